This is an optimization exercise on Yosys and OpenROAD, whose aim is small area and a short achievable clock period, not a production implementation. In this exercise RTL edits were held to simulation tests only and were not proved equivalent to the original. Order is by start time. A run may have started before the one above it ended, and the first run may already hold edits. Some runs may be left out. An edit can pass the tests and still lose a function that they never use. The clock port is modelled as an ideal driver; clocking choices that lean on that would not hold on a real chip. No activity file was given, so power comes from the tool's default toggle rates.

### flow/run.sh
#!/bin/bash
# synth_recipe.tcl (not shown) runs the flow's synth.tcl, then flattens the netlist and writes it again
# the make line also repeats each setting of config.mk as NAME=value (left out here)
make -C /OpenROAD-flow-scripts/flow DESIGN_CONFIG=/design/flow/config.mk WORK_HOME=/design/flow/orfs CLKGATE_MAP_FILE= SYNTH_SCRIPT=/design/flow/synth_recipe.tcl finish
### flow/config.mk
export PLATFORM = sky130hd
export DESIGN_NAME = memAccessTop
export DESIGN_NICKNAME = memAccessTop
export VERILOG_FILES = /design/flow/design.v
export SDC_FILE = /design/flow/constraint.sdc
export NUM_CORES = 8
export LEC_CHECK = 0
export CAP_MARGIN = 20
export CORE_MARGIN = 2
export CORE_UTILIZATION = 40
export SLEW_MARGIN = 20
export SYNTH_MEMORY_MAX_BITS = 16384
### flow/constraint.sdc
create_clock -name core_clock -period 5.5 [get_ports {clk}]
set_input_delay 1.1000 -clock core_clock [delete_from_list [all_inputs] [get_ports {clk}]]
set_output_delay 1.1000 -clock core_clock [all_outputs]
set_load 0.01 [all_outputs]
### flow/design.v
package memPkg;
  localparam int DATA_W = 32;
  localparam int BYTES_PER_WORD = 4;
  localparam int DEFAULT_DEPTH = 128;
  typedef logic [DATA_W-1:0] dataT;
  typedef logic [BYTES_PER_WORD-1:0] byteEnT;
  typedef logic [4:0] regIdxT;
  typedef enum logic [3:0] {
    MEM_NONE,
    MEM_LW,
    MEM_LH,
    MEM_LHU,
    MEM_LB,
    MEM_LBU,
    MEM_SW,
    MEM_SH,
    MEM_SB
  } memOpT;
  typedef enum logic [1:0] {
    WIDTH_WORD = 2'b00,
    WIDTH_HALF = 2'b01,
    WIDTH_BYTE = 2'b10
  } accessWidthT;
endpackage
`timescale 1ns/1ps
module memRequestStage (
  input  logic                clk,
  input  logic                rstN,
  input  memPkg::memOpT       op,
  input  memPkg::dataT        addr,
  input  memPkg::dataT        storeData,
  input  memPkg::regIdxT      regIdx,
  output logic                reqMemRead,
  output logic                reqMemWrite,
  output memPkg::accessWidthT reqWidth,
  output logic                reqLoadUnsigned,
  output memPkg::dataT        reqAddr,
  output memPkg::dataT        reqStoreData,
  output memPkg::regIdxT      reqRegIdx
);
  logic                isRead;
  logic                isWrite;
  logic                isUnsigned;
  memPkg::accessWidthT decWidth;
  always_comb begin
    isRead     = 1'b0;
    isWrite    = 1'b0;
    isUnsigned = 1'b0;
    decWidth   = memPkg::WIDTH_WORD;
    case (op)
      memPkg::MEM_LW: isRead = 1'b1;
      memPkg::MEM_LH: begin
        isRead   = 1'b1;
        decWidth = memPkg::WIDTH_HALF;
      end
      memPkg::MEM_LHU: begin
        isRead     = 1'b1;
        isUnsigned = 1'b1;
        decWidth   = memPkg::WIDTH_HALF;
      end
      memPkg::MEM_LB: begin
        isRead   = 1'b1;
        decWidth = memPkg::WIDTH_BYTE;
      end
      memPkg::MEM_LBU: begin
        isRead     = 1'b1;
        isUnsigned = 1'b1;
        decWidth   = memPkg::WIDTH_BYTE;
      end
      memPkg::MEM_SW: isWrite = 1'b1;
      memPkg::MEM_SH: begin
        isWrite  = 1'b1;
        decWidth = memPkg::WIDTH_HALF;
      end
      memPkg::MEM_SB: begin
        isWrite  = 1'b1;
        decWidth = memPkg::WIDTH_BYTE;
      end
      default: ;
    endcase
  end
  always_ff @(posedge clk) begin
    if (!rstN) begin
      reqMemRead  <= 1'b0;
      reqMemWrite <= 1'b0;
    end else begin
      reqMemRead  <= isRead;
      reqMemWrite <= isWrite;
    end
  end
  always_ff @(posedge clk) begin
    reqWidth        <= decWidth;
    reqLoadUnsigned <= isUnsigned;
    reqAddr         <= addr;
    reqStoreData    <= storeData;
    reqRegIdx       <= regIdx;
  end
endmodule
`timescale 1ns/1ps
module storeAlign (
  input  logic                memWrite,
  input  memPkg::accessWidthT width,
  input  memPkg::dataT        addr,
  input  memPkg::dataT        storeData,
  output logic                wrEn,
  output memPkg::byteEnT      byteEn,
  output memPkg::dataT        portAddr,
  output memPkg::dataT        wrData
);
  logic [1:0]      lane;
  memPkg::dataT    laneData;
  memPkg::byteEnT  laneEn;
  assign lane = addr[1:0];
  always_comb begin
    laneData = '0;
    laneEn   = '0;
    case (width)
      memPkg::WIDTH_WORD: begin
        laneData = storeData;
        laneEn   = 4'b1111;
      end
      memPkg::WIDTH_HALF: begin
        if (lane[1]) begin
          laneData = {storeData[15:0], 16'b0};
          laneEn   = 4'b1100;
        end else begin
          laneData = {16'b0, storeData[15:0]};
          laneEn   = 4'b0011;
        end
      end
      memPkg::WIDTH_BYTE: begin
        laneData = memPkg::dataT'(storeData[7:0]) << {lane, 3'b000};
        laneEn   = memPkg::byteEnT'(4'b0001 << lane);
      end
      default: ;
    endcase
  end
  assign wrEn     = memWrite;
  assign byteEn   = laneEn;
  assign wrData   = laneData;
  assign portAddr = addr;
endmodule
`timescale 1ns/1ps
module dataMemory #(
  parameter int depth = memPkg::DEFAULT_DEPTH
) (
  input  logic           clk,
  input  logic           wrEn,
  input  memPkg::byteEnT byteEn,
  input  memPkg::dataT   addr,
  input  memPkg::dataT   wrData,
  output memPkg::dataT   rdData
);
  localparam int idxW  = (depth > 1) ? $clog2(depth) : 1;
  localparam int laneW = $clog2(memPkg::BYTES_PER_WORD);
  memPkg::dataT   mem [depth];
  logic [idxW-1:0] wordIdx;
  assign wordIdx = idxW'(addr[memPkg::DATA_W-1:laneW] % depth);
  always_ff @(posedge clk) begin
    if (wrEn) begin
      for (int b = 0; b < memPkg::BYTES_PER_WORD; b++) begin
        if (byteEn[b]) begin
          mem[wordIdx][b*8 +: 8] <= wrData[b*8 +: 8];
        end
      end
    end
  end
  assign rdData = mem[wordIdx];
endmodule
`timescale 1ns/1ps
module loadUnit (
  input  logic                clk,
  input  logic                rstN,
  input  logic                memRead,
  input  memPkg::accessWidthT width,
  input  logic                loadUnsigned,
  input  memPkg::dataT        addr,
  input  memPkg::regIdxT      regIdx,
  input  memPkg::dataT        rdData,
  output logic                loadValid,
  output memPkg::dataT        loadData,
  output memPkg::regIdxT      loadReg
);
  logic [1:0]   lane;
  logic [15:0]  halfSel;
  logic [7:0]   byteSel;
  memPkg::dataT extData;
  assign lane = addr[1:0];
  assign halfSel = lane[1] ? rdData[31:16] : rdData[15:0];
  assign byteSel = rdData[{lane, 3'b000} +: 8];
  always_comb begin
    extData = rdData;
    case (width)
      memPkg::WIDTH_HALF: begin
        if (loadUnsigned) begin
          extData = {16'b0, halfSel};
        end else begin
          extData = {{16{halfSel[15]}}, halfSel};
        end
      end
      memPkg::WIDTH_BYTE: begin
        if (loadUnsigned) begin
          extData = {24'b0, byteSel};
        end else begin
          extData = {{24{byteSel[7]}}, byteSel};
        end
      end
      default: extData = rdData;
    endcase
  end
  always_ff @(posedge clk) begin
    if (!rstN) begin
      loadValid <= 1'b0;
    end else begin
      loadValid <= memRead;
    end
  end
  always_ff @(posedge clk) begin
    loadData <= extData;
    loadReg  <= regIdx;
  end
endmodule
`timescale 1ns/1ps
module memAccessTop #(
  parameter int memDepth = memPkg::DEFAULT_DEPTH
) (
  input  logic           clk,
  input  logic           rstN,
  input  memPkg::memOpT  op,
  input  memPkg::dataT   addr,
  input  memPkg::dataT   storeData,
  input  memPkg::regIdxT regIdx,
  output logic           loadValid,
  output memPkg::dataT   loadData,
  output memPkg::regIdxT loadReg
);
  logic                reqMemRead;
  logic                reqMemWrite;
  memPkg::accessWidthT reqWidth;
  logic                reqLoadUnsigned;
  memPkg::dataT        reqAddr;
  memPkg::dataT        reqStoreData;
  memPkg::regIdxT      reqRegIdx;
  logic                memWrEn;
  memPkg::byteEnT      memByteEn;
  memPkg::dataT        memAddr;
  memPkg::dataT        memWrData;
  memPkg::dataT        memRdData;
  memRequestStage reqStage (
    .clk             (clk),
    .rstN            (rstN),
    .op              (op),
    .addr            (addr),
    .storeData       (storeData),
    .regIdx          (regIdx),
    .reqMemRead      (reqMemRead),
    .reqMemWrite     (reqMemWrite),
    .reqWidth        (reqWidth),
    .reqLoadUnsigned (reqLoadUnsigned),
    .reqAddr         (reqAddr),
    .reqStoreData    (reqStoreData),
    .reqRegIdx       (reqRegIdx)
  );
  storeAlign storeLanes (
    .memWrite  (reqMemWrite),
    .width     (reqWidth),
    .addr      (reqAddr),
    .storeData (reqStoreData),
    .wrEn      (memWrEn),
    .byteEn    (memByteEn),
    .portAddr  (memAddr),
    .wrData    (memWrData)
  );
  dataMemory #(
    .depth (memDepth)
  ) dataMem (
    .clk    (clk),
    .wrEn   (memWrEn),
    .byteEn (memByteEn),
    .addr   (memAddr),
    .wrData (memWrData),
    .rdData (memRdData)
  );
  loadUnit loadPath (
    .clk          (clk),
    .rstN         (rstN),
    .memRead      (reqMemRead),
    .width        (reqWidth),
    .loadUnsigned (reqLoadUnsigned),
    .addr         (reqAddr),
    .regIdx       (reqRegIdx),
    .rdData       (memRdData),
    .loadValid    (loadValid),
    .loadData     (loadData),
    .loadReg      (loadReg)
  );
endmodule
==> results.toml, run 1 <==
[layout]
fin_nets = 10310
finalCoreUtilization = 0.4735
layout-drive-gt1-share = 0.2128
multi_input_area_um2 = 33130
nFillCells = 33300
syn_to_final_growth_pct = 17.78
final_common_cell = "edfxtp_1"
seqCellArea_um2 = 124800
layout_common_cells = "4096 x edfxtp_1, 1061 x buf_4, 680 x nor2_1"

[yosys]
yosysTopAreaCell = "edfxtp_1"
synthAdderAreaFrac = 0.0003114
ys_warn_count = 4
synth_compound_gate_area_share = 0.1008
netlist_area_um2 = 160700
synthDistinctLibCells = 90
synth-simple-area-share = 0.03581
avgSynthCellArea_um2 = 17.42
synth_edf_count = 4096
yosys.area_share.xor_xnor = 0.00005450
postSynthCellCount = 9227
yosys-top-cells-area = "edfxtp_1 77%, mux2i_1 3.3%, a22oi_1 2.5%"
ys_seq_area_frac = 0.7765
synth_flop_cell = "edfxtp_1"
synth_seq_cells = 4185
syn-num-nets = 9306
synth_comb_area_leader = "compound AO/OA/AOI/OAI gates"
async_flop_share = 0
synth_top_area_share = 0.7654
synthMuxAreaShare = 0.06579

[routing]
dr.first_iter.drc_count = 17710
wirelength_mm = 631.9
wl_met3_mm = 94.11
wl_per_cell_um = 39.64
routed_via_density = 6.554
post-route-drc-count = 0
firstDrtPassIters = 9
met2WireLength_mm = 266.9
route.vias.total = 104500
m1WireLength_mm = 217.2
top_layer = "met5"
ant_nets = 0

[outcome]
outcome = "complete, no violations"

[die]
die-area_um2 = 406800
initial_utilization = 0.4020
die_w_um = 637.8
core_area_um2 = 399700
fp.dieH_um = 637.8
rows = 232
pin_count = 113

[timing]
fmax_mhz = 184.6
slew_headroom = 0.08892
fin_worst_skew_ns = 0.09679
slew_violations = 0
setup_violations = 0
min_period_ns = 5.417
rsz0062_at_grt = "no"
period_share = 0.9849
tns_ns = 0
max_slew.worst_pin.slew_ns = 1.363
hold_violations = 0
layout_setup_ws_ns = 0.08278

[placement]
globalplace.congestion = 0.9855
dp_hpwl_mm = 413.2
port-buffer-count = 89
post-place-ws_ns = 0.4010

[cts]
root_buffer = "clkbuf_16"
cts_resized = 0
clk_latency_ns = 1.06
cts_made_buffers = 423
ctsHoldBuffers = 0
cts_tree = "built"
cts_max_level = 5
numClockSinks = 4185
clk_path_buf_depth = 4
cts.clk_slew.worst_paths_ns = 0.06
cts_setup_buffers = 0

[worst_setup_path]
arrival_ns = 6.29
max_stage_delay_ns = 0.92
cp_cell_sequence = "buf_4 > buf_4 > nor2_4 > buf_4 > a221o_1 > a222oi_1 > nor2_1 > a221oi_1 > and4_1 > a2bb2oi_1 > o221ai_1"
path_buf_inv = 3
worstSetupPathType = "flip-flop to flip-flop"
startpoint_type = "flip-flop"
required_ns = 6.37
worstPathMaxFanout = 25
cp_slowest_cell = "dfxtp_4"
cp-end-kind = "flip-flop"
path_common_cell = "buf_4"
cp_top_family = "compound AO/OA/AOI/OAI gates"

[global_routing]
grt_first_pass_wirelength_mm = 840.4
grt_pass1_vias = 96760
grt_usage = 0.3020
antenna_found_initial = 73
grt_overflow = 0
grt_max_degree = 129

[pwr]
powerDensity_nw_per_um2 = 365.9
p_leak_nw = 58.40
vdd_drop_max_v = 0.0002690

[worst_hold_path]
hold_path_class = "flip-flop to flip-flop"

[job]
drv_cap = 0
metrics by stage:
step | instances | hold WS, ns | total power, mW | area (µm²)
2_1_floorplan | 9227 | 0.3096 | 38.46 | 160700
3_3_place_gp | 15060 | 0.3104 | 40.85 | 175300
3_5_place_dp | 15070 | 0.3150 | 40.93 | 175400
4_1_cts | 15850 | 0.3290 | 69.09 | 188900
5_1_grt | 15860 | 0.3305 | 70.46 | 189100
6_report | 15940 | 0.3266 | 69.26 | 189300
power breakdown:
part,internal [mW],switching [mW],total [mW]
clock network,16.4,12.4,28.8
logic,1.29,3.58,4.86
registers,35.5,0.112,35.6
total,53.2,16.1,69.3
state kept, by name, summed over array words and instances, names as in the netlist, 2 cells and up:
| signal | flops |
|---|---|
| reqStage.reqWidth | 2 |
| loadPath.loadReg | 5 |
| reqStage.reqAddr | 9 |
| reqStage.reqStoreData | 32 |
| reqStage.reqRegIdx | 5 |
| loadPath.loadData | 32 |
| dataMem.mem | 4096 |
cell families after synthesis:
| kind of cell | Yosys count |
|---|---|
| DFF | 4185 |
| AOI/OAI and AO/OA | 2155 |
| and+or+nand+nor | 1300 |
| muxes | 892 |
| buffers and inverters | 690 |
| adders and majority gates | 4 |
| xor gates and xnor gates | 1 |
cells in the mapped netlist (30+ instances only):
master,n
a211oi_1,34
a21oi_1,219
a221o_1,115
a221oi_1,292
a222oi_1,44
a22o_1,116
a22oi_1,535
a31oi_1,80
a41oi_1,46
buf_1,99
buf_2,227
buf_4,69
clkbuf_1,247
dfxtp_1,89
edfxtp_1,4096
mux2_2,255
mux2i_1,523
mux4_2,105
nand2_1,302
nand3_1,30
nand4_1,40
nor2_1,725
o211ai_1,49
o21ai_0,193
o221ai_1,39
o22ai_1,171
o2bb2ai_1,71
routing by layer:
metal / up-vias / global-route usage
met5: - / 0.002481
met4: 42 / 0.2139
met3: 1840 / 0.1058
met2: 9052 / 0.4320
met1: 53600 / 0.3824
li1: 39930 / -
path summary, 6_finish.rpt:
check / start / endpoint / slack [ns] / cells after the start
max: reqStage.reqAddr[4] / loadPath.loadData[3] / 0.08 / 11
min: reqStage.reqRegIdx[3] / loadPath.loadReg[3] / 0.33 / 0
max reg2reg: reqStage.reqAddr[4] / loadPath.loadData[3] / 0.08 / 11
min reg2reg: reqStage.reqRegIdx[3] / loadPath.loadReg[3] / 0.33 / 0
layout make-up:
| type | instances | share of cell area |
|---|---|---|
| inverters | 21 | 0.0004958 |
| clock inverters | 270 | 0.01370 |
| multi-input cells | 4352 | 0.1750 |
| repair buffers | 1251 | 0.05739 |
| flip-flops and latches | 4185 | 0.6594 |
| well taps | 5265 | 0.03481 |
| diodes | 88 | 0.001163 |
| clock buffers | 508 | 0.05806 |
==> run 2: changes to the inputs <==
==> flow/design.v (replaced) <==
package memPkg;
  localparam int DATA_W = 32;
  localparam int BYTES_PER_WORD = 4;
  localparam int DEFAULT_DEPTH = 128;
  typedef logic [DATA_W-1:0] dataT;
  typedef logic [BYTES_PER_WORD-1:0] byteEnT;
  typedef logic [4:0] regIdxT;
  typedef enum logic [3:0] {
    MEM_NONE,
    MEM_LW,
    MEM_LH,
    MEM_LHU,
    MEM_LB,
    MEM_LBU,
    MEM_SW,
    MEM_SH,
    MEM_SB
  } memOpT;
  typedef struct packed {
    logic [3:0] lane0;   
    logic       b1Lane1;  
    logic       b1Lane3;  
    logic       b1Sign;   
    logic       hiWord;   
    logic       hiSign;   
    logic [3:0] signLane;  
  } extCtlT;
endpackage
`timescale 1ns/1ps
module memRequestStage #(
  parameter int depth = memPkg::DEFAULT_DEPTH
) (
  input  logic                clk,
  input  logic                rstN,
  input  memPkg::memOpT       op,
  input  memPkg::dataT        addr,
  input  memPkg::dataT        storeData,
  input  memPkg::regIdxT      regIdx,
  output logic                reqMemRead,
  output logic [depth-1:0]    reqWordSel,
  output memPkg::byteEnT      reqByteWr,
  output memPkg::dataT        reqWrData,
  output memPkg::extCtlT      reqExt,
  output memPkg::regIdxT      reqRegIdx
);
  localparam int idxW = (depth > 1) ? $clog2(depth) : 1;
  logic           isRead;
  logic           isWrite;
  logic           isUnsigned;
  logic           isHalf;
  logic           isByte;
  logic [1:0]     lane;
  logic [idxW-1:0] wordIdx;
  logic [depth-1:0] wordSel;
  memPkg::byteEnT laneEn;
  memPkg::dataT   laneData;
  memPkg::extCtlT ext;
  assign lane    = addr[1:0];
  assign wordIdx = idxW'(addr[memPkg::DATA_W-1:2] % depth);
  always_comb begin
    isRead     = 1'b0;
    isWrite    = 1'b0;
    isUnsigned = 1'b0;
    isHalf     = 1'b0;
    isByte     = 1'b0;
    case (op)
      memPkg::MEM_LW: isRead = 1'b1;
      memPkg::MEM_LH: begin
        isRead = 1'b1;
        isHalf = 1'b1;
      end
      memPkg::MEM_LHU: begin
        isRead     = 1'b1;
        isUnsigned = 1'b1;
        isHalf     = 1'b1;
      end
      memPkg::MEM_LB: begin
        isRead = 1'b1;
        isByte = 1'b1;
      end
      memPkg::MEM_LBU: begin
        isRead     = 1'b1;
        isUnsigned = 1'b1;
        isByte     = 1'b1;
      end
      memPkg::MEM_SW: isWrite = 1'b1;
      memPkg::MEM_SH: begin
        isWrite = 1'b1;
        isHalf  = 1'b1;
      end
      memPkg::MEM_SB: begin
        isWrite = 1'b1;
        isByte  = 1'b1;
      end
      default: ;
    endcase
  end
  always_comb begin
    for (int w = 0; w < depth; w++) begin
      wordSel[w] = (wordIdx == idxW'(w));
    end
  end
  storeAlign storeLanes (
    .isHalf    (isHalf),
    .isByte    (isByte),
    .lane      (lane),
    .storeData (storeData),
    .byteEn    (laneEn),
    .wrData    (laneData)
  );
  always_comb begin
    ext = '0;
    if (isByte) begin
      ext.lane0    = memPkg::byteEnT'(4'b0001 << lane);
      ext.b1Sign   = 1'b1;
      ext.hiSign   = 1'b1;
      ext.signLane = isUnsigned ? 4'b0000 : memPkg::byteEnT'(4'b0001 << lane);
    end else if (isHalf) begin
      ext.lane0    = lane[1] ? 4'b0100 : 4'b0001;
      ext.b1Lane1  = !lane[1];
      ext.b1Lane3  = lane[1];
      ext.hiSign   = 1'b1;
      ext.signLane = isUnsigned ? 4'b0000 : (lane[1] ? 4'b1000 : 4'b0010);
    end else begin
      ext.lane0    = 4'b0001;
      ext.b1Lane1  = 1'b1;
      ext.hiWord   = 1'b1;
    end
  end
  always_ff @(posedge clk) begin
    if (!rstN) begin
      reqMemRead <= 1'b0;
      reqByteWr  <= '0;
    end else begin
      reqMemRead <= isRead;
      reqByteWr  <= isWrite ? laneEn : '0;
    end
  end
  always_ff @(posedge clk) begin
    reqWordSel <= wordSel;
    reqWrData  <= laneData;
    reqExt     <= ext;
    reqRegIdx  <= regIdx;
  end
endmodule
`timescale 1ns/1ps
module storeAlign (
  input  logic           isHalf,
  input  logic           isByte,
  input  logic [1:0]     lane,
  input  memPkg::dataT   storeData,
  output memPkg::byteEnT byteEn,
  output memPkg::dataT   wrData
);
  always_comb begin
    if (isByte) begin
      byteEn = memPkg::byteEnT'(4'b0001 << lane);
    end else if (isHalf) begin
      byteEn = lane[1] ? 4'b1100 : 4'b0011;
    end else begin
      byteEn = 4'b1111;
    end
    wrData[7:0]   = storeData[7:0];
    wrData[15:8]  = isByte ? storeData[7:0] : storeData[15:8];
    wrData[23:16] = (isByte || isHalf) ? storeData[7:0] : storeData[23:16];
    wrData[31:24] = isByte ? storeData[7:0] :
                    isHalf ? storeData[15:8] : storeData[31:24];
  end
endmodule
`timescale 1ns/1ps
module dataMemory #(
  parameter int depth = memPkg::DEFAULT_DEPTH
) (
  input  logic             clk,
  input  logic [depth-1:0] wordSel,
  input  memPkg::byteEnT   byteWr,
  input  memPkg::dataT     wrData,
  output memPkg::dataT     rdData
);
  memPkg::dataT mem [depth];
  always_ff @(posedge clk) begin
    for (int w = 0; w < depth; w++) begin
      for (int b = 0; b < memPkg::BYTES_PER_WORD; b++) begin
        if (wordSel[w] && byteWr[b]) begin
          mem[w][b*8 +: 8] <= wrData[b*8 +: 8];
        end
      end
    end
  end
  always_comb begin
    rdData = '0;
    for (int w = 0; w < depth; w++) begin
      rdData = rdData | (mem[w] & {memPkg::DATA_W{wordSel[w]}});
    end
  end
endmodule
`timescale 1ns/1ps
module loadUnit (
  input  logic           clk,
  input  logic           rstN,
  input  logic           memRead,
  input  memPkg::extCtlT ext,
  input  memPkg::regIdxT regIdx,
  input  memPkg::dataT   rdData,
  output logic           loadValid,
  output memPkg::dataT   loadData,
  output memPkg::regIdxT loadReg
);
  logic [7:0]   rdByte [4];
  logic         sign;
  memPkg::dataT extData;
  always_comb begin
    for (int b = 0; b < 4; b++) begin
      rdByte[b] = rdData[b*8 +: 8];
    end
    sign = 1'b0;
    for (int b = 0; b < 4; b++) begin
      sign = sign | (ext.signLane[b] & rdByte[b][7]);
    end
    extData[7:0] = '0;
    for (int b = 0; b < 4; b++) begin
      extData[7:0] = extData[7:0] | (rdByte[b] & {8{ext.lane0[b]}});
    end
    extData[15:8]  = (rdByte[1] & {8{ext.b1Lane1}}) |
                     (rdByte[3] & {8{ext.b1Lane3}}) |
                     {8{ext.b1Sign & sign}};
    extData[31:16] = (rdData[31:16] & {16{ext.hiWord}}) |
                     {16{ext.hiSign & sign}};
  end
  always_ff @(posedge clk) begin
    if (!rstN) begin
      loadValid <= 1'b0;
    end else begin
      loadValid <= memRead;
    end
  end
  always_ff @(posedge clk) begin
    loadData <= extData;
    loadReg  <= regIdx;
  end
endmodule
`timescale 1ns/1ps
module memAccessTop #(
  parameter int memDepth = memPkg::DEFAULT_DEPTH
) (
  input  logic           clk,
  input  logic           rstN,
  input  memPkg::memOpT  op,
  input  memPkg::dataT   addr,
  input  memPkg::dataT   storeData,
  input  memPkg::regIdxT regIdx,
  output logic           loadValid,
  output memPkg::dataT   loadData,
  output memPkg::regIdxT loadReg
);
  logic                reqMemRead;
  logic [memDepth-1:0] reqWordSel;
  memPkg::byteEnT      reqByteWr;
  memPkg::dataT        reqWrData;
  memPkg::extCtlT      reqExt;
  memPkg::regIdxT      reqRegIdx;
  memPkg::dataT        memRdData;
  memRequestStage #(
    .depth (memDepth)
  ) reqStage (
    .clk        (clk),
    .rstN       (rstN),
    .op         (op),
    .addr       (addr),
    .storeData  (storeData),
    .regIdx     (regIdx),
    .reqMemRead (reqMemRead),
    .reqWordSel (reqWordSel),
    .reqByteWr  (reqByteWr),
    .reqWrData  (reqWrData),
    .reqExt     (reqExt),
    .reqRegIdx  (reqRegIdx)
  );
  dataMemory #(
    .depth (memDepth)
  ) dataMem (
    .clk     (clk),
    .wordSel (reqWordSel),
    .byteWr  (reqByteWr),
    .wrData  (reqWrData),
    .rdData  (memRdData)
  );
  loadUnit loadPath (
    .clk       (clk),
    .rstN      (rstN),
    .memRead   (reqMemRead),
    .ext       (reqExt),
    .regIdx    (reqRegIdx),
    .rdData    (memRdData),
    .loadValid (loadValid),
    .loadData  (loadData),
    .loadReg   (loadReg)
  );
endmodule
==> run 2 against run 1 <==
Net effect: clock-buffer cell count up 23; first-iteration DRC count rose by 44%; area after synthesis shrank 3.7%; non-clock buffer count fell by 779; via count increased by 1.1%; highest routed layer unchanged.
==> results.toml, run 2 <==
[outcome]
outcome = "complete, no violations"

[worst_setup_path]
worstSetupPathType = "flip-flop to flip-flop"
startpoint_type = "flip-flop"
cp_top_family = "simple AND/OR/NAND/NOR gates"
arrival_ns = 5.54
cp_slowest_cell = "nor4_1"
worstPathMaxFanout = 18
max_stage_delay_ns = 1.01
path_buf_inv = 0
cp_cell_sequence = "a22o_1 > a221oi_1 > nand4_1 > nor4_1 > and3_1 > o221ai_1"
cp-end-kind = "flip-flop"
required_ns = 6.33

[yosys]
yosys-top-cells-area = "edfxtp_1 79%, a22o_1 3.8%, a221oi_1 3.7%"
synthDistinctLibCells = 44
async_flop_share = 0
yosysTopAreaCell = "edfxtp_1"
synth_top_area_share = 0.7944
netlist_area_um2 = 154800
avgSynthCellArea_um2 = 18.68
ys_warn_count = 6
synth_seq_cells = 4317
postSynthCellCount = 8290
synth_edf_count = 4096
syn-num-nets = 8365
synth_common_cells = "4096 x edfxtp_1, 708 x a22oi_1, 674 x a22o_1"
yosysMostFrequentCell = "edfxtp_1"
ys_seq_area_frac = 0.8230
synth_flop_cell = "edfxtp_1"

[layout]
instances_no_fill = 14270
regMostFlops = "dataMem.mem"
final_common_cell = "edfxtp_1"
fin_nets = 8677
finalCoreUtilization = 0.4613
top_regs = "dataMem.mem (4096), reqStage.reqWordSel (128)"
nFillCells = 32290
largest_reg_flops = 4096
syn_to_final_growth_pct = 14.84
layout-drive-gt1-share = 0.1365
layout_common_cells = "4096 x edfxtp_1, 708 x a22oi_1, 674 x a22o_1"

[global_routing]
antenna_found_initial = 111
grt_overflow = 0
grt_first_pass_wirelength_mm = 975.2
grt_pass1_vias = 92460
grt_max_degree = 92
grt_usage = 0.3887

[pwr]
comb_power_share = 0.026
vdd_drop_max_v = 0.0002820
power.switching_mw = 15.30
p_int_mw = 53.61
power.total_mw = 68.91
p_leak_nw = 55.57
powerDensity_nw_per_um2 = 387.6
swShare = 0.2221
p_clk_frac = 0.437
power.share.sequential = 0.537

[timing]
max_slew.worst_pin.slew_ns = 1.394
slew_violations = 0
tns_ns = 0
slew_headroom = 0.07072
fin_worst_skew_ns = 0.08197
setup_violations = 0
rsz0062_at_grt = "no"
fmax_mhz = 212.5
hold_violations = 0
period_share = 0.8554
min_period_ns = 4.705

[die]
pin_count = 113
core_area_um2 = 385400
rows = 228
initial_utilization = 0.4017
fp.dieH_um = 626.2
die_w_um = 626.2
die-area_um2 = 392100

[routing]
dr.first_iter.drc_count = 25430
wl_per_cell_um = 54.76
route.vias.total = 105600
firstDrtPassIters = 7
ant_nets = 0
post-route-drc-count = 0
routed_via_density = 7.403
wirelength_mm = 781.4

[job]
drv_cap = 0

[placement]
dp_hpwl_mm = 494.8
port-buffer-count = 89
dp_cells = 13340
globalplace.congestion = 1.047

[cts]
ctsHoldBuffers = 0
cts_setup_buffers = 0
root_buffer = "clkbuf_16"
cts_tree = "built"
cts_made_buffers = 429
cts_max_level = 5
clk_latency_ns = 1.04
clk_path_buf_depth = 4
cts.clk_slew.worst_paths_ns = 0.06
numClockSinks = 4317
cts_resized = 0

[worst_hold_path]
hold_path_class = "flip-flop to flip-flop"
==> run 2: power by group through the flow <==
stage	registers [mW]	clock network, mW	logic (mW)
after floorplan	37.6	0	0.406
after global placement	37.6	0	1.65
after detailed placement	37.7	0	1.67
after CTS	37.0	29.7	1.67
after global routing	37.0	31.0	1.74
final	37.0	30.1	1.79
==> run 2: worst paths after layout <==
kind                                               from                    end  slack, ns  cells after the start
worst max-delay path            reqStage.reqWordSel[60]  loadPath.loadData[10]       0.80                      6
worst min-delay path              reqStage.reqRegIdx[3]    loadPath.loadReg[3]       0.33                      0
worst max register to register  reqStage.reqWordSel[60]  loadPath.loadData[10]       0.80                      6
worst min register to register    reqStage.reqRegIdx[3]    loadPath.loadReg[3]       0.33                      0
==> run 2: metrics by stage <==
stage                     instance area [µm²]  hold WS (ns)  worst slack [ns]
final                                  177800        0.3264            0.7951
after detailed placement               163400        0.3128             1.370
after CTS                              177400        0.3294             1.360
after global placement                 163400        0.3107             1.313
after global routing                   177600        0.3304             1.177
after floorplan                        154800        0.3096             2.879
==> run 2: cell families (layout without fill, tap and decap cells) <==
family | Yosys count | count (layout) | share of synthesized area
DFF | 4317 | 4317 | 0.8230
AOI/OAI and AO/OA | 2107 | 2107 | 0.1138
and+or+nand+nor | 1236 | 1236 | 0.04604
buffers and inverters | 613 | 1290 | 0.01596
muxes | 16 | 16 | 0.001164
xor gates and xnor gates | 1 | 1 | 0.00005658
other | 0 | 127 | 0
==> run 2: area by class of cell <==
| cell class | count | area, µm² | share of cell area |
|---|---|---|---|
| repair buffers | 472 | 4073 | 0.02291 |
| flip-flops and latches | 4317 | 127900 | 0.7192 |
| clock buffers | 531 | 11260 | 0.06335 |
| inverters | 22 | 82.58 | 0.0004644 |
| diodes | 127 | 317.8 | 0.001787 |
| multi-input cells | 3360 | 24990 | 0.1405 |
| clock inverters | 265 | 2736 | 0.01539 |
| well taps | 5175 | 6475 | 0.03642 |
==> run 2: worst register-to-register path, stage by stage, from the launching register on <==
cell and delay, ns:
dfxtp_4 0.65, a22o_1 0.36, a221oi_1 0.81, nand4_1 0.45, nor4_1 1.01, and3_1 0.97
o221ai_1 0.28
==> run 2: per-layer routing <==
layer	share of wire	vias up	GRT usage
met1	0.31	53420	0.4628
met3	0.19	3080	0.1937
met5	0.0012	-	0.007655
met4	0.10	60	0.3241
met2	0.40	13500	0.5222
li1	-	35570	-
==> run 3: changes to the inputs <==
--- a/flow/design.v
+++ b/flow/design.v
@@ -28,7 +28,10 @@
 endpackage
 `timescale 1ns/1ps
 module memRequestStage #(
-  parameter int depth = memPkg::DEFAULT_DEPTH
+  parameter int depth = memPkg::DEFAULT_DEPTH,
+  localparam int idxW = (depth > 1) ? $clog2(depth) : 1,
+  localparam int loW  = (idxW + 1) / 2,
+  localparam int hiW  = (idxW > loW) ? idxW - loW : 1
 ) (
   input  logic                clk,
   input  logic                rstN,
@@ -36,22 +39,21 @@
   input  memPkg::dataT        addr,
   input  memPkg::dataT        storeData,
   input  memPkg::regIdxT      regIdx,
+  output logic [idxW-1:0]     wordIdx,
   output logic                reqMemRead,
-  output logic [depth-1:0]    reqWordSel,
+  output logic [2**hiW-1:0]  reqWordHi,
+  output logic [2**loW-1:0]  reqWordLo,
   output memPkg::byteEnT      reqByteWr,
   output memPkg::dataT        reqWrData,
   output memPkg::extCtlT      reqExt,
   output memPkg::regIdxT      reqRegIdx
 );
-  localparam int idxW = (depth > 1) ? $clog2(depth) : 1;
   logic           isRead;
   logic           isWrite;
   logic           isUnsigned;
   logic           isHalf;
   logic           isByte;
   logic [1:0]     lane;
-  logic [idxW-1:0] wordIdx;
-  logic [depth-1:0] wordSel;
   memPkg::byteEnT laneEn;
   memPkg::dataT   laneData;
   memPkg::extCtlT ext;
@@ -95,11 +97,6 @@
       default: ;
     endcase
   end
-  always_comb begin
-    for (int w = 0; w < depth; w++) begin
-      wordSel[w] = (wordIdx == idxW'(w));
-    end
-  end
   storeAlign storeLanes (
     .isHalf    (isHalf),
     .isByte    (isByte),
@@ -137,7 +134,8 @@
     end
   end
   always_ff @(posedge clk) begin
-    reqWordSel <= wordSel;
+    reqWordHi  <= (2**hiW)'(1) << ((idxW > loW) ? (wordIdx >> loW) : 0);
+    reqWordLo  <= (2**loW)'(1) << wordIdx[loW-1:0];
     reqWrData  <= laneData;
     reqExt     <= ext;
     reqRegIdx  <= regIdx;
@@ -168,29 +166,107 @@
   end
 endmodule
 `timescale 1ns/1ps
+module rdGroup #(
+  parameter int n = 32
+) (
+  input  logic [n-1:0] sel,
+  input  logic [n-1:0] bits,
+  output logic         yN
+);
+  assign yN = !(|(sel & bits));
+endmodule
+module rdDecode #(
+  parameter int depth = memPkg::DEFAULT_DEPTH,
+  localparam int idxW = (depth > 1) ? $clog2(depth) : 1
+) (
+  input  logic [idxW-1:0]  idx,
+  output logic [depth-1:0] sel
+);
+  always_comb begin
+    for (int w = 0; w < depth; w++) begin
+      sel[w] = (idx == idxW'(w));
+    end
+  end
+endmodule
 module dataMemory #(
-  parameter int depth = memPkg::DEFAULT_DEPTH
+  parameter int depth = memPkg::DEFAULT_DEPTH,
+  localparam int idxW = (depth > 1) ? $clog2(depth) : 1,
+  localparam int loW  = (idxW + 1) / 2,
+  localparam int hiW  = (idxW > loW) ? idxW - loW : 1
 ) (
-  input  logic             clk,
-  input  logic [depth-1:0] wordSel,
-  input  memPkg::byteEnT   byteWr,
-  input  memPkg::dataT     wrData,
-  output memPkg::dataT     rdData
+  input  logic              clk,
+  input  logic [2**hiW-1:0] wrHi,
+  input  logic [2**loW-1:0] wrLo,
+  input  memPkg::byteEnT    byteWr,
+  input  memPkg::dataT      wrData,
+  input  logic [idxW-1:0]   rdIdx,
+  output memPkg::dataT      rdData
 );
-  memPkg::dataT mem [depth];
+  localparam int dataW = memPkg::DATA_W;
+  localparam int groupW = 32;
+  localparam int parts  = (depth + groupW - 1) / groupW;
+  memPkg::dataT   mem [depth];
+  logic [2**hiW-1:0]        rdHi;
+  logic [2**loW-1:0]        rdLo;
+  logic [parts*groupW-1:0]  rdSel;
+  logic                     sameWord;
+  logic [parts-1:0][dataW-1:0] partN;
+  logic [parts-1:0][dataW-1:0] partNQ;
+  memPkg::byteEnT           hitQ;
+  memPkg::dataT             bypassQ;
+  memPkg::dataT             memWord;
   always_ff @(posedge clk) begin
     for (int w = 0; w < depth; w++) begin
       for (int b = 0; b < memPkg::BYTES_PER_WORD; b++) begin
-        if (wordSel[w] && byteWr[b]) begin
+        if (wrHi[w >> loW] && wrLo[w % (2**loW)] && byteWr[b]) begin
           mem[w][b*8 +: 8] <= wrData[b*8 +: 8];
         end
       end
     end
   end
+  rdDecode #(
+    .depth (depth)
+  ) uRdDecode (
+    .idx (rdIdx),
+    .sel (rdSel[depth-1:0])
+  );
+  if (parts * groupW > depth) begin : gSelPad
+    assign rdSel[parts*groupW-1:depth] = '0;
+  end
   always_comb begin
-    rdData = '0;
-    for (int w = 0; w < depth; w++) begin
-      rdData = rdData | (mem[w] & {memPkg::DATA_W{wordSel[w]}});
+    rdHi = '0;
+    rdLo = '0;
+    rdHi[(idxW > loW) ? (rdIdx >> loW) : 0] = 1'b1;
+    rdLo[rdIdx[loW-1:0]] = 1'b1;
+    sameWord = |(rdHi & wrHi) && |(rdLo & wrLo);
+  end
+  for (genvar j = 0; j < dataW; j++) begin : gBit
+    for (genvar p = 0; p < parts; p++) begin : gPart
+      logic [groupW-1:0] bits;
+      for (genvar w = 0; w < groupW; w++) begin : gWord
+        assign bits[w] = (p*groupW+w < depth) ? mem[p*groupW+w][j] : 1'b0;
+      end
+      rdGroup #(
+        .n (groupW)
+      ) uGroup (
+        .sel  (rdSel[p*groupW +: groupW]),
+        .bits (bits),
+        .yN   (partN[p][j])
+      );
+    end
+  end
+  always_ff @(posedge clk) begin
+    partNQ  <= partN;
+    hitQ    <= byteWr & {memPkg::BYTES_PER_WORD{sameWord}};
+    bypassQ <= wrData;
+  end
+  always_comb begin
+    memWord = '0;
+    for (int p = 0; p < parts; p++) begin
+      memWord = memWord | ~partNQ[p];
+    end
+    for (int b = 0; b < memPkg::BYTES_PER_WORD; b++) begin
+      rdData[b*8 +: 8] = hitQ[b] ? bypassQ[b*8 +: 8] : memWord[b*8 +: 8];
     end
   end
 endmodule
@@ -253,8 +329,13 @@
   output memPkg::dataT   loadData,
   output memPkg::regIdxT loadReg
 );
+  localparam int idxW = (memDepth > 1) ? $clog2(memDepth) : 1;
+  localparam int loW  = (idxW + 1) / 2;
+  localparam int hiW  = (idxW > loW) ? idxW - loW : 1;
+  logic [idxW-1:0]     exWordIdx;
   logic                reqMemRead;
-  logic [memDepth-1:0] reqWordSel;
+  logic [2**hiW-1:0]   reqWordHi;
+  logic [2**loW-1:0]   reqWordLo;
   memPkg::byteEnT      reqByteWr;
   memPkg::dataT        reqWrData;
   memPkg::extCtlT      reqExt;
@@ -269,8 +350,10 @@
     .addr       (addr),
     .storeData  (storeData),
     .regIdx     (regIdx),
+    .wordIdx    (exWordIdx),
     .reqMemRead (reqMemRead),
-    .reqWordSel (reqWordSel),
+    .reqWordHi  (reqWordHi),
+    .reqWordLo  (reqWordLo),
     .reqByteWr  (reqByteWr),
     .reqWrData  (reqWrData),
     .reqExt     (reqExt),
@@ -279,11 +362,13 @@
   dataMemory #(
     .depth (memDepth)
   ) dataMem (
-    .clk     (clk),
-    .wordSel (reqWordSel),
-    .byteWr  (reqByteWr),
-    .wrData  (reqWrData),
-    .rdData  (memRdData)
+    .clk    (clk),
+    .wrHi   (reqWordHi),
+    .wrLo   (reqWordLo),
+    .byteWr (reqByteWr),
+    .wrData (reqWrData),
+    .rdIdx  (exWordIdx),
+    .rdData (memRdData)
   );
   loadUnit loadPath (
     .clk       (clk),
--- a/flow/config.mk
+++ b/flow/config.mk
@@ -7,6 +7,12 @@
 export LEC_CHECK = 0
 export CAP_MARGIN = 20
 export CORE_MARGIN = 2
-export CORE_UTILIZATION = 40
+export CORE_UTILIZATION = 70
+export CTS_CLUSTER_DIAMETER = 100
+export CTS_CLUSTER_SIZE = 30
+export PLACE_DENSITY = 0.75
+export SETUP_SLACK_MARGIN = 2.9
 export SLEW_MARGIN = 20
+export SYNTH_HIERARCHICAL = 1
 export SYNTH_MEMORY_MAX_BITS = 16384
+export SYNTH_MINIMUM_KEEP_SIZE = 0
==> run 3 against run 2 <==
Net effect: fmax rose by 76%; via count fell by 17%; routed wire length fell by 46%; clock skew fell by 0.050 ns; synthesized cell count fell by 0.21%; register-to-register slack improved by 2.0 ns; die area fell by 42%; sequential power rose by 2%; sequential share of layout area rose by 3.8 points; worst hold slack improved by 0.011 ns; still clean; first-iteration DRC count fell by 41%; area after synthesis rose by 1.2%.
==> results.toml, run 3 <==
[yosys]
syn-num-nets = 8357
avgSynthCellArea_um2 = 18.93
synth_flop_cell = "edfxtp_1"
ys_warn_count = 13
synth_compound_gate_area_share = 0.1061
postSynthCellCount = 8273
synth_seq_cells = 4377
netlist_area_um2 = 156600
yosysMostFrequentCell = "edfxtp_1"
synthDistinctLibCells = 68
yosys-top-cells-area = "edfxtp_1 79%, a22oi_1 9.3%, dfxtp_1 3.6%"
synth_top_area_share = 0.7852
synthMuxAreaShare = 0.003451
synth_edf_count = 4096
yosys.area_share.xor_xnor = 0.0002716
synth_comb_area_leader = "compound AO/OA/AOI/OAI gates"
ys_seq_area_frac = 0.8211
synth-simple-area-share = 0.06151
synth_common_cells = "4096 x edfxtp_1, 1940 x a22oi_1, 545 x nand4_1"
synthAdderAreaFrac = 0.0007189
yosysTopAreaCell = "edfxtp_1"
async_flop_share = 0

[layout]
multi_input_area_um2 = 28540
final_common_cell = "edfxtp_1"
layout_common_cells = "4096 x edfxtp_1, 1922 x a22oi_1, 545 x nand4_1"
largest_reg_flops = 4096
nFillCells = 12180
finalCoreUtilization = 0.7650
layout-drive-gt1-share = 0.1217
seqCellArea_um2 = 128800
fin_nets = 8746
regMostFlops = "dataMem.mem"
top_regs = "dataMem.mem (4096), dataMem.partNQ (128)"
syn_to_final_growth_pct = 8.571

[die]
die_w_um = 477.0
core_area_um2 = 222300
die-area_um2 = 227600
fp.dieH_um = 477.0
initial_utilization = 0.7046
pin_count = 113
rows = 173

[pwr]
comb_power_share = 0.033
p_int_mw = 43.28
powerDensity_nw_per_um2 = 321.3
power.total_mw = 54.63
power.switching_mw = 11.35
vdd_drop_max_v = 0.0003815
p_clk_frac = 0.277
p_leak_nw = 52.05
power.share.sequential = 0.690
swShare = 0.2078

[routing]
ant_nets = 0
firstDrtPassIters = 6
route.vias.total = 87530
wl_per_cell_um = 35.81
post-route-drc-count = 0
routed_via_density = 7.399
wirelength_mm = 423.6
dr.first_iter.drc_count = 14940

[timing]
hold_violations = 0
holdWs_ns = 0.3376
max_slew.worst_pin.slew_ns = 1.204
tns_ns = 0
min_period_ns = 2.679
setup_violations = 0
fmax_mhz = 373.2
period_share = 0.4872
rsz0062_at_grt = "yes"
fin_worst_skew_ns = 0.03183
slew_headroom = 0.1970
slew_violations = 0

[placement]
port-buffer-count = 89
globalplace.congestion = 0.9724
dp_hpwl_mm = 262.0

[global_routing]
antenna_found_initial = 32
grt_first_pass_wirelength_mm = 587.6
grt_overflow = 0
grt_max_degree = 99
grt_pass1_vias = 82410
grt_usage = 0.3669

[cts]
cts_made_buffers = 163
clk_latency_ns = 0.89
cts_tree = "built"
clk_path_buf_depth = 3
cts_max_level = 4
root_buffer = "clkbuf_16"
cts.clk_slew.worst_paths_ns = 0.10
numClockSinks = 4377
ctsHoldBuffers = 0

[worst_setup_path]
required_ns = 6.02
startpoint_type = "flip-flop"
arrival_ns = 3.20
r2r_slack_ns = 2.82
cp-end-kind = "flip-flop"
worstSetupPathType = "flip-flop to flip-flop"
worstPathMaxFanout = 26

[job]
drv_cap = 0

[outcome]
outcome = "complete, no violations"

[worst_hold_path]
hold_path_class = "flip-flop to flip-flop"
==> run 3: cell count changes in the layout (fill, tap and decap cells not counted), sizes merged, moves of 73 or more <==
| cell | before | now |
|---|---|---|
| a221oi | 674 | 0 |
| a22o | 674 | 4 |
| a22oi | 708 | 2068 |
| and2 | 514 | 5 |
| and3 | 21 | 515 |
| buf | 382 | 309 |
| clkbuf | 532 | 288 |
| clkinv | 185 | 1 |
| nand4 | 300 | 545 |
==> run 3: power by group through the flow <==
stage	Clock [mW]	Combinational, mW	Sequential, mW
finish	15.1	1.81	37.7
global route	16.2	1.86	37.7
CTS	15.1	1.71	37.7
detailed placement	0	1.63	38.4
global placement	0	1.57	38.4
floorplan	0	0.573	38.2
==> run 3: critical path, stage by stage, from the launching register on <==
cell and delay [ns]:
dfxtp_2 1.09, buf_4 0.61, and3_1 0.57
==> run 3: cell type report <==
cell class / count / area share
timing repair buffer: 396 / 0.02366
tap: 2975 / 0.02189
inverter: 17 / 0.0003752
multi-input combinational: 3707 / 0.1678
clock buffer: 281 / 0.02759
antenna: 72 / 0.001059
clock inverter: 4 / 0.0001839
sequential: 4377 / 0.7574
==> run 3: repair_timing <==
item / in CTS / in global routing
setup buffers: 96 / 15
gates resized for setup: 244 / 48
gates cloned: 52 / 4
setup endpoints to repair: 202 / 294
pin swaps: 125 / 32
==> run 3: cell families (layout without fill, tap and decap cells) <==
group	Yosys count	count (layout)
fa+ha+maj	9	9
mux	49	49
xor+xnor	4	4
simple gates	1467	1522
compound gates	2123	2123
other cells	0	72
buf+inv	244	698
flops	4377	4377
==> run 3: metrics by stage <==
stage,instances,instance area (µm²),setup WS (ns)
finish,11830,170100,2.821
CTS,11740,169500,2.831
detailed placement,11300,162600,0.6031
global placement,11300,162600,0.6246
global route,11790,170000,2.886
floorplan,8273,157500,2.322
==> run 3: path summary, 6_finish.rpt <==
check                                            from  depth (start not counted)                   to
worst max-delay path            reqStage.reqWordLo[7]                          2  dataMem.mem[39][13]
worst min-delay path            reqStage.reqRegIdx[0]                          0  loadPath.loadReg[0]
worst max register to register  reqStage.reqWordLo[7]                          2  dataMem.mem[39][13]
worst min register to register  reqStage.reqRegIdx[0]                          0  loadPath.loadReg[0]
==> run 3: metal layers <==
| metal | up-vias | GRT usage | part of all wire |
|---|---|---|---|
| met4 | 8 | 0.1772 | 0.056 |
| met5 | - | 0 | 0.00011 |
| met3 | 867 | 0.07879 | 0.13 |
| li1 | 36120 | - | - |
| met2 | 6090 | 0.5708 | 0.47 |
| met1 | 44440 | 0.5035 | 0.35 |
==> run 3: modules after synthesis (local to each module, per instance), excerpt <==
| module | copies in the design | area, µm² | cells |
|---|---|---|---|
| loadUnit | 1 | 1212 | 116 |
| storeAlign | 1 | 469.2 | 68 |
==> run 4: changes to the inputs <==
--- a/flow/design.v
+++ b/flow/design.v
@@ -175,17 +175,79 @@
 );
   assign yN = !(|(sel & bits));
 endmodule
+module gInv (
+  input  logic a,
+  output logic y
+);
+  assign y = !a;
+endmodule
+module gNand #(
+  parameter int n = 2
+) (
+  input  logic [n-1:0] a,
+  output logic         y
+);
+  assign y = !(&a);
+endmodule
+module gNor2 (
+  input  logic a,
+  input  logic b,
+  output logic y
+);
+  assign y = !(a || b);
+endmodule
 module rdDecode #(
   parameter int depth = memPkg::DEFAULT_DEPTH,
-  localparam int idxW = (depth > 1) ? $clog2(depth) : 1
+  localparam int idxW = (depth > 1) ? $clog2(depth) : 1,
+  localparam int loW  = (idxW + 1) / 2,
+  localparam int hiW  = (idxW > loW) ? idxW - loW : 1
 ) (
   input  logic [idxW-1:0]  idx,
   output logic [depth-1:0] sel
 );
-  always_comb begin
-    for (int w = 0; w < depth; w++) begin
-      sel[w] = (idx == idxW'(w));
+  logic [idxW-1:0]   idxN;
+  logic [2**hiW-1:0] hiN;
+  logic [2**loW-1:0] loN;
+  for (genvar i = 0; i < idxW; i++) begin : gIdx
+    gInv uInv (
+      .a (idx[i]),
+      .y (idxN[i])
+    );
+  end
+  for (genvar l = 0; l < 2**loW; l++) begin : gLo
+    logic [loW-1:0] lit;
+    for (genvar i = 0; i < loW; i++) begin : gLit
+      assign lit[i] = ((l >> i) & 1) ? idx[i] : idxN[i];
     end
+    gNand #(
+      .n (loW)
+    ) uNand (
+      .a (lit),
+      .y (loN[l])
+    );
+  end
+  if (idxW > loW) begin : gHiDec
+    for (genvar h = 0; h < 2**hiW; h++) begin : gHi
+      logic [hiW-1:0] lit;
+      for (genvar i = 0; i < hiW; i++) begin : gLit
+        assign lit[i] = ((h >> i) & 1) ? idx[loW+i] : idxN[loW+i];
+      end
+      gNand #(
+        .n (hiW)
+      ) uNand (
+        .a (lit),
+        .y (hiN[h])
+      );
+    end
+  end else begin : gHiNone
+    assign hiN = '0;
+  end
+  for (genvar w = 0; w < depth; w++) begin : gWord
+    gNor2 uNor (
+      .a (hiN[w >> loW]),
+      .b (loN[w % (2**loW)]),
+      .y (sel[w])
+    );
   end
 endmodule
 module dataMemory #(
==> flow/flow/run.sh (new file) <==
#!/bin/bash
# The standard flow, with the port buffers made of plain buffers
# (buf_4) instead of the delay cells buffer_ports picks by default.
# Synthesis is the standard one, run on its own first.
set -euo pipefail
bash standard.sh synth > synth.log 2>&1
bash standard.sh "BUFFER_PORTS_ARGS=-buffer_cell sky130_fd_sc_hd__buf_4" finish > layout.log 2>&1
==> flow/standard.sh (new file) <==
#!/bin/bash
# synth_recipe.tcl (not shown) runs the flow's synth.tcl, then flattens the netlist and writes it again
# the make line also repeats each setting of config.mk as NAME=value (left out here)
make -C /OpenROAD-flow-scripts/flow DESIGN_CONFIG=/design/flow/config.mk WORK_HOME=/design/flow/orfs CLKGATE_MAP_FILE= SYNTH_SCRIPT=/design/flow/synth_recipe.tcl "${@:-finish}"
--- a/flow/config.mk
+++ b/flow/config.mk
@@ -11,7 +11,7 @@
 export CTS_CLUSTER_DIAMETER = 100
 export CTS_CLUSTER_SIZE = 30
 export PLACE_DENSITY = 0.75
-export SETUP_SLACK_MARGIN = 2.9
+export SETUP_SLACK_MARGIN = 3.2
 export SLEW_MARGIN = 20
 export SYNTH_HIERARCHICAL = 1
 export SYNTH_MEMORY_MAX_BITS = 16384
removed: flow/run.sh
==> run 4 against run 3 <==
Net effect: still clean; critical path depth increased by 10; combinational power increased by 3%; worst setup slack improved by 0.072 ns; via count increased by 0.85%; non-clock buffer count increased by 90; design area increased by 1.4%; routed wire length increased by 0.20%; synthesized cell count decreased by 0.28%; register-to-register slack improved by 0.27 ns.
==> results.toml, run 4 <==
[outcome]
outcome = "complete, no violations"

[layout]
final_common_cell = "edfxtp_1"
stdcell_area_um2 = 172400
instances_no_fill = 11890
top_regs = "dataMem.mem (4096), dataMem.partNQ (128)"
layout-drive-gt1-share = 0.1659
syn_to_final_growth_pct = 10.24
layout_common_cells = "4096 x edfxtp_1, 1697 x a22oi_1, 560 x nand4_1"
regMostFlops = "dataMem.mem"
largest_reg_flops = 4096
finalCoreUtilization = 0.7762
fin_nets = 8792

[cts]
clk_path_buf_depth = 3
ctsHoldBuffers = 0
clk_latency_ns = 0.90
cts.clk_slew.worst_paths_ns = 0.11
cts_max_level = 4
cts_tree = "built"
cts_made_buffers = 164
root_buffer = "clkbuf_16"
numClockSinks = 4377

[worst_setup_path]
required_ns = 6.28
worstSetupPathType = "input port to flip-flop"
cp_cell_sequence = "buf_16 > clkinvlp_4 > buf_6 > nand4_1 > buf_4 > buf_8 > buf_8 > nor2_4 > buf_12 > a22oi_1 > nand4_1 > nor4_2"
r2r-start = "reqStage.reqWordLo[0]"
r2r_slack_ns = 3.09
ff2ff_path_depth = 6
max_stage_delay_ns = 0.39
worstPathMaxFanout = 16
cp_slowest_cell = "nor4_2"
arrival_ns = 3.39
worstReg2RegEnd = "dataMem.hitQ[2]"
cp-end-kind = "flip-flop"
startpoint_type = "input port"

[yosys]
synth_flop_cell = "edfxtp_1"
ys_warn_count = 12
async_flop_share = 0
synth_edf_count = 4096
synth_top_area_share = 0.7865
ys_seq_area_frac = 0.8225
avgSynthCellArea_um2 = 18.95
syn-num-nets = 8334
yosysMostFrequentCell = "edfxtp_1"
yosys-top-cells-area = "edfxtp_1 79%, a22oi_1 9.3%, dfxtp_1 3.6%"
synth_common_cells = "4096 x edfxtp_1, 1940 x a22oi_1, 560 x nand4_1"
synth_seq_cells = 4377
synthDistinctLibCells = 62
netlist_area_um2 = 156400
postSynthCellCount = 8250
yosysTopAreaCell = "edfxtp_1"

[die]
core_area_um2 = 222100
die_w_um = 476.7
rows = 173
initial_utilization = 0.7041
die-area_um2 = 227200
fp.dieH_um = 476.7
pin_count = 113

[routing]
dr.first_iter.drc_count = 15930
wl_per_cell_um = 35.68
firstDrtPassIters = 7
route.vias.total = 88270
wirelength_mm = 424.4
routed_via_density = 7.421
post-route-drc-count = 0
ant_nets = 0

[placement]
place_area_um2 = 162200
dp_hpwl_mm = 263.2
dp_cells = 11330
globalplace.congestion = 0.9854
port-buffer-count = 89

[global_routing]
grt_pass1_vias = 82410
grt_usage = 0.3600
grt_first_pass_wirelength_mm = 581.8
antenna_found_initial = 43
grt_max_degree = 75
grt_overflow = 0

[timing]
fmax_mhz = 383.6
slew_violations = 0
setup_violations = 0
tns_ns = 0
hold_violations = 0
min_period_ns = 2.607
max_slew.worst_pin.slew_ns = 1.103
holdWs_ns = 0.3259
rsz0062_at_grt = "yes"
period_share = 0.4740
slew_headroom = 0.2646
fin_worst_skew_ns = 0.04503

[pwr]
vdd_drop_max_v = 0.0003237
powerDensity_nw_per_um2 = 319.3
p_leak_nw = 53.03

[worst_hold_path]
hold_depth = 1
hold_path_class = "input port to flip-flop"
hold_end = "reqStage.reqRegIdx[2]"
min_from = "regIdx[2]"

[job]
drv_cap = 0
-- run 4: power by group --
part | internal (mW) | total (mW) | switching, mW
Combinational | 0.535 | 1.86 | 1.32
Sequential | 36.9 | 37.7 | 0.828
Clock | 6.10 | 15.4 | 9.35
Total | 43.5 | 55.0 | 11.5
-- run 4: per-layer routing --
layer	vias up	part of all wire	global-route usage
li1	36190	-	-
met3	907	0.12	0.07330
met2	6248	0.47	0.5502
met5	-	0.00027	0
met4	18	0.059	0.1755
met1	44900	0.35	0.5066
-- run 4: cell type report --
| cell class | count | area (µm²) |
|---|---|---|
| multi-input cells | 3655 | 28930 |
| inverters | 24 | 123.9 |
| fillers | 11820 | 49690 |
| well taps | 2975 | 3722 |
| flip-flops and latches | 4377 | 128900 |
| clock inverters | 2 | 38.79 |
| diodes | 86 | 215.2 |
| clock buffers | 289 | 4850 |
| repair buffers | 486 | 5632 |
-- run 4: cell families (layout without fill, tap and decap cells) --
logic type / count (synthesis) / after routing / share of synthesized area
flops: 4377 / 4377 / 0.8225
mux: 49 / 49 / 0.003457
xor+xnor: 4 / 4 / 0.0002721
simple gates: 1467 / 1470 / 0.06082
compound gates: 2123 / 2123 / 0.1063
buf+inv: 221 / 801 / 0.005889
other cells: 0 / 86 / 0
fa+ha+maj: 9 / 9 / 0.0007201
-- run 4: worst max path at each step --
stage | slack (ns) | from | end | depth (start not counted)
after floorplan | 2.10 | addr[4] | dataMem.partNQ[0] | 7
after global placement | 1.40 | addr[2] | dataMem.partNQ[94] | 8
after detailed placement | 1.31 | addr[2] | dataMem.partNQ[80] | 8
after CTS | 2.97 | loadPath.loadValid | loadValid | 1
after global routing | 2.97 | addr[2] | dataMem.partNQ[122] | 12
final | 2.89 | addr[2] | dataMem.partNQ[75] | 12
-- run 4: critical path: cells and delay by family --
family          cells  cell delay [ns]
compound gates      1             0.20
buf+inv             7             1.02
simple gates        4             1.02
-- run 4: per-module statistics from Yosys, one instance, submodules excluded, excerpt --
module	flip-flops and latches	cells
storeAlign	0	68
gNor2	0	1
loadUnit	38	116
gInv	0	1
-- run 4: per-stage QoR --
| step | power (mW) | worst slack, ns |
|---|---|---|
| CTS | 54.76 | 2.968 |
| floorplan | 38.67 | 2.101 |
| detailed placement | 39.99 | 1.308 |
| global route | 56.11 | 2.969 |
| finish | 55.04 | 2.893 |
| global placement | 39.88 | 1.398 |
-- run 4: what timing repair did --
action | in CTS | in global routing
gates resized for setup | 257 | 400
hold endpoints to repair | 0 | 0
setup endpoints to repair | 2372 | 392
cloned | 9 | 27
setup buffers | 80 | 69
pin swaps | 63 | 310
==> run 5: changes to the inputs <==
--- a/flow/design.v
+++ b/flow/design.v
@@ -33,20 +33,19 @@
   localparam int loW  = (idxW + 1) / 2,
   localparam int hiW  = (idxW > loW) ? idxW - loW : 1
 ) (
-  input  logic                clk,
-  input  logic                rstN,
-  input  memPkg::memOpT       op,
-  input  memPkg::dataT        addr,
-  input  memPkg::dataT        storeData,
-  input  memPkg::regIdxT      regIdx,
-  output logic [idxW-1:0]     wordIdx,
-  output logic                reqMemRead,
-  output logic [2**hiW-1:0]  reqWordHi,
-  output logic [2**loW-1:0]  reqWordLo,
-  output memPkg::byteEnT      reqByteWr,
-  output memPkg::dataT        reqWrData,
-  output memPkg::extCtlT      reqExt,
-  output memPkg::regIdxT      reqRegIdx
+  input  logic                    clk,
+  input  logic                    rstN,
+  input  memPkg::memOpT           op,
+  input  memPkg::dataT            addr,
+  input  memPkg::dataT            storeData,
+  input  memPkg::regIdxT          regIdx,
+  output logic [idxW-1:0]         wordIdx,
+  output logic                    reqMemRead,
+  output logic [2**hiW-1:0][3:0]  reqWrHiN,
+  output logic [2**loW-1:0]       reqWrLoN,
+  output memPkg::dataT            reqWrData,
+  output memPkg::extCtlT          reqExt,
+  output memPkg::regIdxT          reqRegIdx
 );
   logic           isRead;
   logic           isWrite;
@@ -57,6 +56,8 @@
   memPkg::byteEnT laneEn;
   memPkg::dataT   laneData;
   memPkg::extCtlT ext;
+  logic [2**hiW-1:0] hiSel;
+  logic [2**loW-1:0] loSel;
   assign lane    = addr[1:0];
   assign wordIdx = idxW'(addr[memPkg::DATA_W-1:2] % depth);
   always_comb begin
@@ -106,6 +107,12 @@
     .wrData    (laneData)
   );
   always_comb begin
+    hiSel = '0;
+    loSel = '0;
+    hiSel[(idxW > loW) ? (wordIdx >> loW) : 0] = 1'b1;
+    loSel[wordIdx[loW-1:0]] = 1'b1;
+  end
+  always_comb begin
     ext = '0;
     if (isByte) begin
       ext.lane0    = memPkg::byteEnT'(4'b0001 << lane);
@@ -127,18 +134,19 @@
   always_ff @(posedge clk) begin
     if (!rstN) begin
       reqMemRead <= 1'b0;
-      reqByteWr  <= '0;
+      reqWrHiN   <= '1;
     end else begin
       reqMemRead <= isRead;
-      reqByteWr  <= isWrite ? laneEn : '0;
+      for (int h = 0; h < 2**hiW; h++) begin
+        reqWrHiN[h] <= ~(laneEn & {4{isWrite && hiSel[h]}});
+      end
     end
   end
   always_ff @(posedge clk) begin
-    reqWordHi  <= (2**hiW)'(1) << ((idxW > loW) ? (wordIdx >> loW) : 0);
-    reqWordLo  <= (2**loW)'(1) << wordIdx[loW-1:0];
-    reqWrData  <= laneData;
-    reqExt     <= ext;
-    reqRegIdx  <= regIdx;
+    reqWrLoN  <= ~loSel;
+    reqWrData <= laneData;
+    reqExt    <= ext;
+    reqRegIdx <= regIdx;
   end
 endmodule
 `timescale 1ns/1ps
@@ -166,15 +174,6 @@
   end
 endmodule
 `timescale 1ns/1ps
-module rdGroup #(
-  parameter int n = 32
-) (
-  input  logic [n-1:0] sel,
-  input  logic [n-1:0] bits,
-  output logic         yN
-);
-  assign yN = !(|(sel & bits));
-endmodule
 module gInv (
   input  logic a,
   output logic y
@@ -189,12 +188,22 @@
 );
   assign y = !(&a);
 endmodule
-module gNor2 (
-  input  logic a,
-  input  logic b,
-  output logic y
+module gNor #(
+  parameter int n = 2
+) (
+  input  logic [n-1:0] a,
+  output logic         y
 );
-  assign y = !(a || b);
+  assign y = !(|a);
+endmodule
+module rdGroup #(
+  parameter int n = 32
+) (
+  input  logic [n-1:0] sel,
+  input  logic [n-1:0] bits,
+  output logic         yN
+);
+  assign yN = !(|(sel & bits));
 endmodule
 module rdDecode #(
   parameter int depth = memPkg::DEFAULT_DEPTH,
@@ -243,9 +252,10 @@
     assign hiN = '0;
   end
   for (genvar w = 0; w < depth; w++) begin : gWord
-    gNor2 uNor (
-      .a (hiN[w >> loW]),
-      .b (loN[w % (2**loW)]),
+    gNor #(
+      .n (2)
+    ) uNor (
+      .a ({hiN[w >> loW], loN[w % (2**loW)]}),
       .y (sel[w])
     );
   end
@@ -256,31 +266,41 @@
   localparam int loW  = (idxW + 1) / 2,
   localparam int hiW  = (idxW > loW) ? idxW - loW : 1
 ) (
-  input  logic              clk,
-  input  logic [2**hiW-1:0] wrHi,
-  input  logic [2**loW-1:0] wrLo,
-  input  memPkg::byteEnT    byteWr,
-  input  memPkg::dataT      wrData,
-  input  logic [idxW-1:0]   rdIdx,
-  output memPkg::dataT      rdData
+  input  logic                   clk,
+  input  logic [2**hiW-1:0][3:0] wrHiN,
+  input  logic [2**loW-1:0]      wrLoN,
+  input  memPkg::dataT           wrData,
+  input  logic [idxW-1:0]        rdIdx,
+  output memPkg::dataT           rdData
 );
-  localparam int dataW = memPkg::DATA_W;
+  localparam int dataW  = memPkg::DATA_W;
   localparam int groupW = 32;
   localparam int parts  = (depth + groupW - 1) / groupW;
-  memPkg::dataT   mem [depth];
-  logic [2**hiW-1:0]        rdHi;
-  logic [2**loW-1:0]        rdLo;
-  logic [parts*groupW-1:0]  rdSel;
-  logic                     sameWord;
+  memPkg::dataT mem [depth];
+  logic [depth-1:0][3:0]       wrEn;
+  logic [2**hiW-1:0]           rdHi;
+  logic [2**loW-1:0]           rdLo;
+  logic [parts*groupW-1:0]     rdSel;
+  memPkg::byteEnT              hitNext;
   logic [parts-1:0][dataW-1:0] partN;
   logic [parts-1:0][dataW-1:0] partNQ;
-  memPkg::byteEnT           hitQ;
-  memPkg::dataT             bypassQ;
-  memPkg::dataT             memWord;
+  memPkg::byteEnT              hitQ;
+  memPkg::dataT                bypassQ;
+  memPkg::dataT                memWord;
+  for (genvar w = 0; w < depth; w++) begin : gWrWord
+    for (genvar b = 0; b < memPkg::BYTES_PER_WORD; b++) begin : gWrByte
+      gNor #(
+        .n (2)
+      ) uEn (
+        .a ({wrHiN[w >> loW][b], wrLoN[w % (2**loW)]}),
+        .y (wrEn[w][b])
+      );
+    end
+  end
   always_ff @(posedge clk) begin
     for (int w = 0; w < depth; w++) begin
       for (int b = 0; b < memPkg::BYTES_PER_WORD; b++) begin
-        if (wrHi[w >> loW] && wrLo[w % (2**loW)] && byteWr[b]) begin
+        if (wrEn[w][b]) begin
           mem[w][b*8 +: 8] <= wrData[b*8 +: 8];
         end
       end
@@ -295,13 +315,6 @@
   if (parts * groupW > depth) begin : gSelPad
     assign rdSel[parts*groupW-1:depth] = '0;
   end
-  always_comb begin
-    rdHi = '0;
-    rdLo = '0;
-    rdHi[(idxW > loW) ? (rdIdx >> loW) : 0] = 1'b1;
-    rdLo[rdIdx[loW-1:0]] = 1'b1;
-    sameWord = |(rdHi & wrHi) && |(rdLo & wrLo);
-  end
   for (genvar j = 0; j < dataW; j++) begin : gBit
     for (genvar p = 0; p < parts; p++) begin : gPart
       logic [groupW-1:0] bits;
@@ -317,9 +330,22 @@
       );
     end
   end
+  always_comb begin
+    rdHi = '0;
+    rdLo = '0;
+    rdHi[(idxW > loW) ? (rdIdx >> loW) : 0] = 1'b1;
+    rdLo[rdIdx[loW-1:0]] = 1'b1;
+    for (int b = 0; b < memPkg::BYTES_PER_WORD; b++) begin
+      hitNext[b] = 1'b0;
+      for (int h = 0; h < 2**hiW; h++) begin
+        hitNext[b] = hitNext[b] | (rdHi[h] & !wrHiN[h][b]);
+      end
+    end
+    hitNext = hitNext & {memPkg::BYTES_PER_WORD{|(rdLo & ~wrLoN)}};
+  end
   always_ff @(posedge clk) begin
     partNQ  <= partN;
-    hitQ    <= byteWr & {memPkg::BYTES_PER_WORD{sameWord}};
+    hitQ    <= hitNext;
     bypassQ <= wrData;
   end
   always_comb begin
@@ -396,9 +422,8 @@
   localparam int hiW  = (idxW > loW) ? idxW - loW : 1;
   logic [idxW-1:0]     exWordIdx;
   logic                reqMemRead;
-  logic [2**hiW-1:0]   reqWordHi;
-  logic [2**loW-1:0]   reqWordLo;
-  memPkg::byteEnT      reqByteWr;
+  logic [2**hiW-1:0][3:0] reqWrHiN;
+  logic [2**loW-1:0]   reqWrLoN;
   memPkg::dataT        reqWrData;
   memPkg::extCtlT      reqExt;
   memPkg::regIdxT      reqRegIdx;
@@ -414,9 +439,8 @@
     .regIdx     (regIdx),
     .wordIdx    (exWordIdx),
     .reqMemRead (reqMemRead),
-    .reqWordHi  (reqWordHi),
-    .reqWordLo  (reqWordLo),
-    .reqByteWr  (reqByteWr),
+    .reqWrHiN   (reqWrHiN),
+    .reqWrLoN   (reqWrLoN),
     .reqWrData  (reqWrData),
     .reqExt     (reqExt),
     .reqRegIdx  (reqRegIdx)
@@ -425,9 +449,8 @@
     .depth (memDepth)
   ) dataMem (
     .clk    (clk),
-    .wrHi   (reqWordHi),
-    .wrLo   (reqWordLo),
-    .byteWr (reqByteWr),
+    .wrHiN  (reqWrHiN),
+    .wrLoN  (reqWrLoN),
     .wrData (reqWrData),
     .rdIdx  (exWordIdx),
     .rdData (memRdData)
==> flow/flow/run.sh (replaced) <==
#!/bin/bash
# The standard flow with two changes after synthesis, which is the
# standard one and runs on its own first:
# - port buffers are plain buffers (buf_4) instead of the delay cells
#   buffer_ports picks by default;
# - clock tree synthesis inserts no dummy loads.
set -euo pipefail
bash standard.sh synth > synth.log 2>&1
bash standard.sh \
  "BUFFER_PORTS_ARGS=-buffer_cell sky130_fd_sc_hd__buf_4" \
  "CTS_ARGS=-sink_clustering_enable -repair_clock_nets -sink_clustering_size 30 -sink_clustering_max_diameter 100 -dont_use_dummy_load" \
  finish > layout.log 2>&1
--- a/flow/config.mk
+++ b/flow/config.mk
@@ -7,10 +7,10 @@
 export LEC_CHECK = 0
 export CAP_MARGIN = 20
 export CORE_MARGIN = 2
-export CORE_UTILIZATION = 70
+export CORE_UTILIZATION = 80
 export CTS_CLUSTER_DIAMETER = 100
 export CTS_CLUSTER_SIZE = 30
-export PLACE_DENSITY = 0.75
+export PLACE_DENSITY = 0.86
 export SETUP_SLACK_MARGIN = 3.2
 export SLEW_MARGIN = 20
 export SYNTH_HIERARCHICAL = 1
==> run 5 against run 4 <==
Net effect: utilization is 9.9 points higher; largest power group unchanged; still clean; routed wire length rose by 5.8%; area after synthesis shrank 0.53%; worst setup slack better by 0.078 ns.
==> results.toml, run 5 <==
[layout]
fin_nets = 8823
layout_common_cells = "4096 x edfxtp_1, 1817 x a22oi_1, 560 x nand4_1"
regMostFlops = "dataMem.mem"
layout-drive-gt1-share = 0.1455
top_regs = "dataMem.mem (4096), dataMem.partNQ (128)"
largest_reg_flops = 4096
final_common_cell = "edfxtp_1"
syn_to_final_growth_pct = 8.486

[routing]
post-route-drc-count = 0
firstDrtPassIters = 9
ant_nets = 0
dr.first_iter.drc_count = 18760
route.vias.total = 92170
wl_per_cell_um = 39.79
wirelength_mm = 448.9
routed_via_density = 8.170

[timing]
fmax_mhz = 395.4
setup_violations = 0
hold_violations = 0
max_slew.worst_pin.slew_ns = 1.359
tns_ns = 0
rsz0062_at_grt = "yes"
slew_headroom = 0.09267
slew_violations = 0
min_period_ns = 2.529
fin_worst_skew_ns = 0.06119
period_share = 0.4598

[die]
initial_utilization = 0.8069
fp.dieH_um = 444.9
rows = 161
core_area_um2 = 192800
die_w_um = 444.9
pin_count = 113
die-area_um2 = 198000

[worst_hold_path]
hold_path_class = "input port to flip-flop"

[global_routing]
grt_usage = 0.4437
grt_overflow = 0
grt_max_degree = 73
grt_first_pass_wirelength_mm = 611.6
antenna_found_initial = 47
grt_pass1_vias = 86880

[cts]
clk_latency_ns = 0.91
numClockSinks = 4397
cts_tree = "built"
cts.clk_slew.worst_paths_ns = 0.12
root_buffer = "clkbuf_16"
clk_path_buf_depth = 3
cts_max_level = 4
cts_made_buffers = 164

[worst_setup_path]
path_buf_inv = 1
worstPathMaxFanout = 18
cp_top_family = "flip-flops"
arrival_ns = 3.30
cp_slowest_cell = "dfxtp_4"
max_stage_delay_ns = 0.85
required_ns = 6.27
worstSetupPathType = "flip-flop to flip-flop"
cp_cell_sequence = "buf_4 > nor3_1 > a21oi_2 > and3_4 > nor3_2"
startpoint_type = "flip-flop"
cp-end-kind = "flip-flop"

[yosys]
ys_warn_count = 12
ys_seq_area_frac = 0.8295
synthDistinctLibCells = 63
async_flop_share = 0
yosys-top-cells-area = "edfxtp_1 79%, a22oi_1 9.4%, dfxtp_1 3.9%"
synth_edf_count = 4096
netlist_area_um2 = 155500
syn-num-nets = 8306
synth_top_area_share = 0.7907
synth_flop_cell = "edfxtp_1"
yosysMostFrequentCell = "edfxtp_1"
yosysTopAreaCell = "edfxtp_1"
postSynthCellCount = 8216
synth_common_cells = "4096 x edfxtp_1, 1942 x a22oi_1, 657 x nor2_1"
synth_seq_cells = 4397
avgSynthCellArea_um2 = 18.93

[pwr]
power.share.sequential = 0.700
power.total_mw = 54.30
swShare = 0.2084
comb_power_share = 0.033
p_leak_nw = 49.55
power.switching_mw = 11.32
vdd_drop_max_v = 0.0003639
p_clk_frac = 0.266
powerDensity_nw_per_um2 = 321.8
p_int_mw = 42.98

[placement]
port-buffer-count = 89
globalplace.congestion = 1.036
dp_hpwl_mm = 270.4

[job]
drv_cap = 0

[outcome]
outcome = "complete, no violations"
-- run 5: changes by cell type in the layout (fill, tap and decap cells not counted), sizes merged, moves of 6 or more --
cell | before | now
and3 | 515 | 6
nor2 | 149 | 658
clkbuf | 309 | 183
buf | 463 | 375
diode | 86 | 24
nand3 | 11 | 36
dfxtp | 281 | 301
nand2 | 56 | 74
mux2i | 9 | 21
nor3 | 11 | 22
inv | 17 | 26
ha | 9 | 15
nor3b | 9 | 3
o21ai | 20 | 26
-- run 5: worst paths after layout --
path / slack, ns / end / from / depth (start not counted)
worst max-delay path: 2.97 / dataMem.hitQ[2] / reqStage.reqWrLoN[5] / 5
worst min-delay path: 0.33 / reqStage.reqRegIdx[0] / regIdx[0] / 1
worst max register to register: 2.97 / dataMem.hitQ[2] / reqStage.reqWrLoN[5] / 5
worst min register to register: 0.33 / loadPath.loadReg[1] / reqStage.reqRegIdx[1] / 0
-- run 5: cells by family after synthesis --
group / synth area share
flops: 0.8295
compound gates: 0.1079
simple gates: 0.05438
buf+inv: 0.002486
mux: 0.004247
fa+ha+maj: 0.001207
xor+xnor: 0.0002736
-- run 5: area by class of cell --
cell class | instances | area [µm²]
Tap cell | 2526 | 3161
Fill cell | 6974 | 24040
Sequential cell | 4397 | 129300
Antenna cell | 24 | 60.06
Multi-Input combinational cell | 3744 | 27530
Clock buffer | 164 | 4104
Timing Repair Buffer | 394 | 4419
Inverter | 32 | 167.7
-- run 5: modules after synthesis, one instance, submodules excluded, a selection --
module      cells  area (µm²)
loadUnit      116        1212
storeAlign     68       469.2
gInv            1       3.754
-- run 5: layer usage --
metal | wire [µm] | GRT usage | vias up
met5 | 451 | 0.006838 | -
met2 | 202200 | 0.6626 | 9781
met4 | 39340 | 0.2940 | 50
met1 | 131000 | 0.5736 | 44530
met3 | 75860 | 0.1374 | 2071
li1 | - | - | 35740
-- run 5: through the flow --
stage / area [µm²] / utilization / setup WS [ns] / hold slack (ns) / std cells
CTS: 167000 / 0.8661 / 2.973 / 0.2948 / 11200
global route: 168700 / 0.8751 / 2.978 / 0.3101 / 11260
finish: 168700 / 0.8753 / 2.971 / 0.3342 / 11280
floorplan: 155900 / - / 2.094 / 0.3096 / 8216
global placement: 161400 / 0.8373 / 1.321 / 0.3096 / 11000
detailed placement: 161400 / 0.8373 / 1.265 / 0.3121 / 11000
-- run 5: what timing repair did --
| item | 4_1_cts | 5_1_grt |
|---|---|---|
| hold buffers | 0 | 0 |
| setup buffers | 39 | 40 |
| cloned | 1 | 18 |
| endpoints found under the setup margin | 301 | 194 |
| resized for setup | 276 | 212 |
| pin swaps | 93 | 127 |
-- run 5: power by group through the flow --
stage               clock network (mW)  registers [mW]  logic [mW]
finish                            14.5            38.0        1.81
global route                      15.2            38.0        1.82
CTS                               14.2            37.9        1.65
detailed placement                   0            38.6        1.55
global placement                     0            38.6        1.47
floorplan                            0            38.3       0.539
==> run 6: changes to the inputs <==
==> flow/design.v (replaced) <==
package memPkg;
  localparam int DATA_W = 32;
  localparam int BYTES_PER_WORD = 4;
  localparam int DEFAULT_DEPTH = 128;
  typedef logic [DATA_W-1:0] dataT;
  typedef logic [BYTES_PER_WORD-1:0] byteEnT;
  typedef logic [4:0] regIdxT;
  typedef enum logic [3:0] {
    MEM_NONE,
    MEM_LW,
    MEM_LH,
    MEM_LHU,
    MEM_LB,
    MEM_LBU,
    MEM_SW,
    MEM_SH,
    MEM_SB
  } memOpT;
  typedef struct packed {
    logic [3:0] lane0;   
    logic       b1Lane1;  
    logic       b1Lane3;  
    logic       b1Sign;   
    logic       hiWord;   
    logic       hiSign;   
    logic [3:0] signLane;  
  } extCtlT;
endpackage
`timescale 1ns/1ps
module memRequestStage #(
  parameter int depth = memPkg::DEFAULT_DEPTH,
  localparam int idxW = (depth > 1) ? $clog2(depth) : 1
) (
  input  logic                    clk,
  input  logic                    rstN,
  input  memPkg::memOpT           op,
  input  memPkg::dataT            addr,
  input  memPkg::dataT            storeData,
  input  memPkg::regIdxT          regIdx,
  output logic                    reqMemRead,
  output logic [depth-1:0]        reqSelN,
  output memPkg::byteEnT          reqByteWrN,
  output memPkg::dataT            reqWrData,
  output memPkg::extCtlT          reqExt,
  output memPkg::regIdxT          reqRegIdx
);
  logic           isRead;
  logic           isWrite;
  logic           isUnsigned;
  logic           isHalf;
  logic           isByte;
  logic [1:0]     lane;
  memPkg::byteEnT laneEn;
  memPkg::dataT   laneData;
  memPkg::extCtlT ext;
  logic [idxW-1:0] wordIdx;
  logic [depth-1:0] selN;
  assign lane    = addr[1:0];
  assign wordIdx = idxW'(addr[memPkg::DATA_W-1:2] % depth);
  always_comb begin
    isRead     = 1'b0;
    isWrite    = 1'b0;
    isUnsigned = 1'b0;
    isHalf     = 1'b0;
    isByte     = 1'b0;
    case (op)
      memPkg::MEM_LW: isRead = 1'b1;
      memPkg::MEM_LH: begin
        isRead = 1'b1;
        isHalf = 1'b1;
      end
      memPkg::MEM_LHU: begin
        isRead     = 1'b1;
        isUnsigned = 1'b1;
        isHalf     = 1'b1;
      end
      memPkg::MEM_LB: begin
        isRead = 1'b1;
        isByte = 1'b1;
      end
      memPkg::MEM_LBU: begin
        isRead     = 1'b1;
        isUnsigned = 1'b1;
        isByte     = 1'b1;
      end
      memPkg::MEM_SW: isWrite = 1'b1;
      memPkg::MEM_SH: begin
        isWrite = 1'b1;
        isHalf  = 1'b1;
      end
      memPkg::MEM_SB: begin
        isWrite = 1'b1;
        isByte  = 1'b1;
      end
      default: ;
    endcase
  end
  storeAlign storeLanes (
    .isHalf    (isHalf),
    .isByte    (isByte),
    .lane      (lane),
    .storeData (storeData),
    .byteEn    (laneEn),
    .wrData    (laneData)
  );
  rdDecode #(
    .depth (depth)
  ) wordDecode (
    .idx  (wordIdx),
    .selN (selN)
  );
  always_comb begin
    ext = '0;
    if (isByte) begin
      ext.lane0    = memPkg::byteEnT'(4'b0001 << lane);
      ext.b1Sign   = 1'b1;
      ext.hiSign   = 1'b1;
      ext.signLane = isUnsigned ? 4'b0000 : memPkg::byteEnT'(4'b0001 << lane);
    end else if (isHalf) begin
      ext.lane0    = lane[1] ? 4'b0100 : 4'b0001;
      ext.b1Lane1  = !lane[1];
      ext.b1Lane3  = lane[1];
      ext.hiSign   = 1'b1;
      ext.signLane = isUnsigned ? 4'b0000 : (lane[1] ? 4'b1000 : 4'b0010);
    end else begin
      ext.lane0    = 4'b0001;
      ext.b1Lane1  = 1'b1;
      ext.hiWord   = 1'b1;
    end
  end
  always_ff @(posedge clk) begin
    if (!rstN) begin
      reqMemRead <= 1'b0;
      reqByteWrN <= '1;
    end else begin
      reqMemRead <= isRead;
      reqByteWrN <= ~(isWrite ? laneEn : '0);
    end
  end
  always_ff @(posedge clk) begin
    reqSelN   <= selN;
    reqWrData <= laneData;
    reqExt    <= ext;
    reqRegIdx <= regIdx;
  end
endmodule
`timescale 1ns/1ps
module storeAlign (
  input  logic           isHalf,
  input  logic           isByte,
  input  logic [1:0]     lane,
  input  memPkg::dataT   storeData,
  output memPkg::byteEnT byteEn,
  output memPkg::dataT   wrData
);
  always_comb begin
    if (isByte) begin
      byteEn = memPkg::byteEnT'(4'b0001 << lane);
    end else if (isHalf) begin
      byteEn = lane[1] ? 4'b1100 : 4'b0011;
    end else begin
      byteEn = 4'b1111;
    end
    wrData[7:0]   = storeData[7:0];
    wrData[15:8]  = isByte ? storeData[7:0] : storeData[15:8];
    wrData[23:16] = (isByte || isHalf) ? storeData[7:0] : storeData[23:16];
    wrData[31:24] = isByte ? storeData[7:0] :
                    isHalf ? storeData[15:8] : storeData[31:24];
  end
endmodule
`timescale 1ns/1ps
module gInv (
  input  logic a,
  output logic y
);
  assign y = !a;
endmodule
module gNand #(
  parameter int n = 2
) (
  input  logic [n-1:0] a,
  output logic         y
);
  assign y = !(&a);
endmodule
module gNor #(
  parameter int n = 2
) (
  input  logic [n-1:0] a,
  output logic         y
);
  assign y = !(|a);
endmodule
module rdGroup #(
  parameter int n = 32
) (
  input  logic [n-1:0]    selN,
  input  logic [n-1:0]    bits,
  output logic [n/16-1:0] zN
);
  for (genvar i = 0; i < n / 16; i++) begin : gOut
    assign zN[i] = !(&(selN[16*i +: 16] | bits[16*i +: 16]));
  end
endmodule
module rdDecode #(
  parameter int depth = memPkg::DEFAULT_DEPTH,
  localparam int idxW = (depth > 1) ? $clog2(depth) : 1,
  localparam int loW  = (idxW + 1) / 2,
  localparam int hiW  = (idxW > loW) ? idxW - loW : 1
) (
  input  logic [idxW-1:0]  idx,
  output logic [depth-1:0] selN
);
  logic [idxW-1:0]   idxN;
  logic [2**hiW-1:0] hiN;
  logic [2**loW-1:0] loN;
  logic [2**hiW-1:0] hi;
  logic [2**loW-1:0] lo;
  for (genvar i = 0; i < idxW; i++) begin : gIdx
    gInv uInv (
      .a (idx[i]),
      .y (idxN[i])
    );
  end
  for (genvar l = 0; l < 2**loW; l++) begin : gLo
    logic [loW-1:0] lit;
    for (genvar i = 0; i < loW; i++) begin : gLit
      assign lit[i] = ((l >> i) & 1) ? idx[i] : idxN[i];
    end
    gNand #(
      .n (loW)
    ) uNand (
      .a (lit),
      .y (loN[l])
    );
  end
  if (idxW > loW) begin : gHiDec
    for (genvar h = 0; h < 2**hiW; h++) begin : gHi
      logic [hiW-1:0] lit;
      for (genvar i = 0; i < hiW; i++) begin : gLit
        assign lit[i] = ((h >> i) & 1) ? idx[loW+i] : idxN[loW+i];
      end
      gNand #(
        .n (hiW)
      ) uNand (
        .a (lit),
        .y (hiN[h])
      );
    end
  end else begin : gHiNone
    assign hiN = '0;   
  end
  for (genvar h = 0; h < 2**hiW; h++) begin : gHiInv
    gInv uInv (
      .a (hiN[h]),
      .y (hi[h])
    );
  end
  for (genvar l = 0; l < 2**loW; l++) begin : gLoInv
    gInv uInv (
      .a (loN[l]),
      .y (lo[l])
    );
  end
  for (genvar w = 0; w < depth; w++) begin : gWord
    gNand #(
      .n (2)
    ) uNand (
      .a ({hi[w >> loW], lo[w % (2**loW)]}),
      .y (selN[w])
    );
  end
endmodule
module dataMemory #(
  parameter int depth = memPkg::DEFAULT_DEPTH,
  localparam int parts = 2 * ((depth + 31) / 32)
) (
  input  logic                                 clk,
  input  logic [depth-1:0]                     selN,
  input  memPkg::byteEnT                       byteWrN,
  input  memPkg::dataT                         wrData,
  output logic [parts-1:0][memPkg::DATA_W-1:0] zero
);
  localparam int dataW = memPkg::DATA_W;
  localparam int pairW = 32;
  localparam int pairs = parts / 2;
  memPkg::dataT mem [depth];
  logic [depth-1:0][3:0]   wrEn;
  logic [pairs*pairW-1:0]  rdSelN;
  for (genvar w = 0; w < depth; w++) begin : gWrWord
    for (genvar b = 0; b < memPkg::BYTES_PER_WORD; b++) begin : gWrByte
      gNor #(
        .n (2)
      ) uEn (
        .a ({selN[w], byteWrN[b]}),
        .y (wrEn[w][b])
      );
    end
  end
  always_ff @(posedge clk) begin
    for (int w = 0; w < depth; w++) begin
      for (int b = 0; b < memPkg::BYTES_PER_WORD; b++) begin
        if (wrEn[w][b]) begin
          mem[w][b*8 +: 8] <= wrData[b*8 +: 8];
        end
      end
    end
  end
  assign rdSelN[depth-1:0] = selN;
  if (pairs * pairW > depth) begin : gSelPad
    assign rdSelN[pairs*pairW-1:depth] = '1;
  end
  for (genvar j = 0; j < dataW; j++) begin : gBit
    for (genvar q = 0; q < pairs; q++) begin : gPair
      logic [pairW-1:0] bits;
      for (genvar w = 0; w < pairW; w++) begin : gWord
        assign bits[w] = (q*pairW+w < depth) ? mem[q*pairW+w][j] : 1'b1;
      end
      rdGroup #(
        .n (pairW)
      ) uGroup (
        .selN (rdSelN[q*pairW +: pairW]),
        .bits (bits),
        .zN   ({zero[2*q+1][j], zero[2*q][j]})
      );
    end
  end
endmodule
`timescale 1ns/1ps
module loadUnit #(
  parameter int parts = 8
) (
  input  logic           clk,
  input  logic           rstN,
  input  logic           memRead,
  input  memPkg::extCtlT ext,
  input  memPkg::regIdxT regIdx,
  input  logic [parts-1:0][memPkg::DATA_W-1:0] zero,
  output logic           loadValid,
  output memPkg::dataT   loadData,
  output memPkg::regIdxT loadReg
);
  localparam int dataW = memPkg::DATA_W;
  localparam int nors  = parts / 4;
  logic [nors-1:0][dataW-1:0] setPart;
  logic [3:0]                 signN;
  logic                       sign;
  logic                       b1SignN;
  logic                       hiSignN;
  memPkg::dataT               extData;
  for (genvar j = 0; j < dataW; j++) begin : gBit
    for (genvar k = 0; k < nors; k++) begin : gNor4
      logic [3:0] z;
      for (genvar i = 0; i < 4; i++) begin : gIn
        assign z[i] = zero[4*k+i][j];
      end
      gNor #(
        .n (4)
      ) uNor (
        .a (z),
        .y (setPart[k][j])
      );
    end
  end
  for (genvar b = 0; b < 4; b++) begin : gSign
    logic [nors:0] in;
    assign in[0] = ext.signLane[b];
    for (genvar k = 0; k < nors; k++) begin : gIn
      assign in[k+1] = setPart[k][8*b+7];
    end
    gNand #(
      .n (nors + 1)
    ) uNand (
      .a (in),
      .y (signN[b])
    );
  end
  gNand #(
    .n (4)
  ) uSign (
    .a (signN),
    .y (sign)
  );
  gNand #(
    .n (2)
  ) uB1Sign (
    .a ({ext.b1Sign, sign}),
    .y (b1SignN)
  );
  gNand #(
    .n (2)
  ) uHiSign (
    .a ({ext.hiSign, sign}),
    .y (hiSignN)
  );
  for (genvar j = 0; j < 8; j++) begin : gByte0
    logic [3:0] laneN;
    for (genvar b = 0; b < 4; b++) begin : gLane
      logic [nors:0] in;
      assign in[0] = ext.lane0[b];
      for (genvar k = 0; k < nors; k++) begin : gIn
        assign in[k+1] = setPart[k][8*b+j];
      end
      gNand #(
        .n (nors + 1)
      ) uNand (
        .a (in),
        .y (laneN[b])
      );
    end
    gNand #(
      .n (4)
    ) uOut (
      .a (laneN),
      .y (extData[j])
    );
  end
  for (genvar j = 8; j < 16; j++) begin : gByte1
    logic [nors:0] in1;
    logic [nors:0] in3;
    logic          lane1N;
    logic          lane3N;
    assign in1[0] = ext.b1Lane1;
    assign in3[0] = ext.b1Lane3;
    for (genvar k = 0; k < nors; k++) begin : gIn
      assign in1[k+1] = setPart[k][j];
      assign in3[k+1] = setPart[k][j+16];
    end
    gNand #(
      .n (nors + 1)
    ) uLane1 (
      .a (in1),
      .y (lane1N)
    );
    gNand #(
      .n (nors + 1)
    ) uLane3 (
      .a (in3),
      .y (lane3N)
    );
    gNand #(
      .n (3)
    ) uOut (
      .a ({lane1N, lane3N, b1SignN}),
      .y (extData[j])
    );
  end
  for (genvar j = 16; j < dataW; j++) begin : gHalf1
    logic [nors:0] in;
    logic          wordN;
    assign in[0] = ext.hiWord;
    for (genvar k = 0; k < nors; k++) begin : gIn
      assign in[k+1] = setPart[k][j];
    end
    gNand #(
      .n (nors + 1)
    ) uWord (
      .a (in),
      .y (wordN)
    );
    gNand #(
      .n (2)
    ) uOut (
      .a ({wordN, hiSignN}),
      .y (extData[j])
    );
  end
  always_ff @(posedge clk) begin
    if (!rstN) begin
      loadValid <= 1'b0;
    end else begin
      loadValid <= memRead;
    end
  end
  always_ff @(posedge clk) begin
    loadData <= extData;
    loadReg  <= regIdx;
  end
endmodule
`timescale 1ns/1ps
module memAccessTop #(
  parameter int memDepth = memPkg::DEFAULT_DEPTH
) (
  input  logic           clk,
  input  logic           rstN,
  input  memPkg::memOpT  op,
  input  memPkg::dataT   addr,
  input  memPkg::dataT   storeData,
  input  memPkg::regIdxT regIdx,
  output logic           loadValid,
  output memPkg::dataT   loadData,
  output memPkg::regIdxT loadReg
);
  localparam int readParts = 2 * ((memDepth + 31) / 32);
  logic                reqMemRead;
  logic [memDepth-1:0] reqSelN;
  memPkg::byteEnT      reqByteWrN;
  memPkg::dataT        reqWrData;
  memPkg::extCtlT      reqExt;
  memPkg::regIdxT      reqRegIdx;
  logic [readParts-1:0][memPkg::DATA_W-1:0] memZero;
  memRequestStage #(
    .depth (memDepth)
  ) reqStage (
    .clk        (clk),
    .rstN       (rstN),
    .op         (op),
    .addr       (addr),
    .storeData  (storeData),
    .regIdx     (regIdx),
    .reqMemRead (reqMemRead),
    .reqSelN    (reqSelN),
    .reqByteWrN (reqByteWrN),
    .reqWrData  (reqWrData),
    .reqExt     (reqExt),
    .reqRegIdx  (reqRegIdx)
  );
  dataMemory #(
    .depth (memDepth)
  ) dataMem (
    .clk     (clk),
    .selN    (reqSelN),
    .byteWrN (reqByteWrN),
    .wrData  (reqWrData),
    .zero    (memZero)
  );
  loadUnit #(
    .parts (readParts)
  ) loadPath (
    .clk       (clk),
    .rstN      (rstN),
    .memRead   (reqMemRead),
    .ext       (reqExt),
    .regIdx    (reqRegIdx),
    .zero      (memZero),
    .loadValid (loadValid),
    .loadData  (loadData),
    .loadReg   (loadReg)
  );
endmodule
--- a/flow/flow/run.sh
+++ b/flow/flow/run.sh
@@ -8,5 +8,5 @@
 bash standard.sh synth > synth.log 2>&1
 bash standard.sh \
   "BUFFER_PORTS_ARGS=-buffer_cell sky130_fd_sc_hd__buf_4" \
-  "CTS_ARGS=-sink_clustering_enable -repair_clock_nets -sink_clustering_size 30 -sink_clustering_max_diameter 100 -dont_use_dummy_load" \
+  "CTS_ARGS=-sink_clustering_enable -repair_clock_nets -sink_clustering_size 25 -sink_clustering_max_diameter 90 -dont_use_dummy_load" \
   finish > layout.log 2>&1
--- a/flow/config.mk
+++ b/flow/config.mk
@@ -8,8 +8,8 @@
 export CAP_MARGIN = 20
 export CORE_MARGIN = 2
 export CORE_UTILIZATION = 80
-export CTS_CLUSTER_DIAMETER = 100
-export CTS_CLUSTER_SIZE = 30
+export CTS_CLUSTER_DIAMETER = 90
+export CTS_CLUSTER_SIZE = 25
 export PLACE_DENSITY = 0.86
 export SETUP_SLACK_MARGIN = 3.2
 export SLEW_MARGIN = 20
==> run 6 against run 5 <==
Net effect: the layout now fails its checks (max-capacitance violations, max-slew violations); global-route usage increased by 4.7 points; combinational power increased by 8%; sequential share of layout area decreased by 0.48 points; final cell count increased by 6.9%; flip-flop and latch count decreased by 80; critical path depth increased by 3; utilization increased by 2.2 points; clock power increased by 11%; critical path type unchanged.
==> results.toml, run 6 <==
[outcome]
outcome = "finished with violations"
so.violations = "max-capacitance violations, max-slew violations"

[timing]
hold_violations = 0
slew_violations = 9
min_period_ns = 3.075
slew_headroom = -0.07877
tns_ns = 0
period_share = 0.5591
holdWs_ns = 0.3160
max_slew.worst_pin.slew_ns = 1.616
fin_worst_skew_ns = 0.05556
fmax_mhz = 325.2
layout_setup_ws_ns = 2.425
setup_violations = 0
rsz0062_at_grt = "yes"

[die]
die_w_um = 437.7
core_area_um2 = 187400
initial_utilization = 0.8029
rows = 159
fp.dieH_um = 437.7
die-area_um2 = 191600
pin_count = 113

[yosys]
synth_edf_count = 4096
yosys-top-cells-area = "edfxtp_1 82%, o22ai_1 8.5%, nor2_1 3.8%"
yosysMostFrequentCell = "edfxtp_1"
synthMuxAreaShare = 0.001131
netlist_area_um2 = 150500
avgSynthCellArea_um2 = 17.44
synth_flop_cell = "edfxtp_1"
synthDistinctLibCells = 40
postSynthCellCount = 8626
synth_seq_cells = 4317
yosysTopAreaCell = "edfxtp_1"
synth_common_cells = "4096 x edfxtp_1, 2048 x o22ai_1, 1541 x nor2_1"
syn-num-nets = 8701
ys_warn_count = 11
synth_top_area_share = 0.8175
synth_compound_gate_area_share = 0.08664
synth_comb_area_leader = "compound AO/OA/AOI/OAI gates"
synthAdderAreaFrac = 0
yosys.area_share.xor_xnor = 0.0001164
ys_seq_area_frac = 0.8469
synth-simple-area-share = 0.06334
async_flop_share = 0

[worst_hold_path]
hold_path_class = "input port to flip-flop"
hold_depth = 1

[layout]
finalCoreUtilization = 0.8976
stdcell_area_um2 = 168200
multi_input_area_um2 = 23860
instances_no_fill = 12060
largest_reg_flops = 4096
seqCellArea_um2 = 128100
regMostFlops = "dataMem.mem"
nFillCells = 5699
top_regs = "dataMem.mem (4096), reqStage.reqSelN (128)"
syn_to_final_growth_pct = 11.80
fin_nets = 9601
layout-drive-gt1-share = 0.1396
final_common_cell = "edfxtp_1"
layout_common_cells = "4096 x edfxtp_1, 2013 x o22ai_1, 1476 x nor2_1"

[global_routing]
grt_first_pass_wirelength_mm = 655.9
grt_usage = 0.4907
grt_max_degree = 129
grt_pass1_vias = 92200
grt_overflow = 0
antenna_found_initial = 32

[cts]
root_buffer = "clkbuf_16"
cts.clk_slew.worst_paths_ns = 0.11
cts_tree = "built"
clk_path_buf_depth = 3
ctsHoldBuffers = 0
cts_made_buffers = 190
numClockSinks = 4317
clk_latency_ns = 0.92
cts_max_level = 4

[pwr]
p_leak_nw = 51.57
powerDensity_nw_per_um2 = 327.8
power.total_mw = 55.15
vdd_drop_max_v = 0.0003516

[placement]
post-place-ws_ns = 1.682
globalplace.congestion = 1.015
place_area_um2 = 155700
port-buffer-count = 89
dp_hpwl_mm = 251.8
dp_cells = 11380

[worst_setup_path]
cp-end-kind = "flip-flop"
required_ns = 6.33
worstSetupPathType = "flip-flop to flip-flop"
startpoint_type = "flip-flop"
worstPathMaxFanout = 6
ff2ff_path_depth = 8
arrival_ns = 3.91

[routing]
ant_nets = 0
dr.first_iter.drc_count = 25530
route.vias.total = 101100
routed_via_density = 8.387
wl_per_cell_um = 41.77
post-route-drc-count = 0
firstDrtPassIters = 10
wirelength_mm = 503.6

[job]
drv_cap = 1
run 6: cell families after synthesis:
group | Yosys count
DFF | 4317
xor gates and xnor gates | 2
buffers and inverters | 60
muxes | 16
AOI/OAI and AO/OA | 2080
and+or+nand+nor | 2151
run 6: final timing paths:
check | startpoint | endpoint | slack [ns]
worst max-delay path | reqStage.reqSelN[44] | loadPath.loadData[5] | 2.42
worst max register to register | reqStage.reqSelN[44] | loadPath.loadData[5] | 2.42
worst min-delay path | storeData[3] | reqStage.reqWrData[3] | 0.32
worst min register to register | reqStage.reqRegIdx[3] | loadPath.loadReg[3] | 0.33
run 6: report_power, final:
group          total [mW]  internal, mW  switching, mW  leakage, nW
combinational        1.95         0.488           1.46         11.0
clock                16.1          6.20           9.89         2.34
sequential           37.1          36.3          0.763         38.3
total                55.1          43.0           12.1         51.6
run 6: layer usage:
metal	routed length [µm]	GRT usage
met1	133000	0.6161
met2	218300	0.7315
met3	97460	0.1736
met4	54530	0.3313
met5	305	0.005796
run 6: layout make-up:
type	instances	area share
tap	2495	0.01856
sequential	4317	0.7615
antenna	39	0.0005802
timing repair buffer	724	0.04833
clock buffer	190	0.02826
multi-input combinational	4250	0.1418
inverter	43	0.0009595
run 6: Yosys stat by module, one instance, submodules excluded, a selection:
module,flip-flops and latches,area (µm²),times used
gInv,0,3.754,31
storeAlign,0,469.2,1
run 6: what timing repair did:
action | CTS | global route
gates resized for setup | 714 | 161
endpoints found under the setup margin | 72 | 572
setup buffers | 271 | 140
pin swaps | 156 | 103
cloned | 32 | 5
run 6: critical path: stages, from the launching register on:
cell and delay (ns):
dfxtp_4 0.43, buf_4 0.14, buf_4 0.12, o22ai_1 0.10, nor2_1 0.52, nand4_1 0.63, nor4_4 0.74, nand3_2 0.17
nand4_1 0.13
==> run 7: changes to the inputs <==
--- a/flow/config.mk
+++ b/flow/config.mk
@@ -7,10 +7,10 @@
 export LEC_CHECK = 0
 export CAP_MARGIN = 20
 export CORE_MARGIN = 2
-export CORE_UTILIZATION = 80
+export CORE_UTILIZATION = 74
 export CTS_CLUSTER_DIAMETER = 90
 export CTS_CLUSTER_SIZE = 25
-export PLACE_DENSITY = 0.86
+export PLACE_DENSITY = 0.8
 export SETUP_SLACK_MARGIN = 3.2
 export SLEW_MARGIN = 20
 export SYNTH_HIERARCHICAL = 1
==> run 7 against run 6 <==
Net effect: the run now finishes clean; fmax grew 16%; via count fell by 12%; synthesized cell count is the same; highest routed layer is now met4; global-route usage fell by 11 points; die area increased by 8.0%; final cell count is essentially flat; critical path type unchanged.
==> results.toml, run 7 <==
[pwr]
vdd_drop_max_v = 0.0004042
power.total_mw = 54.17
p_clk_frac = 0.283
powerDensity_nw_per_um2 = 325.2
power.switching_mw = 11.13
p_leak_nw = 50.64
comb_power_share = 0.034
power.share.sequential = 0.683
swShare = 0.2055
p_int_mw = 43.04

[worst_setup_path]
r2r-start = "reqStage.reqSelN[101]"
worstPathMaxFanout = 16
worstSetupStartpoint = "reqStage.reqSelN[101]"
ff2ff_path_depth = 11
cp-end-kind = "flip-flop"
worstSetupPathType = "flip-flop to flip-flop"
startpoint_type = "flip-flop"
r2r_slack_ns = 2.85
max_stage_delay_ns = 0.50
arrival_ns = 3.49
required_ns = 6.34
cp_slowest_cell = "nand4_1"
worstReg2RegEnd = "loadPath.loadData[22]"
path_buf_inv = 3
cp_cell_sequence = "buf_12 > o22ai_1 > nor2_1 > nand4_1 > nor4_4 > buf_6 > nand3_1 > nand4_1 > buf_6 > nand2_8 > nand2_2"
cp_top_family = "simple AND/OR/NAND/NOR gates"

[timing]
period_share = 0.4814
slew_violations = 0
slew_headroom = 0.04527
hold_violations = 0
fmax_mhz = 377.7
min_period_ns = 2.648
tns_ns = 0
max_slew.worst_pin.slew_ns = 1.431
fin_worst_skew_ns = 0.07723
rsz0062_at_grt = "yes"
setup_violations = 0

[layout]
final_common_cell = "edfxtp_1"
regMostFlops = "dataMem.mem"
fin_nets = 9455
layout-drive-gt1-share = 0.1208
syn_to_final_growth_pct = 10.72
instances_no_fill = 12060
top_regs = "dataMem.mem (4096), reqStage.reqSelN (128)"
layout_common_cells = "4096 x edfxtp_1, 2027 x o22ai_1, 1501 x nor2_1"
largest_reg_flops = 4096

[routing]
dr.first_iter.drc_count = 16660
route.vias.total = 89450
routed_via_density = 7.415
wl_per_cell_um = 33.66
post-route-drc-count = 0
firstDrtPassIters = 8
wirelength_mm = 406.1
ant_nets = 0

[yosys]
synth_top_area_share = 0.8175
synthDistinctLibCells = 40
synth_seq_cells = 4317
yosys-top-cells-area = "edfxtp_1 82%, o22ai_1 8.5%, nor2_1 3.8%"
synth_edf_count = 4096
ys_warn_count = 11
synth_flop_cell = "edfxtp_1"
yosysTopAreaCell = "edfxtp_1"
async_flop_share = 0
avgSynthCellArea_um2 = 17.44
syn-num-nets = 8701
synth_common_cells = "4096 x edfxtp_1, 2048 x o22ai_1, 1541 x nor2_1"
yosysMostFrequentCell = "edfxtp_1"
postSynthCellCount = 8626
ys_seq_area_frac = 0.8469
netlist_area_um2 = 150500

[die]
initial_utilization = 0.7445
core_area_um2 = 202100
rows = 165
pin_count = 113
die-area_um2 = 207000
fp.dieH_um = 454.9
die_w_um = 454.9

[global_routing]
grt_usage = 0.3774
antenna_found_initial = 10
grt_max_degree = 81
grt_pass1_vias = 81970
grt_first_pass_wirelength_mm = 554.2
grt_overflow = 0

[cts]
ctsHoldBuffers = 0
cts_tree = "built"
root_buffer = "clkbuf_16"
cts_max_level = 4
cts.clk_slew.worst_paths_ns = 0.09
clk_path_buf_depth = 3
clk_latency_ns = 0.92
numClockSinks = 4317
cts_made_buffers = 191

[outcome]
outcome = "complete, no violations"

[worst_hold_path]
hold_depth = 1
hold_path_class = "input port to flip-flop"
hold_end = "reqStage.reqRegIdx[0]"
min_from = "regIdx[0]"

[placement]
port-buffer-count = 89
dp_hpwl_mm = 244.5
dp_cells = 11560
globalplace.congestion = 0.9891

[job]
drv_cap = 0
==> run 7: Yosys stat by module, one instance, submodules excluded, a selection <==
module / times used / area [µm²] / cells
storeAlign: 1 / 469.2 / 68
gInv: 31 / 3.754 / 1
==> run 7: layout make-up <==
type | count | area (µm²)
inverters | 43 | 161.4
multi-input cells | 4250 | 23690
repair buffers | 577 | 6544
flip-flops and latches | 4317 | 128000
diodes | 13 | 32.53
well taps | 2672 | 3343
fillers | 8908 | 35520
clock buffers | 191 | 4780
==> run 7: per-layer routing <==
metal	track usage	wire, µm
met1	0.5428	133500
met2	0.5624	186100
met3	0.09338	63390
met4	0.1703	23140
met5	0	0
==> run 7: what timing repair did <==
action | CTS | global route
endpoints found under the setup margin | 1303 | 332
pin swaps | 120 | 105
gates resized for setup | 558 | 181
gates cloned | 14 | 24
setup buffers | 125 | 134
==> run 7: cell families (layout without fill, tap and decap cells) <==
group                     after synthesis  count (layout)  synth area share
AOI/OAI and AO/OA                    2080            2080           0.08664
xor gates and xnor gates                2               2         0.0001164
buffers and inverters                  60             811          0.001904
DFF                                  4317            4317            0.8469
muxes                                  16              16          0.001131
other                                   0              13                 0
and+or+nand+nor                      2151            2152           0.06334
==> run 7: how the worst max path moves through the flow <==
| stage | slack [ns] | depth (start not counted) | to |
|---|---|---|---|
| finish | 2.85 | 11 | loadPath.loadData[22] |
| global route | 2.76 | 11 | loadPath.loadData[22] |
| CTS | 2.90 | 1 | loadData[12] |
| detailed placement | 1.74 | 9 | loadPath.loadData[21] |
| global placement | 1.79 | 9 | loadPath.loadData[29] |
| floorplan | 3.15 | 7 | reqStage.reqWrData[24] |
==> run 7: through the flow <==
stage | utilization | instance area [µm²] | hold WS, ns | worst slack [ns]
after floorplan | - | 150500 | 0.3096 | 3.148
after global placement | 0.7715 | 155900 | 0.3098 | 1.786
after detailed placement | 0.7716 | 155900 | 0.3147 | 1.743
after CTS | 0.8124 | 164200 | 0.2638 | 2.896
after global routing | 0.8241 | 166600 | 0.2721 | 2.761
final | 0.8242 | 166600 | 0.2907 | 2.852
==> run 7: power groups by stage <==
stage	combinational [mW]	sequential (mW)	clock, mW
floorplan	0.340	37.6	0
CTS	1.65	37.0	15.2
finish	1.82	37.0	15.3
global route	1.85	37.0	16.3
global placement	1.39	37.7	0
detailed placement	1.44	37.8	0
==> run 8: changes to the inputs <==
--- a/flow/design.v
+++ b/flow/design.v
@@ -29,7 +29,9 @@
 `timescale 1ns/1ps
 module memRequestStage #(
   parameter int depth = memPkg::DEFAULT_DEPTH,
-  localparam int idxW = (depth > 1) ? $clog2(depth) : 1
+  localparam int idxW = (depth > 1) ? $clog2(depth) : 1,
+  localparam int loW  = (idxW + 1) / 2,
+  localparam int hiW  = (idxW > loW) ? idxW - loW : 1
 ) (
   input  logic                    clk,
   input  logic                    rstN,
@@ -37,10 +39,13 @@
   input  memPkg::dataT            addr,
   input  memPkg::dataT            storeData,
   input  memPkg::regIdxT          regIdx,
+  output logic [idxW-1:0]         wordIdx,
   output logic                    reqMemRead,
-  output logic [depth-1:0]        reqSelN,
-  output memPkg::byteEnT          reqByteWrN,
+  output logic [2**hiW-1:0][3:0]  reqWrHiN,
+  output logic [2**loW-1:0]       reqWrLoN,
   output memPkg::dataT            reqWrData,
+  output logic [idxW-1:0]         reqWrIdx,
+  output memPkg::byteEnT          reqWrByte,
   output memPkg::extCtlT          reqExt,
   output memPkg::regIdxT          reqRegIdx
 );
@@ -53,8 +58,8 @@
   memPkg::byteEnT laneEn;
   memPkg::dataT   laneData;
   memPkg::extCtlT ext;
-  logic [idxW-1:0] wordIdx;
-  logic [depth-1:0] selN;
+  logic [2**hiW-1:0] hiSel;
+  logic [2**loW-1:0] loSel;
   assign lane    = addr[1:0];
   assign wordIdx = idxW'(addr[memPkg::DATA_W-1:2] % depth);
   always_comb begin
@@ -103,12 +108,12 @@
     .byteEn    (laneEn),
     .wrData    (laneData)
   );
-  rdDecode #(
-    .depth (depth)
-  ) wordDecode (
-    .idx  (wordIdx),
-    .selN (selN)
-  );
+  always_comb begin
+    hiSel = '0;
+    loSel = '0;
+    hiSel[(idxW > loW) ? (wordIdx >> loW) : 0] = 1'b1;
+    loSel[wordIdx[loW-1:0]] = 1'b1;
+  end
   always_comb begin
     ext = '0;
     if (isByte) begin
@@ -131,14 +136,19 @@
   always_ff @(posedge clk) begin
     if (!rstN) begin
       reqMemRead <= 1'b0;
-      reqByteWrN <= '1;
+      reqWrHiN   <= '1;
+      reqWrByte  <= '0;
     end else begin
+      reqWrByte  <= isWrite ? laneEn : '0;
       reqMemRead <= isRead;
-      reqByteWrN <= ~(isWrite ? laneEn : '0);
+      for (int h = 0; h < 2**hiW; h++) begin
+        reqWrHiN[h] <= ~(laneEn & {4{isWrite && hiSel[h]}});
+      end
     end
   end
   always_ff @(posedge clk) begin
-    reqSelN   <= selN;
+    reqWrLoN  <= ~loSel;
+    reqWrIdx  <= wordIdx;
     reqWrData <= laneData;
     reqExt    <= ext;
     reqRegIdx <= regIdx;
@@ -191,15 +201,15 @@
 );
   assign y = !(|a);
 endmodule
-module rdGroup #(
+module rdRuns #(
   parameter int n = 32
 ) (
-  input  logic [n-1:0]    selN,
-  input  logic [n-1:0]    bits,
-  output logic [n/16-1:0] zN
+  input  logic [n-1:0]   selN,
+  input  logic [n-1:0]   bits,
+  output logic [n/8-1:0] y
 );
-  for (genvar i = 0; i < n / 16; i++) begin : gOut
-    assign zN[i] = !(&(selN[16*i +: 16] | bits[16*i +: 16]));
+  for (genvar i = 0; i < n / 8; i++) begin : gOut
+    assign y[i] = &(selN[8*i +: 8] | bits[8*i +: 8]);
   end
 endmodule
 module rdDecode #(
@@ -273,26 +283,35 @@
 endmodule
 module dataMemory #(
   parameter int depth = memPkg::DEFAULT_DEPTH,
-  localparam int parts = 2 * ((depth + 31) / 32)
+  localparam int parts = (depth + 31) / 32,
+  localparam int idxW = (depth > 1) ? $clog2(depth) : 1,
+  localparam int loW  = (idxW + 1) / 2,
+  localparam int hiW  = (idxW > loW) ? idxW - loW : 1
 ) (
-  input  logic                                 clk,
-  input  logic [depth-1:0]                     selN,
-  input  memPkg::byteEnT                       byteWrN,
-  input  memPkg::dataT                         wrData,
-  output logic [parts-1:0][memPkg::DATA_W-1:0] zero
+  input  logic                   clk,
+  input  logic [2**hiW-1:0][3:0] wrHiN,
+  input  logic [2**loW-1:0]      wrLoN,
+  input  memPkg::dataT           wrData,
+  input  logic [idxW-1:0]        wrIdx,
+  input  memPkg::byteEnT         wrByte,
+  input  logic [idxW-1:0]        rdIdx,
+  output logic [parts-1:0][memPkg::DATA_W-1:0] zeroQ,
+  output memPkg::byteEnT         hitQ,
+  output memPkg::dataT           bypassQ
 );
-  localparam int dataW = memPkg::DATA_W;
-  localparam int pairW = 32;
-  localparam int pairs = parts / 2;
+  localparam int dataW  = memPkg::DATA_W;
+  localparam int groupW = 32;
   memPkg::dataT mem [depth];
-  logic [depth-1:0][3:0]   wrEn;
-  logic [pairs*pairW-1:0]  rdSelN;
+  logic [depth-1:0][3:0]       wrEn;
+  logic [parts*groupW-1:0]     rdSelN;
+  memPkg::byteEnT              hitNext;
+  logic [parts-1:0][dataW-1:0] zero;
   for (genvar w = 0; w < depth; w++) begin : gWrWord
     for (genvar b = 0; b < memPkg::BYTES_PER_WORD; b++) begin : gWrByte
       gNor #(
         .n (2)
       ) uEn (
-        .a ({selN[w], byteWrN[b]}),
+        .a ({wrHiN[w >> loW][b], wrLoN[w % (2**loW)]}),
         .y (wrEn[w][b])
       );
     end
@@ -306,25 +325,43 @@
       end
     end
   end
-  assign rdSelN[depth-1:0] = selN;
-  if (pairs * pairW > depth) begin : gSelPad
-    assign rdSelN[pairs*pairW-1:depth] = '1;
+  rdDecode #(
+    .depth (depth)
+  ) uRdDecode (
+    .idx (rdIdx),
+    .selN (rdSelN[depth-1:0])
+  );
+  if (parts * groupW > depth) begin : gSelPad
+    assign rdSelN[parts*groupW-1:depth] = '1;
   end
   for (genvar j = 0; j < dataW; j++) begin : gBit
-    for (genvar q = 0; q < pairs; q++) begin : gPair
-      logic [pairW-1:0] bits;
-      for (genvar w = 0; w < pairW; w++) begin : gWord
-        assign bits[w] = (q*pairW+w < depth) ? mem[q*pairW+w][j] : 1'b1;
-      end
-      rdGroup #(
-        .n (pairW)
-      ) uGroup (
-        .selN (rdSelN[q*pairW +: pairW]),
+    for (genvar p = 0; p < parts; p++) begin : gPart
+      logic [groupW-1:0]   bits;
+      logic [groupW/8-1:0] runs;
+      for (genvar w = 0; w < groupW; w++) begin : gWord
+        assign bits[w] = (p*groupW+w < depth) ? mem[p*groupW+w][j] : 1'b1;
+      end
+      rdRuns #(
+        .n (groupW)
+      ) uRuns (
+        .selN (rdSelN[p*groupW +: groupW]),
         .bits (bits),
-        .zN   ({zero[2*q+1][j], zero[2*q][j]})
+        .y    (runs)
+      );
+      gNand #(
+        .n (groupW / 8)
+      ) uPart (
+        .a (runs),
+        .y (zero[p][j])
       );
     end
   end
+  assign hitNext = (rdIdx == wrIdx) ? wrByte : '0;
+  always_ff @(posedge clk) begin
+    zeroQ   <= zero;
+    hitQ    <= hitNext;
+    bypassQ <= wrData;
+  end
 endmodule
 `timescale 1ns/1ps
 module loadUnit #(
@@ -336,134 +373,39 @@
   input  memPkg::extCtlT ext,
   input  memPkg::regIdxT regIdx,
   input  logic [parts-1:0][memPkg::DATA_W-1:0] zero,
+  input  memPkg::byteEnT hit,
+  input  memPkg::dataT   bypass,
   output logic           loadValid,
   output memPkg::dataT   loadData,
   output memPkg::regIdxT loadReg
 );
-  localparam int dataW = memPkg::DATA_W;
-  localparam int nors  = parts / 4;
-  logic [nors-1:0][dataW-1:0] setPart;
-  logic [3:0]                 signN;
-  logic                       sign;
-  logic                       b1SignN;
-  logic                       hiSignN;
-  memPkg::dataT               extData;
-  for (genvar j = 0; j < dataW; j++) begin : gBit
-    for (genvar k = 0; k < nors; k++) begin : gNor4
-      logic [3:0] z;
-      for (genvar i = 0; i < 4; i++) begin : gIn
-        assign z[i] = zero[4*k+i][j];
-      end
-      gNor #(
-        .n (4)
-      ) uNor (
-        .a (z),
-        .y (setPart[k][j])
-      );
-    end
-  end
-  for (genvar b = 0; b < 4; b++) begin : gSign
-    logic [nors:0] in;
-    assign in[0] = ext.signLane[b];
-    for (genvar k = 0; k < nors; k++) begin : gIn
-      assign in[k+1] = setPart[k][8*b+7];
-    end
-    gNand #(
-      .n (nors + 1)
-    ) uNand (
-      .a (in),
-      .y (signN[b])
-    );
-  end
-  gNand #(
-    .n (4)
-  ) uSign (
-    .a (signN),
-    .y (sign)
-  );
-  gNand #(
-    .n (2)
-  ) uB1Sign (
-    .a ({ext.b1Sign, sign}),
-    .y (b1SignN)
-  );
-  gNand #(
-    .n (2)
-  ) uHiSign (
-    .a ({ext.hiSign, sign}),
-    .y (hiSignN)
-  );
-  for (genvar j = 0; j < 8; j++) begin : gByte0
-    logic [3:0] laneN;
-    for (genvar b = 0; b < 4; b++) begin : gLane
-      logic [nors:0] in;
-      assign in[0] = ext.lane0[b];
-      for (genvar k = 0; k < nors; k++) begin : gIn
-        assign in[k+1] = setPart[k][8*b+j];
-      end
-      gNand #(
-        .n (nors + 1)
-      ) uNand (
-        .a (in),
-        .y (laneN[b])
-      );
+  memPkg::dataT rdData;
+  logic [7:0]   rdByte [4];
+  logic         sign;
+  memPkg::dataT extData;
+  always_comb begin
+    rdData = '1;
+    for (int p = 0; p < parts; p++) begin
+      rdData = rdData & ~zero[p];
     end
-    gNand #(
-      .n (4)
-    ) uOut (
-      .a (laneN),
-      .y (extData[j])
-    );
-  end
-  for (genvar j = 8; j < 16; j++) begin : gByte1
-    logic [nors:0] in1;
-    logic [nors:0] in3;
-    logic          lane1N;
-    logic          lane3N;
-    assign in1[0] = ext.b1Lane1;
-    assign in3[0] = ext.b1Lane3;
-    for (genvar k = 0; k < nors; k++) begin : gIn
-      assign in1[k+1] = setPart[k][j];
-      assign in3[k+1] = setPart[k][j+16];
+    for (int b = 0; b < 4; b++) begin
+      rdByte[b] = hit[b] ? bypass[b*8 +: 8] : rdData[b*8 +: 8];
     end
-    gNand #(
-      .n (nors + 1)
-    ) uLane1 (
-      .a (in1),
-      .y (lane1N)
-    );
-    gNand #(
-      .n (nors + 1)
-    ) uLane3 (
-      .a (in3),
-      .y (lane3N)
-    );
-    gNand #(
-      .n (3)
-    ) uOut (
-      .a ({lane1N, lane3N, b1SignN}),
-      .y (extData[j])
-    );
   end
-  for (genvar j = 16; j < dataW; j++) begin : gHalf1
-    logic [nors:0] in;
-    logic          wordN;
-    assign in[0] = ext.hiWord;
-    for (genvar k = 0; k < nors; k++) begin : gIn
-      assign in[k+1] = setPart[k][j];
-    end
-    gNand #(
-      .n (nors + 1)
-    ) uWord (
-      .a (in),
-      .y (wordN)
-    );
-    gNand #(
-      .n (2)
-    ) uOut (
-      .a ({wordN, hiSignN}),
-      .y (extData[j])
-    );
+  always_comb begin
+    sign = 1'b0;
+    for (int b = 0; b < 4; b++) begin
+      sign = sign | (ext.signLane[b] & rdByte[b][7]);
+    end
+    extData[7:0] = '0;
+    for (int b = 0; b < 4; b++) begin
+      extData[7:0] = extData[7:0] | (rdByte[b] & {8{ext.lane0[b]}});
+    end
+    extData[15:8]  = (rdByte[1] & {8{ext.b1Lane1}}) |
+                     (rdByte[3] & {8{ext.b1Lane3}}) |
+                     {8{ext.b1Sign & sign}};
+    extData[31:16] = ({rdByte[3], rdByte[2]} & {16{ext.hiWord}}) |
+                     {16{ext.hiSign & sign}};
   end
   always_ff @(posedge clk) begin
     if (!rstN) begin
@@ -491,14 +433,22 @@
   output memPkg::dataT   loadData,
   output memPkg::regIdxT loadReg
 );
-  localparam int readParts = 2 * ((memDepth + 31) / 32);
+  localparam int idxW = (memDepth > 1) ? $clog2(memDepth) : 1;
+  localparam int readParts = (memDepth + 31) / 32;
+  localparam int loW  = (idxW + 1) / 2;
+  localparam int hiW  = (idxW > loW) ? idxW - loW : 1;
+  logic [idxW-1:0]     exWordIdx;
   logic                reqMemRead;
-  logic [memDepth-1:0] reqSelN;
-  memPkg::byteEnT      reqByteWrN;
+  logic [2**hiW-1:0][3:0] reqWrHiN;
+  logic [2**loW-1:0]   reqWrLoN;
   memPkg::dataT        reqWrData;
+  logic [idxW-1:0]     reqWrIdx;
+  memPkg::byteEnT      reqWrByte;
   memPkg::extCtlT      reqExt;
   memPkg::regIdxT      reqRegIdx;
   logic [readParts-1:0][memPkg::DATA_W-1:0] memZero;
+  memPkg::byteEnT      memHit;
+  memPkg::dataT        memBypass;
   memRequestStage #(
     .depth (memDepth)
   ) reqStage (
@@ -508,10 +458,13 @@
     .addr       (addr),
     .storeData  (storeData),
     .regIdx     (regIdx),
+    .wordIdx    (exWordIdx),
     .reqMemRead (reqMemRead),
-    .reqSelN    (reqSelN),
-    .reqByteWrN (reqByteWrN),
+    .reqWrHiN   (reqWrHiN),
+    .reqWrLoN   (reqWrLoN),
     .reqWrData  (reqWrData),
+    .reqWrIdx   (reqWrIdx),
+    .reqWrByte  (reqWrByte),
     .reqExt     (reqExt),
     .reqRegIdx  (reqRegIdx)
   );
@@ -519,10 +472,15 @@
     .depth (memDepth)
   ) dataMem (
     .clk     (clk),
-    .selN    (reqSelN),
-    .byteWrN (reqByteWrN),
+    .wrHiN   (reqWrHiN),
+    .wrLoN   (reqWrLoN),
     .wrData  (reqWrData),
-    .zero    (memZero)
+    .wrIdx   (reqWrIdx),
+    .wrByte  (reqWrByte),
+    .rdIdx   (exWordIdx),
+    .zeroQ   (memZero),
+    .hitQ    (memHit),
+    .bypassQ (memBypass)
   );
   loadUnit #(
     .parts (readParts)
@@ -533,6 +491,8 @@
     .ext       (reqExt),
     .regIdx    (reqRegIdx),
     .zero      (memZero),
+    .hit       (memHit),
+    .bypass    (memBypass),
     .loadValid (loadValid),
     .loadData  (loadData),
     .loadReg   (loadReg)
--- a/flow/flow/run.sh
+++ b/flow/flow/run.sh
@@ -8,5 +8,5 @@
 bash standard.sh synth > synth.log 2>&1
 bash standard.sh \
   "BUFFER_PORTS_ARGS=-buffer_cell sky130_fd_sc_hd__buf_4" \
-  "CTS_ARGS=-sink_clustering_enable -repair_clock_nets -sink_clustering_size 25 -sink_clustering_max_diameter 90 -dont_use_dummy_load" \
+  "CTS_ARGS=-sink_clustering_enable -repair_clock_nets -sink_clustering_size 30 -sink_clustering_max_diameter 100 -dont_use_dummy_load" \
   finish > layout.log 2>&1
--- a/flow/config.mk
+++ b/flow/config.mk
@@ -7,10 +7,10 @@
 export LEC_CHECK = 0
 export CAP_MARGIN = 20
 export CORE_MARGIN = 2
-export CORE_UTILIZATION = 74
-export CTS_CLUSTER_DIAMETER = 90
-export CTS_CLUSTER_SIZE = 25
-export PLACE_DENSITY = 0.8
+export CORE_UTILIZATION = 80
+export CTS_CLUSTER_DIAMETER = 100
+export CTS_CLUSTER_SIZE = 30
+export PLACE_DENSITY = 0.86
 export SETUP_SLACK_MARGIN = 3.2
 export SLEW_MARGIN = 20
 export SYNTH_HIERARCHICAL = 1
==> run 8 against run 7 <==
Net effect: area after synthesis rose by 2.7%; synthesized cell count decreased by 4.8%; the run now fails in global routing (5_1_grt).
==> results.toml, run 8 <==
[yosys]
avgSynthCellArea_um2 = 18.81
yosysMostFrequentCell = "edfxtp_1"
async_flop_share = 0
yosys-top-cells-area = "edfxtp_1 80%, o22ai_1 8.3%, nor4_2 4.1%"
synth_flop_cell = "edfxtp_1"
synth_top_area_share = 0.7961
ys_seq_area_frac = 0.8365
synth_common_cells = "4096 x edfxtp_1, 2048 x o22ai_1, 522 x nor2_1"
yosysTopAreaCell = "edfxtp_1"
netlist_area_um2 = 154500
postSynthCellCount = 8213
syn-num-nets = 8297
synthDistinctLibCells = 58
synth_seq_cells = 4408
ys_warn_count = 12
synth_edf_count = 4096

[placement]
globalplace.congestion = 0.9735
port-buffer-count = 89
dp_hpwl_mm = 267.3

[outcome]
outcome = "aborted with a tool error"
stop_stage = "global routing (5_1_grt)"
firstError = "[ERROR GRT-0232] Routing congestion too high. Check the congestion heatmap in the GUI."

[cts]
ctsHoldBuffers = 0
cts_max_level = 4
cts_made_buffers = 164
clk_path_buf_depth = 3
numClockSinks = 4408
root_buffer = "clkbuf_16"

[timing]
worst-ep-kind = "output port"
worst_endpoint = "loadData[17]"

[die]
die_w_um = 443.5
rows = 161
fp.dieH_um = 443.5
initial_utilization = 0.8040
pin_count = 113

[global_routing]
grt_overflow = 4160
antenna_found_initial = 139
grt_max_degree = 70
grt_usage = 0.9467
-- run 8: changes by cell type after synthesis, sizes merged, moves of 7 or more --
| cell | change |
|---|---|
| nor2 | -1019 |
| nor4 | +448 |
| nand4 | -135 |
| nand2 | +92 |
| dfxtp | +91 |
| nand3 | -72 |
| o21ai | +36 |
| or4 | +31 |
| a22oi | +15 |
| buf | +12 |
| clkbuf | +12 |
| a221o | +9 |
| ha | +9 |
| a21oi | +7 |
-- run 8: worst max-delay path by stage --
stage               slack, ns  cells past startpoint           endpoint
detailed placement       1.16                      9  dataMem.zeroQ[35]
global placement         1.38                      8  dataMem.zeroQ[59]
floorplan                2.74                      8   dataMem.zeroQ[0]
CTS                      2.92                      1       loadData[17]
-- run 8: layer usage --
layer  GRT usage  overflow
met3      0.8832       304
met1      0.9260       365
met4      0.9736      1337
met2       1.024      2073
met5      0.7443        81
-- run 8: timing repair --
| item | 4_1_cts |
|---|---|
| endpoints found under the setup margin | 220 |
| cloned | 70 |
| pin swaps | 281 |
| setup buffers | 255 |
| gates resized for setup | 1017 |
-- run 8: metrics by stage --
stage          std cells  area [µm²]  setup WS (ns)  power [mW]
3_5_place_dp       10970      159700          1.160       40.16
4_1_cts            11460      173500          2.923       53.99
2_1_floorplan       8213      154600          2.738       38.82
3_3_place_gp       10970      159700          1.378       40.05
-- run 8: kinds of logic after synthesis --
logic type	Yosys count	synth area share
DFF	4408	0.8365
AOI/OAI and AO/OA	2157	0.08786
and+or+nand+nor	1523	0.07037
buffers and inverters	90	0.002843
muxes	17	0.001166
xor gates and xnor gates	9	0.0005102
adders and majority gates	9	0.0007289
-- run 8: power by group through the flow --
stage          registers (mW)  logic [mW]  clock network, mW
4_1_cts                  37.9        1.76               14.3
3_5_place_dp             38.7        1.48                  0
3_3_place_gp             38.6        1.41                  0
2_1_floorplan            38.4       0.445                  0
-- run 8: Yosys stat by module, one instance, submodules excluded, a selection --
module      cells  times used  cell area, µm²  flip-flops and latches
gInv            1          31           3.754                       0
storeAlign     68           1           469.2                       0
==> run 9: changes to the inputs <==
--- a/flow/design.v
+++ b/flow/design.v
@@ -201,31 +201,34 @@
 );
   assign y = !(|a);
 endmodule
-module rdRuns #(
-  parameter int n = 32
+module rdBlock #(
+  parameter int n = 16
 ) (
-  input  logic [n-1:0]   selN,
-  input  logic [n-1:0]   bits,
-  output logic [n/8-1:0] y
+  input  logic [n-1:0] loN,
+  input  logic [n-1:0] bits,
+  output logic         x
 );
-  for (genvar i = 0; i < n / 8; i++) begin : gOut
-    assign y[i] = &(selN[8*i +: 8] | bits[8*i +: 8]);
-  end
+  assign x = !(&(loN | bits));
+endmodule
+module gAo22 (
+  input  logic [1:0] a,
+  input  logic [1:0] b,
+  output logic       y
+);
+  assign y = (a[0] && b[0]) || (a[1] && b[1]);
 endmodule
-module rdDecode #(
+module rdSelect #(
   parameter int depth = memPkg::DEFAULT_DEPTH,
   localparam int idxW = (depth > 1) ? $clog2(depth) : 1,
   localparam int loW  = (idxW + 1) / 2,
   localparam int hiW  = (idxW > loW) ? idxW - loW : 1
 ) (
-  input  logic [idxW-1:0]  idx,
-  output logic [depth-1:0] selN
+  input  logic [idxW-1:0]    idx,
+  output logic [2**loW-1:0]  loN,
+  output logic [2**hiW-1:0]  hi
 );
   logic [idxW-1:0]   idxN;
   logic [2**hiW-1:0] hiN;
-  logic [2**loW-1:0] loN;
-  logic [2**hiW-1:0] hi;
-  logic [2**loW-1:0] lo;
   for (genvar i = 0; i < idxW; i++) begin : gIdx
     gInv uInv (
       .a (idx[i]),
@@ -266,27 +269,15 @@
       .y (hi[h])
     );
   end
-  for (genvar l = 0; l < 2**loW; l++) begin : gLoInv
-    gInv uInv (
-      .a (loN[l]),
-      .y (lo[l])
-    );
-  end
-  for (genvar w = 0; w < depth; w++) begin : gWord
-    gNand #(
-      .n (2)
-    ) uNand (
-      .a ({hi[w >> loW], lo[w % (2**loW)]}),
-      .y (selN[w])
-    );
-  end
 endmodule
 module dataMemory #(
   parameter int depth = memPkg::DEFAULT_DEPTH,
-  localparam int parts = (depth + 31) / 32,
   localparam int idxW = (depth > 1) ? $clog2(depth) : 1,
   localparam int loW  = (idxW + 1) / 2,
-  localparam int hiW  = (idxW > loW) ? idxW - loW : 1
+  localparam int hiW  = (idxW > loW) ? idxW - loW : 1,
+  localparam int blockW  = 2**loW,
+  localparam int nBlocks = (depth + blockW - 1) / blockW,
+  localparam int parts   = (nBlocks + 1) / 2
 ) (
   input  logic                   clk,
   input  logic [2**hiW-1:0][3:0] wrHiN,
@@ -300,10 +291,10 @@
   output memPkg::dataT           bypassQ
 );
   localparam int dataW  = memPkg::DATA_W;
-  localparam int groupW = 32;
   memPkg::dataT mem [depth];
   logic [depth-1:0][3:0]       wrEn;
-  logic [parts*groupW-1:0]     rdSelN;
+  logic [2**loW-1:0]           rdLoN;
+  logic [2**hiW-1:0]           rdHi;
   memPkg::byteEnT              hitNext;
   logic [parts-1:0][dataW-1:0] zero;
   for (genvar w = 0; w < depth; w++) begin : gWrWord
@@ -325,33 +316,40 @@
       end
     end
   end
-  rdDecode #(
+  rdSelect #(
     .depth (depth)
-  ) uRdDecode (
+  ) uRdSelect (
     .idx (rdIdx),
-    .selN (rdSelN[depth-1:0])
+    .loN (rdLoN),
+    .hi  (rdHi)
   );
-  if (parts * groupW > depth) begin : gSelPad
-    assign rdSelN[parts*groupW-1:depth] = '1;
-  end
   for (genvar j = 0; j < dataW; j++) begin : gBit
     for (genvar p = 0; p < parts; p++) begin : gPart
-      logic [groupW-1:0]   bits;
-      logic [groupW/8-1:0] runs;
-      for (genvar w = 0; w < groupW; w++) begin : gWord
-        assign bits[w] = (p*groupW+w < depth) ? mem[p*groupW+w][j] : 1'b1;
+      logic [1:0] x;
+      logic [1:0] h;
+      for (genvar k = 0; k < 2; k++) begin : gBlock
+        localparam int blk = 2 * p + k;
+        if (blk < nBlocks) begin : gRead
+          logic [blockW-1:0] bits;
+          for (genvar w = 0; w < blockW; w++) begin : gWord
+            assign bits[w] = (blk*blockW+w < depth) ? mem[blk*blockW+w][j] : 1'b1;
+          end
+          rdBlock #(
+            .n (blockW)
+          ) uBlock (
+            .loN  (rdLoN),
+            .bits (bits),
+            .x    (x[k])
+          );
+          assign h[k] = rdHi[blk];
+        end else begin : gNone
+          assign x[k] = 1'b0;
+          assign h[k] = 1'b0;
+        end
       end
-      rdRuns #(
-        .n (groupW)
-      ) uRuns (
-        .selN (rdSelN[p*groupW +: groupW]),
-        .bits (bits),
-        .y    (runs)
-      );
-      gNand #(
-        .n (groupW / 8)
-      ) uPart (
-        .a (runs),
+      gAo22 uPart (
+        .a (h),
+        .b (x),
         .y (zero[p][j])
       );
     end
@@ -434,9 +432,9 @@
   output memPkg::regIdxT loadReg
 );
   localparam int idxW = (memDepth > 1) ? $clog2(memDepth) : 1;
-  localparam int readParts = (memDepth + 31) / 32;
   localparam int loW  = (idxW + 1) / 2;
   localparam int hiW  = (idxW > loW) ? idxW - loW : 1;
+  localparam int readParts = ((memDepth + 2**loW - 1) / 2**loW + 1) / 2;
   logic [idxW-1:0]     exWordIdx;
   logic                reqMemRead;
   logic [2**hiW-1:0][3:0] reqWrHiN;
--- a/flow/config.mk
+++ b/flow/config.mk
@@ -7,10 +7,10 @@
 export LEC_CHECK = 0
 export CAP_MARGIN = 20
 export CORE_MARGIN = 2
-export CORE_UTILIZATION = 80
+export CORE_UTILIZATION = 72
 export CTS_CLUSTER_DIAMETER = 100
 export CTS_CLUSTER_SIZE = 30
-export PLACE_DENSITY = 0.86
+export PLACE_DENSITY = 0.78
 export SETUP_SLACK_MARGIN = 3.2
 export SLEW_MARGIN = 20
 export SYNTH_HIERARCHICAL = 1
==> run 9 against run 8 <==
Net effect: the run now finishes clean; area after synthesis down 0.76%; synthesized cell count up 7.6%.
==> results.toml, run 9 <==
[routing]
post-route-drc-count = 0
routed_via_density = 7.602
m1WireLength_mm = 140.5
top_layer = "met5"
met2WireLength_mm = 203.6
wl_per_cell_um = 37.40
ant_nets = 0
dr.first_iter.drc_count = 17540
route.vias.total = 92300
wirelength_mm = 454.1
wl_met3_mm = 72.87
firstDrtPassIters = 9

[worst_setup_path]
worstPathMaxFanout = 1
r2r-start = "reqStage.reqWrLoN[6]"
required_ns = 4.40
arrival_ns = 1.48
cp_cell_sequence = "buf_6"
cp-end-kind = "output pin"
path_depth = 1
startpoint_type = "flip-flop"
max_stage_delay_ns = 0.47
worstSetupPathType = "flip-flop to output pin"
ff2ff_path_depth = 2
r2r_slack_ns = 3.06
cp_top_family = "flip-flops"
cp_slowest_cell = "dfxtp_4"
path_buf_inv = 1
worstReg2RegEnd = "dataMem.mem[118][30]"

[pwr]
comb_power_share = 0.051
swShare = 0.2156
p_int_mw = 43.22
power.total_mw = 55.09
power.share.sequential = 0.685
p_clk_frac = 0.264
vdd_drop_max_v = 0.0004107
powerDensity_nw_per_um2 = 332.4
power.switching_mw = 11.88
p_leak_nw = 49.86

[die]
pin_count = 113
rows = 169
initial_utilization = 0.7236
die-area_um2 = 216700
die_w_um = 465.5
fp.dieH_um = 465.5
core_area_um2 = 211900

[timing]
setup_violations = 0
fin_worst_skew_ns = 0.03936
period_share = 0.4698
slew_headroom = 0.1688
slew_violations = 0
max_slew.worst_pin.slew_ns = 1.245
min_period_ns = 2.584
fmax_mhz = 387.0
hold_violations = 0
rsz0062_at_grt = "yes"

[yosys]
synthDistinctLibCells = 57
async_flop_share = 0
yosysMostFrequentCell = "edfxtp_1"
ys_warn_count = 12
yosysTopAreaCell = "edfxtp_1"
avgSynthCellArea_um2 = 17.35
synth_flop_cell = "edfxtp_1"
synth_seq_cells = 4408
postSynthCellCount = 8837
ys_seq_area_frac = 0.8430
synth_top_area_share = 0.8022
synth_edf_count = 4096
yosys-top-cells-area = "edfxtp_1 80%, o22ai_1 8.4%, dfxtp_1 4.1%"
netlist_area_um2 = 153300
syn-num-nets = 8921
synth_common_cells = "4096 x edfxtp_1, 2048 x o22ai_1, 1546 x nor2_1"

[placement]
dp_hpwl_mm = 230.1
globalplace.congestion = 0.9348
port-buffer-count = 89
place_area_um2 = 158900

[layout]
regMostFlops = "dataMem.mem"
layout_common_cells = "4096 x edfxtp_1, 2048 x o22ai_1, 1544 x nor2_1"
top_regs = "dataMem.mem (4096), dataMem.zeroQ (128)"
syn_to_final_growth_pct = 8.096
layout-drive-gt1-share = 0.06732
largest_reg_flops = 4096
fin_nets = 9370
stdcell_area_um2 = 165700
nFillCells = 10970
final_common_cell = "edfxtp_1"
finalCoreUtilization = 0.7822

[worst_hold_path]
hold_end = "reqStage.reqRegIdx[0]"
hold_depth = 1
hold_path_class = "input port to flip-flop"
min_from = "regIdx[0]"

[cts]
cts.clk_slew.worst_paths_ns = 0.11
numClockSinks = 4408
cts_max_level = 4
cts_tree = "built"
ctsHoldBuffers = 0
cts_made_buffers = 164
clk_path_buf_depth = 3
root_buffer = "clkbuf_16"
clk_latency_ns = 0.89

[global_routing]
grt_max_degree = 90
antenna_found_initial = 39
grt_pass1_vias = 85450
grt_overflow = 0
grt_usage = 0.3910
grt_first_pass_wirelength_mm = 595.3

[outcome]
outcome = "complete, no violations"

[job]
drv_cap = 0
## run 9: power groups by stage
stage	registers, mW	clock network [mW]	logic (mW)
6_report	37.8	14.6	2.79
3_3_place_gp	38.4	0	2.28
2_1_floorplan	38.4	0	1.02
5_1_grt	37.8	15.4	2.81
3_5_place_dp	38.4	0	2.35
4_1_cts	37.7	14.4	2.52
## run 9: how the worst max path moves through the flow
stage,from,end,slack [ns]
detailed placement,addr[2],dataMem.zeroQ[71],1.76
global placement,addr[2],dataMem.zeroQ[42],1.73
global route,loadPath.loadData[23],loadData[23],2.93
floorplan,addr[4],dataMem.zeroQ[0],-2.78
CTS,loadPath.loadData[23],loadData[23],2.89
finish,loadPath.loadData[23],loadData[23],2.92
## run 9: modules after synthesis, one instance, submodules excluded, excerpt
module | cells inside | flops+latches | area, µm² | times used
gAo22 | 1 | 0 | 8.758 | 128
gInv | 1 | 0 | 3.754 | 15
storeAlign | 68 | 0 | 469.2 | 1
## run 9: worst register-to-register path, cell delays in order (launching register included)
cell     delay (ns)
dfxtp_4        0.59
buf_4          0.93
nor2_1         0.56
## run 9: final cells by class
type	instances	area, µm²	area share
multi-input combinational	4355	23790	0.1435
inverter	33	145.1	0.0008757
sequential	4408	129500	0.7813
clock buffer	164	4104	0.02476
antenna	37	92.59	0.0005587
timing repair buffer	324	4587	0.02768
tap	2821	3530	0.02130
## run 9: through the flow
stage | setup slack (ns) | TNS [ns] | std cells | hold slack, ns
after floorplan | -2.781 | -355.75 | 8837 | 0.3096
after global placement | 1.728 | 0 | 11830 | 0.3099
after detailed placement | 1.755 | 0 | 11840 | 0.3144
after CTS | 2.889 | 0 | 12060 | 0.2649
after global routing | 2.925 | 0 | 12120 | 0.3100
final | 2.916 | 0 | 12140 | 0.3174
## run 9: logic make-up after synthesis
| group | share of synthesized area |
|---|---|
| AOI/OAI and AO/OA | 0.09585 |
| buffers and inverters | 0.002473 |
| and+or+nand+nor | 0.05628 |
| DFF | 0.8430 |
| muxes | 0.001175 |
| adders and majority gates | 0.0007345 |
| xor gates and xnor gates | 0.0005142 |
## run 9: repair_timing
item                       in CTS  in global routing
cloned                         25                 34
setup endpoints to repair     208                201
gates resized for setup       137                 84
pin swaps                      12                  5
setup buffers                  40                  7
## run 9: per-layer routing
metal  vias to the layer above  track usage
li1                      36960            -
met1                     45070       0.5199
met2                      8658       0.5859
met3                      1612      0.09818
met4                        10       0.2562
met5                         -            0
==> run 10: changes to the inputs <==
==> flow/flow/run.sh (replaced) <==
#!/bin/bash
# The standard flow with three changes after synthesis, which is the
# standard one and runs on its own first:
# - port buffers are plain buffers (buf_4) instead of the delay cells
#   buffer_ports picks by default;
# - before clock tree synthesis, each output port's buffer is moved next
#   to the flip-flop that drives it (flow/outbuf.tcl), so the buffer drives
#   the wire to the pin;
# - clock tree synthesis inserts no dummy loads.
set -euo pipefail
bash standard.sh synth > synth.log 2>&1
bash standard.sh \
  "BUFFER_PORTS_ARGS=-buffer_cell sky130_fd_sc_hd__buf_4" \
  "PRE_CTS_TCL=$PWD/flow/outbuf.tcl" \
  "CTS_ARGS=-sink_clustering_enable -repair_clock_nets -sink_clustering_size 30 -sink_clustering_max_diameter 100 -dont_use_dummy_load" \
  finish > layout.log 2>&1
==> flow/flow/outbuf.tcl (new file) <==
# Move each output port's buffer next to the flip-flop that drives it, so
# the buffer, not the flip-flop, drives the wire to the pin.
set block [ord::get_db_block]
set moved 0
foreach bt [$block getBTerms] {
  if {[$bt getIoType] ne "OUTPUT"} { continue }
  set net [$bt getNet]
  set buf ""
  foreach it [$net getITerms] { if {[$it isOutputSignal]} { set buf [$it getInst] } }
  if {$buf eq ""} { continue }
  set src ""
  foreach it [$buf getITerms] {
    if {[$it isInputSignal]} {
      foreach it2 [[$it getNet] getITerms] { if {[$it2 isOutputSignal]} { set src [$it2 getInst] } }
    }
  }
  if {$src eq ""} { continue }
  set loc [$src getLocation]
  set w [[$src getMaster] getWidth]
  $buf setLocation [expr {[lindex $loc 0] + $w}] [lindex $loc 1]
  $buf setPlacementStatus PLACED
  incr moved
}
puts "outbuf: moved $moved output buffers next to their drivers"
detailed_placement
==> run 10 against run 9 <==
Net effect: sequential power about the same; flip-flop and latch count unchanged; combinational power about the same; still clean on timing, DRC and antenna; via count decreased by 0.57%; die area unchanged; utilization decreased by 0.13 points; synthesized cell count unchanged; clock power about the same.
==> results.toml, run 10 <==
[yosys]
netlist_area_um2 = 153300
yosysTopAreaCell = "edfxtp_1"
avgSynthCellArea_um2 = 17.35
synth_edf_count = 4096
synth_common_cells = "4096 x edfxtp_1, 2048 x o22ai_1, 1546 x nor2_1"
ys_seq_area_frac = 0.8430
ys_warn_count = 12
syn-num-nets = 8921
synthDistinctLibCells = 57
synth_flop_cell = "edfxtp_1"
synth_seq_cells = 4408
yosys-top-cells-area = "edfxtp_1 80%, o22ai_1 8.4%, dfxtp_1 4.1%"
postSynthCellCount = 8837
async_flop_share = 0
yosysMostFrequentCell = "edfxtp_1"
synth_top_area_share = 0.8022

[layout]
syn_to_final_growth_pct = 7.922
top_regs = "dataMem.mem (4096), dataMem.zeroQ (128)"
layout-drive-gt1-share = 0.06497
nFillCells = 11000
instances_no_fill = 12130
stdcell_area_um2 = 165500
layout_common_cells = "4096 x edfxtp_1, 2048 x o22ai_1, 1546 x nor2_1"
fin_nets = 9352
largest_reg_flops = 4096
final_common_cell = "edfxtp_1"
regMostFlops = "dataMem.mem"

[pwr]
powerDensity_nw_per_um2 = 332.5
p_leak_nw = 49.72
vdd_drop_max_v = 0.0003847

[timing]
hold_violations = 0
max_slew.worst_pin.slew_ns = 1.233
slew_headroom = 0.1782
rsz0062_at_grt = "yes"
slew_violations = 0
min_period_ns = 2.476
setup_violations = 0
fin_worst_skew_ns = 0.06252
period_share = 0.4502
fmax_mhz = 403.8

[die]
pin_count = 113
die-area_um2 = 216700
core_area_um2 = 211900
die_w_um = 465.5
initial_utilization = 0.7236
fp.dieH_um = 465.5
rows = 169

[global_routing]
grt_overflow = 0
antenna_found_initial = 41
grt_first_pass_wirelength_mm = 594.5
grt_pass1_vias = 85180
grt_max_degree = 90
grt_usage = 0.3903

[worst_setup_path]
required_ns = 4.40
cp_slowest_cell = "dfxtp_2"
worstPathMaxFanout = 1
startpoint_type = "flip-flop"
path_buf_inv = 1
max_stage_delay_ns = 0.36
cp_cell_sequence = "buf_12"
worstSetupPathType = "flip-flop to output pin"
cp_top_family = "flip-flops"
arrival_ns = 1.38
cp-end-kind = "output pin"

[routing]
dr.first_iter.drc_count = 17300
route.vias.total = 91770
ant_nets = 0
post-route-drc-count = 0
wl_per_cell_um = 36.68
routed_via_density = 7.568
firstDrtPassIters = 9
wirelength_mm = 444.8

[placement]
dp_cells = 11840
dp_hpwl_mm = 230.1
port-buffer-count = 89
place_area_um2 = 158900
globalplace.congestion = 0.9348

[outcome]
outcome = "complete, no violations"

[cts]
cts.clk_slew.worst_paths_ns = 0.12
clk_latency_ns = 0.86
ctsHoldBuffers = 0
numClockSinks = 4408
cts_tree = "built"
cts_made_buffers = 165

[job]
drv_cap = 0

[worst_hold_path]
hold_path_class = "input port to flip-flop"
run 10: changes by cell type in the layout (fill, tap and decap cells not counted), moves of 3 or more:
cell	delta
clkbuf_16	-9
buf_4	-8
dfxtp_4	-5
buf_12	+4
buf_6	-3
dfxtp_2	+3
run 10: area by class of cell:
class                   instances  area, µm²  area share
well taps                    2821       3530     0.02133
clock buffers                 165       4129     0.02495
multi-input cells            4355      23790      0.1438
diodes                         39      97.59   0.0005898
repair buffers                305       4300     0.02599
flip-flops and latches       4408     129500      0.7825
inverters                      33      145.1   0.0008772
run 10: repair_timing:
item / 4_1_cts / 5_1_grt
pin swaps: 11 / 3
resized for setup: 121 / 76
endpoints found under the setup margin: 214 / 195
cloned: 25 / 25
setup buffers: 33 / 3
run 10: through the flow:
step	utilization	worst slack [ns]	power, mW	hold slack, ns	setup TNS [ns]
CTS	0.7767	3.011	54.60	0.3001	0
global route	0.7807	3.002	55.94	0.3104	0
global placement	0.7497	1.728	40.69	0.3099	0
finish	0.7810	3.024	55.02	0.3288	0
detailed placement	0.7497	1.755	40.80	0.3144	0
floorplan	-	-2.781	39.41	0.3096	-355.75
run 10: worst paths after layout:
path | from | endpoint | slack (ns) | cells after the start
max | loadPath.loadData[23] | loadData[23] | 3.02 | 1
max reg2reg | reqStage.reqWrLoN[12] | dataMem.mem[108][11] | 3.08 | 2
min reg2reg | reqStage.reqRegIdx[3] | loadPath.loadReg[3] | 0.33 | 0
min | regIdx[0] | reqStage.reqRegIdx[0] | 0.33 | 1
run 10: power by group:
| group | switching [mW] | internal, mW | leakage (nW) |
|---|---|---|---|
| logic | 2.06 | 0.719 | 8.66 |
| registers | 0.624 | 37.1 | 39.0 |
| clock network | 9.09 | 5.42 | 2.03 |
| total | 11.8 | 43.2 | 49.7 |
run 10: cell families after synthesis:
family	share of synthesized area
flops	0.8430
compound gates	0.09585
simple gates	0.05628
buf+inv	0.002473
mux	0.001175
xor+xnor	0.0005142
fa+ha+maj	0.0007345
run 10: per-layer routing:
metal | vias up | global-route usage | wire, µm
met4 | 12 | 0.2483 | 34400
met1 | 44940 | 0.5178 | 137900
met5 | - | 0 | 79
met3 | 1513 | 0.1021 | 70730
met2 | 8371 | 0.5864 | 201700
li1 | 36940 | - | -
run 10: per-module statistics from Yosys (local to each module, per instance), excerpt:
module      cells  times used  flops+latches  area [µm²]
storeAlign     68           1              0       469.2
gAo22           1         128              0       8.758
gInv            1          15              0       3.754
==> run 11: changes to the inputs <==
==> flow/flow/run.sh (replaced) <==
#!/bin/bash
# The standard flow with two changes after synthesis, which is the
# standard one and runs on its own first:
# - port buffers are plain buffers (buf_4) instead of the delay cells
#   buffer_ports picks by default;
# - clock tree synthesis inserts no dummy loads.
set -euo pipefail
bash standard.sh synth > synth.log 2>&1
bash standard.sh \
  "BUFFER_PORTS_ARGS=-buffer_cell sky130_fd_sc_hd__buf_4" \
  "CTS_ARGS=-sink_clustering_enable -repair_clock_nets -sink_clustering_size 30 -sink_clustering_max_diameter 100 -dont_use_dummy_load" \
  finish > layout.log 2>&1
--- a/flow/config.mk
+++ b/flow/config.mk
@@ -7,10 +7,10 @@
 export LEC_CHECK = 0
 export CAP_MARGIN = 20
 export CORE_MARGIN = 2
-export CORE_UTILIZATION = 72
+export CORE_UTILIZATION = 76
 export CTS_CLUSTER_DIAMETER = 100
 export CTS_CLUSTER_SIZE = 30
-export PLACE_DENSITY = 0.78
+export PLACE_DENSITY = 0.82
 export SETUP_SLACK_MARGIN = 3.2
 export SLEW_MARGIN = 20
 export SYNTH_HIERARCHICAL = 1
removed: flow/flow/outbuf.tcl
==> run 11 against run 10 <==
Net effect: largest cell class unchanged; final cell count shrank 1.2%; worst setup slack lost 0.087 ns; critical path depth is the same; clock-buffer cell count shrank 1; first-iteration DRC count grew 12%; utilization grew 4.6 points; clock skew shrank 0.020 ns; fmax shrank 3.4%.
==> results.toml, run 11 <==
[die]
die_w_um = 453.2
core_area_um2 = 200100
rows = 164
fp.dieH_um = 453.2
initial_utilization = 0.7663
die-area_um2 = 205300
pin_count = 113

[timing]
setup_violations = 0
slew_violations = 0
max_slew.worst_pin.slew_ns = 1.388
period_share = 0.4660
holdWs_ns = 0.3199
hold_violations = 0
min_period_ns = 2.563
layout_setup_ws_ns = 2.937
slew_headroom = 0.06826
rsz0062_at_grt = "yes"
fmax_mhz = 390.1
fin_worst_skew_ns = 0.04290

[layout]
finalCoreUtilization = 0.8274
fin_nets = 9369
layout-drive-gt1-share = 0.06776
largest_reg_flops = 4096
layout_common_cells = "4096 x edfxtp_1, 2048 x o22ai_1, 1537 x nor2_1"
instances_no_fill = 11980
nFillCells = 9049
final_common_cell = "edfxtp_1"
syn_to_final_growth_pct = 7.971
regMostFlops = "dataMem.mem"
top_regs = "dataMem.mem (4096), dataMem.zeroQ (128)"

[pwr]
p_leak_nw = 49.83
vdd_drop_max_v = 0.0004094
powerDensity_nw_per_um2 = 332.9
power.total_mw = 55.11

[worst_setup_path]
required_ns = 4.40
cp_slowest_cell = "dfxtp_4"
cp-end-kind = "output pin"
worstPathMaxFanout = 1
arrival_ns = 1.46
max_stage_delay_ns = 0.44
startpoint_type = "flip-flop"
cp_top_family = "flip-flops"
path_buf_inv = 1
worstSetupPathType = "flip-flop to output pin"
cp_cell_sequence = "buf_6"

[yosys]
ys_seq_area_frac = 0.8430
yosysTopAreaCell = "edfxtp_1"
synthDistinctLibCells = 57
ys_warn_count = 12
async_flop_share = 0
synth_top_area_share = 0.8022
synth_flop_cell = "edfxtp_1"
syn-num-nets = 8921
yosys-top-cells-area = "edfxtp_1 80%, o22ai_1 8.4%, dfxtp_1 4.1%"
synth_edf_count = 4096
yosysMostFrequentCell = "edfxtp_1"
postSynthCellCount = 8837
netlist_area_um2 = 153300
synth_seq_cells = 4408
avgSynthCellArea_um2 = 17.35
synth_common_cells = "4096 x edfxtp_1, 2048 x o22ai_1, 1546 x nor2_1"

[job]
drv_cap = 0

[routing]
wl_met3_mm = 76.46
wirelength_mm = 454.5
m1WireLength_mm = 132.0
top_layer = "met5"
routed_via_density = 7.842
dr.first_iter.drc_count = 19440
ant_nets = 0
route.vias.total = 93960
post-route-drc-count = 0
wl_per_cell_um = 37.94
firstDrtPassIters = 12
met2WireLength_mm = 203.3

[global_routing]
grt_first_pass_wirelength_mm = 601.8
antenna_found_initial = 36
grt_usage = 0.4179
grt_max_degree = 129
grt_overflow = 0
grt_pass1_vias = 87940

[cts]
numClockSinks = 4408
cts_made_buffers = 164
cts.clk_slew.worst_paths_ns = 0.11
cts_max_level = 4
clk_path_buf_depth = 3
clk_latency_ns = 0.90
ctsHoldBuffers = 0
cts_tree = "built"
root_buffer = "clkbuf_16"

[outcome]
outcome = "complete, no violations"

[placement]
post-place-ws_ns = 1.768
dp_cells = 11660
dp_hpwl_mm = 227.6
globalplace.congestion = 0.9069
port-buffer-count = 89

[worst_hold_path]
hold_path_class = "input port to flip-flop"
[run 11: cell counts after synthesis]
Identical to the previous run, type by type.
[run 11: per-stage QoR]
stage          setup TNS [ns]  area, µm²
5_1_grt                     0     165500
3_5_place_dp                0     158600
6_report                    0     165500
3_3_place_gp                0     158600
2_1_floorplan         -355.75     153400
4_1_cts                     0     164300
[run 11: final timing paths]
path	depth (start not counted)	slack, ns	endpoint	start
max	1	2.94	loadData[31]	loadPath.loadData[31]
min	1	0.32	reqStage.reqWrData[7]	storeData[7]
max reg2reg	6	3.04	loadPath.loadData[23]	dataMem.zeroQ[55]
min reg2reg	0	0.33	loadPath.loadReg[1]	reqStage.reqRegIdx[1]
[run 11: worst register-to-register path: stages, from the launching register on]
cell and delay (ns):
dfxtp_1 0.40, or4_1 0.70, nor2_1 0.35, a221o_2 0.28
o31ai_4 0.08, buf_4 0.23, o21ai_2 0.28
[run 11: layout make-up]
| cell class | instances | area, µm² | share of cell area |
|---|---|---|---|
| sequential | 4408 | 129500 | 0.7824 |
| multi-input combinational | 4356 | 23780 | 0.1437 |
| timing repair buffer | 322 | 4546 | 0.02746 |
| clock buffer | 164 | 4104 | 0.02479 |
| tap | 2656 | 3323 | 0.02007 |
| inverter | 33 | 155.1 | 0.0009372 |
| antenna | 43 | 107.6 | 0.0006500 |
[run 11: layer usage]
layer,vias up,global-route usage
met1,45220,0.5396
met2,9683,0.6317
met5,-,0
met3,2075,0.1070
met4,18,0.2961
li1,36960,-
[run 11: cell families (layout without fill, tap and decap cells)]
kind of cell | Yosys count | count (layout) | share of synthesized area
compound gates | 2285 | 2286 | 0.09585
xor+xnor | 9 | 9 | 0.0005142
fa+ha+maj | 9 | 9 | 0.0007345
buf+inv | 74 | 519 | 0.002473
flops | 4408 | 4408 | 0.8430
mux | 17 | 17 | 0.001175
other cells | 0 | 43 | 0
simple gates | 2035 | 2035 | 0.05628
[run 11: per-module statistics from Yosys, one instance, submodules excluded, excerpt]
module | cells inside | flops+latches | copies in the design
gInv | 1 | 0 | 15
storeAlign | 68 | 0 | 1
gAo22 | 1 | 0 | 128
[run 11: timing repair]
| action | 4_1_cts | 5_1_grt |
|---|---|---|
| setup buffers | 53 | 5 |
| pin swaps | 9 | 6 |
| endpoints found under the setup margin | 205 | 226 |
| gates cloned | 24 | 31 |
| gates resized for setup | 118 | 97 |
[run 11: power by group]
part	internal (mW)	switching [mW]
clock network	5.40	9.16
logic	0.713	2.09
registers	37.1	0.647
==> run 12: changes to the inputs <==
--- a/flow/design.v
+++ b/flow/design.v
@@ -293,8 +293,9 @@
   localparam int dataW  = memPkg::DATA_W;
   memPkg::dataT mem [depth];
   logic [depth-1:0][3:0]       wrEn;
-  logic [2**loW-1:0]           rdLoN;
-  logic [2**hiW-1:0]           rdHi;
+  localparam int selCopies = 2;
+  logic [selCopies-1:0][2**loW-1:0] rdLoN;
+  logic [selCopies-1:0][2**hiW-1:0] rdHi;
   memPkg::byteEnT              hitNext;
   logic [parts-1:0][dataW-1:0] zero;
   for (genvar w = 0; w < depth; w++) begin : gWrWord
@@ -316,13 +317,15 @@
       end
     end
   end
-  rdSelect #(
-    .depth (depth)
-  ) uRdSelect (
-    .idx (rdIdx),
-    .loN (rdLoN),
-    .hi  (rdHi)
-  );
+  for (genvar c = 0; c < selCopies; c++) begin : gSel
+    rdSelect #(
+      .depth (depth)
+    ) uRdSelect (
+      .idx (rdIdx),
+      .loN (rdLoN[c]),
+      .hi  (rdHi[c])
+    );
+  end
   for (genvar j = 0; j < dataW; j++) begin : gBit
     for (genvar p = 0; p < parts; p++) begin : gPart
       logic [1:0] x;
@@ -337,11 +340,11 @@
           rdBlock #(
             .n (blockW)
           ) uBlock (
-            .loN  (rdLoN),
+            .loN  (rdLoN[j*selCopies/dataW]),
             .bits (bits),
             .x    (x[k])
           );
-          assign h[k] = rdHi[blk];
+          assign h[k] = rdHi[j*selCopies/dataW][blk];
         end else begin : gNone
           assign x[k] = 1'b0;
           assign h[k] = 1'b0;
==> flow/flow/run.sh (replaced) <==
#!/bin/bash
# The standard flow with three changes after synthesis, which is the
# standard one and runs on its own first:
# - port buffers are plain buffers (buf_4) instead of the delay cells
#   buffer_ports picks by default;
# - before clock tree synthesis, each output port's buffer is moved next
#   to the flip-flop that drives it (flow/outbuf.tcl), so the buffer drives
#   the wire to the pin;
# - clock tree synthesis inserts no dummy loads.
set -euo pipefail
bash standard.sh synth > synth.log 2>&1
bash standard.sh \
  "BUFFER_PORTS_ARGS=-buffer_cell sky130_fd_sc_hd__buf_4" \
  "PRE_CTS_TCL=$PWD/flow/outbuf.tcl" \
  "CTS_ARGS=-sink_clustering_enable -repair_clock_nets -sink_clustering_size 30 -sink_clustering_max_diameter 100 -dont_use_dummy_load" \
  finish > layout.log 2>&1
==> flow/flow/outbuf.tcl (new file) <==
# Move each output port's buffer next to the flip-flop that drives it, so
# the buffer, not the flip-flop, drives the wire to the pin.
set block [ord::get_db_block]
set moved 0
foreach bt [$block getBTerms] {
  if {[$bt getIoType] ne "OUTPUT"} { continue }
  set net [$bt getNet]
  set buf ""
  foreach it [$net getITerms] { if {[$it isOutputSignal]} { set buf [$it getInst] } }
  if {$buf eq ""} { continue }
  set src ""
  foreach it [$buf getITerms] {
    if {[$it isInputSignal]} {
      foreach it2 [[$it getNet] getITerms] { if {[$it2 isOutputSignal]} { set src [$it2 getInst] } }
    }
  }
  if {$src eq ""} { continue }
  set loc [$src getLocation]
  set w [[$src getMaster] getWidth]
  $buf setLocation [expr {[lindex $loc 0] + $w}] [lindex $loc 1]
  $buf setPlacementStatus PLACED
  incr moved
}
puts "outbuf: moved $moved output buffers next to their drivers"
detailed_placement
--- a/flow/config.mk
+++ b/flow/config.mk
@@ -7,10 +7,10 @@
 export LEC_CHECK = 0
 export CAP_MARGIN = 20
 export CORE_MARGIN = 2
-export CORE_UTILIZATION = 76
+export CORE_UTILIZATION = 72
 export CTS_CLUSTER_DIAMETER = 100
 export CTS_CLUSTER_SIZE = 30
-export PLACE_DENSITY = 0.82
+export PLACE_DENSITY = 0.78
 export SETUP_SLACK_MARGIN = 3.2
 export SLEW_MARGIN = 20
 export SYNTH_HIERARCHICAL = 1
==> run 12 against run 11 <==
Net effect: first-iteration DRC count down 13%; fmax increased by 3.6%; highest routed layer unchanged; critical path depth did not move; largest power group unchanged; worst setup slack improved by 0.088 ns; routed wire length fell by 7.2%; critical endpoint is now loadData[6].
==> results.toml, run 12 <==
[outcome]
outcome = "complete, no violations"

[die]
initial_utilization = 0.7238
fp.dieH_um = 465.8
rows = 169
die-area_um2 = 216900
die_w_um = 465.8
core_area_um2 = 212100
pin_count = 113

[global_routing]
grt_max_degree = 129
antenna_found_initial = 28
grt_usage = 0.3778
grt_first_pass_wirelength_mm = 581.9
grt_pass1_vias = 84040
grt_overflow = 0

[yosys]
syn-num-nets = 8960
ys_seq_area_frac = 0.8419
postSynthCellCount = 8876
avgSynthCellArea_um2 = 17.30
synth_seq_cells = 4408
synthDistinctLibCells = 57
netlist_area_um2 = 153500
ys_warn_count = 12
yosys-top-cells-area = "edfxtp_1 80%, o22ai_1 8.3%, dfxtp_1 4.1%"
synth_edf_count = 4096
yosysMostFrequentCell = "edfxtp_1"
yosysTopAreaCell = "edfxtp_1"
synth_common_cells = "4096 x edfxtp_1, 2048 x o22ai_1, 1546 x nor2_1"
synth_flop_cell = "edfxtp_1"
async_flop_share = 0
synth_top_area_share = 0.8012

[layout]
regMostFlops = "dataMem.mem"
fin_nets = 9390
final_common_cell = "edfxtp_1"
largest_reg_flops = 4096
layout_common_cells = "4096 x edfxtp_1, 2048 x o22ai_1, 1545 x nor2_1"
layout-drive-gt1-share = 0.06599
top_regs = "dataMem.mem (4096), dataMem.zeroQ (128)"
syn_to_final_growth_pct = 7.664

[worst_setup_path]
cp-end-kind = "output pin"
path_buf_inv = 1
arrival_ns = 1.38
cp_slowest_cell = "dfxtp_2"
worstPathMaxFanout = 1
cp_cell_sequence = "buf_6"
cp_top_family = "flip-flops"
required_ns = 4.40
startpoint_type = "flip-flop"
max_stage_delay_ns = 0.35
worstSetupPathType = "flip-flop to output pin"

[pwr]
power.total_mw = 54.90
p_leak_nw = 49.84
powerDensity_nw_per_um2 = 332.1
vdd_drop_max_v = 0.0004061

[timing]
min_period_ns = 2.475
fmax_mhz = 404.0
period_share = 0.4500
tns_ns = 0
max_slew.worst_pin.slew_ns = 1.236
slew_headroom = 0.1760
rsz0062_at_grt = "yes"
hold_violations = 0
slew_violations = 0
setup_violations = 0
layout_setup_ws_ns = 3.025
fin_worst_skew_ns = 0.04030

[routing]
post-route-drc-count = 0
firstDrtPassIters = 23
routed_via_density = 7.450
dr.first_iter.drc_count = 16990
wl_per_cell_um = 34.70
route.vias.total = 90590
wirelength_mm = 421.9
ant_nets = 0

[cts]
cts_tree = "built"
cts_made_buffers = 164
clk_latency_ns = 0.88
ctsHoldBuffers = 0
cts.clk_slew.worst_paths_ns = 0.11
numClockSinks = 4408

[placement]
post-place-ws_ns = 1.612
port-buffer-count = 89
dp_hpwl_mm = 229.3
globalplace.congestion = 0.8936

[worst_hold_path]
hold_path_class = "input port to flip-flop"

[job]
drv_cap = 0
-- run 12: cell count changes after synthesis, sizes merged --
cell / previous run / this run
nand4: 274 / 290
inv: 33 / 48
nand3: 13 / 21
-- run 12: cells by family after synthesis --
logic type / Yosys count / share of synthesized area
simple gates: 2059 / 0.05713
mux: 17 / 0.001174
buf+inv: 89 / 0.002836
compound gates: 2285 / 0.09573
fa+ha+maj: 9 / 0.0007335
flops: 4408 / 0.8419
xor+xnor: 9 / 0.0005135
-- run 12: final cells by class --
| type | instances | area, µm² |
|---|---|---|
| Sequential cell | 4408 | 129500 |
| Inverter | 48 | 207.7 |
| Clock buffer | 164 | 4104 |
| Fill cell | 10950 | 46800 |
| Multi-Input combinational cell | 4379 | 23960 |
| Antenna cell | 35 | 87.58 |
| Tap cell | 2821 | 3530 |
| Timing Repair Buffer | 305 | 3928 |
-- run 12: per-module statistics from Yosys (local to each module, per instance), a selection --
module | flops+latches | area (µm²) | cells | copies in the design
storeAlign | 0 | 469.2 | 68 | 1
gAo22 | 0 | 8.758 | 1 | 128
gInv | 0 | 3.754 | 1 | 30
-- run 12: report_power, final --
part,leakage [nW],switching [mW],internal (mW)
Clock,2.02,9.06,5.39
Combinational,8.80,2.02,0.706
Sequential,39.0,0.617,37.1
-- run 12: routing by layer --
metal | wire length (µm) | part of all wire | vias up | global-route usage
met3 | 65900 | 0.16 | 1129 | 0.08768
met2 | 191000 | 0.45 | 7619 | 0.5624
met1 | 139000 | 0.33 | 44790 | 0.5370
met5 | 292 | 0.00069 | - | 0
li1 | - | - | 37010 | -
met4 | 25700 | 0.061 | 38 | 0.1926
-- run 12: through the flow --
step,util,std cells,hold WS (ns),instance area (µm²)
6_report,0.7793,12160,0.3067,165300
5_1_grt,0.7790,12140,0.2740,165200
4_1_cts,0.7767,12100,0.2525,164700
3_5_place_dp,0.7507,11880,0.3121,159200
3_3_place_gp,0.7504,11880,0.3098,159200
2_1_floorplan,-,8876,0.3096,153700
-- run 12: final timing paths --
kind / start / end / slack (ns) / cells past startpoint
setup / recovery: loadPath.loadData[6] / loadData[6] / 3.02 / 1
hold / removal: regIdx[2] / reqStage.reqRegIdx[2] / 0.31 / 1
setup reg to reg: dataMem.zeroQ[22] / loadPath.loadData[22] / 3.09 / 4
hold reg to reg: reqStage.reqRegIdx[1] / loadPath.loadReg[1] / 0.33 / 0
-- run 12: repair_timing --
item                                   in CTS  in global routing
endpoints found under the hold margin       0                  0
setup endpoints to repair                 222                155
pin swaps                                  14                  8
resized for setup                         114                 63
setup buffers                              40                 11
cloned                                     19                 12
==> run 13: changes to the inputs <==
--- a/flow/design.v
+++ b/flow/design.v
@@ -293,9 +293,8 @@
   localparam int dataW  = memPkg::DATA_W;
   memPkg::dataT mem [depth];
   logic [depth-1:0][3:0]       wrEn;
-  localparam int selCopies = 2;
-  logic [selCopies-1:0][2**loW-1:0] rdLoN;
-  logic [selCopies-1:0][2**hiW-1:0] rdHi;
+  logic [2**loW-1:0]           rdLoN;
+  logic [2**hiW-1:0]           rdHi;
   memPkg::byteEnT              hitNext;
   logic [parts-1:0][dataW-1:0] zero;
   for (genvar w = 0; w < depth; w++) begin : gWrWord
@@ -317,15 +316,13 @@
       end
     end
   end
-  for (genvar c = 0; c < selCopies; c++) begin : gSel
-    rdSelect #(
-      .depth (depth)
-    ) uRdSelect (
-      .idx (rdIdx),
-      .loN (rdLoN[c]),
-      .hi  (rdHi[c])
-    );
-  end
+  rdSelect #(
+    .depth (depth)
+  ) uRdSelect (
+    .idx (rdIdx),
+    .loN (rdLoN),
+    .hi  (rdHi)
+  );
   for (genvar j = 0; j < dataW; j++) begin : gBit
     for (genvar p = 0; p < parts; p++) begin : gPart
       logic [1:0] x;
@@ -340,11 +337,11 @@
           rdBlock #(
             .n (blockW)
           ) uBlock (
-            .loN  (rdLoN[j*selCopies/dataW]),
+            .loN  (rdLoN),
             .bits (bits),
             .x    (x[k])
           );
-          assign h[k] = rdHi[j*selCopies/dataW][blk];
+          assign h[k] = rdHi[blk];
         end else begin : gNone
           assign x[k] = 1'b0;
           assign h[k] = 1'b0;
--- a/flow/config.mk
+++ b/flow/config.mk
@@ -11,7 +11,7 @@
 export CTS_CLUSTER_DIAMETER = 100
 export CTS_CLUSTER_SIZE = 30
 export PLACE_DENSITY = 0.78
-export SETUP_SLACK_MARGIN = 3.2
+export SETUP_SLACK_MARGIN = 3.35
 export SLEW_MARGIN = 20
 export SYNTH_HIERARCHICAL = 1
 export SYNTH_MEMORY_MAX_BITS = 16384
==> run 13 against run 12 <==
Net effect: clock-buffer cell count increased by 1; register-to-register slack improved by 0.06 ns; worst hold slack better by 0.014 ns; critical path depth stayed put; still clean; largest power group unchanged; synthesized cell count shrank 0.44%; largest cell class unchanged; total power rose by 1.3%.
==> results.toml, run 13 <==
[job]
drv_cap = 0

[worst_setup_path]
worstSetupPathType = "flip-flop to output pin"
required_ns = 4.40
ff2ff_path_depth = 5
cp_slowest_cell = "dfxtp_2"
startpoint_type = "flip-flop"
worstReg2RegEnd = "loadPath.loadData[13]"
path_buf_inv = 1
cp_cell_sequence = "buf_12"
cp_top_family = "flip-flops"
crit_end = "loadData[23]"
path_depth = 1
max_stage_delay_ns = 0.36
cp-end-kind = "output pin"
r2r-start = "dataMem.hitQ[3]"
worstPathMaxFanout = 1
arrival_ns = 1.41
r2r_slack_ns = 3.15
worstSetupStartpoint = "loadPath.loadData[23]"

[yosys]
synth-simple-area-share = 0.05628
synthDistinctLibCells = 57
synth_common_cells = "4096 x edfxtp_1, 2048 x o22ai_1, 1546 x nor2_1"
synthAdderAreaFrac = 0.0007345
ys_warn_count = 12
synth_top_area_share = 0.8022
synth_seq_cells = 4408
syn-num-nets = 8921
yosysTopAreaCell = "edfxtp_1"
synth_edf_count = 4096
synth_comb_area_leader = "compound AO/OA/AOI/OAI gates"
ys_seq_area_frac = 0.8430
yosys-top-cells-area = "edfxtp_1 80%, o22ai_1 8.4%, dfxtp_1 4.1%"
synth_flop_cell = "edfxtp_1"
yosys.area_share.xor_xnor = 0.0005141
netlist_area_um2 = 153300
async_flop_share = 0
synthMuxAreaShare = 0.001175
avgSynthCellArea_um2 = 17.35
yosysMostFrequentCell = "edfxtp_1"
synth_compound_gate_area_share = 0.09585
postSynthCellCount = 8837

[timing]
slew_violations = 0
setup_violations = 0
period_share = 0.4557
max_slew.worst_pin.slew_ns = 1.299
rsz0062_at_grt = "yes"
fin_worst_skew_ns = 0.06175
hold_violations = 0
min_period_ns = 2.507
fmax_mhz = 399.0
slew_headroom = 0.1330
layout_setup_ws_ns = 2.993

[layout]
nFillCells = 10330
syn_to_final_growth_pct = 10.08
regMostFlops = "dataMem.mem"
top_regs = "dataMem.mem (4096), dataMem.zeroQ (128)"
largest_reg_flops = 4096
layout-drive-gt1-share = 0.08313
layout_common_cells = "4096 x edfxtp_1, 2044 x o22ai_1, 1530 x nor2_1"
stdcell_area_um2 = 168800
finalCoreUtilization = 0.7965
final_common_cell = "edfxtp_1"
fin_nets = 9493

[pwr]
power.switching_mw = 12.25
vdd_drop_max_v = 0.0003756
power.share.sequential = 0.679
p_clk_frac = 0.265
p_leak_nw = 51.37
powerDensity_nw_per_um2 = 329.5
swShare = 0.2203
comb_power_share = 0.056
p_int_mw = 43.37

[routing]
route.vias.total = 96790
routed_via_density = 7.871
firstDrtPassIters = 9
wl_per_cell_um = 40.81
dr.first_iter.drc_count = 20380
wirelength_mm = 501.8
ant_nets = 0
post-route-drc-count = 0

[worst_hold_path]
min_from = "regIdx[0]"
hold_path_class = "input port to flip-flop"

[global_routing]
grt_usage = 0.4168
grt_max_degree = 90
use_met3 = 0.1271
grtUsageMet1 = 0.5423
top_usage_layer = "met2"
antenna_found_initial = 71
grt_pass1_vias = 86810
grt_util_met2 = 0.6132
grt_first_pass_wirelength_mm = 625.9
grt_overflow = 0

[placement]
globalplace.congestion = 0.9348
place_area_um2 = 158900
post-place-ws_ns = 1.755
port-buffer-count = 89
dp_hpwl_mm = 230.1

[die]
die-area_um2 = 216700
rows = 169
core_area_um2 = 211900
initial_utilization = 0.7236
fp.dieH_um = 465.5
pin_count = 113
die_w_um = 465.5

[cts]
cts_tree = "built"
clk_latency_ns = 0.87
cts.clk_slew.worst_paths_ns = 0.12
cts_made_buffers = 165
numClockSinks = 4408

[outcome]
outcome = "complete, no violations"
-- run 13: cell types whose count changed in the layout (fill, tap and decap cells not counted), moves of 7 or more --
cell	change
o21ai_1	-12
nand4_1	-16
nand3_1	-8
o21ai_0	+10
buf_4	-7
clkbuf_16	+45
buf_6	+27
nor2_2	+15
nor2_1	-15
diode_2	+34
buf_16	+79
inv_1	-17
-- run 13: worst min-delay path by stage --
| stage | end | cells after the start | slack [ns] |
|---|---|---|---|
| 4_1_cts | reqStage.reqRegIdx[0] | 1 | 0.30 |
| 2_1_floorplan | loadPath.loadReg[0] | 0 | 0.31 |
| 3_3_place_gp | loadPath.loadReg[0] | 0 | 0.31 |
| 5_1_grt | reqStage.reqRegIdx[4] | 1 | 0.30 |
| 6_report | reqStage.reqRegIdx[0] | 1 | 0.32 |
| 3_5_place_dp | loadPath.loadReg[0] | 0 | 0.31 |
-- run 13: kinds of logic after synthesis --
family                   count (synthesis)
AO/OA/AOI/OAI                         2285
multiplexers                            17
buffers and inverters                   74
AND/OR/NAND/NOR                       2035
XOR/XNOR                                 9
flip-flops                            4408
adder cells (fa/ha/maj)                  9
-- run 13: area by class of cell --
| cell class | count | area [µm²] | share of cell area |
|---|---|---|---|
| inverter | 33 | 150.1 | 0.0008896 |
| clock buffer | 165 | 4129 | 0.02447 |
| tap | 2821 | 3530 | 0.02091 |
| sequential | 4408 | 129500 | 0.7672 |
| timing repair buffer | 446 | 7402 | 0.04386 |
| multi-input combinational | 4355 | 23910 | 0.1417 |
| antenna | 69 | 172.7 | 0.001023 |
-- run 13: power groups by stage --
stage,Combinational (mW),Sequential [mW],Clock (mW)
4_1_cts,2.67,37.7,14.4
6_report,3.13,37.7,14.7
5_1_grt,3.09,37.7,15.5
2_1_floorplan,1.02,38.4,0
3_3_place_gp,2.28,38.4,0
3_5_place_dp,2.35,38.4,0
-- run 13: repair_timing --
| item | 4_1_cts | 5_1_grt |
|---|---|---|
| cloned | 59 | 67 |
| setup buffers | 40 | 62 |
| pin swaps | 17 | 47 |
| hold buffers | 0 | 0 |
| endpoints found under the setup margin | 1149 | 322 |
| gates resized for setup | 217 | 142 |
-- run 13: routing by layer --
layer / vias to the layer above / part of all wire
met5: - / 0.00098
met1: 46600 / 0.29
li1: 37260 / -
met4: 40 / 0.095
met3: 2301 / 0.18
met2: 10580 / 0.43
-- run 13: stage by stage --
step                cells  hold WS (ns)  power [mW]  TNS (ns)
global placement    11830        0.3099       40.69         0
floorplan            8837        0.3096       39.41   -355.75
CTS                 12100        0.3001       54.72         0
global route        12250        0.2997       56.35         0
detailed placement  11840        0.3144       40.80         0
finish              12300        0.3205       55.61         0
-- run 13: modules after synthesis (local to each module, per instance), a selection --
| module | times used | cell area [µm²] |
|---|---|---|
| gAo22 | 128 | 8.758 |
| storeAlign | 1 | 469.2 |
| gInv | 15 | 3.754 |
==> run 14: changes to the inputs <==
--- a/flow/design.v
+++ b/flow/design.v
@@ -293,8 +293,9 @@
   localparam int dataW  = memPkg::DATA_W;
   memPkg::dataT mem [depth];
   logic [depth-1:0][3:0]       wrEn;
-  logic [2**loW-1:0]           rdLoN;
-  logic [2**hiW-1:0]           rdHi;
+  localparam int selCopies = 2;
+  logic [selCopies-1:0][2**loW-1:0] rdLoN;
+  logic [selCopies-1:0][2**hiW-1:0] rdHi;
   memPkg::byteEnT              hitNext;
   logic [parts-1:0][dataW-1:0] zero;
   for (genvar w = 0; w < depth; w++) begin : gWrWord
@@ -316,13 +317,15 @@
       end
     end
   end
-  rdSelect #(
-    .depth (depth)
-  ) uRdSelect (
-    .idx (rdIdx),
-    .loN (rdLoN),
-    .hi  (rdHi)
-  );
+  for (genvar c = 0; c < selCopies; c++) begin : gSel
+    rdSelect #(
+      .depth (depth)
+    ) uRdSelect (
+      .idx (rdIdx),
+      .loN (rdLoN[c]),
+      .hi  (rdHi[c])
+    );
+  end
   for (genvar j = 0; j < dataW; j++) begin : gBit
     for (genvar p = 0; p < parts; p++) begin : gPart
       logic [1:0] x;
@@ -337,11 +340,11 @@
           rdBlock #(
             .n (blockW)
           ) uBlock (
-            .loN  (rdLoN),
+            .loN  (rdLoN[j*selCopies/dataW]),
             .bits (bits),
             .x    (x[k])
           );
-          assign h[k] = rdHi[blk];
+          assign h[k] = rdHi[j*selCopies/dataW][blk];
         end else begin : gNone
           assign x[k] = 1'b0;
           assign h[k] = 1'b0;
--- a/flow/config.mk
+++ b/flow/config.mk
@@ -11,7 +11,7 @@
 export CTS_CLUSTER_DIAMETER = 100
 export CTS_CLUSTER_SIZE = 30
 export PLACE_DENSITY = 0.78
-export SETUP_SLACK_MARGIN = 3.35
+export SETUP_SLACK_MARGIN = 3.0
 export SLEW_MARGIN = 20
 export SYNTH_HIERARCHICAL = 1
 export SYNTH_MEMORY_MAX_BITS = 16384
==> run 14 against run 13 <==
Net effect: utilization down 2.0 points; clock-buffer cell count fell by 1; via count fell by 7.6%; clock skew down 0.024 ns; critical path depth increased by 5; total power fell by 1.6%; register-to-register slack got worse by 0.11 ns; flip-flop and latch count is the same; critical path type is now input port to flip-flop; largest cell class unchanged; largest power group unchanged.
==> results.toml, run 14 <==
[outcome]
outcome = "complete, no violations"

[cts]
cts.clk_slew.worst_paths_ns = 0.11
ctsHoldBuffers = 0
clk_latency_ns = 0.88
cts_made_buffers = 164
cts_tree = "built"
numClockSinks = 4408

[timing]
tns_ns = 0
hold_violations = 0
min_period_ns = 2.598
fmax_mhz = 384.9
period_share = 0.4724
rsz0062_at_grt = "yes"
fin_worst_skew_ns = 0.03736
slew_violations = 0
slew_headroom = 0.1427
holdWs_ns = 0.3195
layout_setup_ws_ns = 2.902
max_slew.worst_pin.slew_ns = 1.286
setup_violations = 0

[routing]
dr.first_iter.drc_count = 15350
ant_nets = 0
routed_via_density = 7.361
wirelength_mm = 411.9
route.vias.total = 89420
firstDrtPassIters = 22
post-route-drc-count = 0
wl_per_cell_um = 33.91

[yosys]
yosys.area_share.xor_xnor = 0.0005135
synth_flop_cell = "edfxtp_1"
synthMuxAreaShare = 0.001174
synth-simple-area-share = 0.05713
synth_comb_area_leader = "compound AO/OA/AOI/OAI gates"
netlist_area_um2 = 153500
yosysTopAreaCell = "edfxtp_1"
ys_warn_count = 12
syn-num-nets = 8960
synthDistinctLibCells = 57
async_flop_share = 0
synth_edf_count = 4096
synth_common_cells = "4096 x edfxtp_1, 2048 x o22ai_1, 1546 x nor2_1"
avgSynthCellArea_um2 = 17.30
synth_compound_gate_area_share = 0.09573
postSynthCellCount = 8876
synthAdderAreaFrac = 0.0007335
ys_seq_area_frac = 0.8419
yosysMostFrequentCell = "edfxtp_1"
yosys-top-cells-area = "edfxtp_1 80%, o22ai_1 8.3%, dfxtp_1 4.1%"
synth_top_area_share = 0.8012
synth_seq_cells = 4408

[layout]
regMostFlops = "dataMem.mem"
layout_common_cells = "4096 x edfxtp_1, 2048 x o22ai_1, 1543 x nor2_1"
syn_to_final_growth_pct = 7.219
fin_nets = 9388
nFillCells = 11230
layout-drive-gt1-share = 0.06031
seqCellArea_um2 = 129400
top_regs = "dataMem.mem (4096), dataMem.zeroQ (128)"
multi_input_area_um2 = 23910
finalCoreUtilization = 0.7761
largest_reg_flops = 4096
final_common_cell = "edfxtp_1"

[placement]
globalplace.congestion = 0.9192
port-buffer-count = 89
dp_hpwl_mm = 232.0
post-place-ws_ns = 1.653

[worst_setup_path]
r2r_slack_ns = 3.04
cp_slowest_cell = "and3b_1"
startpoint_type = "input port"
worstPathMaxFanout = 16
cp_cell_sequence = "buf_4 > inv_1 > ha_1 > ha_4 > and3b_1 > nand2_1"
worstSetupPathType = "input port to flip-flop"
cp-end-kind = "flip-flop"
arrival_ns = 3.31
cp_top_family = "simple AND/OR/NAND/NOR gates"
required_ns = 6.21
max_stage_delay_ns = 1.07
path_buf_inv = 2

[pwr]
p_leak_nw = 49.51
power.switching_mw = 11.60
power.share.sequential = 0.688
swShare = 0.2119
p_clk_frac = 0.263
comb_power_share = 0.048
vdd_drop_max_v = 0.0004421
powerDensity_nw_per_um2 = 332.5
p_int_mw = 43.13

[die]
pin_count = 113
core_area_um2 = 212100
fp.dieH_um = 465.8
initial_utilization = 0.7238
rows = 169
die-area_um2 = 216900
die_w_um = 465.8

[worst_hold_path]
hold_path_class = "input port to flip-flop"

[global_routing]
grt_first_pass_wirelength_mm = 570.8
antenna_found_initial = 30
grt_max_degree = 129
grt_overflow = 0
grt_usage = 0.3683
grt_pass1_vias = 84030

[job]
drv_cap = 0
[run 14: Yosys stat by module (local to each module, per instance), a selection]
module	cells	cell area, µm²	flip-flops and latches
gAo22	1	8.758	0
storeAlign	68	469.2	0
gInv	1	3.754	0
[run 14: worst paths after layout]
path / to / start / cells after the start
setup reg to reg: loadPath.loadData[7] / dataMem.hitQ[3] / 5
hold / removal: reqStage.reqRegIdx[4] / regIdx[4] / 1
hold reg to reg: loadPath.loadReg[1] / reqStage.reqRegIdx[1] / 0
setup / recovery: reqStage.reqWrHiN[28] / addr[7] / 6
[run 14: repair_timing]
item,4_1_cts,5_1_grt
pin swaps,13,7
cloned,6,11
endpoints found under the setup margin,158,118
resized for setup,17,31
setup buffers,43,11
[run 14: stage by stage]
stage,instances,total power [mW],instance area [µm²]
2_1_floorplan,8876,39.36,153600
3_3_place_gp,11880,40.73,159200
3_5_place_dp,11890,40.85,159300
4_1_cts,12100,54.52,164000
5_1_grt,12140,55.80,164600
6_report,12150,54.73,164600
[run 14: power groups by stage]
stage	Clock [mW]	Combinational [mW]	Sequential, mW
after floorplan	0	0.968	38.4
after global placement	0	2.34	38.4
after detailed placement	0	2.42	38.4
after CTS	14.4	2.49	37.7
after global routing	15.4	2.70	37.7
final	14.4	2.65	37.7
[run 14: logic make-up after synthesis]
kind of cell	after synthesis
AO/OA/AOI/OAI	2285
XOR/XNOR	9
adder cells (fa/ha/maj)	9
buffers and inverters	89
flip-flops	4408
multiplexers	17
AND/OR/NAND/NOR	2059
[run 14: final cells by class]
cell class,count,area share
Clock buffer,164,0.02493
Multi-Input combinational cell,4379,0.1453
Antenna cell,25,0.0003801
Timing Repair Buffer,303,0.02039
Inverter,48,0.001262
Sequential cell,4408,0.7863
Tap cell,2821,0.02144
[run 14: layer usage]
metal / up-vias / global-route usage / wire length, µm
met5: - / 0 / 127
met4: 18 / 0.2206 / 31930
met3: 1219 / 0.06866 / 53680
met2: 7023 / 0.5713 / 191400
met1: 44190 / 0.4980 / 134800
li1: 36970 / - / -
==> run 15: changes to the inputs <==
--- a/flow/config.mk
+++ b/flow/config.mk
@@ -11,7 +11,7 @@
 export CTS_CLUSTER_DIAMETER = 100
 export CTS_CLUSTER_SIZE = 30
 export PLACE_DENSITY = 0.78
-export SETUP_SLACK_MARGIN = 3.0
+export SETUP_SLACK_MARGIN = 3.1
 export SLEW_MARGIN = 20
 export SYNTH_HIERARCHICAL = 1
 export SYNTH_MEMORY_MAX_BITS = 16384
==> run 15 against run 14 <==
Net effect: clock power hardly changed; critical endpoint is now dataMem.zeroQ[52]; clock skew is 0.030 ns higher; sequential share of layout area is 0.34 points lower; non-clock buffer count is 22 higher; largest power group unchanged; global-route usage is 0.76 points higher; via count is 1.8% higher; design area is 0.47% higher; worst hold slack better by 0.0023 ns.
==> results.toml, run 15 <==
[placement]
place_area_um2 = 159200
globalplace.congestion = 0.8958
post-place-ws_ns = 1.604
port-buffer-count = 89
dp_hpwl_mm = 229.5

[layout]
fin_nets = 9411
largest_reg_flops = 4096
syn_to_final_growth_pct = 7.724
layout-drive-gt1-share = 0.06788
layout_common_cells = "4096 x edfxtp_1, 2048 x o22ai_1, 1543 x nor2_1"
nFillCells = 11090
stdcell_area_um2 = 165400
top_regs = "dataMem.mem (4096), dataMem.zeroQ (128)"
regMostFlops = "dataMem.mem"
final_common_cell = "edfxtp_1"

[worst_setup_path]
cp-end-kind = "flip-flop"
cp_slowest_cell = "clkbuf_8"
path_common_cell = "nand4_1"
required_ns = 6.27
max_stage_delay_ns = 0.44
startpoint_type = "input port"
cp_cell_sequence = "buf_6 > inv_2 > nand4_1 > buf_4 > clkbuf_8 > o22ai_1 > nor2_1 > nand4_1 > a22o_1"
worstSetupPathType = "input port to flip-flop"
cp_top_family = "buffers and inverters"
path_buf_inv = 4
arrival_ns = 3.29
worstPathMaxFanout = 40

[timing]
fin_worst_skew_ns = 0.06726
layout_setup_ws_ns = 2.978
fmax_mhz = 396.5
tns_ns = 0
hold_violations = 0
rsz0062_at_grt = "yes"
slew_violations = 0
slew_headroom = 0.1344
max_slew.worst_pin.slew_ns = 1.290
setup_violations = 0
period_share = 0.4585
min_period_ns = 2.522

[cts]
cts_made_buffers = 164
clk_latency_ns = 0.88
cts_tree = "built"
ctsHoldBuffers = 0
numClockSinks = 4408
cts.clk_slew.worst_paths_ns = 0.10

[yosys]
yosys-top-cells-area = "edfxtp_1 80%, o22ai_1 8.3%, dfxtp_1 4.1%"
synth_top_area_share = 0.8012
netlist_area_um2 = 153500
async_flop_share = 0
yosysMostFrequentCell = "edfxtp_1"
syn-num-nets = 8960
yosysTopAreaCell = "edfxtp_1"
postSynthCellCount = 8876
synth_flop_cell = "edfxtp_1"
ys_warn_count = 12
ys_seq_area_frac = 0.8419
avgSynthCellArea_um2 = 17.30
synth_seq_cells = 4408
synth_common_cells = "4096 x edfxtp_1, 2048 x o22ai_1, 1546 x nor2_1"
synthDistinctLibCells = 57
synth_edf_count = 4096

[pwr]
power.switching_mw = 11.66
swShare = 0.2125
p_int_mw = 43.21
p_leak_nw = 49.91
p_clk_frac = 0.263
power.share.sequential = 0.687
powerDensity_nw_per_um2 = 331.8
vdd_drop_max_v = 0.0004068
comb_power_share = 0.050

[die]
pin_count = 113
initial_utilization = 0.7238
rows = 169
die-area_um2 = 216900
fp.dieH_um = 465.8
core_area_um2 = 212100
die_w_um = 465.8

[outcome]
outcome = "complete, no violations"

[routing]
route.vias.total = 90990
wirelength_mm = 424.1
dr.first_iter.drc_count = 17480
firstDrtPassIters = 24
routed_via_density = 7.477
post-route-drc-count = 0
wl_per_cell_um = 34.85
ant_nets = 0

[global_routing]
grt_first_pass_wirelength_mm = 579.3
grt_usage = 0.3760
antenna_found_initial = 25
grt_overflow = 0
grt_pass1_vias = 84640
grt_max_degree = 129

[worst_hold_path]
hold_path_class = "input port to flip-flop"

[job]
drv_cap = 0
[run 15: modules after synthesis, one instance, submodules excluded, a selection]
module,cells inside,times used,flops+latches,area (µm²)
gInv,1,30,0,3.754
storeAlign,68,1,0,469.2
gAo22,1,128,0,8.758
[run 15: per-layer routing]
layer | wire (µm) | global-route usage | share of wire | up-vias
li1 | - | - | - | 37040
met1 | 138700 | 0.5316 | 0.33 | 44790
met2 | 195300 | 0.5744 | 0.46 | 7919
met3 | 65970 | 0.07862 | 0.16 | 1223
met4 | 23990 | 0.1799 | 0.057 | 18
met5 | 121 | 0 | 0.00029 | -
[run 15: layout make-up]
cell class / count / area (µm²) / area share
inverter: 48 / 207.7 / 0.001256
sequential: 4408 / 129500 / 0.7829
clock buffer: 164 / 4104 / 0.02482
tap: 2821 / 3530 / 0.02134
timing repair buffer: 325 / 4049 / 0.02448
antenna: 24 / 60.06 / 0.0003632
multi-input combinational: 4380 / 23950 / 0.1448
[run 15: logic make-up after synthesis]
family	synth area share
DFF	0.8419
AOI/OAI and AO/OA	0.09573
and+or+nand+nor	0.05713
buffers and inverters	0.002836
muxes	0.001174
xor gates and xnor gates	0.0005135
adders and majority gates	0.0007335
[run 15: worst paths after layout]
path | startpoint | to | slack [ns] | cells past startpoint
setup reg to reg | dataMem.zeroQ[21] | loadPath.loadData[21] | 3.03 | 4
hold reg to reg | reqStage.reqRegIdx[4] | loadPath.loadReg[4] | 0.33 | 0
hold / removal | regIdx[0] | reqStage.reqRegIdx[0] | 0.32 | 1
setup / recovery | addr[3] | dataMem.zeroQ[52] | 2.98 | 9
[run 15: per-stage QoR]
step           hold slack, ns  std cells  total power [mW]    util
2_1_floorplan          0.3096       8876             39.36       -
3_3_place_gp           0.3103      11880             40.72  0.7504
3_5_place_dp           0.3153      11880             40.83  0.7504
4_1_cts                0.2649      12110             54.53  0.7766
5_1_grt                0.2900      12150             55.86  0.7796
6_report               0.3218      12170             54.86  0.7797
[run 15: power by group through the flow]
stage | sequential [mW] | clock, mW | combinational [mW]
6_report | 37.7 | 14.4 | 2.75
5_1_grt | 37.7 | 15.4 | 2.79
4_1_cts | 37.7 | 14.3 | 2.58
3_5_place_dp | 38.4 | 0 | 2.39
3_3_place_gp | 38.4 | 0 | 2.32
2_1_floorplan | 38.4 | 0 | 0.972
[run 15: what timing repair did]
item                                    in CTS  in global routing
cloned                                      20                 15
hold endpoints to repair                     0                  0
endpoints found under the setup margin     210                165
setup buffers                               47                 19
pin swaps                                   15                  6
resized for setup                           86                 80

## what the ideal ports hide
The results above use ideal ports. As a check the final layouts listed here were re-extracted and re-timed, cells and wires unchanged. Step 1, drivers: a clkbuf_16 drives clk and a buf_2 each remaining input, both assumed. Step 2 also shifts input and output timing later by t, the mid clock arrival at the registers, as if the neighbouring blocks saw the same clock. Slacks: ideal ports / drivers / drivers and shift; pairs: ideal ports / drivers.
run	shift t [ns]	slack for setup (ns)	worst hold slack (ns)	latest minus earliest clock arrival (ns)	slew at the worst register clock pin (ns)
run 1	1.111	0.083 / 0.083 / 0.083	0.327 / 0.327 / 0.327	0.118 / 0.117	0.07 / 0.07
run 2	1.131	0.795 / 0.795 / 0.795	0.326 / 0.326 / 0.326	0.092 / 0.092	0.07 / 0.07
run 3	0.983	2.821 / 2.821 / 1.840	0.338 / 0.338 / 0.338	0.035 / 0.035	0.12 / 0.12
run 4	0.970	2.893 / 2.794 / 1.824	0.326 / 0.259 / 0.334	0.046 / 0.047	0.12 / 0.12
run 5	0.968	2.971 / 2.886 / 2.013	0.334 / 0.269 / 0.334	0.064 / 0.063	0.12 / 0.12
run 6	0.992	2.425 / 2.425 / 1.857	0.316 / 0.243 / 0.333	0.074 / 0.075	0.12 / 0.12
run 7	0.967	2.852 / 2.826 / 2.311	0.291 / 0.240 / 0.331	0.082 / 0.082	0.10 / 0.10
run 9	0.958	2.916 / 2.828 / 2.030	0.317 / 0.257 / 0.332	0.045 / 0.045	0.12 / 0.12
run 10	0.923	3.024 / 2.937 / 2.074	0.329 / 0.269 / 0.335	0.074 / 0.074	0.12 / 0.12
run 11	0.972	2.937 / 2.842 / 1.974	0.320 / 0.256 / 0.333	0.050 / 0.049	0.12 / 0.12
run 12	0.952	3.025 / 2.937 / 2.103	0.307 / 0.249 / 0.334	0.051 / 0.052	0.12 / 0.12
run 13	0.941	2.993 / 2.904 / 2.058	0.321 / 0.258 / 0.335	0.077 / 0.076	0.12 / 0.12
run 14	0.957	2.902 / 2.937 / 1.980	0.319 / 0.257 / 0.336	0.046 / 0.046	0.11 / 0.11
run 15	0.939	2.978 / 2.942 / 2.003	0.322 / 0.257 / 0.332	0.070 / 0.070	0.12 / 0.12
For run 4, which loses most, drivers alone change the setup slack by -0.099 ns; drivers and shift together by -1.069 ns.
